Background: an optimization exercise with open tools, aiming at small area, a short achievable clock period and few clock cycles per item. Do not read the settings as production practice. Where RTL was checked, it was by simulation tests only, not by an equivalence proof against the original. Order is by start time. A run may have started before the one above it ended, and the first run may already hold edits. The series may have gaps, and a smaller design here may also do less where the tests do not look. Function not checked in runs 2, 4 and 5: the RTL went through the layout flow alone. Power is estimated from default activity; no workload was simulated.

<file path="flow/design.v">
package mbf_pkg;
  localparam int WINDOW_MAX_DEF = 16;
  localparam int SAMPLE_W       = 32;
  localparam int LEN_REG_W      = 5;
  localparam int WEIGHT_W       = 17;
  localparam int FRAC_W         = 16;
  localparam int ACC_W          = 48;
  localparam int PROD_W         = 49;
  localparam int CFG_ADDR_W     = 3;
  localparam int CFG_DATA_W     = 32;
  localparam logic [LEN_REG_W-1:0] LEN_RESET    = LEN_REG_W'(5);
  localparam logic [WEIGHT_W-1:0]  WEIGHT_RESET = WEIGHT_W'(32768);
  localparam logic [WEIGHT_W-1:0]  ONE_Q16      = WEIGHT_W'(65536);
  localparam logic [SAMPLE_W-1:0]  SIGN_BIAS    = 32'h8000_0000;
  typedef enum logic {
    REG_WINDOW_LEN   = 1'b0,
    REG_BLEND_WEIGHT = 1'b1
  } mbf_reg_t;
  typedef struct packed {
    logic shift;
    logic scan;
  } mbf_win_ctl_t;
  typedef struct packed {
    logic med_load;
    logic mul;
    logic sel_sample;
    logic acc_load;
    logic acc_add;
  } mbf_mac_ctl_t;
endpackage
module mbf_cfg (
  input  logic                                clk,
  input  logic                                rst_n,
  input  logic                                psel,
  input  logic                                penable,
  input  logic                                pwrite,
  input  logic [mbf_pkg::CFG_ADDR_W-1:0]      paddr,
  input  logic [mbf_pkg::CFG_DATA_W-1:0]      pwdata,
  output logic [mbf_pkg::CFG_DATA_W-1:0]      prdata,
  output logic                                pready,
  output logic [mbf_pkg::LEN_REG_W-1:0]       window_len,
  output logic [mbf_pkg::WEIGHT_W-1:0]        weight_sat
);
  logic [mbf_pkg::LEN_REG_W-1:0] len_r;
  logic [mbf_pkg::LEN_REG_W-1:0] len_nxt;
  logic [mbf_pkg::WEIGHT_W-1:0]  weight_r;
  logic [mbf_pkg::WEIGHT_W-1:0]  weight_nxt;
  mbf_pkg::mbf_reg_t             reg_sel;
  logic                          wr_en;
  assign pready  = 1'b1;
  assign reg_sel = mbf_pkg::mbf_reg_t'(paddr[2]);
  assign wr_en   = psel && penable && pwrite && pready;
  always_comb begin
    len_nxt    = len_r;
    weight_nxt = weight_r;
    if (wr_en) begin
      case (reg_sel)
        mbf_pkg::REG_WINDOW_LEN:   len_nxt    = pwdata[mbf_pkg::LEN_REG_W-1:0];
        mbf_pkg::REG_BLEND_WEIGHT: weight_nxt = pwdata[mbf_pkg::WEIGHT_W-1:0];
        default: ;
      endcase
    end
  end
  always_ff @(posedge clk) begin
    if (!rst_n) begin
      len_r    <= mbf_pkg::LEN_RESET;
      weight_r <= mbf_pkg::WEIGHT_RESET;
    end else begin
      len_r    <= len_nxt;
      weight_r <= weight_nxt;
    end
  end
  always_comb begin
    case (reg_sel)
      mbf_pkg::REG_WINDOW_LEN:   prdata = mbf_pkg::CFG_DATA_W'(len_r);
      mbf_pkg::REG_BLEND_WEIGHT: prdata = mbf_pkg::CFG_DATA_W'(weight_r);
      default:                   prdata = '0;
    endcase
  end
  assign window_len = len_r;
  assign weight_sat = (weight_r > mbf_pkg::ONE_Q16) ? mbf_pkg::ONE_Q16 : weight_r;
endmodule
module mbf_window #(
  parameter int WINDOW_MAX = mbf_pkg::WINDOW_MAX_DEF,
  localparam int IDX_W = (WINDOW_MAX > 1) ? $clog2(WINDOW_MAX) : 1,
  localparam int LEN_W = $clog2(WINDOW_MAX + 1)
) (
  input  logic                           clk,
  input  logic                           rst_n,
  input  mbf_pkg::mbf_win_ctl_t          ctl,
  input  logic [mbf_pkg::SAMPLE_W-1:0]   sample_b,
  input  logic [IDX_W-1:0]               idx,
  input  logic [LEN_W-1:0]               n_len,
  input  logic [LEN_W-1:0]               k_lo,
  input  logic [LEN_W-1:0]               k_hi,
  output logic [mbf_pkg::SAMPLE_W-1:0]   newest_b,
  output logic [mbf_pkg::SAMPLE_W-1:0]   lo_r,
  output logic [mbf_pkg::SAMPLE_W-1:0]   hi_r
);
  logic [mbf_pkg::SAMPLE_W-1:0] taps_r [WINDOW_MAX];
  logic [mbf_pkg::SAMPLE_W-1:0] cand;
  logic [mbf_pkg::SAMPLE_W-1:0] cand_r;
  logic [WINDOW_MAX-1:0]        less_nxt;
  logic [WINDOW_MAX-1:0]        leq_nxt;
  logic [WINDOW_MAX-1:0]        less_r;
  logic [WINDOW_MAX-1:0]        leq_r;
  logic                         rank_vld_r;
  logic [LEN_W-1:0]             less_cnt;
  logic [LEN_W-1:0]             leq_cnt;
  logic                         hit_lo;
  logic                         hit_hi;
  assign cand     = taps_r[idx];
  assign newest_b = taps_r[0];
  always_comb begin
    for (int j = 0; j < WINDOW_MAX; j++) begin
      less_nxt[j] = (LEN_W'(j) < n_len) && (taps_r[j] <  cand);
      leq_nxt[j]  = (LEN_W'(j) < n_len) && (taps_r[j] <= cand);
    end
  end
  assign less_cnt = LEN_W'($countones(less_r));
  assign leq_cnt  = LEN_W'($countones(leq_r));
  assign hit_lo   = rank_vld_r && (less_cnt <= k_lo) && (k_lo < leq_cnt);
  assign hit_hi   = rank_vld_r && (less_cnt <= k_hi) && (k_hi < leq_cnt);
  always_ff @(posedge clk) begin
    if (ctl.shift) begin
      taps_r[0] <= sample_b;
      for (int i = 1; i < WINDOW_MAX; i++) begin
        taps_r[i] <= taps_r[i-1];
      end
    end
    less_r <= less_nxt;
    leq_r  <= leq_nxt;
    cand_r <= cand;
    if (hit_lo) begin
      lo_r <= cand_r;
    end
    if (hit_hi) begin
      hi_r <= cand_r;
    end
  end
  always_ff @(posedge clk) begin
    if (!rst_n) begin
      rank_vld_r <= 1'b0;
    end else begin
      rank_vld_r <= ctl.scan;
    end
  end
endmodule
module mbf_mac (
  input  logic                           clk,
  input  mbf_pkg::mbf_mac_ctl_t          ctl,
  input  logic [mbf_pkg::SAMPLE_W-1:0]   lo_b,
  input  logic [mbf_pkg::SAMPLE_W-1:0]   hi_b,
  input  logic [mbf_pkg::SAMPLE_W-1:0]   sample_b,
  input  logic [mbf_pkg::WEIGHT_W-1:0]   weight,
  output logic [mbf_pkg::SAMPLE_W-1:0]   filtered
);
  logic [mbf_pkg::SAMPLE_W:0]    mid_sum;
  logic [mbf_pkg::SAMPLE_W-1:0]  med_r;
  logic [mbf_pkg::SAMPLE_W-1:0]  mul_a;
  logic [mbf_pkg::WEIGHT_W-1:0]  mul_b;
  logic [mbf_pkg::PROD_W-1:0]    prod_r;
  logic [mbf_pkg::ACC_W-1:0]     acc_r;
  assign mid_sum = (mbf_pkg::SAMPLE_W+1)'(lo_b) + (mbf_pkg::SAMPLE_W+1)'(hi_b);
  assign mul_a   = ctl.sel_sample ? sample_b : med_r;
  assign mul_b   = ctl.sel_sample ? mbf_pkg::WEIGHT_W'(mbf_pkg::ONE_Q16 - weight) : weight;
  always_ff @(posedge clk) begin
    if (ctl.med_load) begin
      med_r <= mid_sum[mbf_pkg::SAMPLE_W:1];
    end
    if (ctl.mul) begin
      prod_r <= mbf_pkg::PROD_W'(mul_a) * mbf_pkg::PROD_W'(mul_b);
    end
    if (ctl.acc_load) begin
      acc_r <= prod_r[mbf_pkg::ACC_W-1:0];
    end else if (ctl.acc_add) begin
      acc_r <= acc_r + prod_r[mbf_pkg::ACC_W-1:0];
    end
  end
  assign filtered = acc_r[mbf_pkg::FRAC_W +: mbf_pkg::SAMPLE_W] ^ mbf_pkg::SIGN_BIAS;
endmodule
module median_blend_filter_unit #(
  parameter int WINDOW_MAX = mbf_pkg::WINDOW_MAX_DEF
) (
  input  logic                              clk,
  input  logic                              rst_n,
  input  logic                              in_valid,
  output logic                              in_ready,
  input  logic [mbf_pkg::SAMPLE_W-1:0]      in_sample,
  output logic                              out_valid,
  input  logic                              out_ready,
  output logic [mbf_pkg::SAMPLE_W-1:0]      out_filtered,
  output logic                              out_valid_res,
  input  logic                              cfg_psel,
  input  logic                              cfg_penable,
  input  logic                              cfg_pwrite,
  input  logic [mbf_pkg::CFG_ADDR_W-1:0]    cfg_paddr,
  input  logic [mbf_pkg::CFG_DATA_W-1:0]    cfg_pwdata,
  output logic [mbf_pkg::CFG_DATA_W-1:0]    cfg_prdata,
  output logic                              cfg_pready
);
  localparam int IDX_W = (WINDOW_MAX > 1) ? $clog2(WINDOW_MAX) : 1;
  localparam int LEN_W = $clog2(WINDOW_MAX + 1);
  typedef enum logic [2:0] {
    ST_IDLE,
    ST_SCAN,
    ST_DRAIN,
    ST_MED,
    ST_MUL0,
    ST_MUL1,
    ST_MUL2,
    ST_DONE
  } state_t;
  state_t                         state_r, state_nxt;
  logic [LEN_W-1:0]               fill_r, fill_nxt;
  logic [LEN_W-1:0]               n_r, n_nxt;
  logic [LEN_W-1:0]               k_lo_r, k_lo_nxt;
  logic [LEN_W-1:0]               k_hi_r, k_hi_nxt;
  logic [IDX_W-1:0]               idx_r, idx_nxt;
  logic                           full_r, full_nxt;
  logic                           out_valid_r, out_valid_nxt;
  logic [mbf_pkg::SAMPLE_W-1:0]   out_filtered_r, out_filtered_nxt;
  logic                           out_res_r, out_res_nxt;
  logic [mbf_pkg::LEN_REG_W-1:0]  window_len;
  logic [mbf_pkg::WEIGHT_W-1:0]   weight_sat;
  logic [LEN_W-1:0]               n_eff;
  logic [LEN_W-1:0]               fill_inc;
  logic                           in_acc;
  mbf_pkg::mbf_win_ctl_t          win_ctl;
  mbf_pkg::mbf_mac_ctl_t          mac_ctl;
  logic [mbf_pkg::SAMPLE_W-1:0]   newest_b;
  logic [mbf_pkg::SAMPLE_W-1:0]   lo_b;
  logic [mbf_pkg::SAMPLE_W-1:0]   hi_b;
  logic [mbf_pkg::SAMPLE_W-1:0]   blend;
  mbf_cfg u_cfg (
    .clk        (clk),
    .rst_n      (rst_n),
    .psel       (cfg_psel),
    .penable    (cfg_penable),
    .pwrite     (cfg_pwrite),
    .paddr      (cfg_paddr),
    .pwdata     (cfg_pwdata),
    .prdata     (cfg_prdata),
    .pready     (cfg_pready),
    .window_len (window_len),
    .weight_sat (weight_sat)
  );
  mbf_window #(
    .WINDOW_MAX (WINDOW_MAX)
  ) u_window (
    .clk      (clk),
    .rst_n    (rst_n),
    .ctl      (win_ctl),
    .sample_b (in_sample ^ mbf_pkg::SIGN_BIAS),
    .idx      (idx_r),
    .n_len    (n_r),
    .k_lo     (k_lo_r),
    .k_hi     (k_hi_r),
    .newest_b (newest_b),
    .lo_r     (lo_b),
    .hi_r     (hi_b)
  );
  mbf_mac u_mac (
    .clk      (clk),
    .ctl      (mac_ctl),
    .lo_b     (lo_b),
    .hi_b     (hi_b),
    .sample_b (newest_b),
    .weight   (weight_sat),
    .filtered (blend)
  );
  always_comb begin
    if (window_len == '0) begin
      n_eff = LEN_W'(1);
    end else if (32'(window_len) > 32'(WINDOW_MAX)) begin
      n_eff = LEN_W'(WINDOW_MAX);
    end else begin
      n_eff = LEN_W'(window_len);
    end
  end
  assign fill_inc = (fill_r == LEN_W'(WINDOW_MAX)) ? fill_r : LEN_W'(fill_r + 1'b1);
  assign in_ready = (state_r == ST_IDLE);
  assign in_acc        = in_valid && in_ready;
  always_comb begin
    win_ctl       = '0;
    mac_ctl       = '0;
    win_ctl.shift = in_acc;
    win_ctl.scan  = (state_r == ST_SCAN);
    case (state_r)
      ST_MED:  mac_ctl.med_load = 1'b1;
      ST_MUL0: mac_ctl.mul = 1'b1;
      ST_MUL1: begin
        mac_ctl.mul        = 1'b1;
        mac_ctl.sel_sample = 1'b1;
        mac_ctl.acc_load   = 1'b1;
      end
      ST_MUL2: mac_ctl.acc_add = 1'b1;
      default: ;
    endcase
  end
  always_comb begin
    state_nxt        = state_r;
    fill_nxt         = fill_r;
    n_nxt            = n_r;
    k_lo_nxt         = k_lo_r;
    k_hi_nxt         = k_hi_r;
    idx_nxt          = idx_r;
    full_nxt         = full_r;
    out_valid_nxt    = out_valid_r;
    out_filtered_nxt = out_filtered_r;
    out_res_nxt      = out_res_r;
    if (out_valid_r && out_ready) begin
      out_valid_nxt = 1'b0;
    end
    case (state_r)
      ST_IDLE: begin
        if (in_acc) begin
          fill_nxt = fill_inc;
          n_nxt    = n_eff;
          k_lo_nxt = LEN_W'((n_eff - 1'b1) >> 1);
          k_hi_nxt = LEN_W'(n_eff >> 1);
          idx_nxt  = '0;
          full_nxt = (fill_inc >= n_eff);
          state_nxt = (fill_inc >= n_eff) ? ST_SCAN : ST_DONE;
        end
      end
      ST_SCAN: begin
        idx_nxt = IDX_W'(idx_r + 1'b1);
        if (LEN_W'(idx_r) == LEN_W'(n_r - 1'b1)) begin
          state_nxt = ST_DRAIN;
        end
      end
      ST_DRAIN: state_nxt = ST_MED;
      ST_MED:   state_nxt = ST_MUL0;
      ST_MUL0:  state_nxt = ST_MUL1;
      ST_MUL1:  state_nxt = ST_MUL2;
      ST_MUL2:  state_nxt = ST_DONE;
      ST_DONE: begin
        if (!out_valid_r || out_ready) begin
          out_valid_nxt    = 1'b1;
          out_filtered_nxt = full_r ? blend : '0;
          out_res_nxt      = full_r;
          state_nxt        = ST_IDLE;
        end
      end
      default: state_nxt = ST_IDLE;
    endcase
  end
  always_ff @(posedge clk) begin
    if (!rst_n) begin
      state_r     <= ST_IDLE;
      fill_r      <= '0;
      n_r         <= LEN_W'(1);
      k_lo_r      <= '0;
      k_hi_r      <= '0;
      idx_r       <= '0;
      full_r      <= 1'b0;
      out_valid_r <= 1'b0;
      out_res_r   <= 1'b0;
    end else begin
      state_r     <= state_nxt;
      fill_r      <= fill_nxt;
      n_r         <= n_nxt;
      k_lo_r      <= k_lo_nxt;
      k_hi_r      <= k_hi_nxt;
      idx_r       <= idx_nxt;
      full_r      <= full_nxt;
      out_valid_r <= out_valid_nxt;
      out_res_r   <= out_res_nxt;
    end
    out_filtered_r <= out_filtered_nxt;
  end
  assign out_valid     = out_valid_r;
  assign out_filtered  = out_filtered_r;
  assign out_valid_res = out_res_r;
endmodule
</file>
<file path="flow/run.sh">
#!/bin/bash
# synth_recipe.tcl (not shown) runs the flow's synth.tcl, then flattens the netlist and writes it again
# the make line also repeats each setting of config.mk as NAME=value (left out here)
make -C /OpenROAD-flow-scripts/flow DESIGN_CONFIG=/design/flow/config.mk WORK_HOME=/design/flow/orfs CLKGATE_MAP_FILE= SYNTH_SCRIPT=/design/flow/synth_recipe.tcl finish
</file>
<file path="flow/config.mk">
export PLATFORM = sky130hd
export DESIGN_NAME = median_blend_filter_unit
export DESIGN_NICKNAME = median_blend_filter_unit
export VERILOG_FILES = /design/flow/design.v
export SDC_FILE = /design/flow/constraint.sdc
export NUM_CORES = 4
export LEC_CHECK = 0
export CAP_MARGIN = 20
export CORE_MARGIN = 2
export CORE_UTILIZATION = 40
export SLEW_MARGIN = 20
</file>
<file path="flow/constraint.sdc">
create_clock -name core_clock -period 10.0 [get_ports {clk}]
set_input_delay 2.0000 -clock core_clock [delete_from_list [all_inputs] [get_ports {clk}]]
set_output_delay 2.0000 -clock core_clock [all_outputs]
set_load 0.01 [all_outputs]
</file>
==> impl_results.md, run 1 <==
* Ys flop type: edfxtp_1
* Peak VDD IR at 0.000169 V
* FF-to-FF setup slack at 0.64 ns
* HPWL Detailed at 150 mm
* Final setup fails at 0
* Worst skew pair latency at 0.74 ns
* Max-Cap Viols at 0
* Core footprint at 0.158 sq mm
* Layout Nets at between 7000 and 8000
* Ys Warns at 5
* Area grow syn2layout at 11.3%
* Endpoints failing hold at 0
* Final Slew Violations at 0
* Pwr/cell area at 288 mW/mm^2
* Antenna Violating Nets Remaining at 0
* Initial DRC Count at 4450
* Max-Slew Margin vs Limit at 0.221
* Fmax at about 110 MHz
* Min-delay worst type: register to register
* Row Count at 146
* Synth top area share at 0.346
* Gr usage total at 0.238
* Post-synthesis async set-or-reset flop share at 0
* Fin cells at 8223
* Fraction of layout cells with a size suffix above 1 at 0.0530
* CTS max path bufs at 3
* Drt pass-1 iters at 7
* Hold-fix buffers, CTS at 0
* DP Area at 0.0677 sq mm
* Clock Skews at 0.0565 ns
* Most frequent CP cell: fa_1
* Endpoint class of the critical path: register
* Sequential element share of the synthesized area at 0.381
* Drt wl/cell at 23.7 um
* Leakage power at ~31 nW
* Post-route cell area at 0.0710 sq mm
* Cell taking the most area after synthesis: edfxtp_1
* Boundary Pins at 142
* Post-route minimum period at between 9 and 10 ns
* Initial cell density of the core at 0.403
* Synth cell types at 84
* Cells after DPL at 8044
* Worst-Margin Slew at 1.16 ns
* Gpl congestion at 0.950
* Netlist Area Pre-Place at between 0.06 and 0.07 sq mm
* Vias per cell at 5.68
* Pre-CTS WS at ~0.39 ns
* Die Width at 403 um
* CTS clock-pin slew for the worst setup and hold paths at 0.06 ns
* Initial antenna violation count at 3
* EDFF count, synth at ~740
* Port-buffer cells at 108
* Synth Register Bits at 847
* Die Area at 0.163 sq mm
* Total power at ~20 mW
* Remaining DRCs at 0
* Number of global-route vias before repair at 46900
* Req. time, crit path at 10.46 ns
* Top cells by area, synth: edfxtp_1 (35%), ha_1 (15%), fa_1 (15%)
* # fillers at 14700
* Ant diodes at 0
* DR WL met3 at 16.3 mm
* H-Tree Depth at 3
* CP Max Fanout at 7
* Critical path class: register to register
* First-pass GRT wire length at around 300 mm
* Clock sink count at ~850
* Final WL at 195 mm
* Grt total ovfl at 0
* Status: no timing/DRC/antenna violations
* Avg Inst Size Synth at roughly 11 sq um
* Startpoint types: register
* CP max stage delay at 0.60 ns
* Syn Inst Count at 5944
* Final TNS setup at 0 ns
* Worst path slowest cell: or4_1
* Die Span Y at 403 um
* Vias at 46700
* Post-route setup slack at between 0.6 and 0.7 ns
* DR top layer: met4
* CTS tree: done
* Tcrit/Tclk final at 0.936
* Largest net degree at the start of global routing at between 100 and 150
* Clock root buffer: clkbuf_16
* Routed met1 length at around 80 mm
* DR WL met2 at between 90 and 100 mm
* Num CTS Buffers at 95
* CP Data Arrival Time at about 9.8 ns
[what timing repair did]
action,4_1_cts,5_1_grt
resized for setup,0,8
endpoints found under the setup margin,0,6
setup buffers,0,0
[flip-flops by register name, summed over array words and instances (netlist names)]
signal               flops
u_window.taps_r        512
u_window.leq_r          16
k_lo_r                   4
u_cfg.weight_r          17
fill_r                   5
out_filtered_r          32
u_mac.acc_r             48
full_r                   1
u_cfg.len_r              5
u_window.cand_r         32
u_mac.prod_r            48
u_window.lo_r           32
idx_r                    4
state_r                  3
out_res_r                1
u_window.hi_r           32
out_valid_r              1
u_mac.med_r             32
u_window.rank_vld_r      1
n_r                      5
u_window.less_r         16
[layer usage]
layer  vias to the layer above  track usage
met2                      1997        0.386
met5                         -            0
met3                       385       0.0440
li1                      21100            -
met1                     23200        0.317
met4                         0       0.0897
[Yosys cell counts (all sizes together) (12+ instances only)]
cell,instances
ha,753
edfxtp,736
inv,714
nand2,679
fa,470
nor2,314
a21oi,261
o21ai,185
a21o,178
clkbuf,169
nand4,144
a22oi,126
o21a,121
dfxtp,111
nor2b,96
xnor2,92
and2,87
nand2b,78
nand3,68
xor2,55
a221oi,44
nor3,43
a22o,37
mux2i,34
and3,31
buf,31
o21bai,29
a222oi,26
a21boi,25
a211oi,20
o211ai,19
nor4,15
or2,15
or3,13
o31ai,12
[metrics by stage]
step,util,hold slack (ns)
after global placement,0.427,0.404
after floorplan,-,0.404
after detailed placement,0.427,0.414
after CTS,0.448,0.428
final,0.448,0.420
after global routing,0.448,0.433
[where the power goes]
part / switching, mW / internal (mW) / leakage [nW]
registers: 0.818 / 5.35 / 7.73
clock network: 1.60 / 2.12 / 1.59
logic: 6.47 / 4.12 / 21.3
total: 8.89 / 11.6 / 30.6
[cell usage in the layout, fill, tap and decap left out, types with 121 or more instances in the layout]
| cell | netlist | routed |
|---|---|---|
| a21oi_1 | 258 | 257 |
| a22oi_1 | 126 | 126 |
| a21o_1 | 178 | 178 |
| o21ai_0 | 157 | 157 |
| inv_1 | 713 | 713 |
| edfxtp_1 | 736 | 736 |
| nand4_1 | 144 | 144 |
| nor2_1 | 314 | 308 |
| ha_1 | 753 | 753 |
| fa_1 | 470 | 470 |
| o21a_1 | 121 | 121 |
| nand2_1 | 679 | 677 |
[cell families after synthesis]
family,after synthesis,share of synthesized area
AO/OA/AOI/OAI,1161,0.124
multiplexers,42,0.00675
buffers and inverters,915,0.0549
flip-flops,847,0.381
XOR/XNOR,147,0.0202
AND/OR/NAND/NOR,1607,0.117
other,2,0.000118
adder cells (fa/ha/maj),1223,0.295
[worst paths after layout]
| kind | depth (start not counted) | start | endpoint |
|---|---|---|---|
| min reg2reg | 0 | u_window.cand_r[31]$_DFF_P_ | u_window.lo_r[31]$_DFFE_PP_ |
| min | 0 | u_window.cand_r[31]$_DFF_P_ | u_window.lo_r[31]$_DFFE_PP_ |
| max reg2reg | 29 | u_cfg.weight_r[0]$_SDFFE_PN0P_ | u_mac.prod_r[46]$_DFFE_PP_ |
| max | 29 | u_cfg.weight_r[0]$_SDFFE_PN0P_ | u_mac.prod_r[46]$_DFFE_PP_ |
[worst max-delay path: cells and delay by family (launching register included)]
kind / cells / cell delay [ns]
AO/OA/AOI/OAI: 12 / 3.32
XOR/XNOR: 1 / 0.09
adder cells (fa/ha/maj): 7 / 3.46
buffers and inverters: 3 / 0.15
flip-flops: 1 / 0.35
AND/OR/NAND/NOR: 6 / 1.74
[layout make-up]
cell class | instances | area (sq um) | share of cell area
Inverter | 715 | 2680 | 0.0378
Multi-Input combinational cell | 4196 | 36200 | 0.510
Sequential cell | 847 | 24300 | 0.343
Tap cell | 2072 | 2590 | 0.0365
Clock inverter | 61 | 742 | 0.0104
Timing Repair Buffer | 214 | 1910 | 0.0269
Clock buffer | 118 | 2550 | 0.0360
Testbench counts, summed over its fixed seeds: cycles 72,850, items 4,800.
==> inputs of run 2 (changes only) <==
==> flow/design.v (replaced) <==
package mbf_pkg;
  localparam int WINDOW_MAX_DEF = 16;
  localparam int SAMPLE_W       = 32;
  localparam int LEN_REG_W      = 5;
  localparam int WEIGHT_W       = 17;
  localparam int FRAC_W         = 16;
  localparam int CFG_ADDR_W     = 3;
  localparam int CFG_DATA_W     = 32;
  localparam int NBOOTH         = 9;    
  localparam logic [LEN_REG_W-1:0] LEN_RESET    = LEN_REG_W'(5);
  localparam logic [WEIGHT_W-1:0]  WEIGHT_RESET = WEIGHT_W'(32768);
  localparam logic [WEIGHT_W-1:0]  ONE_Q16      = WEIGHT_W'(65536);
endpackage
module mbf_cfg (
  input  logic                                clk,
  input  logic                                rst_n,
  input  logic                                psel,
  input  logic                                penable,
  input  logic                                pwrite,
  input  logic [mbf_pkg::CFG_ADDR_W-1:0]      paddr,
  input  logic [mbf_pkg::CFG_DATA_W-1:0]      pwdata,
  output logic [mbf_pkg::CFG_DATA_W-1:0]      prdata,
  output logic                                pready,
  output logic [4:0]                          n_eff,      
  output logic [14:0]                         old_msk,    
  output logic [3:0]                          k_lo,       
  output logic [3:0]                          k_lo_m1,    
  output logic [3:0]                          k_hi,
  output logic [3:0]                          k_hi_m1,
  output logic [mbf_pkg::NBOOTH-1:0]          bneg,       
  output logic [mbf_pkg::NBOOTH-1:0]          bone,
  output logic [mbf_pkg::NBOOTH-1:0]          btwo
);
  logic [mbf_pkg::LEN_REG_W-1:0] len_r;
  logic [mbf_pkg::WEIGHT_W-1:0]  weight_r;
  logic [mbf_pkg::CFG_DATA_W-1:0] prdata_r;
  logic                          wr_en;
  assign pready = 1'b1;
  assign wr_en  = psel && penable && pwrite;
  always_ff @(posedge clk) begin
    if (!rst_n) begin
      len_r    <= mbf_pkg::LEN_RESET;
      weight_r <= mbf_pkg::WEIGHT_RESET;
    end else if (wr_en) begin
      if (paddr[2]) weight_r <= pwdata[mbf_pkg::WEIGHT_W-1:0];
      else          len_r    <= pwdata[mbf_pkg::LEN_REG_W-1:0];
    end
  end
  always_ff @(posedge clk) begin
    prdata_r <= paddr[2] ? mbf_pkg::CFG_DATA_W'(weight_r) : mbf_pkg::CFG_DATA_W'(len_r);
  end
  assign prdata = prdata_r;
  function automatic logic [4:0] clamp_len(logic [4:0] l);
    if (l == 5'd0)       clamp_len = 5'd1;
    else if (l > 5'd16)  clamp_len = 5'd16;
    else                 clamp_len = l;
  endfunction
  logic [4:0]  len_src, n_d;
  logic [16:0] w_src, w_sat;
  logic [18:0] w_ext;
  logic [3:0]  klo_d, khi_d;
  logic [14:0] msk_d;
  logic [mbf_pkg::NBOOTH-1:0] bneg_d, bone_d, btwo_d;
  always_comb begin
    len_src = rst_n ? len_r : mbf_pkg::LEN_RESET;
    w_src   = rst_n ? weight_r : mbf_pkg::WEIGHT_RESET;
    n_d     = clamp_len(len_src);
    klo_d   = 4'((n_d - 5'd1) >> 1);
    khi_d   = 4'(n_d >> 1);
    for (int j = 0; j < 15; j++) msk_d[j] = (5'(j) < (n_d - 5'd1));
    w_sat = (w_src > mbf_pkg::ONE_Q16) ? mbf_pkg::ONE_Q16 : w_src;
    w_ext = {1'b0, w_sat, 1'b0};
    for (int i = 0; i < mbf_pkg::NBOOTH; i++) begin
      bneg_d[i] = w_ext[2*i+2] && !(w_ext[2*i+1] && w_ext[2*i]);
      bone_d[i] = w_ext[2*i+1] ^ w_ext[2*i];
      btwo_d[i] = (w_ext[2*i+2] && !w_ext[2*i+1] && !w_ext[2*i]) ||
                  (!w_ext[2*i+2] && w_ext[2*i+1] && w_ext[2*i]);
    end
  end
  logic [4:0]  n_r;
  logic [14:0] msk_r;
  logic [3:0]  klo_r, klo_m1_r, khi_r, khi_m1_r;
  logic [mbf_pkg::NBOOTH-1:0] bneg_r, bone_r, btwo_r;
  always_ff @(posedge clk) begin
    n_r      <= n_d;
    msk_r    <= msk_d;
    klo_r    <= klo_d;
    klo_m1_r <= (klo_d == 4'd0) ? 4'd15 : klo_d - 4'd1;
    khi_r    <= khi_d;
    khi_m1_r <= (khi_d == 4'd0) ? 4'd15 : khi_d - 4'd1;
    bneg_r   <= bneg_d;
    bone_r   <= bone_d;
    btwo_r   <= btwo_d;
  end
  assign n_eff   = n_r;
  assign old_msk = msk_r;
  assign k_lo    = klo_r;
  assign k_lo_m1 = klo_m1_r;
  assign k_hi    = khi_r;
  assign k_hi_m1 = khi_m1_r;
  assign bneg    = bneg_r;
  assign bone    = bone_r;
  assign btwo    = btwo_r;
endmodule
module mbf_window (
  input  logic                           clk,
  input  logic                           ins,         
  input  logic                           adv,         
  input  logic [31:0]                    x,
  input  logic [14:0]                    old_msk,
  input  logic [3:0]                     k_lo,
  input  logic [3:0]                     k_lo_m1,
  input  logic [3:0]                     k_hi,
  input  logic [3:0]                     k_hi_m1,
  output logic [15:0][31:0]              hist,
  output logic [15:0]                    sel_lo,
  output logic [15:0]                    sel_hi
);
  logic [15:0][31:0] hist_r;
  logic [15:0][15:0] prec_r;      
  logic [14:0] c_new;              
  logic [14:0][3:0] q;
  logic [14:0] lo_old, hi_old;
  logic        lo_x, hi_x;
  logic [15:0] sel_lo_r, sel_hi_r;
  always_comb begin
    for (int j = 0; j < 15; j++) begin
      c_new[j] = $signed(hist_r[j]) < $signed(x);
    end
  end
  always_comb begin
    for (int i = 0; i < 15; i++) begin
      logic [3:0] cnt;
      cnt = '0;
      for (int j = 0; j < 15; j++) begin
        if (j > i) cnt = cnt + 4'(old_msk[j] & prec_r[i][j]);
        else if (j < i) cnt = cnt + 4'(old_msk[j] & !prec_r[j][i]);
      end
      q[i] = cnt;
    end
  end
  always_comb begin
    for (int i = 0; i < 15; i++) begin
      lo_old[i] = old_msk[i] && (c_new[i] ? (q[i] == k_lo) : (q[i] == k_lo_m1));
      hi_old[i] = old_msk[i] && (c_new[i] ? (q[i] == k_hi) : (q[i] == k_hi_m1));
    end
    lo_x = ~|lo_old;
    hi_x = ~|hi_old;
  end
  always_ff @(posedge clk) begin
    if (ins) begin
      hist_r[0] <= x;
      for (int i = 1; i < 16; i++) hist_r[i] <= hist_r[i-1];
      for (int j = 1; j < 16; j++) prec_r[0][j] <= c_new[j-1];
      for (int i = 1; i < 16; i++)
        for (int j = i + 1; j < 16; j++)
          prec_r[i][j] <= prec_r[i-1][j-1];
    end
    if (adv) begin
      sel_lo_r <= {lo_old, lo_x};
      sel_hi_r <= {hi_old, hi_x};
    end
  end
  assign hist   = hist_r;
  assign sel_lo = sel_lo_r;
  assign sel_hi = sel_hi_r;
endmodule
module mbf_mac (
  input  logic                           clk,
  input  logic                           adv,
  input  logic [15:0][31:0]              hist,
  input  logic [15:0]                    sel_lo,
  input  logic [15:0]                    sel_hi,
  input  logic [mbf_pkg::NBOOTH-1:0]     bneg,
  input  logic [mbf_pkg::NBOOTH-1:0]     bone,
  input  logic [mbf_pkg::NBOOTH-1:0]     btwo,
  output logic [31:0]                    blend
);
  localparam int PW = 48;
  logic [31:0] lo, hi, s;
  logic [33:0] d2;
  logic [32:0] d_r;
  logic [31:0] s_r;
  always_comb begin
    lo = '0;
    hi = '0;
    for (int i = 0; i < 16; i++) begin
      lo = lo | (hist[i] & {32{sel_lo[i]}});
      hi = hi | (hist[i] & {32{sel_hi[i]}});
    end
    s  = hist[0];
    d2 = 34'($signed(lo)) + 34'($signed(hi)) - {s[31], s, 1'b0};
  end
  always_ff @(posedge clk) begin
    if (adv) begin
      d_r <= d2[33:1];
      s_r <= s;
    end
  end
  function automatic logic [2*PW-1:0] csa(logic [PW-1:0] a, logic [PW-1:0] b, logic [PW-1:0] c);
    logic [PW-1:0] sm, cy;
    sm = a ^ b ^ c;
    cy = (a & b) | (a & c) | (b & c);
    csa = {sm, cy << 1};
  endfunction
  logic [10:0][PW-1:0] row;
  logic [7:0][PW-1:0] l1;
  logic [5:0][PW-1:0] l2;
  logic [3:0][PW-1:0] l3;
  logic [2:0][PW-1:0] l4;
  logic [1:0][PW-1:0] l5;
  logic [16:0]   lo_sum;
  logic [31:0]   a_r, b_r;
  logic          c16_r;
  always_comb begin
    logic [PW-1:0] k;
    logic [PW-1:0] negv;
    k    = '0;
    negv = '0;
    for (int i = 0; i < mbf_pkg::NBOOTH; i++) begin
      logic [33:0] mag, r;
      mag = btwo[i] ? {d_r, 1'b0} : (bone[i] ? {d_r[32], d_r} : 34'd0);
      r   = bneg[i] ? ~mag : mag;
      row[i] = PW'({~r[33], r[32:0]}) << (2 * i);
      negv[2*i] = bneg[i];
      k = k - (PW'(1) << (33 + 2 * i));
    end
    row[9]  = PW'(s_r) << 16;
    row[10] = k | negv;
    {l1[0], l1[1]} = csa(row[0], row[1], row[2]);
    {l1[2], l1[3]} = csa(row[3], row[4], row[5]);
    {l1[4], l1[5]} = csa(row[6], row[7], row[8]);
    l1[6] = row[9];
    l1[7] = row[10];
    {l2[0], l2[1]} = csa(l1[0], l1[1], l1[2]);
    {l2[2], l2[3]} = csa(l1[3], l1[4], l1[5]);
    l2[4] = l1[6];
    l2[5] = l1[7];
    {l3[0], l3[1]} = csa(l2[0], l2[1], l2[2]);
    {l3[2], l3[3]} = csa(l2[3], l2[4], l2[5]);
    {l4[0], l4[1]} = csa(l3[0], l3[1], l3[2]);
    l4[2] = l3[3];
    {l5[0], l5[1]} = csa(l4[0], l4[1], l4[2]);
    lo_sum = {1'b0, l5[0][15:0]} + {1'b0, l5[1][15:0]};
  end
  always_ff @(posedge clk) begin
    if (adv) begin
      a_r   <= l5[0][47:16];
      b_r   <= l5[1][47:16];
      c16_r <= lo_sum[16];
    end
  end
  assign blend = a_r + b_r + 32'(c16_r);
endmodule
module median_blend_filter_unit #(
  parameter int WINDOW_MAX = mbf_pkg::WINDOW_MAX_DEF
) (
  input  logic                              clk,
  input  logic                              rst_n,
  input  logic                              in_valid,
  output logic                              in_ready,
  input  logic [mbf_pkg::SAMPLE_W-1:0]      in_sample,
  output logic                              out_valid,
  input  logic                              out_ready,
  output logic [mbf_pkg::SAMPLE_W-1:0]      out_filtered,
  output logic                              out_valid_res,
  input  logic                              cfg_psel,
  input  logic                              cfg_penable,
  input  logic                              cfg_pwrite,
  input  logic [mbf_pkg::CFG_ADDR_W-1:0]    cfg_paddr,
  input  logic [mbf_pkg::CFG_DATA_W-1:0]    cfg_pwdata,
  output logic [mbf_pkg::CFG_DATA_W-1:0]    cfg_prdata,
  output logic                              cfg_pready
);
  logic [4:0]  n_eff;
  logic [14:0] old_msk;
  logic [3:0]  k_lo, k_lo_m1, k_hi, k_hi_m1;
  logic [mbf_pkg::NBOOTH-1:0] bneg, bone, btwo;
  logic        adv;
  logic [31:0] x_r;
  logic        xv_r;
  logic [4:0]  fill_r;
  logic        cv_r, cfull_r;
  logic        dv_r, dfull_r;
  logic        ev_r, efull_r;
  logic        ov_r, sv_r;
  logic [31:0] o_data_r, s_data_r;
  logic        o_res_r, s_res_r;
  logic [15:0][31:0] hist;
  logic [15:0] sel_lo, sel_hi;
  logic [31:0] blend;
  logic        ins;
  logic [4:0]  fill_inc;
  logic        push, pop;
  logic [31:0] new_data;
  logic        new_res;
  mbf_cfg u_cfg (
    .clk     (clk),
    .rst_n   (rst_n),
    .psel    (cfg_psel),
    .penable (cfg_penable),
    .pwrite  (cfg_pwrite),
    .paddr   (cfg_paddr),
    .pwdata  (cfg_pwdata),
    .prdata  (cfg_prdata),
    .pready  (cfg_pready),
    .n_eff   (n_eff),
    .old_msk (old_msk),
    .k_lo    (k_lo),
    .k_lo_m1 (k_lo_m1),
    .k_hi    (k_hi),
    .k_hi_m1 (k_hi_m1),
    .bneg    (bneg),
    .bone    (bone),
    .btwo    (btwo)
  );
  mbf_window u_window (
    .clk     (clk),
    .ins     (ins),
    .adv     (adv),
    .x       (x_r),
    .old_msk (old_msk),
    .k_lo    (k_lo),
    .k_lo_m1 (k_lo_m1),
    .k_hi    (k_hi),
    .k_hi_m1 (k_hi_m1),
    .hist    (hist),
    .sel_lo  (sel_lo),
    .sel_hi  (sel_hi)
  );
  mbf_mac u_mac (
    .clk    (clk),
    .adv    (adv),
    .hist   (hist),
    .sel_lo (sel_lo),
    .sel_hi (sel_hi),
    .bneg   (bneg),
    .bone   (bone),
    .btwo   (btwo),
    .blend  (blend)
  );
  assign adv      = !sv_r;
  assign in_ready = !sv_r;
  assign ins      = adv && xv_r;
  assign fill_inc = (fill_r == 5'd16) ? fill_r : fill_r + 5'd1;
  always_ff @(posedge clk) begin
    if (adv) x_r <= in_sample;
  end
  always_ff @(posedge clk) begin
    if (!rst_n) begin
      xv_r   <= 1'b0;
      fill_r <= '0;
      cv_r   <= 1'b0;
      dv_r   <= 1'b0;
      ev_r   <= 1'b0;
    end else if (adv) begin
      xv_r <= in_valid;
      if (xv_r) fill_r <= fill_inc;
      cv_r <= xv_r;
      dv_r <= cv_r;
      ev_r <= dv_r;
    end
  end
  always_ff @(posedge clk) begin
    if (adv) begin
      cfull_r <= (fill_inc >= n_eff);
      dfull_r <= cfull_r;
      efull_r <= dfull_r;
    end
  end
  assign push     = adv && ev_r;
  assign pop      = ov_r && out_ready;
  assign new_data = efull_r ? blend : '0;
  assign new_res  = efull_r;
  always_ff @(posedge clk) begin
    if (!rst_n) begin
      ov_r <= 1'b0;
      sv_r <= 1'b0;
    end else begin
      ov_r <= (ov_r && !pop) || push || sv_r;
      sv_r <= (sv_r && !pop) || (ov_r && !pop && push);
    end
  end
  always_ff @(posedge clk) begin
    if (sv_r) begin
      if (pop) begin
        o_data_r <= s_data_r;
        o_res_r  <= s_res_r;
      end
    end else if (push && (!ov_r || pop)) begin
      o_data_r <= new_data;
      o_res_r  <= new_res;
    end
    if (push && ov_r && !pop) begin
      s_data_r <= new_data;
      s_res_r  <= new_res;
    end
  end
  assign out_valid     = ov_r;
  assign out_filtered  = o_data_r;
  assign out_valid_res = o_res_r;
endmodule
==> run 2 against run 1 <==
Compared with the run above:
- still clean
- core utilization decreased by 0.49 points
- routed wire length increased by 35%
- clock skew increased by 0.0035 ns
==> impl_results.md, run 2 <==
* Gr usage total at 0.272 (+0.0341)
* Number of global-route vias before repair at 57500 (+23%)
* Die Span Y at 435 um (+7.9%)
* Avg Inst Size Synth at 10.9 sq um (+1.6%)
* First-pass GRT wire length at 386 mm (+32%)
* Commonest non-fill, non-tap cell in the layout: edfxtp_1
* Post-synthesis async set-or-reset flop share at 0 (unchanged)
* Clock root buffer: clkbuf_16
* Synth top area share at 0.355 (+0.00904)
* Die Area at 0.189 sq mm (+16%)
* CP endpoint: u_mac.d_r[29]$_DFFE_PN_
* Row Count at 158 (+8.2%)
* Post-route minimum period at 7.65 ns (-1.71 ns)
* Grt total ovfl at 0 (unchanged)
* Initial DRC Count at 7451 (+67%)
* Ys Warns at 4 (-1)
* CTS max path bufs at 3 (unchanged)
* Fmax at 131 MHz (+22%)
* H-Tree Depth at 3 (unchanged)
* Tcrit/Tclk final at 0.765 (-0.171)
* Min-delay worst type: register to register
* Clock sink count at 988 (+17%)
* Final Core Density at 0.444 (-0.00486)
* Num CTS Buffers at 114 (+20%)
* Status: no timing/DRC/antenna violations
* Initial cell density of the core at 0.402 (-0.00106)
* CTS clock-pin slew for the worst setup and hold paths at 0.06 ns (about the same)
* Area grow syn2layout at 10.4%
* CTS tree: done
* Pwr/cell area at 266 mW/mm^2 (-7.6%)
* Ys flop type: edfxtp_1
* Hold-fix buffers, CTS at 0 (unchanged)
* Largest net degree at the start of global routing at 156 (+37%)
* Netlist Area Pre-Place at 0.0743 sq mm (+17%)
* Layout Nets at 8003 (+8.6%)
* Gpl congestion at 0.986 (+3.8%)
* Peak VDD IR at 0.000226 V (+34%)
* Max reg flops at 512 (unchanged)
* Req. time, crit path at 10.51 ns (+0.05 ns)
* Total power at 21.9 mW (+6.8%)
* Sequential element share of the synthesized area at 0.385 (+0.00330)
* Worst-Margin Slew at 1.31 ns (+0.151 ns)
* EDFF count, synth at 880 (+20%)
* Post-CTS Setup Bufs at 0 (unchanged)
* Drt wl/cell at 28.0 um (+18%)
* Pre-CTS WS at 2.57 ns (+2.18 ns)
* CP Max Fanout at 12 (+5)
* Final Slew Violations at 0 (unchanged)
* Final TNS setup at 0 ns (unchanged)
* FF-to-FF setup slack at 2.35 ns (+1.71 ns)
* Port-buffer cells at 108 (unchanged)
* Worst skew pair latency at 0.79 ns (+0.05 ns)
* Most flops, register: u_window.hist_r
* Synth cell types at 108 (+29%)
* RSZ-0062 raised after global routing: false
* Commonest cells after routing, fill and taps aside: edfxtp_1 (880), ha_1 (722), inv_1 (584)
* Drt pass-1 iters at 8 (+1)
* HPWL Detailed at 188 mm (+25%)
* Top cells by area, synth: edfxtp_1 (36%), ha_1 (12%), fa_1 (10%)
* Final WL at 263 mm (+35%)
* Most common cell in the netlist: edfxtp_1
* Worst setup path start: u_window.sel_hi_r[0]$_DFFE_PN_
* Startpoint types: register
* Vias at 58100 (+24%)
* Syn Inst Count at 6819 (+15%)
* Vias per cell at 6.17 (+8.8%)
* Clock Skews at 0.0599 ns (+0.00345 ns)
* Top Registers: u_window.hist_r: 512 flops, u_window.prec_r: 105 flops, u_mac.d_r: 33 flops
* Final setup fails at 0 (unchanged)
* Antenna Violating Nets Remaining at 0 (unchanged)
* Synth Register Bits at 988 (+17%)
* # resized after CTS at 0 (unchanged)
* Post-route setup slack at 2.35 ns (+1.71 ns)
* Critical path class: register to register
* Endpoint class of the critical path: register
* Reg2reg end: u_mac.d_r[29]$_DFFE_PN_
* Final hold slack at 0.428 ns (+0.00735 ns)
* R2R depth at 25 (-14%)
* Launch point of the worst reg-to-reg path: u_window.sel_hi_r[0]$_DFFE_PN_
* Remaining DRCs at 0 (unchanged)
* Max-Cap Viols at 0 (unchanged)
* Boundary Pins at 142 (unchanged)
* Endpoints failing hold at 0 (unchanged)
* Initial antenna violation count at 9 (+6)
* CP Data Arrival Time at 8.16 ns (-1.66 ns)
* Cell taking the most area after synthesis: edfxtp_1
* Leakage power at 32.6 nW (+6.7%)
* Die Width at 435 um (+7.9%)
* Max-Slew Margin vs Limit at 0.128 (-0.0934)
* Core footprint at 0.185 sq mm (+17%)
* Fraction of layout cells with a size suffix above 1 at 0.0600 (+0.00697)
* Most frequent cells after synthesis: edfxtp_1 (880), ha_1 (722), inv_1 (584)
==> run 2: power by group <==
| part | internal, mW | switching [mW] | leakage (nW) |
|---|---|---|---|
| logic | 4.69 | 6.80 | 21.3 |
| clock network | 2.46 | 1.83 | 1.86 |
| registers | 5.43 | 0.654 | 9.46 |
==> run 2: logic make-up after synthesis <==
family                     Yosys count  synth area share
AOI/OAI and AO/OA                 1706             0.168
xor gates and xnor gates           490            0.0577
adders and majority gates         1107             0.225
buffers and inverters              975            0.0504
DFF                                988             0.385
muxes                               89            0.0129
other                                2          0.000101
and+or+nand+nor                   1462             0.101
==> run 2: how the worst min path moves through the flow <==
stage,startpoint,endpoint,slack [ns],depth (start not counted)
floorplan,cfull_r$_DFFE_PN_,dfull_r$_DFFE_PN_,0.40,0
global placement,dfull_r$_DFFE_PN_,efull_r$_DFFE_PN_,0.41,0
detailed placement,cfull_r$_DFFE_PN_,dfull_r$_DFFE_PN_,0.41,0
CTS,cfull_r$_DFFE_PN_,dfull_r$_DFFE_PN_,0.43,0
global route,cfull_r$_DFFE_PN_,dfull_r$_DFFE_PN_,0.43,0
finish,cfull_r$_DFFE_PN_,dfull_r$_DFFE_PN_,0.43,0
==> run 2: stage by stage <==
step	instance area (sq um)	cells
after floorplan	74400	6833
after global placement	78300	9186
after detailed placement	78300	9186
after CTS	82100	9400
after global routing	82100	9400
final	82100	9404
==> run 2: metal layers <==
metal / global-route usage / up-vias / share of wire
li1: - / 25200 / -
met1: 0.347 / 28300 / 0.39
met2: 0.429 / 3574 / 0.44
met3: 0.0698 / 951 / 0.11
met4: 0.135 / 6 / 0.059
met5: 0.00176 / - / 0.00013
==> run 2: layout make-up <==
cell class | instances | area [sq um]
clock buffers | 139 | 3040
diodes | 4 | 10.0
multi-input cells | 4870 | 42100
fillers | 17200 | 103000
flip-flops and latches | 988 | 28600
clock inverters | 75 | 751
repair buffers | 258 | 2250
inverters | 590 | 2220
well taps | 2480 | 3100
==> run 2: critical path, cell delays in order (launching register included) <==
cell,delay (ns)
edfxtp_1,1.05
buf_4,0.50
a22o_1,0.21
a221oi_1,0.05
and4_1,0.25
or2_2,0.30
fa_1,0.46
nor2b_1,0.13
o21ai_0,0.13
a21bo_2,0.27
a21boi_1,0.29
o41ai_1,0.21
o311ai_1,0.47
a2111oi_0,0.19
buf_4,0.20
nor3_1,0.28
a21oi_1,0.13
xnor2_1,0.48
ha_1,0.39
o21a_1,0.13
o21ai_0,0.16
a41oi_1,0.08
o41ai_1,0.62
o21bai_1,0.12
a21oi_1,0.19
xnor2_1,0.08
==> inputs of run 3 (changes only) <==
--- a/flow/design.v
+++ b/flow/design.v
@@ -33,7 +33,6 @@
 );
   logic [mbf_pkg::LEN_REG_W-1:0] len_r;
   logic [mbf_pkg::WEIGHT_W-1:0]  weight_r;
-  logic [mbf_pkg::CFG_DATA_W-1:0] prdata_r;
   logic                          wr_en;
   assign pready = 1'b1;
   assign wr_en  = psel && penable && pwrite;
@@ -46,10 +45,7 @@
       else          len_r    <= pwdata[mbf_pkg::LEN_REG_W-1:0];
     end
   end
-  always_ff @(posedge clk) begin
-    prdata_r <= paddr[2] ? mbf_pkg::CFG_DATA_W'(weight_r) : mbf_pkg::CFG_DATA_W'(len_r);
-  end
-  assign prdata = prdata_r;
+  assign prdata = paddr[2] ? mbf_pkg::CFG_DATA_W'(weight_r) : mbf_pkg::CFG_DATA_W'(len_r);
   function automatic logic [4:0] clamp_len(logic [4:0] l);
     if (l == 5'd0)       clamp_len = 5'd1;
     else if (l > 5'd16)  clamp_len = 5'd16;
@@ -62,8 +58,8 @@
   logic [14:0] msk_d;
   logic [mbf_pkg::NBOOTH-1:0] bneg_d, bone_d, btwo_d;
   always_comb begin
-    len_src = rst_n ? len_r : mbf_pkg::LEN_RESET;
-    w_src   = rst_n ? weight_r : mbf_pkg::WEIGHT_RESET;
+    len_src = len_r;
+    w_src   = weight_r;
     n_d     = clamp_len(len_src);
     klo_d   = 4'((n_d - 5'd1) >> 1);
     khi_d   = 4'(n_d >> 1);
@@ -82,6 +78,17 @@
   logic [3:0]  klo_r, klo_m1_r, khi_r, khi_m1_r;
   logic [mbf_pkg::NBOOTH-1:0] bneg_r, bone_r, btwo_r;
   always_ff @(posedge clk) begin
+    if (!rst_n) begin
+      n_r      <= 5'd5;
+      msk_r    <= 15'b000_0000_0000_1111;
+      klo_r    <= 4'd2;
+      klo_m1_r <= 4'd1;
+      khi_r    <= 4'd2;
+      khi_m1_r <= 4'd1;
+      bneg_r   <= mbf_pkg::NBOOTH'(1 << 7);
+      bone_r   <= mbf_pkg::NBOOTH'(1 << 8);
+      btwo_r   <= mbf_pkg::NBOOTH'(1 << 7);
+    end else begin
     n_r      <= n_d;
     msk_r    <= msk_d;
     klo_r    <= klo_d;
@@ -91,6 +98,7 @@
     bneg_r   <= bneg_d;
     bone_r   <= bone_d;
     btwo_r   <= btwo_d;
+    end
   end
   assign n_eff   = n_r;
   assign old_msk = msk_r;
@@ -125,7 +133,7 @@
   logic [15:0] sel_lo_r, sel_hi_r;
   always_comb begin
     for (int j = 0; j < 15; j++) begin
-      c_new[j] = $signed(hist_r[j]) < $signed(x);
+      c_new[j] = {~hist_r[j][31], hist_r[j][30:0]} < {~x[31], x[30:0]};
     end
   end
   always_comb begin
@@ -189,7 +197,7 @@
       hi = hi | (hist[i] & {32{sel_hi[i]}});
     end
     s  = hist[0];
-    d2 = 34'($signed(lo)) + 34'($signed(hi)) - {s[31], s, 1'b0};
+    d2 = {{2{lo[31]}}, lo} + {{2{hi[31]}}, hi} - {s[31], s, 1'b0};
   end
   always_ff @(posedge clk) begin
     if (adv) begin
==> run 3 against run 2 <==
Compared with the run above:
- core utilization hardly changed
- highest routed layer unchanged
- hold slack worse by 0.018 ns
- synthesized area shrank 2.4%
- total power is 1.4% lower
==> impl_results.md, run 3 <==
* Top cells by area, synth: edfxtp_1 (36%), ha_1 (12%), fa_1 (11%)
* # fillers at 16600 (-3.7%)
* First-pass GRT wire length at 377 mm (-2.3%)
* Cell taking the most area after synthesis: edfxtp_1
* Status: no timing/DRC/antenna violations
* Row Count at 156 (-1.3%)
* Die Width at 430 um (-1.2%)
* Vias per cell at 6.24 (+1.1%)
* Commonest non-fill, non-tap cell in the layout: edfxtp_1
* Max-Slew Margin vs Limit at 0.140 (+0.0124)
* Final Core Density at 0.444 (about the same)
* Worst-Margin Slew at 1.27 ns (-0.0359 ns)
* CP Data Arrival Time at 8.37 ns (+0.21 ns)
* Gr usage total at 0.275 (+0.00303)
* Hold-fix buffers, CTS at 0 (unchanged)
* Boundary Pins at 142 (unchanged)
* Synth top area share at 0.364 (+0.00875)
* Die Span Y at 430 um (-1.2%)
* Max-Cap Viols at 0 (unchanged)
* Remaining DRCs at 0 (unchanged)
* Port-buffer cells at 108 (unchanged)
* Leakage power at 32.3 nW (-1.1%)
* Antenna Violating Nets Remaining at 0 (unchanged)
* Commonest cells after routing, fill and taps aside: edfxtp_1 (880), ha_1 (720), inv_1 (591)
* Post-route setup slack at 2.17 ns (-0.176 ns)
* Most flops, register: u_window.hist_r
* Post-synthesis async set-or-reset flop share at 0 (unchanged)
* Max reg flops at 512 (unchanged)
* Clock sink count at 971 (-1.7%)
* Pre-CTS WS at 2.50 ns (-0.0778 ns)
* Clock Skews at 0.0705 ns (+0.0106 ns)
* Min-delay worst type: register to register
* Grt total ovfl at 0 (unchanged)
* Initial antenna violation count at 11 (+2)
* Gpl congestion at 0.979 (-0.72%)
* Tcrit/Tclk final at 0.783 (+0.0176)
* Top Registers: u_window.hist_r: 512 flops, u_window.prec_r: 105 flops, u_mac.d_r: 33 flops
* Clock root buffer: clkbuf_16
* Drt pass-1 iters at 7 (-1)
* EDFF count, synth at 880 (unchanged)
* CP Max Fanout at 25 (+13)
* Area grow syn2layout at 10.4% (about the same)
* # resized after CTS at 0 (unchanged)
* Critical path class: register to register
* Final Slew Violations at 0 (unchanged)
* Final hold slack at 0.410 ns (-0.0177 ns)
* CTS max path bufs at 3 (unchanged)
* Initial cell density of the core at 0.402 (about the same)
* Number of global-route vias before repair at 55700 (-3.2%)
* Die Area at 0.185 sq mm (-2.4%)
* Most common cell in the netlist: edfxtp_1
* Post-route minimum period at 7.83 ns (+0.176 ns)
* Layout Nets at 7720 (-3.5%)
* Drt wl/cell at 28.8 um (+3.1%)
* Sequential cell area at 0.0283 sq mm (-1.2%)
* Syn Inst Count at 6536 (-4.2%)
* Netlist Area Pre-Place at 0.0726 sq mm (-2.4%)
* Sequential element share of the synthesized area at 0.389 (+0.00477)
* Avg Inst Size Synth at 11.1 sq um (+1.8%)
* Largest net degree at the start of global routing at 165 (+5.8%)
* Synth Register Bits at 971 (-1.7%)
* Most frequent cells after synthesis: edfxtp_1 (880), ha_1 (720), inv_1 (593)
* Req. time, crit path at 10.54 ns (+0.03 ns)
* Endpoints failing hold at 0 (unchanged)
* Worst skew pair latency at 0.80 ns (about the same)
* FF-to-FF setup slack at 2.17 ns (-0.18 ns)
* RSZ-0062 raised after global routing: false
* HPWL Detailed at 183 mm (-2.9%)
* Vias at 56300 (-3.1%)
* Fraction of layout cells with a size suffix above 1 at 0.0578 (-0.00215)
* Final setup fails at 0 (unchanged)
* Startpoint types: register
* CTS clock-pin slew for the worst setup and hold paths at 0.06 ns (about the same)
* Ys flop type: edfxtp_1
* Area of the multi-input gates at 0.0408 sq mm (-3.2%)
* H-Tree Depth at 3 (unchanged)
* Core footprint at 0.181 sq mm (-2.4%)
* Peak VDD IR at 0.000257 V (+14%)
* CTS tree: done
* Final WL at 260 mm (-1.2%)
* Synth cell types at 85 (-21%)
* Post-CTS Setup Bufs at 0 (unchanged)
* Initial DRC Count at 6959 (-6.6%)
* Endpoint class of the critical path: register
* Num CTS Buffers at 114 (unchanged)
* Ys Warns at 4 (unchanged)
* Fmax at 128 MHz (-2.2%)
* Pwr/cell area at 269 mW/mm^2 (+1.1%)
-- run 3: changes by cell type after synthesis, moves of 24 or more --
cell / previous run / this run
nand3_1: 83 / 51
clkbuf_1: 323 / 281
a22oi_1: 209 / 238
a21o_1: 121 / 195
o21ai_0: 221 / 174
and3_1: 44 / 20
nand2_1: 448 / 334
nor2_1: 177 / 239
nor2b_1: 156 / 106
nor3_1: 84 / 46
-- run 3: kinds of logic after synthesis --
group           count (synthesis)  share of synthesized area
compound gates               1678                      0.170
mux                            86                     0.0125
other cells                     2                   0.000104
flops                         971                      0.389
fa+ha+maj                    1105                      0.230
buf+inv                       954                     0.0504
xor+xnor                      497                     0.0600
simple gates                 1243                     0.0876
-- run 3: critical path: stages (launching register included) --
cell and delay (ns):
edfxtp_1 0.65, buf_4 0.47, a22o_1 0.29, a221oi_1 0.28, nand4_1 0.27, ha_1 0.41, nand2_1 0.13, o21bai_1 0.11
a21boi_0 0.16, o21ai_0 0.34, a21oi_1 0.19, o41ai_1 0.78, nand2_1 0.19, a21boi_0 0.40, xnor2_1 0.26, ha_1 0.36
and4_1 0.21, a221o_1 0.34, a21o_1 0.21, a221o_1 0.38, a311o_1 0.31, o41ai_1 0.44, o21bai_1 0.12, a21oi_1 0.20
xnor2_1 0.08
-- run 3: final cells by class --
type,instances,area share
antenna,4,0.000125
clock buffer,131,0.0368
clock inverter,85,0.0109
inverter,600,0.0283
multi-input combinational,4625,0.509
sequential,971,0.353
tap,2370,0.0370
timing repair buffer,229,0.0253
-- run 3: path summary, 6_finish.rpt --
kind,start,endpoint,depth (start not counted)
setup reg to reg,u_window.sel_lo_r[14]$_DFFE_PN_,u_mac.d_r[31]$_DFFE_PN_,24
hold / removal,dfull_r$_DFFE_PN_,efull_r$_DFFE_PN_,0
setup / recovery,u_window.sel_lo_r[14]$_DFFE_PN_,u_mac.d_r[31]$_DFFE_PN_,24
hold reg to reg,dfull_r$_DFFE_PN_,efull_r$_DFFE_PN_,0
-- run 3: per-layer routing --
metal  GRT usage  routed length, um
met5     0.00234                188
met4       0.140              16500
met3      0.0682              28100
met2       0.432             115000
met1       0.352             100000
-- run 3: through the flow --
step                setup TNS (ns)  instances  power (mW)  instance area, sq um
floorplan                  -216.06       6550        13.7                 72600
global placement                 0       8794        16.9                 76200
detailed placement               0       8795        17.1                 76300
CTS                              0       9011        21.4                 80100
global route                     0       9012        23.0                 80100
finish                           0       9015        21.6                 80100
-- run 3: power by group --
group	internal [mW]	switching [mW]	leakage [nW]
Sequential	5.34	0.562	9.31
Combinational	4.53	6.83	21.1
Clock	2.44	1.86	1.84
Total	12.3	9.26	32.3
Testbench counts for the RTL of run 3, summed over its fixed seeds: cycles 5,040, items 4,800.
==> inputs of run 4 (changes only) <==
--- a/flow/design.v
+++ b/flow/design.v
@@ -136,17 +136,18 @@
       c_new[j] = {~hist_r[j][31], hist_r[j][30:0]} < {~x[31], x[30:0]};
     end
   end
+  logic [14:0][13:0] pc_in;
   always_comb begin
     for (int i = 0; i < 15; i++) begin
-      logic [3:0] cnt;
-      cnt = '0;
       for (int j = 0; j < 15; j++) begin
-        if (j > i) cnt = cnt + 4'(old_msk[j] & prec_r[i][j]);
-        else if (j < i) cnt = cnt + 4'(old_msk[j] & !prec_r[j][i]);
+        if (j > i)      pc_in[i][j-1] = old_msk[j] & prec_r[i][j];
+        else if (j < i) pc_in[i][j]   = old_msk[j] & !prec_r[j][i];
       end
-      q[i] = cnt;
     end
   end
+  for (genvar g = 0; g < 15; g++) begin : g_pc
+    mbf_popcnt14 u_pc (.a(pc_in[g]), .y(q[g]));
+  end
   always_comb begin
     for (int i = 0; i < 15; i++) begin
       lo_old[i] = old_msk[i] && (c_new[i] ? (q[i] == k_lo) : (q[i] == k_lo_m1));
@@ -184,20 +185,25 @@
   input  logic [mbf_pkg::NBOOTH-1:0]     btwo,
   output logic [31:0]                    blend
 );
-  localparam int PW = 48;
   logic [31:0] lo, hi, s;
-  logic [33:0] d2;
+  logic [33:0] t_sum, t_cy, d2;
   logic [32:0] d_r;
   logic [31:0] s_r;
   always_comb begin
+    logic [33:0] lo_x, hi_x, ns_x;
     lo = '0;
     hi = '0;
     for (int i = 0; i < 16; i++) begin
       lo = lo | (hist[i] & {32{sel_lo[i]}});
       hi = hi | (hist[i] & {32{sel_hi[i]}});
     end
-    s  = hist[0];
-    d2 = {{2{lo[31]}}, lo} + {{2{hi[31]}}, hi} - {s[31], s, 1'b0};
+    s    = hist[0];
+    lo_x = {{2{lo[31]}}, lo};
+    hi_x = {{2{hi[31]}}, hi};
+    ns_x = ~{s[31], s, 1'b0};
+    t_sum = lo_x ^ hi_x ^ ns_x;
+    t_cy  = (lo_x & hi_x) | (lo_x & ns_x) | (hi_x & ns_x);
+    d2    = t_sum + {t_cy[32:0], 1'b1};
   end
   always_ff @(posedge clk) begin
     if (adv) begin
@@ -205,61 +211,1033 @@
       s_r <= s;
     end
   end
-  function automatic logic [2*PW-1:0] csa(logic [PW-1:0] a, logic [PW-1:0] b, logic [PW-1:0] c);
-    logic [PW-1:0] sm, cy;
-    sm = a ^ b ^ c;
-    cy = (a & b) | (a & c) | (b & c);
-    csa = {sm, cy << 1};
-  endfunction
-  logic [10:0][PW-1:0] row;
-  logic [7:0][PW-1:0] l1;
-  logic [5:0][PW-1:0] l2;
-  logic [3:0][PW-1:0] l3;
-  logic [2:0][PW-1:0] l4;
-  logic [1:0][PW-1:0] l5;
-  logic [16:0]   lo_sum;
-  logic [31:0]   a_r, b_r;
-  logic          c16_r;
-  always_comb begin
-    logic [PW-1:0] k;
-    logic [PW-1:0] negv;
-    k    = '0;
-    negv = '0;
-    for (int i = 0; i < mbf_pkg::NBOOTH; i++) begin
-      logic [33:0] mag, r;
-      mag = btwo[i] ? {d_r, 1'b0} : (bone[i] ? {d_r[32], d_r} : 34'd0);
-      r   = bneg[i] ? ~mag : mag;
-      row[i] = PW'({~r[33], r[32:0]}) << (2 * i);
-      negv[2*i] = bneg[i];
-      k = k - (PW'(1) << (33 + 2 * i));
-    end
-    row[9]  = PW'(s_r) << 16;
-    row[10] = k | negv;
-    {l1[0], l1[1]} = csa(row[0], row[1], row[2]);
-    {l1[2], l1[3]} = csa(row[3], row[4], row[5]);
-    {l1[4], l1[5]} = csa(row[6], row[7], row[8]);
-    l1[6] = row[9];
-    l1[7] = row[10];
-    {l2[0], l2[1]} = csa(l1[0], l1[1], l1[2]);
-    {l2[2], l2[3]} = csa(l1[3], l1[4], l1[5]);
-    l2[4] = l1[6];
-    l2[5] = l1[7];
-    {l3[0], l3[1]} = csa(l2[0], l2[1], l2[2]);
-    {l3[2], l3[3]} = csa(l2[3], l2[4], l2[5]);
-    {l4[0], l4[1]} = csa(l3[0], l3[1], l3[2]);
-    l4[2] = l3[3];
-    {l5[0], l5[1]} = csa(l4[0], l4[1], l4[2]);
-    lo_sum = {1'b0, l5[0][15:0]} + {1'b0, l5[1][15:0]};
-  end
+  logic [31:0] row_a, row_b, a_r, b_r;
+  logic        c16, c16_r;
+  mbf_mul_tree u_tree (
+    .d     (d_r),
+    .s     (s_r),
+    .bneg  (bneg),
+    .bone  (bone),
+    .btwo  (btwo),
+    .row_a (row_a),
+    .row_b (row_b),
+    .c16   (c16)
+  );
   always_ff @(posedge clk) begin
     if (adv) begin
-      a_r   <= l5[0][47:16];
-      b_r   <= l5[1][47:16];
-      c16_r <= lo_sum[16];
+      a_r   <= row_a;
+      b_r   <= row_b;
+      c16_r <= c16;
     end
   end
   assign blend = a_r + b_r + 32'(c16_r);
 endmodule
+module mbf_mul_tree (
+  input  logic [32:0] d,
+  input  logic [31:0] s,
+  input  logic [8:0]  bneg,
+  input  logic [8:0]  bone,
+  input  logic [8:0]  btwo,
+  output logic [31:0] row_a,
+  output logic [31:0] row_b,
+  output logic        c16
+);
+  logic m_1, m_2, m_3, m_4, m_5, m_6, m_7, m_8, m_9, m_10, m_11, m_12, m_13, m_14, m_15, m_16, m_17, m_18, m_19, m_20, m_21, m_22, m_23, m_24, m_25, m_26, m_27, m_28, m_29, m_30, m_31, m_32, m_33, m_34, m_35, m_36, m_37, m_38, m_39, m_40, m_41, m_42, m_43, m_44, m_45, m_46, m_47, m_48, m_49, m_50, m_51, m_52, m_53, m_54, m_55, m_56, m_57, m_58, m_59, m_60, m_61, m_62, m_63, m_64, m_65, m_66, m_67, m_68, m_69, m_70, m_71, m_72, m_73, m_74, m_75, m_76, m_77, m_78, m_79, m_80, m_81, m_82, m_83, m_84, m_85, m_86, m_87, m_88, m_89, m_90, m_91, m_92, m_93, m_94, m_95, m_96, m_97, m_98, m_99, m_100, m_101, m_102, m_103, m_104, m_105, m_106, m_107, m_108, m_109, m_110, m_111, m_112, m_113, m_114, m_115, m_116, m_117, m_118, m_119, m_120, m_121, m_122, m_123, m_124, m_125, m_126, m_127, m_128, m_129, m_130, m_131, m_132, m_133, m_134, m_135, m_136, m_137, m_138, m_139, m_140, m_141, m_142, m_143, m_144, m_145, m_146, m_147, m_148, m_149, m_150, m_151, m_152, m_153, m_154, m_155, m_156, m_157, m_158, m_159, m_160, m_161, m_162, m_163, m_164, m_165, m_166, m_167, m_168, m_169, m_170, m_171, m_172, m_173, m_174, m_175, m_176, m_177, m_178, m_179, m_180, m_181, m_182, m_183, m_184, m_185, m_186, m_187, m_188, m_189, m_190, m_191, m_192, m_193, m_194, m_195, m_196, m_197, m_198, m_199, m_200, m_201, m_202, m_203, m_204, m_205, m_206, m_207, m_208, m_209, m_210, m_211, m_212, m_213, m_214, m_215, m_216, m_217, m_218, m_219, m_220, m_221, m_222, m_223, m_224, m_225, m_226, m_227, m_228, m_229, m_230, m_231, m_232, m_233, m_234, m_235, m_236, m_237, m_238, m_239, m_240, m_241, m_242, m_243, m_244, m_245, m_246, m_247, m_248, m_249, m_250, m_251, m_252, m_253, m_254, m_255, m_256, m_257, m_258, m_259, m_260, m_261, m_262, m_263, m_264, m_265, m_266, m_267, m_268, m_269, m_270, m_271, m_272, m_273, m_274, m_275, m_276, m_277, m_278, m_279, m_280, m_281, m_282, m_283, m_284, m_285, m_286, m_287, m_288, m_289, m_290, m_291, m_292, m_293, m_294, m_295, m_296, m_297, m_298, m_299, m_300, m_301, m_302, m_303, m_304, m_305, m_306, m_307, m_308, m_309, m_310, m_311, m_312, m_313, m_314, m_315, m_316, m_317, m_318, m_319, m_320, m_321, m_322, m_323, m_324, m_325, m_326, m_327, m_328, m_329, m_330, m_331, m_332, m_333, m_334, m_335, m_336, m_337, m_338, m_339, m_340, m_341, m_342, m_343, m_344, m_345, m_346, m_347, m_348, m_349, m_350, m_351, m_352, m_353, m_354, m_355, m_356, m_357, m_358, m_359, m_360, m_361, m_362, m_363, m_364, m_365, m_366, m_367, m_368, m_369, m_370, m_371, m_372, m_373, m_374, m_375, m_376, m_377, m_378, m_379, m_380, m_381, m_382, m_383, m_384, m_385, m_386, m_387, m_388, m_389, m_390, m_391, m_392, m_393, m_394, m_395, m_396, m_397, m_398, m_399, m_400, m_401, m_402, m_403, m_404, m_405, m_406, m_407, m_408, m_409, m_410, m_411, m_412, m_413, m_414, m_415, m_416, m_417, m_418, m_419, m_420, m_421, m_422, m_423, m_424, m_425, m_426, m_427, m_428, m_429, m_430, m_431, m_432, m_433, m_434, m_435, m_436, m_437, m_438, m_439, m_440, m_441, m_442, m_443, m_444, m_445, m_446, m_447, m_448, m_449, m_450, m_451, m_452, m_453, m_454, m_455, m_456, m_457, m_458, m_459, m_460, m_461, m_462, m_463, m_464, m_465, m_466, m_467, m_468, m_469, m_470, m_471, m_472, m_473, m_474, m_475, m_476, m_477, m_478, m_479, m_480, m_481, m_482, m_483, m_484, m_485, m_486, m_487, m_488, m_489, m_490, m_491, m_492, m_493, m_494, m_495, m_496, m_497, m_498, m_499, m_500, m_501, m_502, m_503, m_504, m_505, m_506, m_507, m_508, m_509, m_510, m_511, m_512, m_513, m_514, m_515, m_516, m_517, m_518, m_519, m_520, m_521, m_522, m_523, m_524, m_525, m_526, m_527, m_528, m_529, m_530, m_531, m_532, m_533, m_534, m_535, m_536, m_537, m_538, m_539, m_540, m_541, m_542, m_543, m_544, m_545, m_546, m_547, m_548, m_549, m_550, m_551, m_552, m_553, m_554, m_555, m_556, m_557, m_558, m_559, m_560, m_561, m_562, m_563, m_564, m_565, m_566, m_567, m_568, m_569, m_570, m_571, m_572, m_573, m_574, m_575, m_576, m_577, m_578, m_579, m_580, m_581, m_582, m_583, m_584, m_585, m_586, m_587, m_588, m_589, m_590, m_591, m_592, m_593, m_594, m_595, m_596, m_597, m_598, m_599, m_600, m_601, m_602, m_603, m_604, m_605, m_606, m_607, m_608, m_609, m_610, m_611, m_612, m_613, m_614, m_615, m_616, m_617, m_618, m_619, m_620, m_621, m_622, m_623, m_624, m_625, m_626, m_627, m_628, m_629, m_630, m_631, m_632, m_633, m_634, m_635, m_636, m_637, m_638, m_639, m_640, m_641, m_642, m_643, m_644, m_645, m_646, m_647, m_648, m_649, m_650, m_651, m_652, m_653, m_654, m_655, m_656, m_657, m_658, m_659, m_660, m_661, m_662, m_663, m_664, m_665, m_666, m_667, m_668, m_669, m_670, m_671, m_672, m_673, m_674, m_675, m_676, m_677, m_678, m_679, m_680, m_681, m_682, m_683, m_684, m_685, m_686, m_687, m_688, m_689, m_690, m_691, m_692, m_693, m_694, m_695, m_696, m_697, m_698, m_699, m_700, m_701, m_702, m_703, m_704, m_705, m_706, m_707, m_708, m_709, m_710, m_711, m_712, m_713, m_714, m_715, m_716, m_717, m_718, m_719, m_720, m_721, m_722, m_723, m_724, m_725, m_726, m_727, m_728, m_729, m_730, m_731, m_732, m_733, m_734, m_735, m_736, m_737, m_738, m_739, m_740, m_741, m_742, m_743, m_744, m_745, m_746, m_747, m_748, m_749, m_750, m_751, m_752, m_753, m_754, m_755, m_756, m_757, m_758, m_759, m_760, m_761, m_762, m_763, m_764, m_765, m_766, m_767, m_768, m_769, m_770, m_771, m_772, m_773, m_774, m_775, m_776, m_777, m_778, m_779, m_780, m_781, m_782, m_783, m_784, m_785, m_786, m_787, m_788, m_789, m_790, m_791, m_792, m_793, m_794, m_795, m_796, m_797, m_798, m_799, m_800, m_801, m_802, m_803, m_804, m_805, m_806, m_807, m_808, m_809, m_810, m_811, m_812, m_813, m_814, m_815, m_816, m_817, m_818, m_819, m_820, m_821, m_822, m_823, m_824, m_825, m_826, m_827, m_828, m_829, m_830, m_831, m_832, m_833, m_834, m_835, m_836, m_837, m_838, m_839, m_840, m_841, m_842, m_843, m_844, m_845, m_846, m_847, m_848, m_849, m_850, m_851, m_852, m_853, m_854, m_855, m_856, m_857, m_858, m_859, m_860;
+  logic [47:0] ra, rb;
+  logic [16:0] lo_sum;
+  assign m_1 = (bneg[0] ^ ((btwo[0] & 1'b0) | (bone[0] & d[0])));
+  assign m_2 = (bneg[0] ^ ((btwo[0] & d[0]) | (bone[0] & d[1])));
+  assign m_3 = (bneg[0] ^ ((btwo[0] & d[1]) | (bone[0] & d[2])));
+  assign m_4 = (bneg[0] ^ ((btwo[0] & d[2]) | (bone[0] & d[3])));
+  assign m_5 = (bneg[0] ^ ((btwo[0] & d[3]) | (bone[0] & d[4])));
+  assign m_6 = (bneg[0] ^ ((btwo[0] & d[4]) | (bone[0] & d[5])));
+  assign m_7 = (bneg[0] ^ ((btwo[0] & d[5]) | (bone[0] & d[6])));
+  assign m_8 = (bneg[0] ^ ((btwo[0] & d[6]) | (bone[0] & d[7])));
+  assign m_9 = (bneg[0] ^ ((btwo[0] & d[7]) | (bone[0] & d[8])));
+  assign m_10 = (bneg[0] ^ ((btwo[0] & d[8]) | (bone[0] & d[9])));
+  assign m_11 = (bneg[0] ^ ((btwo[0] & d[9]) | (bone[0] & d[10])));
+  assign m_12 = (bneg[0] ^ ((btwo[0] & d[10]) | (bone[0] & d[11])));
+  assign m_13 = (bneg[0] ^ ((btwo[0] & d[11]) | (bone[0] & d[12])));
+  assign m_14 = (bneg[0] ^ ((btwo[0] & d[12]) | (bone[0] & d[13])));
+  assign m_15 = (bneg[0] ^ ((btwo[0] & d[13]) | (bone[0] & d[14])));
+  assign m_16 = (bneg[0] ^ ((btwo[0] & d[14]) | (bone[0] & d[15])));
+  assign m_17 = (bneg[0] ^ ((btwo[0] & d[15]) | (bone[0] & d[16])));
+  assign m_18 = (bneg[0] ^ ((btwo[0] & d[16]) | (bone[0] & d[17])));
+  assign m_19 = (bneg[0] ^ ((btwo[0] & d[17]) | (bone[0] & d[18])));
+  assign m_20 = (bneg[0] ^ ((btwo[0] & d[18]) | (bone[0] & d[19])));
+  assign m_21 = (bneg[0] ^ ((btwo[0] & d[19]) | (bone[0] & d[20])));
+  assign m_22 = (bneg[0] ^ ((btwo[0] & d[20]) | (bone[0] & d[21])));
+  assign m_23 = (bneg[0] ^ ((btwo[0] & d[21]) | (bone[0] & d[22])));
+  assign m_24 = (bneg[0] ^ ((btwo[0] & d[22]) | (bone[0] & d[23])));
+  assign m_25 = (bneg[0] ^ ((btwo[0] & d[23]) | (bone[0] & d[24])));
+  assign m_26 = (bneg[0] ^ ((btwo[0] & d[24]) | (bone[0] & d[25])));
+  assign m_27 = (bneg[0] ^ ((btwo[0] & d[25]) | (bone[0] & d[26])));
+  assign m_28 = (bneg[0] ^ ((btwo[0] & d[26]) | (bone[0] & d[27])));
+  assign m_29 = (bneg[0] ^ ((btwo[0] & d[27]) | (bone[0] & d[28])));
+  assign m_30 = (bneg[0] ^ ((btwo[0] & d[28]) | (bone[0] & d[29])));
+  assign m_31 = (bneg[0] ^ ((btwo[0] & d[29]) | (bone[0] & d[30])));
+  assign m_32 = (bneg[0] ^ ((btwo[0] & d[30]) | (bone[0] & d[31])));
+  assign m_33 = (bneg[0] ^ ((btwo[0] & d[31]) | (bone[0] & d[32])));
+  assign m_34 = ~(bneg[0] ^ ((btwo[0] & d[32]) | (bone[0] & d[32])));
+  assign m_35 = (bneg[1] ^ ((btwo[1] & 1'b0) | (bone[1] & d[0])));
+  assign m_36 = (bneg[1] ^ ((btwo[1] & d[0]) | (bone[1] & d[1])));
+  assign m_37 = (bneg[1] ^ ((btwo[1] & d[1]) | (bone[1] & d[2])));
+  assign m_38 = (bneg[1] ^ ((btwo[1] & d[2]) | (bone[1] & d[3])));
+  assign m_39 = (bneg[1] ^ ((btwo[1] & d[3]) | (bone[1] & d[4])));
+  assign m_40 = (bneg[1] ^ ((btwo[1] & d[4]) | (bone[1] & d[5])));
+  assign m_41 = (bneg[1] ^ ((btwo[1] & d[5]) | (bone[1] & d[6])));
+  assign m_42 = (bneg[1] ^ ((btwo[1] & d[6]) | (bone[1] & d[7])));
+  assign m_43 = (bneg[1] ^ ((btwo[1] & d[7]) | (bone[1] & d[8])));
+  assign m_44 = (bneg[1] ^ ((btwo[1] & d[8]) | (bone[1] & d[9])));
+  assign m_45 = (bneg[1] ^ ((btwo[1] & d[9]) | (bone[1] & d[10])));
+  assign m_46 = (bneg[1] ^ ((btwo[1] & d[10]) | (bone[1] & d[11])));
+  assign m_47 = (bneg[1] ^ ((btwo[1] & d[11]) | (bone[1] & d[12])));
+  assign m_48 = (bneg[1] ^ ((btwo[1] & d[12]) | (bone[1] & d[13])));
+  assign m_49 = (bneg[1] ^ ((btwo[1] & d[13]) | (bone[1] & d[14])));
+  assign m_50 = (bneg[1] ^ ((btwo[1] & d[14]) | (bone[1] & d[15])));
+  assign m_51 = (bneg[1] ^ ((btwo[1] & d[15]) | (bone[1] & d[16])));
+  assign m_52 = (bneg[1] ^ ((btwo[1] & d[16]) | (bone[1] & d[17])));
+  assign m_53 = (bneg[1] ^ ((btwo[1] & d[17]) | (bone[1] & d[18])));
+  assign m_54 = (bneg[1] ^ ((btwo[1] & d[18]) | (bone[1] & d[19])));
+  assign m_55 = (bneg[1] ^ ((btwo[1] & d[19]) | (bone[1] & d[20])));
+  assign m_56 = (bneg[1] ^ ((btwo[1] & d[20]) | (bone[1] & d[21])));
+  assign m_57 = (bneg[1] ^ ((btwo[1] & d[21]) | (bone[1] & d[22])));
+  assign m_58 = (bneg[1] ^ ((btwo[1] & d[22]) | (bone[1] & d[23])));
+  assign m_59 = (bneg[1] ^ ((btwo[1] & d[23]) | (bone[1] & d[24])));
+  assign m_60 = (bneg[1] ^ ((btwo[1] & d[24]) | (bone[1] & d[25])));
+  assign m_61 = (bneg[1] ^ ((btwo[1] & d[25]) | (bone[1] & d[26])));
+  assign m_62 = (bneg[1] ^ ((btwo[1] & d[26]) | (bone[1] & d[27])));
+  assign m_63 = (bneg[1] ^ ((btwo[1] & d[27]) | (bone[1] & d[28])));
+  assign m_64 = (bneg[1] ^ ((btwo[1] & d[28]) | (bone[1] & d[29])));
+  assign m_65 = (bneg[1] ^ ((btwo[1] & d[29]) | (bone[1] & d[30])));
+  assign m_66 = (bneg[1] ^ ((btwo[1] & d[30]) | (bone[1] & d[31])));
+  assign m_67 = (bneg[1] ^ ((btwo[1] & d[31]) | (bone[1] & d[32])));
+  assign m_68 = ~(bneg[1] ^ ((btwo[1] & d[32]) | (bone[1] & d[32])));
+  assign m_69 = (bneg[2] ^ ((btwo[2] & 1'b0) | (bone[2] & d[0])));
+  assign m_70 = (bneg[2] ^ ((btwo[2] & d[0]) | (bone[2] & d[1])));
+  assign m_71 = (bneg[2] ^ ((btwo[2] & d[1]) | (bone[2] & d[2])));
+  assign m_72 = (bneg[2] ^ ((btwo[2] & d[2]) | (bone[2] & d[3])));
+  assign m_73 = (bneg[2] ^ ((btwo[2] & d[3]) | (bone[2] & d[4])));
+  assign m_74 = (bneg[2] ^ ((btwo[2] & d[4]) | (bone[2] & d[5])));
+  assign m_75 = (bneg[2] ^ ((btwo[2] & d[5]) | (bone[2] & d[6])));
+  assign m_76 = (bneg[2] ^ ((btwo[2] & d[6]) | (bone[2] & d[7])));
+  assign m_77 = (bneg[2] ^ ((btwo[2] & d[7]) | (bone[2] & d[8])));
+  assign m_78 = (bneg[2] ^ ((btwo[2] & d[8]) | (bone[2] & d[9])));
+  assign m_79 = (bneg[2] ^ ((btwo[2] & d[9]) | (bone[2] & d[10])));
+  assign m_80 = (bneg[2] ^ ((btwo[2] & d[10]) | (bone[2] & d[11])));
+  assign m_81 = (bneg[2] ^ ((btwo[2] & d[11]) | (bone[2] & d[12])));
+  assign m_82 = (bneg[2] ^ ((btwo[2] & d[12]) | (bone[2] & d[13])));
+  assign m_83 = (bneg[2] ^ ((btwo[2] & d[13]) | (bone[2] & d[14])));
+  assign m_84 = (bneg[2] ^ ((btwo[2] & d[14]) | (bone[2] & d[15])));
+  assign m_85 = (bneg[2] ^ ((btwo[2] & d[15]) | (bone[2] & d[16])));
+  assign m_86 = (bneg[2] ^ ((btwo[2] & d[16]) | (bone[2] & d[17])));
+  assign m_87 = (bneg[2] ^ ((btwo[2] & d[17]) | (bone[2] & d[18])));
+  assign m_88 = (bneg[2] ^ ((btwo[2] & d[18]) | (bone[2] & d[19])));
+  assign m_89 = (bneg[2] ^ ((btwo[2] & d[19]) | (bone[2] & d[20])));
+  assign m_90 = (bneg[2] ^ ((btwo[2] & d[20]) | (bone[2] & d[21])));
+  assign m_91 = (bneg[2] ^ ((btwo[2] & d[21]) | (bone[2] & d[22])));
+  assign m_92 = (bneg[2] ^ ((btwo[2] & d[22]) | (bone[2] & d[23])));
+  assign m_93 = (bneg[2] ^ ((btwo[2] & d[23]) | (bone[2] & d[24])));
+  assign m_94 = (bneg[2] ^ ((btwo[2] & d[24]) | (bone[2] & d[25])));
+  assign m_95 = (bneg[2] ^ ((btwo[2] & d[25]) | (bone[2] & d[26])));
+  assign m_96 = (bneg[2] ^ ((btwo[2] & d[26]) | (bone[2] & d[27])));
+  assign m_97 = (bneg[2] ^ ((btwo[2] & d[27]) | (bone[2] & d[28])));
+  assign m_98 = (bneg[2] ^ ((btwo[2] & d[28]) | (bone[2] & d[29])));
+  assign m_99 = (bneg[2] ^ ((btwo[2] & d[29]) | (bone[2] & d[30])));
+  assign m_100 = (bneg[2] ^ ((btwo[2] & d[30]) | (bone[2] & d[31])));
+  assign m_101 = (bneg[2] ^ ((btwo[2] & d[31]) | (bone[2] & d[32])));
+  assign m_102 = ~(bneg[2] ^ ((btwo[2] & d[32]) | (bone[2] & d[32])));
+  assign m_103 = (bneg[3] ^ ((btwo[3] & 1'b0) | (bone[3] & d[0])));
+  assign m_104 = (bneg[3] ^ ((btwo[3] & d[0]) | (bone[3] & d[1])));
+  assign m_105 = (bneg[3] ^ ((btwo[3] & d[1]) | (bone[3] & d[2])));
+  assign m_106 = (bneg[3] ^ ((btwo[3] & d[2]) | (bone[3] & d[3])));
+  assign m_107 = (bneg[3] ^ ((btwo[3] & d[3]) | (bone[3] & d[4])));
+  assign m_108 = (bneg[3] ^ ((btwo[3] & d[4]) | (bone[3] & d[5])));
+  assign m_109 = (bneg[3] ^ ((btwo[3] & d[5]) | (bone[3] & d[6])));
+  assign m_110 = (bneg[3] ^ ((btwo[3] & d[6]) | (bone[3] & d[7])));
+  assign m_111 = (bneg[3] ^ ((btwo[3] & d[7]) | (bone[3] & d[8])));
+  assign m_112 = (bneg[3] ^ ((btwo[3] & d[8]) | (bone[3] & d[9])));
+  assign m_113 = (bneg[3] ^ ((btwo[3] & d[9]) | (bone[3] & d[10])));
+  assign m_114 = (bneg[3] ^ ((btwo[3] & d[10]) | (bone[3] & d[11])));
+  assign m_115 = (bneg[3] ^ ((btwo[3] & d[11]) | (bone[3] & d[12])));
+  assign m_116 = (bneg[3] ^ ((btwo[3] & d[12]) | (bone[3] & d[13])));
+  assign m_117 = (bneg[3] ^ ((btwo[3] & d[13]) | (bone[3] & d[14])));
+  assign m_118 = (bneg[3] ^ ((btwo[3] & d[14]) | (bone[3] & d[15])));
+  assign m_119 = (bneg[3] ^ ((btwo[3] & d[15]) | (bone[3] & d[16])));
+  assign m_120 = (bneg[3] ^ ((btwo[3] & d[16]) | (bone[3] & d[17])));
+  assign m_121 = (bneg[3] ^ ((btwo[3] & d[17]) | (bone[3] & d[18])));
+  assign m_122 = (bneg[3] ^ ((btwo[3] & d[18]) | (bone[3] & d[19])));
+  assign m_123 = (bneg[3] ^ ((btwo[3] & d[19]) | (bone[3] & d[20])));
+  assign m_124 = (bneg[3] ^ ((btwo[3] & d[20]) | (bone[3] & d[21])));
+  assign m_125 = (bneg[3] ^ ((btwo[3] & d[21]) | (bone[3] & d[22])));
+  assign m_126 = (bneg[3] ^ ((btwo[3] & d[22]) | (bone[3] & d[23])));
+  assign m_127 = (bneg[3] ^ ((btwo[3] & d[23]) | (bone[3] & d[24])));
+  assign m_128 = (bneg[3] ^ ((btwo[3] & d[24]) | (bone[3] & d[25])));
+  assign m_129 = (bneg[3] ^ ((btwo[3] & d[25]) | (bone[3] & d[26])));
+  assign m_130 = (bneg[3] ^ ((btwo[3] & d[26]) | (bone[3] & d[27])));
+  assign m_131 = (bneg[3] ^ ((btwo[3] & d[27]) | (bone[3] & d[28])));
+  assign m_132 = (bneg[3] ^ ((btwo[3] & d[28]) | (bone[3] & d[29])));
+  assign m_133 = (bneg[3] ^ ((btwo[3] & d[29]) | (bone[3] & d[30])));
+  assign m_134 = (bneg[3] ^ ((btwo[3] & d[30]) | (bone[3] & d[31])));
+  assign m_135 = (bneg[3] ^ ((btwo[3] & d[31]) | (bone[3] & d[32])));
+  assign m_136 = ~(bneg[3] ^ ((btwo[3] & d[32]) | (bone[3] & d[32])));
+  assign m_137 = (bneg[4] ^ ((btwo[4] & 1'b0) | (bone[4] & d[0])));
+  assign m_138 = (bneg[4] ^ ((btwo[4] & d[0]) | (bone[4] & d[1])));
+  assign m_139 = (bneg[4] ^ ((btwo[4] & d[1]) | (bone[4] & d[2])));
+  assign m_140 = (bneg[4] ^ ((btwo[4] & d[2]) | (bone[4] & d[3])));
+  assign m_141 = (bneg[4] ^ ((btwo[4] & d[3]) | (bone[4] & d[4])));
+  assign m_142 = (bneg[4] ^ ((btwo[4] & d[4]) | (bone[4] & d[5])));
+  assign m_143 = (bneg[4] ^ ((btwo[4] & d[5]) | (bone[4] & d[6])));
+  assign m_144 = (bneg[4] ^ ((btwo[4] & d[6]) | (bone[4] & d[7])));
+  assign m_145 = (bneg[4] ^ ((btwo[4] & d[7]) | (bone[4] & d[8])));
+  assign m_146 = (bneg[4] ^ ((btwo[4] & d[8]) | (bone[4] & d[9])));
+  assign m_147 = (bneg[4] ^ ((btwo[4] & d[9]) | (bone[4] & d[10])));
+  assign m_148 = (bneg[4] ^ ((btwo[4] & d[10]) | (bone[4] & d[11])));
+  assign m_149 = (bneg[4] ^ ((btwo[4] & d[11]) | (bone[4] & d[12])));
+  assign m_150 = (bneg[4] ^ ((btwo[4] & d[12]) | (bone[4] & d[13])));
+  assign m_151 = (bneg[4] ^ ((btwo[4] & d[13]) | (bone[4] & d[14])));
+  assign m_152 = (bneg[4] ^ ((btwo[4] & d[14]) | (bone[4] & d[15])));
+  assign m_153 = (bneg[4] ^ ((btwo[4] & d[15]) | (bone[4] & d[16])));
+  assign m_154 = (bneg[4] ^ ((btwo[4] & d[16]) | (bone[4] & d[17])));
+  assign m_155 = (bneg[4] ^ ((btwo[4] & d[17]) | (bone[4] & d[18])));
+  assign m_156 = (bneg[4] ^ ((btwo[4] & d[18]) | (bone[4] & d[19])));
+  assign m_157 = (bneg[4] ^ ((btwo[4] & d[19]) | (bone[4] & d[20])));
+  assign m_158 = (bneg[4] ^ ((btwo[4] & d[20]) | (bone[4] & d[21])));
+  assign m_159 = (bneg[4] ^ ((btwo[4] & d[21]) | (bone[4] & d[22])));
+  assign m_160 = (bneg[4] ^ ((btwo[4] & d[22]) | (bone[4] & d[23])));
+  assign m_161 = (bneg[4] ^ ((btwo[4] & d[23]) | (bone[4] & d[24])));
+  assign m_162 = (bneg[4] ^ ((btwo[4] & d[24]) | (bone[4] & d[25])));
+  assign m_163 = (bneg[4] ^ ((btwo[4] & d[25]) | (bone[4] & d[26])));
+  assign m_164 = (bneg[4] ^ ((btwo[4] & d[26]) | (bone[4] & d[27])));
+  assign m_165 = (bneg[4] ^ ((btwo[4] & d[27]) | (bone[4] & d[28])));
+  assign m_166 = (bneg[4] ^ ((btwo[4] & d[28]) | (bone[4] & d[29])));
+  assign m_167 = (bneg[4] ^ ((btwo[4] & d[29]) | (bone[4] & d[30])));
+  assign m_168 = (bneg[4] ^ ((btwo[4] & d[30]) | (bone[4] & d[31])));
+  assign m_169 = (bneg[4] ^ ((btwo[4] & d[31]) | (bone[4] & d[32])));
+  assign m_170 = ~(bneg[4] ^ ((btwo[4] & d[32]) | (bone[4] & d[32])));
+  assign m_171 = (bneg[5] ^ ((btwo[5] & 1'b0) | (bone[5] & d[0])));
+  assign m_172 = (bneg[5] ^ ((btwo[5] & d[0]) | (bone[5] & d[1])));
+  assign m_173 = (bneg[5] ^ ((btwo[5] & d[1]) | (bone[5] & d[2])));
+  assign m_174 = (bneg[5] ^ ((btwo[5] & d[2]) | (bone[5] & d[3])));
+  assign m_175 = (bneg[5] ^ ((btwo[5] & d[3]) | (bone[5] & d[4])));
+  assign m_176 = (bneg[5] ^ ((btwo[5] & d[4]) | (bone[5] & d[5])));
+  assign m_177 = (bneg[5] ^ ((btwo[5] & d[5]) | (bone[5] & d[6])));
+  assign m_178 = (bneg[5] ^ ((btwo[5] & d[6]) | (bone[5] & d[7])));
+  assign m_179 = (bneg[5] ^ ((btwo[5] & d[7]) | (bone[5] & d[8])));
+  assign m_180 = (bneg[5] ^ ((btwo[5] & d[8]) | (bone[5] & d[9])));
+  assign m_181 = (bneg[5] ^ ((btwo[5] & d[9]) | (bone[5] & d[10])));
+  assign m_182 = (bneg[5] ^ ((btwo[5] & d[10]) | (bone[5] & d[11])));
+  assign m_183 = (bneg[5] ^ ((btwo[5] & d[11]) | (bone[5] & d[12])));
+  assign m_184 = (bneg[5] ^ ((btwo[5] & d[12]) | (bone[5] & d[13])));
+  assign m_185 = (bneg[5] ^ ((btwo[5] & d[13]) | (bone[5] & d[14])));
+  assign m_186 = (bneg[5] ^ ((btwo[5] & d[14]) | (bone[5] & d[15])));
+  assign m_187 = (bneg[5] ^ ((btwo[5] & d[15]) | (bone[5] & d[16])));
+  assign m_188 = (bneg[5] ^ ((btwo[5] & d[16]) | (bone[5] & d[17])));
+  assign m_189 = (bneg[5] ^ ((btwo[5] & d[17]) | (bone[5] & d[18])));
+  assign m_190 = (bneg[5] ^ ((btwo[5] & d[18]) | (bone[5] & d[19])));
+  assign m_191 = (bneg[5] ^ ((btwo[5] & d[19]) | (bone[5] & d[20])));
+  assign m_192 = (bneg[5] ^ ((btwo[5] & d[20]) | (bone[5] & d[21])));
+  assign m_193 = (bneg[5] ^ ((btwo[5] & d[21]) | (bone[5] & d[22])));
+  assign m_194 = (bneg[5] ^ ((btwo[5] & d[22]) | (bone[5] & d[23])));
+  assign m_195 = (bneg[5] ^ ((btwo[5] & d[23]) | (bone[5] & d[24])));
+  assign m_196 = (bneg[5] ^ ((btwo[5] & d[24]) | (bone[5] & d[25])));
+  assign m_197 = (bneg[5] ^ ((btwo[5] & d[25]) | (bone[5] & d[26])));
+  assign m_198 = (bneg[5] ^ ((btwo[5] & d[26]) | (bone[5] & d[27])));
+  assign m_199 = (bneg[5] ^ ((btwo[5] & d[27]) | (bone[5] & d[28])));
+  assign m_200 = (bneg[5] ^ ((btwo[5] & d[28]) | (bone[5] & d[29])));
+  assign m_201 = (bneg[5] ^ ((btwo[5] & d[29]) | (bone[5] & d[30])));
+  assign m_202 = (bneg[5] ^ ((btwo[5] & d[30]) | (bone[5] & d[31])));
+  assign m_203 = (bneg[5] ^ ((btwo[5] & d[31]) | (bone[5] & d[32])));
+  assign m_204 = ~(bneg[5] ^ ((btwo[5] & d[32]) | (bone[5] & d[32])));
+  assign m_205 = (bneg[6] ^ ((btwo[6] & 1'b0) | (bone[6] & d[0])));
+  assign m_206 = (bneg[6] ^ ((btwo[6] & d[0]) | (bone[6] & d[1])));
+  assign m_207 = (bneg[6] ^ ((btwo[6] & d[1]) | (bone[6] & d[2])));
+  assign m_208 = (bneg[6] ^ ((btwo[6] & d[2]) | (bone[6] & d[3])));
+  assign m_209 = (bneg[6] ^ ((btwo[6] & d[3]) | (bone[6] & d[4])));
+  assign m_210 = (bneg[6] ^ ((btwo[6] & d[4]) | (bone[6] & d[5])));
+  assign m_211 = (bneg[6] ^ ((btwo[6] & d[5]) | (bone[6] & d[6])));
+  assign m_212 = (bneg[6] ^ ((btwo[6] & d[6]) | (bone[6] & d[7])));
+  assign m_213 = (bneg[6] ^ ((btwo[6] & d[7]) | (bone[6] & d[8])));
+  assign m_214 = (bneg[6] ^ ((btwo[6] & d[8]) | (bone[6] & d[9])));
+  assign m_215 = (bneg[6] ^ ((btwo[6] & d[9]) | (bone[6] & d[10])));
+  assign m_216 = (bneg[6] ^ ((btwo[6] & d[10]) | (bone[6] & d[11])));
+  assign m_217 = (bneg[6] ^ ((btwo[6] & d[11]) | (bone[6] & d[12])));
+  assign m_218 = (bneg[6] ^ ((btwo[6] & d[12]) | (bone[6] & d[13])));
+  assign m_219 = (bneg[6] ^ ((btwo[6] & d[13]) | (bone[6] & d[14])));
+  assign m_220 = (bneg[6] ^ ((btwo[6] & d[14]) | (bone[6] & d[15])));
+  assign m_221 = (bneg[6] ^ ((btwo[6] & d[15]) | (bone[6] & d[16])));
+  assign m_222 = (bneg[6] ^ ((btwo[6] & d[16]) | (bone[6] & d[17])));
+  assign m_223 = (bneg[6] ^ ((btwo[6] & d[17]) | (bone[6] & d[18])));
+  assign m_224 = (bneg[6] ^ ((btwo[6] & d[18]) | (bone[6] & d[19])));
+  assign m_225 = (bneg[6] ^ ((btwo[6] & d[19]) | (bone[6] & d[20])));
+  assign m_226 = (bneg[6] ^ ((btwo[6] & d[20]) | (bone[6] & d[21])));
+  assign m_227 = (bneg[6] ^ ((btwo[6] & d[21]) | (bone[6] & d[22])));
+  assign m_228 = (bneg[6] ^ ((btwo[6] & d[22]) | (bone[6] & d[23])));
+  assign m_229 = (bneg[6] ^ ((btwo[6] & d[23]) | (bone[6] & d[24])));
+  assign m_230 = (bneg[6] ^ ((btwo[6] & d[24]) | (bone[6] & d[25])));
+  assign m_231 = (bneg[6] ^ ((btwo[6] & d[25]) | (bone[6] & d[26])));
+  assign m_232 = (bneg[6] ^ ((btwo[6] & d[26]) | (bone[6] & d[27])));
+  assign m_233 = (bneg[6] ^ ((btwo[6] & d[27]) | (bone[6] & d[28])));
+  assign m_234 = (bneg[6] ^ ((btwo[6] & d[28]) | (bone[6] & d[29])));
+  assign m_235 = (bneg[6] ^ ((btwo[6] & d[29]) | (bone[6] & d[30])));
+  assign m_236 = (bneg[6] ^ ((btwo[6] & d[30]) | (bone[6] & d[31])));
+  assign m_237 = (bneg[6] ^ ((btwo[6] & d[31]) | (bone[6] & d[32])));
+  assign m_238 = ~(bneg[6] ^ ((btwo[6] & d[32]) | (bone[6] & d[32])));
+  assign m_239 = (bneg[7] ^ ((btwo[7] & 1'b0) | (bone[7] & d[0])));
+  assign m_240 = (bneg[7] ^ ((btwo[7] & d[0]) | (bone[7] & d[1])));
+  assign m_241 = (bneg[7] ^ ((btwo[7] & d[1]) | (bone[7] & d[2])));
+  assign m_242 = (bneg[7] ^ ((btwo[7] & d[2]) | (bone[7] & d[3])));
+  assign m_243 = (bneg[7] ^ ((btwo[7] & d[3]) | (bone[7] & d[4])));
+  assign m_244 = (bneg[7] ^ ((btwo[7] & d[4]) | (bone[7] & d[5])));
+  assign m_245 = (bneg[7] ^ ((btwo[7] & d[5]) | (bone[7] & d[6])));
+  assign m_246 = (bneg[7] ^ ((btwo[7] & d[6]) | (bone[7] & d[7])));
+  assign m_247 = (bneg[7] ^ ((btwo[7] & d[7]) | (bone[7] & d[8])));
+  assign m_248 = (bneg[7] ^ ((btwo[7] & d[8]) | (bone[7] & d[9])));
+  assign m_249 = (bneg[7] ^ ((btwo[7] & d[9]) | (bone[7] & d[10])));
+  assign m_250 = (bneg[7] ^ ((btwo[7] & d[10]) | (bone[7] & d[11])));
+  assign m_251 = (bneg[7] ^ ((btwo[7] & d[11]) | (bone[7] & d[12])));
+  assign m_252 = (bneg[7] ^ ((btwo[7] & d[12]) | (bone[7] & d[13])));
+  assign m_253 = (bneg[7] ^ ((btwo[7] & d[13]) | (bone[7] & d[14])));
+  assign m_254 = (bneg[7] ^ ((btwo[7] & d[14]) | (bone[7] & d[15])));
+  assign m_255 = (bneg[7] ^ ((btwo[7] & d[15]) | (bone[7] & d[16])));
+  assign m_256 = (bneg[7] ^ ((btwo[7] & d[16]) | (bone[7] & d[17])));
+  assign m_257 = (bneg[7] ^ ((btwo[7] & d[17]) | (bone[7] & d[18])));
+  assign m_258 = (bneg[7] ^ ((btwo[7] & d[18]) | (bone[7] & d[19])));
+  assign m_259 = (bneg[7] ^ ((btwo[7] & d[19]) | (bone[7] & d[20])));
+  assign m_260 = (bneg[7] ^ ((btwo[7] & d[20]) | (bone[7] & d[21])));
+  assign m_261 = (bneg[7] ^ ((btwo[7] & d[21]) | (bone[7] & d[22])));
+  assign m_262 = (bneg[7] ^ ((btwo[7] & d[22]) | (bone[7] & d[23])));
+  assign m_263 = (bneg[7] ^ ((btwo[7] & d[23]) | (bone[7] & d[24])));
+  assign m_264 = (bneg[7] ^ ((btwo[7] & d[24]) | (bone[7] & d[25])));
+  assign m_265 = (bneg[7] ^ ((btwo[7] & d[25]) | (bone[7] & d[26])));
+  assign m_266 = (bneg[7] ^ ((btwo[7] & d[26]) | (bone[7] & d[27])));
+  assign m_267 = (bneg[7] ^ ((btwo[7] & d[27]) | (bone[7] & d[28])));
+  assign m_268 = (bneg[7] ^ ((btwo[7] & d[28]) | (bone[7] & d[29])));
+  assign m_269 = (bneg[7] ^ ((btwo[7] & d[29]) | (bone[7] & d[30])));
+  assign m_270 = (bneg[7] ^ ((btwo[7] & d[30]) | (bone[7] & d[31])));
+  assign m_271 = (bneg[7] ^ ((btwo[7] & d[31]) | (bone[7] & d[32])));
+  assign m_272 = ~(bneg[7] ^ ((btwo[7] & d[32]) | (bone[7] & d[32])));
+  assign m_273 = (bneg[8] ^ ((btwo[8] & 1'b0) | (bone[8] & d[0])));
+  assign m_274 = (bneg[8] ^ ((btwo[8] & d[0]) | (bone[8] & d[1])));
+  assign m_275 = (bneg[8] ^ ((btwo[8] & d[1]) | (bone[8] & d[2])));
+  assign m_276 = (bneg[8] ^ ((btwo[8] & d[2]) | (bone[8] & d[3])));
+  assign m_277 = (bneg[8] ^ ((btwo[8] & d[3]) | (bone[8] & d[4])));
+  assign m_278 = (bneg[8] ^ ((btwo[8] & d[4]) | (bone[8] & d[5])));
+  assign m_279 = (bneg[8] ^ ((btwo[8] & d[5]) | (bone[8] & d[6])));
+  assign m_280 = (bneg[8] ^ ((btwo[8] & d[6]) | (bone[8] & d[7])));
+  assign m_281 = (bneg[8] ^ ((btwo[8] & d[7]) | (bone[8] & d[8])));
+  assign m_282 = (bneg[8] ^ ((btwo[8] & d[8]) | (bone[8] & d[9])));
+  assign m_283 = (bneg[8] ^ ((btwo[8] & d[9]) | (bone[8] & d[10])));
+  assign m_284 = (bneg[8] ^ ((btwo[8] & d[10]) | (bone[8] & d[11])));
+  assign m_285 = (bneg[8] ^ ((btwo[8] & d[11]) | (bone[8] & d[12])));
+  assign m_286 = (bneg[8] ^ ((btwo[8] & d[12]) | (bone[8] & d[13])));
+  assign m_287 = (bneg[8] ^ ((btwo[8] & d[13]) | (bone[8] & d[14])));
+  assign m_288 = (bneg[8] ^ ((btwo[8] & d[14]) | (bone[8] & d[15])));
+  assign m_289 = (bneg[8] ^ ((btwo[8] & d[15]) | (bone[8] & d[16])));
+  assign m_290 = (bneg[8] ^ ((btwo[8] & d[16]) | (bone[8] & d[17])));
+  assign m_291 = (bneg[8] ^ ((btwo[8] & d[17]) | (bone[8] & d[18])));
+  assign m_292 = (bneg[8] ^ ((btwo[8] & d[18]) | (bone[8] & d[19])));
+  assign m_293 = (bneg[8] ^ ((btwo[8] & d[19]) | (bone[8] & d[20])));
+  assign m_294 = (bneg[8] ^ ((btwo[8] & d[20]) | (bone[8] & d[21])));
+  assign m_295 = (bneg[8] ^ ((btwo[8] & d[21]) | (bone[8] & d[22])));
+  assign m_296 = (bneg[8] ^ ((btwo[8] & d[22]) | (bone[8] & d[23])));
+  assign m_297 = (bneg[8] ^ ((btwo[8] & d[23]) | (bone[8] & d[24])));
+  assign m_298 = (bneg[8] ^ ((btwo[8] & d[24]) | (bone[8] & d[25])));
+  assign m_299 = (bneg[8] ^ ((btwo[8] & d[25]) | (bone[8] & d[26])));
+  assign m_300 = (bneg[8] ^ ((btwo[8] & d[26]) | (bone[8] & d[27])));
+  assign m_301 = (bneg[8] ^ ((btwo[8] & d[27]) | (bone[8] & d[28])));
+  assign m_302 = (bneg[8] ^ ((btwo[8] & d[28]) | (bone[8] & d[29])));
+  assign m_303 = (bneg[8] ^ ((btwo[8] & d[29]) | (bone[8] & d[30])));
+  assign m_304 = (bneg[8] ^ ((btwo[8] & d[30]) | (bone[8] & d[31])));
+  assign m_305 = m_17 ^ m_49 ^ m_81;
+  assign m_306 = (m_17 & m_49) | (m_17 & m_81) | (m_49 & m_81);
+  assign m_307 = m_18 ^ m_50 ^ m_82;
+  assign m_308 = (m_18 & m_50) | (m_18 & m_82) | (m_50 & m_82);
+  assign m_309 = m_19 ^ m_51 ^ m_83;
+  assign m_310 = (m_19 & m_51) | (m_19 & m_83) | (m_51 & m_83);
+  assign m_311 = m_20 ^ m_52 ^ m_84;
+  assign m_312 = (m_20 & m_52) | (m_20 & m_84) | (m_52 & m_84);
+  assign m_313 = m_21 ^ m_53 ^ m_85;
+  assign m_314 = (m_21 & m_53) | (m_21 & m_85) | (m_53 & m_85);
+  assign m_315 = m_22 ^ m_54 ^ m_86;
+  assign m_316 = (m_22 & m_54) | (m_22 & m_86) | (m_54 & m_86);
+  assign m_317 = m_23 ^ m_55 ^ m_87;
+  assign m_318 = (m_23 & m_55) | (m_23 & m_87) | (m_55 & m_87);
+  assign m_319 = m_24 ^ m_56 ^ m_88;
+  assign m_320 = (m_24 & m_56) | (m_24 & m_88) | (m_56 & m_88);
+  assign m_321 = m_25 ^ m_57 ^ m_89;
+  assign m_322 = (m_25 & m_57) | (m_25 & m_89) | (m_57 & m_89);
+  assign m_323 = m_26 ^ m_58 ^ m_90;
+  assign m_324 = (m_26 & m_58) | (m_26 & m_90) | (m_58 & m_90);
+  assign m_325 = m_27 ^ m_59 ^ m_91;
+  assign m_326 = (m_27 & m_59) | (m_27 & m_91) | (m_59 & m_91);
+  assign m_327 = m_28 ^ m_60 ^ m_92;
+  assign m_328 = (m_28 & m_60) | (m_28 & m_92) | (m_60 & m_92);
+  assign m_329 = m_29 ^ m_61 ^ m_93;
+  assign m_330 = (m_29 & m_61) | (m_29 & m_93) | (m_61 & m_93);
+  assign m_331 = m_30 ^ m_62 ^ m_94;
+  assign m_332 = (m_30 & m_62) | (m_30 & m_94) | (m_62 & m_94);
+  assign m_333 = m_31 ^ m_63 ^ m_95;
+  assign m_334 = (m_31 & m_63) | (m_31 & m_95) | (m_63 & m_95);
+  assign m_335 = m_32 ^ m_64 ^ m_96;
+  assign m_336 = (m_32 & m_64) | (m_32 & m_96) | (m_64 & m_96);
+  assign m_337 = m_33 ^ m_65 ^ m_97;
+  assign m_338 = (m_33 & m_65) | (m_33 & m_97) | (m_65 & m_97);
+  assign m_339 = m_34 ^ m_66 ^ m_98;
+  assign m_340 = (m_34 & m_66) | (m_34 & m_98) | (m_66 & m_98);
+  assign m_341 = m_130 ^ m_162;
+  assign m_342 = m_130 & m_162;
+  assign m_343 = m_67 ^ m_99 ^ m_131;
+  assign m_344 = (m_67 & m_99) | (m_67 & m_131) | (m_99 & m_131);
+  assign m_345 = m_163 ^ m_195;
+  assign m_346 = m_163 & m_195;
+  assign m_347 = m_68 ^ m_100 ^ m_132;
+  assign m_348 = (m_68 & m_100) | (m_68 & m_132) | (m_100 & m_132);
+  assign m_349 = m_101 ^ m_133;
+  assign m_350 = m_101 & m_133;
+  assign m_351 = m_11 ^ m_43;
+  assign m_352 = m_11 & m_43;
+  assign m_353 = m_12 ^ m_44;
+  assign m_354 = m_12 & m_44;
+  assign m_355 = m_13 ^ m_45 ^ m_77;
+  assign m_356 = (m_13 & m_45) | (m_13 & m_77) | (m_45 & m_77);
+  assign m_357 = m_109 ^ m_141;
+  assign m_358 = m_109 & m_141;
+  assign m_359 = m_14 ^ m_46 ^ m_78;
+  assign m_360 = (m_14 & m_46) | (m_14 & m_78) | (m_46 & m_78);
+  assign m_361 = m_110 ^ m_142;
+  assign m_362 = m_110 & m_142;
+  assign m_363 = m_15 ^ m_47 ^ m_79;
+  assign m_364 = (m_15 & m_47) | (m_15 & m_79) | (m_47 & m_79);
+  assign m_365 = m_111 ^ m_143 ^ m_175;
+  assign m_366 = (m_111 & m_143) | (m_111 & m_175) | (m_143 & m_175);
+  assign m_367 = m_207 ^ m_239;
+  assign m_368 = m_207 & m_239;
+  assign m_369 = m_16 ^ m_48 ^ m_80;
+  assign m_370 = (m_16 & m_48) | (m_16 & m_80) | (m_48 & m_80);
+  assign m_371 = m_112 ^ m_144 ^ m_176;
+  assign m_372 = (m_112 & m_144) | (m_112 & m_176) | (m_144 & m_176);
+  assign m_373 = m_208 ^ m_240;
+  assign m_374 = m_208 & m_240;
+  assign m_375 = m_113 ^ m_145 ^ m_177;
+  assign m_376 = (m_113 & m_145) | (m_113 & m_177) | (m_145 & m_177);
+  assign m_377 = m_209 ^ m_241 ^ m_273;
+  assign m_378 = (m_209 & m_241) | (m_209 & m_273) | (m_241 & m_273);
+  assign m_379 = bneg[8] ^ s[0] ^ m_305;
+  assign m_380 = (bneg[8] & s[0]) | (bneg[8] & m_305) | (s[0] & m_305);
+  assign m_381 = m_114 ^ m_146 ^ m_178;
+  assign m_382 = (m_114 & m_146) | (m_114 & m_178) | (m_146 & m_178);
+  assign m_383 = m_210 ^ m_242 ^ m_274;
+  assign m_384 = (m_210 & m_242) | (m_210 & m_274) | (m_242 & m_274);
+  assign m_385 = s[1] ^ m_306 ^ m_307;
+  assign m_386 = (s[1] & m_306) | (s[1] & m_307) | (m_306 & m_307);
+  assign m_387 = m_115 ^ m_147 ^ m_179;
+  assign m_388 = (m_115 & m_147) | (m_115 & m_179) | (m_147 & m_179);
+  assign m_389 = m_211 ^ m_243 ^ m_275;
+  assign m_390 = (m_211 & m_243) | (m_211 & m_275) | (m_243 & m_275);
+  assign m_391 = s[2] ^ m_308 ^ m_309;
+  assign m_392 = (s[2] & m_308) | (s[2] & m_309) | (m_308 & m_309);
+  assign m_393 = m_116 ^ m_148 ^ m_180;
+  assign m_394 = (m_116 & m_148) | (m_116 & m_180) | (m_148 & m_180);
+  assign m_395 = m_212 ^ m_244 ^ m_276;
+  assign m_396 = (m_212 & m_244) | (m_212 & m_276) | (m_244 & m_276);
+  assign m_397 = s[3] ^ m_310 ^ m_311;
+  assign m_398 = (s[3] & m_310) | (s[3] & m_311) | (m_310 & m_311);
+  assign m_399 = m_117 ^ m_149 ^ m_181;
+  assign m_400 = (m_117 & m_149) | (m_117 & m_181) | (m_149 & m_181);
+  assign m_401 = m_213 ^ m_245 ^ m_277;
+  assign m_402 = (m_213 & m_245) | (m_213 & m_277) | (m_245 & m_277);
+  assign m_403 = s[4] ^ m_312 ^ m_313;
+  assign m_404 = (s[4] & m_312) | (s[4] & m_313) | (m_312 & m_313);
+  assign m_405 = m_118 ^ m_150 ^ m_182;
+  assign m_406 = (m_118 & m_150) | (m_118 & m_182) | (m_150 & m_182);
+  assign m_407 = m_214 ^ m_246 ^ m_278;
+  assign m_408 = (m_214 & m_246) | (m_214 & m_278) | (m_246 & m_278);
+  assign m_409 = s[5] ^ m_314 ^ m_315;
+  assign m_410 = (s[5] & m_314) | (s[5] & m_315) | (m_314 & m_315);
+  assign m_411 = m_119 ^ m_151 ^ m_183;
+  assign m_412 = (m_119 & m_151) | (m_119 & m_183) | (m_151 & m_183);
+  assign m_413 = m_215 ^ m_247 ^ m_279;
+  assign m_414 = (m_215 & m_247) | (m_215 & m_279) | (m_247 & m_279);
+  assign m_415 = s[6] ^ m_316 ^ m_317;
+  assign m_416 = (s[6] & m_316) | (s[6] & m_317) | (m_316 & m_317);
+  assign m_417 = m_120 ^ m_152 ^ m_184;
+  assign m_418 = (m_120 & m_152) | (m_120 & m_184) | (m_152 & m_184);
+  assign m_419 = m_216 ^ m_248 ^ m_280;
+  assign m_420 = (m_216 & m_248) | (m_216 & m_280) | (m_248 & m_280);
+  assign m_421 = s[7] ^ m_318 ^ m_319;
+  assign m_422 = (s[7] & m_318) | (s[7] & m_319) | (m_318 & m_319);
+  assign m_423 = m_121 ^ m_153 ^ m_185;
+  assign m_424 = (m_121 & m_153) | (m_121 & m_185) | (m_153 & m_185);
+  assign m_425 = m_217 ^ m_249 ^ m_281;
+  assign m_426 = (m_217 & m_249) | (m_217 & m_281) | (m_249 & m_281);
+  assign m_427 = s[8] ^ m_320 ^ m_321;
+  assign m_428 = (s[8] & m_320) | (s[8] & m_321) | (m_320 & m_321);
+  assign m_429 = m_122 ^ m_154 ^ m_186;
+  assign m_430 = (m_122 & m_154) | (m_122 & m_186) | (m_154 & m_186);
+  assign m_431 = m_218 ^ m_250 ^ m_282;
+  assign m_432 = (m_218 & m_250) | (m_218 & m_282) | (m_250 & m_282);
+  assign m_433 = s[9] ^ m_322 ^ m_323;
+  assign m_434 = (s[9] & m_322) | (s[9] & m_323) | (m_322 & m_323);
+  assign m_435 = m_123 ^ m_155 ^ m_187;
+  assign m_436 = (m_123 & m_155) | (m_123 & m_187) | (m_155 & m_187);
+  assign m_437 = m_219 ^ m_251 ^ m_283;
+  assign m_438 = (m_219 & m_251) | (m_219 & m_283) | (m_251 & m_283);
+  assign m_439 = s[10] ^ m_324 ^ m_325;
+  assign m_440 = (s[10] & m_324) | (s[10] & m_325) | (m_324 & m_325);
+  assign m_441 = m_124 ^ m_156 ^ m_188;
+  assign m_442 = (m_124 & m_156) | (m_124 & m_188) | (m_156 & m_188);
+  assign m_443 = m_220 ^ m_252 ^ m_284;
+  assign m_444 = (m_220 & m_252) | (m_220 & m_284) | (m_252 & m_284);
+  assign m_445 = s[11] ^ m_326 ^ m_327;
+  assign m_446 = (s[11] & m_326) | (s[11] & m_327) | (m_326 & m_327);
+  assign m_447 = m_125 ^ m_157 ^ m_189;
+  assign m_448 = (m_125 & m_157) | (m_125 & m_189) | (m_157 & m_189);
+  assign m_449 = m_221 ^ m_253 ^ m_285;
+  assign m_450 = (m_221 & m_253) | (m_221 & m_285) | (m_253 & m_285);
+  assign m_451 = s[12] ^ m_328 ^ m_329;
+  assign m_452 = (s[12] & m_328) | (s[12] & m_329) | (m_328 & m_329);
+  assign m_453 = m_126 ^ m_158 ^ m_190;
+  assign m_454 = (m_126 & m_158) | (m_126 & m_190) | (m_158 & m_190);
+  assign m_455 = m_222 ^ m_254 ^ m_286;
+  assign m_456 = (m_222 & m_254) | (m_222 & m_286) | (m_254 & m_286);
+  assign m_457 = s[13] ^ m_330 ^ m_331;
+  assign m_458 = (s[13] & m_330) | (s[13] & m_331) | (m_330 & m_331);
+  assign m_459 = m_127 ^ m_159 ^ m_191;
+  assign m_460 = (m_127 & m_159) | (m_127 & m_191) | (m_159 & m_191);
+  assign m_461 = m_223 ^ m_255 ^ m_287;
+  assign m_462 = (m_223 & m_255) | (m_223 & m_287) | (m_255 & m_287);
+  assign m_463 = s[14] ^ m_332 ^ m_333;
+  assign m_464 = (s[14] & m_332) | (s[14] & m_333) | (m_332 & m_333);
+  assign m_465 = m_128 ^ m_160 ^ m_192;
+  assign m_466 = (m_128 & m_160) | (m_128 & m_192) | (m_160 & m_192);
+  assign m_467 = m_224 ^ m_256 ^ m_288;
+  assign m_468 = (m_224 & m_256) | (m_224 & m_288) | (m_256 & m_288);
+  assign m_469 = s[15] ^ m_334 ^ m_335;
+  assign m_470 = (s[15] & m_334) | (s[15] & m_335) | (m_334 & m_335);
+  assign m_471 = m_129 ^ m_161 ^ m_193;
+  assign m_472 = (m_129 & m_161) | (m_129 & m_193) | (m_161 & m_193);
+  assign m_473 = m_225 ^ m_257 ^ m_289;
+  assign m_474 = (m_225 & m_257) | (m_225 & m_289) | (m_257 & m_289);
+  assign m_475 = s[16] ^ m_336 ^ m_337;
+  assign m_476 = (s[16] & m_336) | (s[16] & m_337) | (m_336 & m_337);
+  assign m_477 = m_194 ^ m_226 ^ m_258;
+  assign m_478 = (m_194 & m_226) | (m_194 & m_258) | (m_226 & m_258);
+  assign m_479 = m_290 ^ s[17] ^ 1'b1;
+  assign m_480 = (m_290 & s[17]) | (m_290 & 1'b1) | (s[17] & 1'b1);
+  assign m_481 = m_338 ^ m_339 ^ m_341;
+  assign m_482 = (m_338 & m_339) | (m_338 & m_341) | (m_339 & m_341);
+  assign m_483 = m_227 ^ m_259 ^ m_291;
+  assign m_484 = (m_227 & m_259) | (m_227 & m_291) | (m_259 & m_291);
+  assign m_485 = s[18] ^ 1'b1 ^ m_340;
+  assign m_486 = (s[18] & 1'b1) | (s[18] & m_340) | (1'b1 & m_340);
+  assign m_487 = m_342 ^ m_343 ^ m_345;
+  assign m_488 = (m_342 & m_343) | (m_342 & m_345) | (m_343 & m_345);
+  assign m_489 = m_164 ^ m_196 ^ m_228;
+  assign m_490 = (m_164 & m_196) | (m_164 & m_228) | (m_196 & m_228);
+  assign m_491 = m_260 ^ m_292 ^ s[19];
+  assign m_492 = (m_260 & m_292) | (m_260 & s[19]) | (m_292 & s[19]);
+  assign m_493 = m_344 ^ m_346 ^ m_347;
+  assign m_494 = (m_344 & m_346) | (m_344 & m_347) | (m_346 & m_347);
+  assign m_495 = m_165 ^ m_197 ^ m_229;
+  assign m_496 = (m_165 & m_197) | (m_165 & m_229) | (m_197 & m_229);
+  assign m_497 = m_261 ^ m_293 ^ s[20];
+  assign m_498 = (m_261 & m_293) | (m_261 & s[20]) | (m_293 & s[20]);
+  assign m_499 = 1'b1 ^ m_348 ^ m_349;
+  assign m_500 = (1'b1 & m_348) | (1'b1 & m_349) | (m_348 & m_349);
+  assign m_501 = m_102 ^ m_134 ^ m_166;
+  assign m_502 = (m_102 & m_134) | (m_102 & m_166) | (m_134 & m_166);
+  assign m_503 = m_198 ^ m_230 ^ m_262;
+  assign m_504 = (m_198 & m_230) | (m_198 & m_262) | (m_230 & m_262);
+  assign m_505 = m_294 ^ s[21] ^ m_350;
+  assign m_506 = (m_294 & s[21]) | (m_294 & m_350) | (s[21] & m_350);
+  assign m_507 = m_135 ^ m_167 ^ m_199;
+  assign m_508 = (m_135 & m_167) | (m_135 & m_199) | (m_167 & m_199);
+  assign m_509 = m_231 ^ m_263 ^ m_295;
+  assign m_510 = (m_231 & m_263) | (m_231 & m_295) | (m_263 & m_295);
+  assign m_511 = s[22] ^ 1'b1;
+  assign m_512 = s[22] & 1'b1;
+  assign m_513 = m_136 ^ m_168 ^ m_200;
+  assign m_514 = (m_136 & m_168) | (m_136 & m_200) | (m_168 & m_200);
+  assign m_515 = m_232 ^ m_264 ^ m_296;
+  assign m_516 = (m_232 & m_264) | (m_232 & m_296) | (m_264 & m_296);
+  assign m_517 = m_169 ^ m_201 ^ m_233;
+  assign m_518 = (m_169 & m_201) | (m_169 & m_233) | (m_201 & m_233);
+  assign m_519 = m_265 ^ m_297;
+  assign m_520 = m_265 & m_297;
+  assign m_521 = m_170 ^ m_202 ^ m_234;
+  assign m_522 = (m_170 & m_202) | (m_170 & m_234) | (m_202 & m_234);
+  assign m_523 = m_203 ^ m_235;
+  assign m_524 = m_203 & m_235;
+  assign m_525 = m_7 ^ m_39;
+  assign m_526 = m_7 & m_39;
+  assign m_527 = m_8 ^ m_40;
+  assign m_528 = m_8 & m_40;
+  assign m_529 = m_9 ^ m_41 ^ m_73;
+  assign m_530 = (m_9 & m_41) | (m_9 & m_73) | (m_41 & m_73);
+  assign m_531 = m_105 ^ m_137;
+  assign m_532 = m_105 & m_137;
+  assign m_533 = m_10 ^ m_42 ^ m_74;
+  assign m_534 = (m_10 & m_42) | (m_10 & m_74) | (m_42 & m_74);
+  assign m_535 = m_106 ^ m_138;
+  assign m_536 = m_106 & m_138;
+  assign m_537 = m_75 ^ m_107 ^ m_139;
+  assign m_538 = (m_75 & m_107) | (m_75 & m_139) | (m_107 & m_139);
+  assign m_539 = m_171 ^ bneg[5] ^ m_351;
+  assign m_540 = (m_171 & bneg[5]) | (m_171 & m_351) | (bneg[5] & m_351);
+  assign m_541 = m_76 ^ m_108 ^ m_140;
+  assign m_542 = (m_76 & m_108) | (m_76 & m_140) | (m_108 & m_140);
+  assign m_543 = m_172 ^ m_352 ^ m_353;
+  assign m_544 = (m_172 & m_352) | (m_172 & m_353) | (m_352 & m_353);
+  assign m_545 = m_173 ^ m_205 ^ bneg[6];
+  assign m_546 = (m_173 & m_205) | (m_173 & bneg[6]) | (m_205 & bneg[6]);
+  assign m_547 = m_354 ^ m_355 ^ m_357;
+  assign m_548 = (m_354 & m_355) | (m_354 & m_357) | (m_355 & m_357);
+  assign m_549 = m_174 ^ m_206 ^ m_356;
+  assign m_550 = (m_174 & m_206) | (m_174 & m_356) | (m_206 & m_356);
+  assign m_551 = m_358 ^ m_359 ^ m_361;
+  assign m_552 = (m_358 & m_359) | (m_358 & m_361) | (m_359 & m_361);
+  assign m_553 = bneg[7] ^ m_360 ^ m_362;
+  assign m_554 = (bneg[7] & m_360) | (bneg[7] & m_362) | (m_360 & m_362);
+  assign m_555 = m_363 ^ m_365 ^ m_367;
+  assign m_556 = (m_363 & m_365) | (m_363 & m_367) | (m_365 & m_367);
+  assign m_557 = m_364 ^ m_366 ^ m_368;
+  assign m_558 = (m_364 & m_366) | (m_364 & m_368) | (m_366 & m_368);
+  assign m_559 = m_369 ^ m_371 ^ m_373;
+  assign m_560 = (m_369 & m_371) | (m_369 & m_373) | (m_371 & m_373);
+  assign m_561 = m_370 ^ m_372 ^ m_374;
+  assign m_562 = (m_370 & m_372) | (m_370 & m_374) | (m_372 & m_374);
+  assign m_563 = m_375 ^ m_377 ^ m_379;
+  assign m_564 = (m_375 & m_377) | (m_375 & m_379) | (m_377 & m_379);
+  assign m_565 = m_376 ^ m_378 ^ m_380;
+  assign m_566 = (m_376 & m_378) | (m_376 & m_380) | (m_378 & m_380);
+  assign m_567 = m_381 ^ m_383 ^ m_385;
+  assign m_568 = (m_381 & m_383) | (m_381 & m_385) | (m_383 & m_385);
+  assign m_569 = m_382 ^ m_384 ^ m_386;
+  assign m_570 = (m_382 & m_384) | (m_382 & m_386) | (m_384 & m_386);
+  assign m_571 = m_387 ^ m_389 ^ m_391;
+  assign m_572 = (m_387 & m_389) | (m_387 & m_391) | (m_389 & m_391);
+  assign m_573 = m_388 ^ m_390 ^ m_392;
+  assign m_574 = (m_388 & m_390) | (m_388 & m_392) | (m_390 & m_392);
+  assign m_575 = m_393 ^ m_395 ^ m_397;
+  assign m_576 = (m_393 & m_395) | (m_393 & m_397) | (m_395 & m_397);
+  assign m_577 = m_394 ^ m_396 ^ m_398;
+  assign m_578 = (m_394 & m_396) | (m_394 & m_398) | (m_396 & m_398);
+  assign m_579 = m_399 ^ m_401 ^ m_403;
+  assign m_580 = (m_399 & m_401) | (m_399 & m_403) | (m_401 & m_403);
+  assign m_581 = m_400 ^ m_402 ^ m_404;
+  assign m_582 = (m_400 & m_402) | (m_400 & m_404) | (m_402 & m_404);
+  assign m_583 = m_405 ^ m_407 ^ m_409;
+  assign m_584 = (m_405 & m_407) | (m_405 & m_409) | (m_407 & m_409);
+  assign m_585 = m_406 ^ m_408 ^ m_410;
+  assign m_586 = (m_406 & m_408) | (m_406 & m_410) | (m_408 & m_410);
+  assign m_587 = m_411 ^ m_413 ^ m_415;
+  assign m_588 = (m_411 & m_413) | (m_411 & m_415) | (m_413 & m_415);
+  assign m_589 = m_412 ^ m_414 ^ m_416;
+  assign m_590 = (m_412 & m_414) | (m_412 & m_416) | (m_414 & m_416);
+  assign m_591 = m_417 ^ m_419 ^ m_421;
+  assign m_592 = (m_417 & m_419) | (m_417 & m_421) | (m_419 & m_421);
+  assign m_593 = m_418 ^ m_420 ^ m_422;
+  assign m_594 = (m_418 & m_420) | (m_418 & m_422) | (m_420 & m_422);
+  assign m_595 = m_423 ^ m_425 ^ m_427;
+  assign m_596 = (m_423 & m_425) | (m_423 & m_427) | (m_425 & m_427);
+  assign m_597 = m_424 ^ m_426 ^ m_428;
+  assign m_598 = (m_424 & m_426) | (m_424 & m_428) | (m_426 & m_428);
+  assign m_599 = m_429 ^ m_431 ^ m_433;
+  assign m_600 = (m_429 & m_431) | (m_429 & m_433) | (m_431 & m_433);
+  assign m_601 = m_430 ^ m_432 ^ m_434;
+  assign m_602 = (m_430 & m_432) | (m_430 & m_434) | (m_432 & m_434);
+  assign m_603 = m_435 ^ m_437 ^ m_439;
+  assign m_604 = (m_435 & m_437) | (m_435 & m_439) | (m_437 & m_439);
+  assign m_605 = m_436 ^ m_438 ^ m_440;
+  assign m_606 = (m_436 & m_438) | (m_436 & m_440) | (m_438 & m_440);
+  assign m_607 = m_441 ^ m_443 ^ m_445;
+  assign m_608 = (m_441 & m_443) | (m_441 & m_445) | (m_443 & m_445);
+  assign m_609 = m_442 ^ m_444 ^ m_446;
+  assign m_610 = (m_442 & m_444) | (m_442 & m_446) | (m_444 & m_446);
+  assign m_611 = m_447 ^ m_449 ^ m_451;
+  assign m_612 = (m_447 & m_449) | (m_447 & m_451) | (m_449 & m_451);
+  assign m_613 = m_448 ^ m_450 ^ m_452;
+  assign m_614 = (m_448 & m_450) | (m_448 & m_452) | (m_450 & m_452);
+  assign m_615 = m_453 ^ m_455 ^ m_457;
+  assign m_616 = (m_453 & m_455) | (m_453 & m_457) | (m_455 & m_457);
+  assign m_617 = m_454 ^ m_456 ^ m_458;
+  assign m_618 = (m_454 & m_456) | (m_454 & m_458) | (m_456 & m_458);
+  assign m_619 = m_459 ^ m_461 ^ m_463;
+  assign m_620 = (m_459 & m_461) | (m_459 & m_463) | (m_461 & m_463);
+  assign m_621 = m_460 ^ m_462 ^ m_464;
+  assign m_622 = (m_460 & m_462) | (m_460 & m_464) | (m_462 & m_464);
+  assign m_623 = m_465 ^ m_467 ^ m_469;
+  assign m_624 = (m_465 & m_467) | (m_465 & m_469) | (m_467 & m_469);
+  assign m_625 = m_466 ^ m_468 ^ m_470;
+  assign m_626 = (m_466 & m_468) | (m_466 & m_470) | (m_468 & m_470);
+  assign m_627 = m_471 ^ m_473 ^ m_475;
+  assign m_628 = (m_471 & m_473) | (m_471 & m_475) | (m_473 & m_475);
+  assign m_629 = m_472 ^ m_474 ^ m_476;
+  assign m_630 = (m_472 & m_474) | (m_472 & m_476) | (m_474 & m_476);
+  assign m_631 = m_477 ^ m_479 ^ m_481;
+  assign m_632 = (m_477 & m_479) | (m_477 & m_481) | (m_479 & m_481);
+  assign m_633 = m_478 ^ m_480 ^ m_482;
+  assign m_634 = (m_478 & m_480) | (m_478 & m_482) | (m_480 & m_482);
+  assign m_635 = m_483 ^ m_485 ^ m_487;
+  assign m_636 = (m_483 & m_485) | (m_483 & m_487) | (m_485 & m_487);
+  assign m_637 = m_484 ^ m_486 ^ m_488;
+  assign m_638 = (m_484 & m_486) | (m_484 & m_488) | (m_486 & m_488);
+  assign m_639 = m_489 ^ m_491 ^ m_493;
+  assign m_640 = (m_489 & m_491) | (m_489 & m_493) | (m_491 & m_493);
+  assign m_641 = m_490 ^ m_492 ^ m_494;
+  assign m_642 = (m_490 & m_492) | (m_490 & m_494) | (m_492 & m_494);
+  assign m_643 = m_495 ^ m_497 ^ m_499;
+  assign m_644 = (m_495 & m_497) | (m_495 & m_499) | (m_497 & m_499);
+  assign m_645 = m_496 ^ m_498 ^ m_500;
+  assign m_646 = (m_496 & m_498) | (m_496 & m_500) | (m_498 & m_500);
+  assign m_647 = m_501 ^ m_503 ^ m_505;
+  assign m_648 = (m_501 & m_503) | (m_501 & m_505) | (m_503 & m_505);
+  assign m_649 = m_502 ^ m_504 ^ m_506;
+  assign m_650 = (m_502 & m_504) | (m_502 & m_506) | (m_504 & m_506);
+  assign m_651 = m_507 ^ m_509 ^ m_511;
+  assign m_652 = (m_507 & m_509) | (m_507 & m_511) | (m_509 & m_511);
+  assign m_653 = s[23] ^ m_508 ^ m_510;
+  assign m_654 = (s[23] & m_508) | (s[23] & m_510) | (m_508 & m_510);
+  assign m_655 = m_512 ^ m_513 ^ m_515;
+  assign m_656 = (m_512 & m_513) | (m_512 & m_515) | (m_513 & m_515);
+  assign m_657 = s[24] ^ 1'b1 ^ m_514;
+  assign m_658 = (s[24] & 1'b1) | (s[24] & m_514) | (1'b1 & m_514);
+  assign m_659 = m_516 ^ m_517 ^ m_519;
+  assign m_660 = (m_516 & m_517) | (m_516 & m_519) | (m_517 & m_519);
+  assign m_661 = m_266 ^ m_298 ^ s[25];
+  assign m_662 = (m_266 & m_298) | (m_266 & s[25]) | (m_298 & s[25]);
+  assign m_663 = m_518 ^ m_520 ^ m_521;
+  assign m_664 = (m_518 & m_520) | (m_518 & m_521) | (m_520 & m_521);
+  assign m_665 = m_267 ^ m_299 ^ s[26];
+  assign m_666 = (m_267 & m_299) | (m_267 & s[26]) | (m_299 & s[26]);
+  assign m_667 = 1'b1 ^ m_522 ^ m_523;
+  assign m_668 = (1'b1 & m_522) | (1'b1 & m_523) | (m_522 & m_523);
+  assign m_669 = m_204 ^ m_236 ^ m_268;
+  assign m_670 = (m_204 & m_236) | (m_204 & m_268) | (m_236 & m_268);
+  assign m_671 = m_300 ^ s[27] ^ m_524;
+  assign m_672 = (m_300 & s[27]) | (m_300 & m_524) | (s[27] & m_524);
+  assign m_673 = m_237 ^ m_269 ^ m_301;
+  assign m_674 = (m_237 & m_269) | (m_237 & m_301) | (m_269 & m_301);
+  assign m_675 = s[28] ^ 1'b1;
+  assign m_676 = s[28] & 1'b1;
+  assign m_677 = m_238 ^ m_270 ^ m_302;
+  assign m_678 = (m_238 & m_270) | (m_238 & m_302) | (m_270 & m_302);
+  assign m_679 = m_271 ^ m_303;
+  assign m_680 = m_271 & m_303;
+  assign m_681 = m_5 ^ m_37;
+  assign m_682 = m_5 & m_37;
+  assign m_683 = m_6 ^ m_38;
+  assign m_684 = m_6 & m_38;
+  assign m_685 = m_71 ^ m_103 ^ bneg[3];
+  assign m_686 = (m_71 & m_103) | (m_71 & bneg[3]) | (m_103 & bneg[3]);
+  assign m_687 = m_72 ^ m_104 ^ m_526;
+  assign m_688 = (m_72 & m_104) | (m_72 & m_526) | (m_104 & m_526);
+  assign m_689 = bneg[4] ^ m_528 ^ m_529;
+  assign m_690 = (bneg[4] & m_528) | (bneg[4] & m_529) | (m_528 & m_529);
+  assign m_691 = m_530 ^ m_532 ^ m_533;
+  assign m_692 = (m_530 & m_532) | (m_530 & m_533) | (m_532 & m_533);
+  assign m_693 = m_534 ^ m_536 ^ m_537;
+  assign m_694 = (m_534 & m_536) | (m_534 & m_537) | (m_536 & m_537);
+  assign m_695 = m_538 ^ m_540 ^ m_541;
+  assign m_696 = (m_538 & m_540) | (m_538 & m_541) | (m_540 & m_541);
+  assign m_697 = m_542 ^ m_544 ^ m_545;
+  assign m_698 = (m_542 & m_544) | (m_542 & m_545) | (m_544 & m_545);
+  assign m_699 = m_546 ^ m_548 ^ m_549;
+  assign m_700 = (m_546 & m_548) | (m_546 & m_549) | (m_548 & m_549);
+  assign m_701 = m_550 ^ m_552 ^ m_553;
+  assign m_702 = (m_550 & m_552) | (m_550 & m_553) | (m_552 & m_553);
+  assign m_703 = m_554 ^ m_556 ^ m_557;
+  assign m_704 = (m_554 & m_556) | (m_554 & m_557) | (m_556 & m_557);
+  assign m_705 = m_558 ^ m_560 ^ m_561;
+  assign m_706 = (m_558 & m_560) | (m_558 & m_561) | (m_560 & m_561);
+  assign m_707 = m_562 ^ m_564 ^ m_565;
+  assign m_708 = (m_562 & m_564) | (m_562 & m_565) | (m_564 & m_565);
+  assign m_709 = m_566 ^ m_568 ^ m_569;
+  assign m_710 = (m_566 & m_568) | (m_566 & m_569) | (m_568 & m_569);
+  assign m_711 = m_570 ^ m_572 ^ m_573;
+  assign m_712 = (m_570 & m_572) | (m_570 & m_573) | (m_572 & m_573);
+  assign m_713 = m_574 ^ m_576 ^ m_577;
+  assign m_714 = (m_574 & m_576) | (m_574 & m_577) | (m_576 & m_577);
+  assign m_715 = m_578 ^ m_580 ^ m_581;
+  assign m_716 = (m_578 & m_580) | (m_578 & m_581) | (m_580 & m_581);
+  assign m_717 = m_582 ^ m_584 ^ m_585;
+  assign m_718 = (m_582 & m_584) | (m_582 & m_585) | (m_584 & m_585);
+  assign m_719 = m_586 ^ m_588 ^ m_589;
+  assign m_720 = (m_586 & m_588) | (m_586 & m_589) | (m_588 & m_589);
+  assign m_721 = m_590 ^ m_592 ^ m_593;
+  assign m_722 = (m_590 & m_592) | (m_590 & m_593) | (m_592 & m_593);
+  assign m_723 = m_594 ^ m_596 ^ m_597;
+  assign m_724 = (m_594 & m_596) | (m_594 & m_597) | (m_596 & m_597);
+  assign m_725 = m_598 ^ m_600 ^ m_601;
+  assign m_726 = (m_598 & m_600) | (m_598 & m_601) | (m_600 & m_601);
+  assign m_727 = m_602 ^ m_604 ^ m_605;
+  assign m_728 = (m_602 & m_604) | (m_602 & m_605) | (m_604 & m_605);
+  assign m_729 = m_606 ^ m_608 ^ m_609;
+  assign m_730 = (m_606 & m_608) | (m_606 & m_609) | (m_608 & m_609);
+  assign m_731 = m_610 ^ m_612 ^ m_613;
+  assign m_732 = (m_610 & m_612) | (m_610 & m_613) | (m_612 & m_613);
+  assign m_733 = m_614 ^ m_616 ^ m_617;
+  assign m_734 = (m_614 & m_616) | (m_614 & m_617) | (m_616 & m_617);
+  assign m_735 = m_618 ^ m_620 ^ m_621;
+  assign m_736 = (m_618 & m_620) | (m_618 & m_621) | (m_620 & m_621);
+  assign m_737 = m_622 ^ m_624 ^ m_625;
+  assign m_738 = (m_622 & m_624) | (m_622 & m_625) | (m_624 & m_625);
+  assign m_739 = m_626 ^ m_628 ^ m_629;
+  assign m_740 = (m_626 & m_628) | (m_626 & m_629) | (m_628 & m_629);
+  assign m_741 = m_630 ^ m_632 ^ m_633;
+  assign m_742 = (m_630 & m_632) | (m_630 & m_633) | (m_632 & m_633);
+  assign m_743 = m_634 ^ m_636 ^ m_637;
+  assign m_744 = (m_634 & m_636) | (m_634 & m_637) | (m_636 & m_637);
+  assign m_745 = m_638 ^ m_640 ^ m_641;
+  assign m_746 = (m_638 & m_640) | (m_638 & m_641) | (m_640 & m_641);
+  assign m_747 = m_642 ^ m_644 ^ m_645;
+  assign m_748 = (m_642 & m_644) | (m_642 & m_645) | (m_644 & m_645);
+  assign m_749 = m_646 ^ m_648 ^ m_649;
+  assign m_750 = (m_646 & m_648) | (m_646 & m_649) | (m_648 & m_649);
+  assign m_751 = m_650 ^ m_652 ^ m_653;
+  assign m_752 = (m_650 & m_652) | (m_650 & m_653) | (m_652 & m_653);
+  assign m_753 = m_654 ^ m_656 ^ m_657;
+  assign m_754 = (m_654 & m_656) | (m_654 & m_657) | (m_656 & m_657);
+  assign m_755 = m_658 ^ m_660 ^ m_661;
+  assign m_756 = (m_658 & m_660) | (m_658 & m_661) | (m_660 & m_661);
+  assign m_757 = m_662 ^ m_664 ^ m_665;
+  assign m_758 = (m_662 & m_664) | (m_662 & m_665) | (m_664 & m_665);
+  assign m_759 = m_666 ^ m_668 ^ m_669;
+  assign m_760 = (m_666 & m_668) | (m_666 & m_669) | (m_668 & m_669);
+  assign m_761 = m_670 ^ m_672 ^ m_673;
+  assign m_762 = (m_670 & m_672) | (m_670 & m_673) | (m_672 & m_673);
+  assign m_763 = s[29] ^ m_674 ^ m_676;
+  assign m_764 = (s[29] & m_674) | (s[29] & m_676) | (m_674 & m_676);
+  assign m_765 = s[30] ^ 1'b1 ^ m_678;
+  assign m_766 = (s[30] & 1'b1) | (s[30] & m_678) | (1'b1 & m_678);
+  assign m_767 = m_272 ^ m_304 ^ s[31];
+  assign m_768 = (m_272 & m_304) | (m_272 & s[31]) | (m_304 & s[31]);
+  assign m_769 = m_3 ^ m_35;
+  assign m_770 = m_3 & m_35;
+  assign m_771 = m_4 ^ m_36;
+  assign m_772 = m_4 & m_36;
+  assign m_773 = m_69 ^ bneg[2] ^ m_681;
+  assign m_774 = (m_69 & bneg[2]) | (m_69 & m_681) | (bneg[2] & m_681);
+  assign m_775 = m_70 ^ m_682 ^ m_683;
+  assign m_776 = (m_70 & m_682) | (m_70 & m_683) | (m_682 & m_683);
+  assign m_777 = m_525 ^ m_684 ^ m_685;
+  assign m_778 = (m_525 & m_684) | (m_525 & m_685) | (m_684 & m_685);
+  assign m_779 = m_527 ^ m_686 ^ m_687;
+  assign m_780 = (m_527 & m_686) | (m_527 & m_687) | (m_686 & m_687);
+  assign m_781 = m_531 ^ m_688 ^ m_689;
+  assign m_782 = (m_531 & m_688) | (m_531 & m_689) | (m_688 & m_689);
+  assign m_783 = m_535 ^ m_690 ^ m_691;
+  assign m_784 = (m_535 & m_690) | (m_535 & m_691) | (m_690 & m_691);
+  assign m_785 = m_539 ^ m_692 ^ m_693;
+  assign m_786 = (m_539 & m_692) | (m_539 & m_693) | (m_692 & m_693);
+  assign m_787 = m_543 ^ m_694 ^ m_695;
+  assign m_788 = (m_543 & m_694) | (m_543 & m_695) | (m_694 & m_695);
+  assign m_789 = m_547 ^ m_696 ^ m_697;
+  assign m_790 = (m_547 & m_696) | (m_547 & m_697) | (m_696 & m_697);
+  assign m_791 = m_551 ^ m_698 ^ m_699;
+  assign m_792 = (m_551 & m_698) | (m_551 & m_699) | (m_698 & m_699);
+  assign m_793 = m_555 ^ m_700 ^ m_701;
+  assign m_794 = (m_555 & m_700) | (m_555 & m_701) | (m_700 & m_701);
+  assign m_795 = m_559 ^ m_702 ^ m_703;
+  assign m_796 = (m_559 & m_702) | (m_559 & m_703) | (m_702 & m_703);
+  assign m_797 = m_563 ^ m_704 ^ m_705;
+  assign m_798 = (m_563 & m_704) | (m_563 & m_705) | (m_704 & m_705);
+  assign m_799 = m_567 ^ m_706 ^ m_707;
+  assign m_800 = (m_567 & m_706) | (m_567 & m_707) | (m_706 & m_707);
+  assign m_801 = m_571 ^ m_708 ^ m_709;
+  assign m_802 = (m_571 & m_708) | (m_571 & m_709) | (m_708 & m_709);
+  assign m_803 = m_575 ^ m_710 ^ m_711;
+  assign m_804 = (m_575 & m_710) | (m_575 & m_711) | (m_710 & m_711);
+  assign m_805 = m_579 ^ m_712 ^ m_713;
+  assign m_806 = (m_579 & m_712) | (m_579 & m_713) | (m_712 & m_713);
+  assign m_807 = m_583 ^ m_714 ^ m_715;
+  assign m_808 = (m_583 & m_714) | (m_583 & m_715) | (m_714 & m_715);
+  assign m_809 = m_587 ^ m_716 ^ m_717;
+  assign m_810 = (m_587 & m_716) | (m_587 & m_717) | (m_716 & m_717);
+  assign m_811 = m_591 ^ m_718 ^ m_719;
+  assign m_812 = (m_591 & m_718) | (m_591 & m_719) | (m_718 & m_719);
+  assign m_813 = m_595 ^ m_720 ^ m_721;
+  assign m_814 = (m_595 & m_720) | (m_595 & m_721) | (m_720 & m_721);
+  assign m_815 = m_599 ^ m_722 ^ m_723;
+  assign m_816 = (m_599 & m_722) | (m_599 & m_723) | (m_722 & m_723);
+  assign m_817 = m_603 ^ m_724 ^ m_725;
+  assign m_818 = (m_603 & m_724) | (m_603 & m_725) | (m_724 & m_725);
+  assign m_819 = m_607 ^ m_726 ^ m_727;
+  assign m_820 = (m_607 & m_726) | (m_607 & m_727) | (m_726 & m_727);
+  assign m_821 = m_611 ^ m_728 ^ m_729;
+  assign m_822 = (m_611 & m_728) | (m_611 & m_729) | (m_728 & m_729);
+  assign m_823 = m_615 ^ m_730 ^ m_731;
+  assign m_824 = (m_615 & m_730) | (m_615 & m_731) | (m_730 & m_731);
+  assign m_825 = m_619 ^ m_732 ^ m_733;
+  assign m_826 = (m_619 & m_732) | (m_619 & m_733) | (m_732 & m_733);
+  assign m_827 = m_623 ^ m_734 ^ m_735;
+  assign m_828 = (m_623 & m_734) | (m_623 & m_735) | (m_734 & m_735);
+  assign m_829 = m_627 ^ m_736 ^ m_737;
+  assign m_830 = (m_627 & m_736) | (m_627 & m_737) | (m_736 & m_737);
+  assign m_831 = m_631 ^ m_738 ^ m_739;
+  assign m_832 = (m_631 & m_738) | (m_631 & m_739) | (m_738 & m_739);
+  assign m_833 = m_635 ^ m_740 ^ m_741;
+  assign m_834 = (m_635 & m_740) | (m_635 & m_741) | (m_740 & m_741);
+  assign m_835 = m_639 ^ m_742 ^ m_743;
+  assign m_836 = (m_639 & m_742) | (m_639 & m_743) | (m_742 & m_743);
+  assign m_837 = m_643 ^ m_744 ^ m_745;
+  assign m_838 = (m_643 & m_744) | (m_643 & m_745) | (m_744 & m_745);
+  assign m_839 = m_647 ^ m_746 ^ m_747;
+  assign m_840 = (m_647 & m_746) | (m_647 & m_747) | (m_746 & m_747);
+  assign m_841 = m_651 ^ m_748 ^ m_749;
+  assign m_842 = (m_651 & m_748) | (m_651 & m_749) | (m_748 & m_749);
+  assign m_843 = m_655 ^ m_750 ^ m_751;
+  assign m_844 = (m_655 & m_750) | (m_655 & m_751) | (m_750 & m_751);
+  assign m_845 = m_659 ^ m_752 ^ m_753;
+  assign m_846 = (m_659 & m_752) | (m_659 & m_753) | (m_752 & m_753);
+  assign m_847 = m_663 ^ m_754 ^ m_755;
+  assign m_848 = (m_663 & m_754) | (m_663 & m_755) | (m_754 & m_755);
+  assign m_849 = m_667 ^ m_756 ^ m_757;
+  assign m_850 = (m_667 & m_756) | (m_667 & m_757) | (m_756 & m_757);
+  assign m_851 = m_671 ^ m_758 ^ m_759;
+  assign m_852 = (m_671 & m_758) | (m_671 & m_759) | (m_758 & m_759);
+  assign m_853 = m_675 ^ m_760 ^ m_761;
+  assign m_854 = (m_675 & m_760) | (m_675 & m_761) | (m_760 & m_761);
+  assign m_855 = m_677 ^ m_762 ^ m_763;
+  assign m_856 = (m_677 & m_762) | (m_677 & m_763) | (m_762 & m_763);
+  assign m_857 = m_679 ^ m_764 ^ m_765;
+  assign m_858 = (m_679 & m_764) | (m_679 & m_765) | (m_764 & m_765);
+  assign m_859 = m_680 ^ m_766 ^ m_767;
+  assign m_860 = (m_680 & m_766) | (m_680 & m_767) | (m_766 & m_767);
+  assign ra[0] = m_1;
+  assign rb[0] = bneg[0];
+  assign ra[1] = m_2;
+  assign rb[1] = 1'b0;
+  assign ra[2] = bneg[1];
+  assign rb[2] = m_769;
+  assign ra[3] = m_770;
+  assign rb[3] = m_771;
+  assign ra[4] = m_772;
+  assign rb[4] = m_773;
+  assign ra[5] = m_774;
+  assign rb[5] = m_775;
+  assign ra[6] = m_776;
+  assign rb[6] = m_777;
+  assign ra[7] = m_778;
+  assign rb[7] = m_779;
+  assign ra[8] = m_780;
+  assign rb[8] = m_781;
+  assign ra[9] = m_782;
+  assign rb[9] = m_783;
+  assign ra[10] = m_784;
+  assign rb[10] = m_785;
+  assign ra[11] = m_786;
+  assign rb[11] = m_787;
+  assign ra[12] = m_788;
+  assign rb[12] = m_789;
+  assign ra[13] = m_790;
+  assign rb[13] = m_791;
+  assign ra[14] = m_792;
+  assign rb[14] = m_793;
+  assign ra[15] = m_794;
+  assign rb[15] = m_795;
+  assign ra[16] = m_796;
+  assign rb[16] = m_797;
+  assign ra[17] = m_798;
+  assign rb[17] = m_799;
+  assign ra[18] = m_800;
+  assign rb[18] = m_801;
+  assign ra[19] = m_802;
+  assign rb[19] = m_803;
+  assign ra[20] = m_804;
+  assign rb[20] = m_805;
+  assign ra[21] = m_806;
+  assign rb[21] = m_807;
+  assign ra[22] = m_808;
+  assign rb[22] = m_809;
+  assign ra[23] = m_810;
+  assign rb[23] = m_811;
+  assign ra[24] = m_812;
+  assign rb[24] = m_813;
+  assign ra[25] = m_814;
+  assign rb[25] = m_815;
+  assign ra[26] = m_816;
+  assign rb[26] = m_817;
+  assign ra[27] = m_818;
+  assign rb[27] = m_819;
+  assign ra[28] = m_820;
+  assign rb[28] = m_821;
+  assign ra[29] = m_822;
+  assign rb[29] = m_823;
+  assign ra[30] = m_824;
+  assign rb[30] = m_825;
+  assign ra[31] = m_826;
+  assign rb[31] = m_827;
+  assign ra[32] = m_828;
+  assign rb[32] = m_829;
+  assign ra[33] = m_830;
+  assign rb[33] = m_831;
+  assign ra[34] = m_832;
+  assign rb[34] = m_833;
+  assign ra[35] = m_834;
+  assign rb[35] = m_835;
+  assign ra[36] = m_836;
+  assign rb[36] = m_837;
+  assign ra[37] = m_838;
+  assign rb[37] = m_839;
+  assign ra[38] = m_840;
+  assign rb[38] = m_841;
+  assign ra[39] = m_842;
+  assign rb[39] = m_843;
+  assign ra[40] = m_844;
+  assign rb[40] = m_845;
+  assign ra[41] = m_846;
+  assign rb[41] = m_847;
+  assign ra[42] = m_848;
+  assign rb[42] = m_849;
+  assign ra[43] = m_850;
+  assign rb[43] = m_851;
+  assign ra[44] = m_852;
+  assign rb[44] = m_853;
+  assign ra[45] = m_854;
+  assign rb[45] = m_855;
+  assign ra[46] = m_856;
+  assign rb[46] = m_857;
+  assign ra[47] = m_858;
+  assign rb[47] = m_859;
+  assign lo_sum = {1'b0, ra[15:0]} + {1'b0, rb[15:0]};
+  assign c16 = lo_sum[16];
+  assign row_a = ra[47:16];
+  assign row_b = rb[47:16];
+endmodule
+module mbf_popcnt14 (
+  input  logic [13:0] a,
+  output logic [3:0]  y
+);
+  logic p_1, p_2, p_3, p_4, p_5, p_6, p_7, p_8, p_9, p_10, p_11, p_12, p_13, p_14, p_15, p_16, p_17, p_18, p_19, p_20, p_21, p_22;
+  assign p_1 = a[0] ^ a[1] ^ a[2];
+  assign p_2 = (a[0] & a[1]) | (a[0] & a[2]) | (a[1] & a[2]);
+  assign p_3 = a[3] ^ a[4] ^ a[5];
+  assign p_4 = (a[3] & a[4]) | (a[3] & a[5]) | (a[4] & a[5]);
+  assign p_5 = a[6] ^ a[7] ^ a[8];
+  assign p_6 = (a[6] & a[7]) | (a[6] & a[8]) | (a[7] & a[8]);
+  assign p_7 = a[9] ^ a[10] ^ a[11];
+  assign p_8 = (a[9] & a[10]) | (a[9] & a[11]) | (a[10] & a[11]);
+  assign p_9 = a[12] ^ a[13] ^ p_1;
+  assign p_10 = (a[12] & a[13]) | (a[12] & p_1) | (a[13] & p_1);
+  assign p_11 = p_3 ^ p_5 ^ p_7;
+  assign p_12 = (p_3 & p_5) | (p_3 & p_7) | (p_5 & p_7);
+  assign p_13 = p_2 ^ p_4 ^ p_6;
+  assign p_14 = (p_2 & p_4) | (p_2 & p_6) | (p_4 & p_6);
+  assign p_15 = p_9 ^ p_11;
+  assign p_16 = p_9 & p_11;
+  assign p_17 = p_8 ^ p_10 ^ p_12;
+  assign p_18 = (p_8 & p_10) | (p_8 & p_12) | (p_10 & p_12);
+  assign p_19 = p_13 ^ p_16 ^ p_17;
+  assign p_20 = (p_13 & p_16) | (p_13 & p_17) | (p_16 & p_17);
+  assign p_21 = p_14 ^ p_18 ^ p_20;
+  assign p_22 = (p_14 & p_18) | (p_14 & p_20) | (p_18 & p_20);
+  assign y[0] = p_15;
+  assign y[1] = p_19;
+  assign y[2] = p_21;
+  assign y[3] = p_22;
+endmodule
 module median_blend_filter_unit #(
   parameter int WINDOW_MAX = mbf_pkg::WINDOW_MAX_DEF
 ) (
@@ -291,7 +1269,7 @@
   logic        cv_r, cfull_r;
   logic        dv_r, dfull_r;
   logic        ev_r, efull_r;
-  logic        ov_r, sv_r;
+  logic        ov_r, sv_r, rdy_r;
   logic [31:0] o_data_r, s_data_r;
   logic        o_res_r, s_res_r;
   logic [15:0][31:0] hist;
@@ -348,7 +1326,7 @@
     .blend  (blend)
   );
   assign adv      = !sv_r;
-  assign in_ready = !sv_r;
+  assign in_ready = rdy_r;     
   assign ins      = adv && xv_r;
   assign fill_inc = (fill_r == 5'd16) ? fill_r : fill_r + 5'd1;
   always_ff @(posedge clk) begin
@@ -382,11 +1360,13 @@
   assign new_res  = efull_r;
   always_ff @(posedge clk) begin
     if (!rst_n) begin
-      ov_r <= 1'b0;
-      sv_r <= 1'b0;
+      ov_r  <= 1'b0;
+      sv_r  <= 1'b0;
+      rdy_r <= 1'b1;
     end else begin
-      ov_r <= (ov_r && !pop) || push || sv_r;
-      sv_r <= (sv_r && !pop) || (ov_r && !pop && push);
+      ov_r  <= (ov_r && !pop) || push || sv_r;
+      sv_r  <= (sv_r && !pop) || (ov_r && !pop && push);
+      rdy_r <= !((sv_r && !pop) || (ov_r && !pop && push));
     end
   end
   always_ff @(posedge clk) begin
--- a/flow/config.mk
+++ b/flow/config.mk
@@ -8,4 +8,5 @@
 export CAP_MARGIN = 20
 export CORE_MARGIN = 2
 export CORE_UTILIZATION = 40
+export SETUP_SLACK_MARGIN = 5
 export SLEW_MARGIN = 20
==> run 4 against run 3 <==
Compared with the run above:
- still clean on timing, DRC and antenna
- sequential power decreased by 4.9%
- routed wire length decreased by 4.5%
- total power fell by 13%
- critical path type unchanged
- largest cell class unchanged
==> impl_results.md, run 4 <==
* Drt pass-1 iters at 6 (-1)
* Top Registers: u_window.hist_r: 512 flops, u_window.prec_r: 105 flops, u_mac.d_r: 33 flops
* Commonest non-fill, non-tap cell in the layout: edfxtp_1
* Sw Share at 0.396 (-0.0326)
* Req. time, crit path at 10.60 ns (+0.06 ns)
* CTS clock-pin slew for the worst setup and hold paths at 0.06 ns (about the same)
* CTS max path bufs at 3 (unchanged)
* CP Data Arrival Time at 5.73 ns (-2.64 ns)
* RSZ-0062 raised after global routing: true
* Synth Register Bits at 972 (+0.10%)
* Max-Slew Margin vs Limit at 0.104 (-0.0354)
* Area grow syn2layout at 13.6%
* Final TNS setup at 0 ns (unchanged)
* Met2 usage at 0.415 (-0.0172)
* Clock sink count at 972 (+0.10%)
* Fmax at 195 MHz (+53%)
* Final WL at 248 mm (-4.5%)
* Clock Skews at 0.0455 ns (-0.0250 ns)
* GRT busiest layer: met2
* Total power at 18.7 mW (-13%)
* Final setup fails at 0 (unchanged)
* GRT met3 Usage at 0.0636 (-0.00467)
* Number of global-route vias before repair at 52700 (-5.3%)
* Die Area at 0.180 sq mm (-2.6%)
* WP buf/inv at 1 (unchanged)
* Num CTS Buffers at 111 (-2.6%)
* Final Core Density at 0.457 (+0.0129)
* Remaining DRCs at 0 (unchanged)
* Most common cell in the netlist: edfxtp_1
* Cell taking the most area after synthesis: edfxtp_1
* Cells after DPL at 8348 (-5.1%)
* Max reg flops at 512 (unchanged)
* Synth top area share at 0.374 (+0.00996)
* Min-delay worst type: register to register
* Grt total ovfl at 0 (unchanged)
* Startpoint types: register
* Die Width at 424 um (-1.3%)
* Ys flop type: edfxtp_1
* Peak VDD IR at 0.000183 V (-29%)
* Logic pwr share at 0.474 (-0.053)
* Drt wl/cell at 28.6 um (-0.69%)
* Port-buffer cells at 108 (unchanged)
* Core footprint at 0.176 sq mm (-2.7%)
* Vias per cell at 6.17 (-1.1%)
* CTS tree: done
* Gr usage total at 0.270 (-0.00547)
* Largest net degree at the start of global routing at 143 (-13%)
* # fillers at 15900 (-3.9%)
* EDFF count, synth at 880 (unchanged)
* Commonest cells after routing, fill and taps aside: edfxtp_1 (880), ha_1 (600), inv_1 (547)
* Synth cell types at 93 (+9.4%)
* Seq pwr share at 0.300 (+0.026)
* Avg Inst Size Synth at 11.5 sq um (+4.0%)
* Endpoint class of the critical path: register
* Worst-Margin Slew at 1.33 ns (+0.0616 ns)
* Tcrit/Tclk final at 0.513 (-0.270)
* Sequential element share of the synthesized area at 0.400 (+0.0109)
* CP max stage delay at 0.75 ns (-0.03 ns)
* Initial antenna violation count at 5 (-6)
* Worst skew pair latency at 0.78 ns (-0.02 ns)
* Top cells by area, synth: edfxtp_1 (37%), fa_1 (12%), ha_1 (11%)
* Netlist Area Pre-Place at 0.0706 sq mm (-2.7%)
* Final Slew Violations at 0 (unchanged)
* Worst path slowest cell: a311oi_1
* Syn Inst Count at 6120 (-6.4%)
* Boundary Pins at 142 (unchanged)
* Fin cells at 8669 (-3.8%)
* Die Span Y at 424 um (-1.3%)
* Post-route minimum period at 5.13 ns (-2.70 ns)
* Initial cell density of the core at 0.402 (about the same)
* NetSw at 7.42 mW (-20%)
* GRT met1 Usage at 0.357 (+0.00548)
* Max-Cap Viols at 0 (unchanged)
* HPWL Detailed at 168 mm (-8.1%)
* Pwr/cell area at 233 mW/mm^2 (-13%)
* Clock root buffer: clkbuf_16
* Status: no timing/DRC/antenna violations
* Crit path cell chain: inv_1 -> ha_1 -> nand4_1 -> nor2_1 -> o311ai_2 -> a311oi_1 -> a211o_2 -> mux2i_4 -> xor2_2 -> o311ai_1 -> or4_4 -> nor4b_4
* Fraction of layout cells with a size suffix above 1 at 0.0996 (+0.0417)
* Critical path class: register to register
* H-Tree Depth at 3 (unchanged)
* Row Count at 154 (-1.3%)
* Most frequent cells after synthesis: edfxtp_1 (880), ha_1 (607), inv_1 (562)
* Vias at 53500 (-4.9%)
* Clock power frac at 0.225 (+0.026)
* Endpoints failing hold at 0 (unchanged)
* First-pass GRT wire length at 361 mm (-4.3%)
* Initial DRC Count at 6833 (-1.8%)
* Leakage power at 31.6 nW (-2.1%)
* Most flops, register: u_window.hist_r
* Post-synthesis async set-or-reset flop share at 0 (unchanged)
* Final hold slack at 0.445 ns (+0.0353 ns)
* Gpl congestion at 0.968 (-1.1%)
* Ys Warns at 4 (unchanged)
* CP Max Fanout at 15 (-40%)
* Antenna Violating Nets Remaining at 0 (unchanged)
* Int Pwr at 11.3 mW (-8.3%)
* Layout Nets at 7343 (-4.9%)
* CP top delay family: compound AO/OA/AOI/OAI gates
==> run 4: cell types whose count changed after synthesis, sizes merged, moves of 43 or more <==
cell / delta
nand2: -122
ha: -113
nor2: -105
xor2: +103
xnor2: -94
a22oi: +64
a21o: -61
o21ai: -58
a21oi: -52
fa: +43
==> run 4: path summary, 6_finish.rpt <==
kind,from,endpoint,slack (ns),cells past startpoint
setup / recovery,x_r[23]$_DFFE_PN_,u_window.sel_lo_r[0]$_DFFE_PN_,4.87,12
hold / removal,x_r[13]$_DFFE_PN_,u_window.hist_r[13]$_DFFE_PP_,0.45,0
setup reg to reg,x_r[23]$_DFFE_PN_,u_window.sel_lo_r[0]$_DFFE_PN_,4.87,12
hold reg to reg,x_r[13]$_DFFE_PN_,u_window.hist_r[13]$_DFFE_PP_,0.45,0
==> run 4: cell type report <==
type | instances | area, sq um | area share
inverters | 565 | 2150 | 0.0268
diodes | 1 | 2.50 | 0.0000312
flip-flops and latches | 972 | 28300 | 0.353
multi-input cells | 4239 | 39700 | 0.494
clock buffers | 140 | 3060 | 0.0381
clock inverters | 67 | 676 | 0.00842
well taps | 2340 | 2930 | 0.0365
repair buffers | 345 | 3420 | 0.0427
==> run 4: repair_timing <==
action,in CTS,in global routing
pin swaps,42,68
cloned,2,5
hold buffers,0,0
setup buffers,83,22
endpoints found under the setup margin,37,12
resized for setup,168,125
==> run 4: cell families (layout without fill, tap and decap cells) <==
group                      count (synthesis)  count (layout)  synth area share
AOI/OAI and AO/OA                       1524            1524             0.163
and+or+nand+nor                         1068            1068            0.0815
adders and majority gates               1035            1035             0.229
DFF                                      972             972             0.400
buffers and inverters                    923            1117            0.0501
xor gates and xnor gates                 506             506            0.0629
muxes                                     90              90            0.0135
other                                      2              17          0.000106
==> run 4: power by group through the flow <==
stage | combinational (mW) | clock, mW | sequential, mW
final | 8.88 | 4.22 | 5.62
after global routing | 9.68 | 4.44 | 5.65
after CTS | 8.29 | 4.29 | 5.60
after detailed placement | 7.83 | 0 | 5.74
after global placement | 7.66 | 0 | 5.73
after floorplan | 5.61 | 0 | 5.44
==> run 4: through the flow <==
| step | area [sq um] | worst slack, ns |
|---|---|---|
| after floorplan | 70700 | -0.166 |
| after global placement | 74200 | 4.02 |
| after detailed placement | 74200 | 3.95 |
| after CTS | 79300 | 4.90 |
| after global routing | 80200 | 4.82 |
| final | 80200 | 4.87 |
==> run 4: per-layer routing <==
metal  routed length [um]  vias up
met5                   51        -
met4                14500        8
met3                27100      888
met2               109000     3288
met1                97500    26400
li1                     -    22900
==> run 4: worst reg2reg max path, delay by kind of cell, from the launching register on <==
family,cells,cell delay (ns)
simple gates,4,1.59
buf+inv,1,0.53
mux,1,0.31
xor+xnor,1,0.18
flops,1,0.39
fa+ha+maj,1,0.27
compound gates,4,1.68
==> inputs of run 5 (changes only) <==
--- a/flow/design.v
+++ b/flow/design.v
@@ -45,7 +45,11 @@
       else          len_r    <= pwdata[mbf_pkg::LEN_REG_W-1:0];
     end
   end
-  assign prdata = paddr[2] ? mbf_pkg::CFG_DATA_W'(weight_r) : mbf_pkg::CFG_DATA_W'(len_r);
+  logic rd_sel_r;
+  always_ff @(posedge clk) begin
+    rd_sel_r <= paddr[2];
+  end
+  assign prdata = rd_sel_r ? mbf_pkg::CFG_DATA_W'(weight_r) : mbf_pkg::CFG_DATA_W'(len_r);
   function automatic logic [4:0] clamp_len(logic [4:0] l);
     if (l == 5'd0)       clamp_len = 5'd1;
     else if (l > 5'd16)  clamp_len = 5'd16;
@@ -121,16 +125,15 @@
   input  logic [3:0]                     k_hi,
   input  logic [3:0]                     k_hi_m1,
   output logic [15:0][31:0]              hist,
-  output logic [15:0]                    sel_lo,
-  output logic [15:0]                    sel_hi
+  output logic [14:0]                    sel_lo,    
+  output logic [14:0]                    sel_hi
 );
   logic [15:0][31:0] hist_r;
   logic [15:0][15:0] prec_r;      
   logic [14:0] c_new;              
   logic [14:0][3:0] q;
   logic [14:0] lo_old, hi_old;
-  logic        lo_x, hi_x;
-  logic [15:0] sel_lo_r, sel_hi_r;
+  logic [14:0] sel_lo_r, sel_hi_r;
   always_comb begin
     for (int j = 0; j < 15; j++) begin
       c_new[j] = {~hist_r[j][31], hist_r[j][30:0]} < {~x[31], x[30:0]};
@@ -153,8 +156,6 @@
       lo_old[i] = old_msk[i] && (c_new[i] ? (q[i] == k_lo) : (q[i] == k_lo_m1));
       hi_old[i] = old_msk[i] && (c_new[i] ? (q[i] == k_hi) : (q[i] == k_hi_m1));
     end
-    lo_x = ~|lo_old;
-    hi_x = ~|hi_old;
   end
   always_ff @(posedge clk) begin
     if (ins) begin
@@ -166,8 +167,8 @@
           prec_r[i][j] <= prec_r[i-1][j-1];
     end
     if (adv) begin
-      sel_lo_r <= {lo_old, lo_x};
-      sel_hi_r <= {hi_old, hi_x};
+      sel_lo_r <= lo_old;
+      sel_hi_r <= hi_old;
     end
   end
   assign hist   = hist_r;
@@ -178,37 +179,52 @@
   input  logic                           clk,
   input  logic                           adv,
   input  logic [15:0][31:0]              hist,
-  input  logic [15:0]                    sel_lo,
-  input  logic [15:0]                    sel_hi,
+  input  logic [14:0]                    sel_lo,    
+  input  logic [14:0]                    sel_hi,
   input  logic [mbf_pkg::NBOOTH-1:0]     bneg,
   input  logic [mbf_pkg::NBOOTH-1:0]     bone,
   input  logic [mbf_pkg::NBOOTH-1:0]     btwo,
   output logic [31:0]                    blend
 );
-  logic [31:0] lo, hi, s;
-  logic [33:0] t_sum, t_cy, d2;
-  logic [32:0] d_r;
-  logic [31:0] s_r;
+  logic [31:0] lo_o, hi_o, lo, hi, s;
+  logic        lo_x, hi_x;
+  logic [33:0] t_sum, t_cy;
+  logic [33:0] ts_r, tc_r;
+  logic [31:0] s1_r;
   always_comb begin
-    logic [33:0] lo_x, hi_x, ns_x;
-    lo = '0;
-    hi = '0;
-    for (int i = 0; i < 16; i++) begin
-      lo = lo | (hist[i] & {32{sel_lo[i]}});
-      hi = hi | (hist[i] & {32{sel_hi[i]}});
+    logic [33:0] lo_e, hi_e, ns_e;
+    lo_o = '0;
+    hi_o = '0;
+    for (int i = 0; i < 15; i++) begin
+      lo_o = lo_o | (hist[i+1] & {32{sel_lo[i]}});
+      hi_o = hi_o | (hist[i+1] & {32{sel_hi[i]}});
     end
+    lo_x = ~|sel_lo;
+    hi_x = ~|sel_hi;
     s    = hist[0];
-    lo_x = {{2{lo[31]}}, lo};
-    hi_x = {{2{hi[31]}}, hi};
-    ns_x = ~{s[31], s, 1'b0};
-    t_sum = lo_x ^ hi_x ^ ns_x;
-    t_cy  = (lo_x & hi_x) | (lo_x & ns_x) | (hi_x & ns_x);
-    d2    = t_sum + {t_cy[32:0], 1'b1};
+    lo   = lo_x ? s : lo_o;
+    hi   = hi_x ? s : hi_o;
+    lo_e  = {{2{lo[31]}}, lo};
+    hi_e  = {{2{hi[31]}}, hi};
+    ns_e  = ~{s[31], s, 1'b0};
+    t_sum = lo_e ^ hi_e ^ ns_e;
+    t_cy  = {((lo_e[32:0] & hi_e[32:0]) | (lo_e[32:0] & ns_e[32:0]) | (hi_e[32:0] & ns_e[32:0])), 1'b1};
   end
   always_ff @(posedge clk) begin
     if (adv) begin
+      ts_r <= t_sum;
+      tc_r <= t_cy;
+      s1_r <= s;
+    end
+  end
+  logic [33:0] d2;
+  logic [32:0] d_r;
+  logic [31:0] s_r;
+  assign d2 = ts_r + tc_r;
+  always_ff @(posedge clk) begin
+    if (adv) begin
       d_r <= d2[33:1];
-      s_r <= s;
+      s_r <= s1_r;
     end
   end
   logic [31:0] row_a, row_b, a_r, b_r;
@@ -1267,13 +1283,14 @@
   logic        xv_r;
   logic [4:0]  fill_r;
   logic        cv_r, cfull_r;
+  logic        c2v_r, c2full_r;
   logic        dv_r, dfull_r;
   logic        ev_r, efull_r;
   logic        ov_r, sv_r, rdy_r;
   logic [31:0] o_data_r, s_data_r;
   logic        o_res_r, s_res_r;
   logic [15:0][31:0] hist;
-  logic [15:0] sel_lo, sel_hi;
+  logic [14:0] sel_lo, sel_hi;
   logic [31:0] blend;
   logic        ins;
   logic [4:0]  fill_inc;
@@ -1337,20 +1354,23 @@
       xv_r   <= 1'b0;
       fill_r <= '0;
       cv_r   <= 1'b0;
+      c2v_r  <= 1'b0;
       dv_r   <= 1'b0;
       ev_r   <= 1'b0;
     end else if (adv) begin
       xv_r <= in_valid;
       if (xv_r) fill_r <= fill_inc;
-      cv_r <= xv_r;
-      dv_r <= cv_r;
+      cv_r  <= xv_r;
+      c2v_r <= cv_r;
+      dv_r  <= c2v_r;
       ev_r <= dv_r;
     end
   end
   always_ff @(posedge clk) begin
     if (adv) begin
-      cfull_r <= (fill_inc >= n_eff);
-      dfull_r <= cfull_r;
+      cfull_r  <= (fill_inc >= n_eff);
+      c2full_r <= cfull_r;
+      dfull_r  <= c2full_r;
       efull_r <= dfull_r;
     end
   end
==> flow/flow/run.sh (new file) <==
#!/bin/bash
set -euo pipefail
MARGIN=6.3
sed -e "s/SETUP_SLACK_MARGIN=5 /SETUP_SLACK_MARGIN=$MARGIN /" standard.sh > standard_margin.sh
grep -q "SETUP_SLACK_MARGIN=$MARGIN " standard_margin.sh
bash standard_margin.sh > flow.log 2>&1
==> flow/standard.sh (new file) <==
#!/bin/bash
# synth_recipe.tcl (not shown) runs the flow's synth.tcl, then flattens the netlist and writes it again
# the make line also repeats each setting of config.mk as NAME=value (left out here)
make -C /OpenROAD-flow-scripts/flow DESIGN_CONFIG=/design/flow/config.mk WORK_HOME=/design/flow/orfs CLKGATE_MAP_FILE= SYNTH_SCRIPT=/design/flow/synth_recipe.tcl "${@:-finish}"
removed: flow/run.sh
==> run 5 against run 4 <==
Compared with the run above:
- still clean on timing, DRC and antenna
- non-clock buffer count up 192
- register-to-register slack improved by 1.1 ns
- cell count up 3.5%
- critical path type unchanged
- critical endpoint is now u_mac.c16_r$_DFFE_PN_
- largest power group unchanged
==> impl_results.md, run 5 <==
* Largest net degree at the start of global routing at 163 (+14%)
* HPWL Detailed at 167 mm (-0.43%)
* Endpoints failing hold at 0 (unchanged)
* NetSw at 7.28 mW (-1.8%)
* Worst-Margin Slew at 1.09 ns (-0.245 ns)
* Int Pwr at 11.7 mW (+4.0%)
* Ys flop type: edfxtp_1
* H-Tree Depth at 3 (unchanged)
* Initial cell density of the core at 0.403 (+0.00141)
* Gpl congestion at 0.956 (-1.3%)
* Row Count at 156 (+1.3%)
* Die Area at 0.186 sq mm (+3.3%)
* Final Core Density at 0.471 (+0.0145)
* Final WL at 255 mm (+2.6%)
* EDFF count, synth at 977 (+11%)
* Seq pwr share at 0.330 (+0.030)
* Max-Cap Viols at 0 (unchanged)
* Pwr/cell area at 223 mW/mm^2 (-4.3%)
* Worst path slowest cell: dfxtp_2
* Clock power frac at 0.243 (+0.018)
* Max reg flops at 512 (unchanged)
* Crit path cell chain: buf_8 -> xnor2_1 -> fa_1 -> fa_1 -> inv_1 -> fa_1 -> fa_1 -> inv_1 -> ha_1 -> a21oi_1 -> o21ai_1
* CTS max path bufs at 3 (unchanged)
* Pre-CTS WS at 5.13 ns (+1.18 ns)
* CTS tree: done
* WP buf/inv at 3 (+2)
* Top cells by area, synth: edfxtp_1 (40%), fa_1 (12%), ha_1 (10%)
* Die Span Y at 431 um (+1.6%)
* First-pass GRT wire length at 367 mm (+1.8%)
* Startpoint types: register
* Clock root buffer: clkbuf_16
* Post-synthesis async set-or-reset flop share at 0 (unchanged)
* Fmax at 249 MHz (+28%)
* Ys Warns at 4 (unchanged)
* Final setup fails at 0 (unchanged)
* Post-route minimum period at 4.01 ns (-1.12 ns)
* Commonest non-fill, non-tap cell in the layout: edfxtp_1
* CTS clock-pin slew for the worst setup and hold paths at 0.07 ns (about the same)
* Synth cell types at 82 (-12%)
* Leakage power at 33.0 nW (+4.6%)
* Sequential element share of the synthesized area at 0.428 (+0.0276)
* Vias per cell at 6.22 (+0.85%)
* Port-buffer cells at 108 (unchanged)
* DR WL met2 at 110 mm (+0.56%)
* Final TNS setup at 0 ns (unchanged)
* Cell taking the most area after synthesis: edfxtp_1
* Clock sink count at 1071 (+10%)
* Num CTS Buffers at 118 (+6.3%)
* Number of global-route vias before repair at 54900 (+4.1%)
* Most common cell in the netlist: edfxtp_1
* Top Registers: u_window.hist_r: 512 flops, u_window.prec_r: 105 flops
* Fin cells at 8970 (+3.5%)
* Min-delay worst type: register to register
* Sw Share at 0.383 (-0.0137)
* Critical path class: register to register
* Gr usage total at 0.265 (-0.00425)
* RSZ-0062 raised after global routing: true
* Boundary Pins at 142 (unchanged)
* Most frequent cells after synthesis: edfxtp_1 (977), ha_1 (607), a22oi_1 (532)
* Fraction of layout cells with a size suffix above 1 at 0.161 (+0.0612)
* Req. time, crit path at 10.50 ns (-0.10 ns)
* Logic pwr share at 0.427 (-0.047)
* Worst skew pair latency at 0.78 ns (about the same)
* # fillers at 16000 (+0.44%)
* Most flops, register: u_window.hist_r
* Sequential cell area at 0.0313 sq mm (+11%)
* Status: no timing/DRC/antenna violations
* CP top delay family: adder cells
* Tcrit/Tclk final at 0.401 (-0.112)
* Initial antenna violation count at 7 (+2)
* Final Slew Violations at 0 (unchanged)
* Most frequent CP cell: fa_1
* Antenna Violating Nets Remaining at 0 (unchanged)
* Clock Skews at 0.0435 ns (-0.00193 ns)
* Layout Nets at 7598 (+3.5%)
* Synth Register Bits at 1071 (+10%)
* Avg Inst Size Synth at 11.8 sq um (+2.0%)
* Cells after DPL at 8434 (+1.0%)
* Max-Slew Margin vs Limit at 0.273 (+0.169)
* Remaining DRCs at 0 (unchanged)
* CP Data Arrival Time at 4.51 ns (-1.22 ns)
* DR top layer: met5
* CP max stage delay at 0.58 ns (-0.17 ns)
* Die Width at 431 um (+1.6%)
* Vias at 55800 (+4.4%)
* CP Max Fanout at 25 (+10)
* Post-route setup slack at 5.99 ns (+1.12 ns)
* Drt wl/cell at 28.4 um (-0.87%)
* Area grow syn2layout at 16.8%
* Routed met1 length at 98.6 mm (+1.1%)
* Netlist Area Pre-Place at 0.0730 sq mm (+3.3%)
* Initial DRC Count at 7578 (+11%)
* Commonest cells after routing, fill and taps aside: edfxtp_1 (977), ha_1 (603), a22oi_1 (494)
* Core footprint at 0.181 sq mm (+3.0%)
* Grt total ovfl at 0 (unchanged)
* Syn Inst Count at 6202 (+1.3%)
* Area of the multi-input gates at 0.0399 sq mm (+0.47%)
* Endpoint class of the critical path: register
* Synth top area share at 0.402 (+0.0279)
* DR WL met3 at 31.7 mm (+17%)
* Peak VDD IR at 0.000176 V (-3.9%)
* Drt pass-1 iters at 10 (+4)
* Hold-fix buffers, CTS at 0 (unchanged)
## run 5: repair_timing
item | 4_1_cts | 5_1_grt
setup buffers | 243 | 55
pin swaps | 117 | 136
gates resized for setup | 357 | 255
endpoints found under the setup margin | 104 | 230
cloned | 4 | 4
## run 5: worst reg2reg max path, cell delays in order (launching register included)
cell	delay [ns]
dfxtp_2	0.58
buf_8	0.34
xnor2_1	0.23
fa_1	0.46
fa_1	0.40
inv_1	0.10
fa_1	0.44
fa_1	0.51
inv_1	0.05
ha_1	0.33
a21oi_1	0.21
o21ai_1	0.12
## run 5: worst paths after layout
kind,startpoint,end,slack (ns),cells past startpoint
min,u_mac.s1_r[20]$_DFFE_PN_,u_mac.s_r[20]$_DFFE_PN_,0.41,0
min reg2reg,u_mac.s1_r[20]$_DFFE_PN_,u_mac.s_r[20]$_DFFE_PN_,0.41,0
max reg2reg,u_cfg.bneg_r[5]$_SDFF_PN0_,u_mac.c16_r$_DFFE_PN_,5.99,11
max,u_cfg.bneg_r[5]$_SDFF_PN0_,u_mac.c16_r$_DFFE_PN_,5.99,11
## run 5: metrics by stage
stage | cell area (sq um) | hold slack (ns) | total power [mW]
finish | 85200 | 0.408 | 19.0
global route | 85200 | 0.423 | 20.0
CTS | 83800 | 0.411 | 18.6
detailed placement | 76600 | 0.405 | 13.6
global placement | 76600 | 0.405 | 13.5
floorplan | 73300 | 0.400 | 11.3
## run 5: power by group through the flow
| stage | Clock [mW] | Sequential (mW) | Combinational (mW) |
|---|---|---|---|
| floorplan | 0 | 6.12 | 5.17 |
| global placement | 0 | 6.70 | 6.78 |
| CTS | 4.68 | 6.26 | 7.70 |
| detailed placement | 0 | 6.70 | 6.91 |
| finish | 4.62 | 6.28 | 8.12 |
| global route | 4.85 | 6.32 | 8.87 |
## run 5: area by class of cell
type                       instances  share of cell area
inverter                         504              0.0233
tap                             2370              0.0348
sequential                      1071               0.367
clock buffer                     147              0.0378
multi-input combinational       4258               0.468
timing repair inverter             1           0.0000881
antenna                            5            0.000147
clock inverter                    77             0.00973
timing repair buffer             537              0.0592
## run 5: cell families (layout without fill, tap and decap cells)
family,Yosys count,count (layout),share of synthesized area
buffers and inverters,888,1266,0.0473
flip-flops,1071,1071,0.428
XOR/XNOR,431,431,0.0517
AND/OR/NAND/NOR,1075,1076,0.0772
multiplexers,125,125,0.0175
adder cells (fa/ha/maj),1033,1033,0.221
AO/OA/AOI/OAI,1577,1577,0.157
other,2,21,0.000103
## run 5: routing by layer
metal,vias up,GRT usage
met5,-,0.00598
met4,4,0.123
met3,918,0.0802
met2,3689,0.400
met1,27600,0.349
li1,23700,-
==> inputs of run 6 (changes only) <==
--- a/flow/design.v
+++ b/flow/design.v
@@ -45,11 +45,11 @@
       else          len_r    <= pwdata[mbf_pkg::LEN_REG_W-1:0];
     end
   end
-  logic rd_sel_r;
+  logic [mbf_pkg::WEIGHT_W-1:0] prdata_r;
   always_ff @(posedge clk) begin
-    rd_sel_r <= paddr[2];
+    prdata_r <= paddr[2] ? weight_r : mbf_pkg::WEIGHT_W'(len_r);
   end
-  assign prdata = rd_sel_r ? mbf_pkg::CFG_DATA_W'(weight_r) : mbf_pkg::CFG_DATA_W'(len_r);
+  assign prdata = mbf_pkg::CFG_DATA_W'(prdata_r);
   function automatic logic [4:0] clamp_len(logic [4:0] l);
     if (l == 5'd0)       clamp_len = 5'd1;
     else if (l > 5'd16)  clamp_len = 5'd16;
@@ -133,7 +133,7 @@
   logic [14:0] c_new;              
   logic [14:0][3:0] q;
   logic [14:0] lo_old, hi_old;
-  logic [14:0] sel_lo_r, sel_hi_r;
+  logic [14:0][3:0] q_r;
   always_comb begin
     for (int j = 0; j < 15; j++) begin
       c_new[j] = {~hist_r[j][31], hist_r[j][30:0]} < {~x[31], x[30:0]};
@@ -153,8 +153,8 @@
   end
   always_comb begin
     for (int i = 0; i < 15; i++) begin
-      lo_old[i] = old_msk[i] && (c_new[i] ? (q[i] == k_lo) : (q[i] == k_lo_m1));
-      hi_old[i] = old_msk[i] && (c_new[i] ? (q[i] == k_hi) : (q[i] == k_hi_m1));
+      lo_old[i] = old_msk[i] && (prec_r[0][i+1] ? (q_r[i] == k_lo) : (q_r[i] == k_lo_m1));
+      hi_old[i] = old_msk[i] && (prec_r[0][i+1] ? (q_r[i] == k_hi) : (q_r[i] == k_hi_m1));
     end
   end
   always_ff @(posedge clk) begin
@@ -167,13 +167,12 @@
           prec_r[i][j] <= prec_r[i-1][j-1];
     end
     if (adv) begin
-      sel_lo_r <= lo_old;
-      sel_hi_r <= hi_old;
+      q_r <= q;
     end
   end
   assign hist   = hist_r;
-  assign sel_lo = sel_lo_r;
-  assign sel_hi = sel_hi_r;
+  assign sel_lo = lo_old;
+  assign sel_hi = hi_old;
 endmodule
 module mbf_mac (
   input  logic                           clk,
@@ -184,13 +183,13 @@
   input  logic [mbf_pkg::NBOOTH-1:0]     bneg,
   input  logic [mbf_pkg::NBOOTH-1:0]     bone,
   input  logic [mbf_pkg::NBOOTH-1:0]     btwo,
+  input  logic [1:0]                     s_pos,     
   output logic [31:0]                    blend
 );
   logic [31:0] lo_o, hi_o, lo, hi, s;
   logic        lo_x, hi_x;
   logic [33:0] t_sum, t_cy;
   logic [33:0] ts_r, tc_r;
-  logic [31:0] s1_r;
   always_comb begin
     logic [33:0] lo_e, hi_e, ns_e;
     lo_o = '0;
@@ -214,39 +213,49 @@
     if (adv) begin
       ts_r <= t_sum;
       tc_r <= t_cy;
-      s1_r <= s;
     end
   end
   logic [33:0] d2;
   logic [32:0] d_r;
-  logic [31:0] s_r;
   assign d2 = ts_r + tc_r;
   always_ff @(posedge clk) begin
     if (adv) begin
       d_r <= d2[33:1];
-      s_r <= s1_r;
     end
   end
+  logic [31:0] s_d;
+  always_comb begin
+    case (s_pos)
+      2'd1:    s_d = hist[1];
+      2'd2:    s_d = hist[2];
+      default: s_d = hist[0];
+    endcase
+  end
   logic [31:0] row_a, row_b, a_r, b_r;
-  logic        c16, c16_r;
+  logic [3:0]  gen16, prop16, gen16_r, prop16_r;
+  logic        c16;
   mbf_mul_tree u_tree (
     .d     (d_r),
-    .s     (s_r),
+    .s     (s_d),
     .bneg  (bneg),
     .bone  (bone),
     .btwo  (btwo),
     .row_a (row_a),
     .row_b (row_b),
-    .c16   (c16)
+    .gen16 (gen16),
+    .prop16(prop16)
   );
   always_ff @(posedge clk) begin
     if (adv) begin
       a_r   <= row_a;
       b_r   <= row_b;
-      c16_r <= c16;
+      gen16_r  <= gen16;
+      prop16_r <= prop16;
     end
   end
-  assign blend = a_r + b_r + 32'(c16_r);
+  assign c16 = gen16_r[3] | (prop16_r[3] & (gen16_r[2] | (prop16_r[2] &
+               (gen16_r[1] | (prop16_r[1] & gen16_r[0])))));
+  assign blend = a_r + b_r + 32'(c16);
 endmodule
 module mbf_mul_tree (
   input  logic [32:0] d,
@@ -256,11 +265,12 @@
   input  logic [8:0]  btwo,
   output logic [31:0] row_a,
   output logic [31:0] row_b,
-  output logic        c16
+  output logic [3:0]  gen16,    
+  output logic [3:0]  prop16    
 );
   logic m_1, m_2, m_3, m_4, m_5, m_6, m_7, m_8, m_9, m_10, m_11, m_12, m_13, m_14, m_15, m_16, m_17, m_18, m_19, m_20, m_21, m_22, m_23, m_24, m_25, m_26, m_27, m_28, m_29, m_30, m_31, m_32, m_33, m_34, m_35, m_36, m_37, m_38, m_39, m_40, m_41, m_42, m_43, m_44, m_45, m_46, m_47, m_48, m_49, m_50, m_51, m_52, m_53, m_54, m_55, m_56, m_57, m_58, m_59, m_60, m_61, m_62, m_63, m_64, m_65, m_66, m_67, m_68, m_69, m_70, m_71, m_72, m_73, m_74, m_75, m_76, m_77, m_78, m_79, m_80, m_81, m_82, m_83, m_84, m_85, m_86, m_87, m_88, m_89, m_90, m_91, m_92, m_93, m_94, m_95, m_96, m_97, m_98, m_99, m_100, m_101, m_102, m_103, m_104, m_105, m_106, m_107, m_108, m_109, m_110, m_111, m_112, m_113, m_114, m_115, m_116, m_117, m_118, m_119, m_120, m_121, m_122, m_123, m_124, m_125, m_126, m_127, m_128, m_129, m_130, m_131, m_132, m_133, m_134, m_135, m_136, m_137, m_138, m_139, m_140, m_141, m_142, m_143, m_144, m_145, m_146, m_147, m_148, m_149, m_150, m_151, m_152, m_153, m_154, m_155, m_156, m_157, m_158, m_159, m_160, m_161, m_162, m_163, m_164, m_165, m_166, m_167, m_168, m_169, m_170, m_171, m_172, m_173, m_174, m_175, m_176, m_177, m_178, m_179, m_180, m_181, m_182, m_183, m_184, m_185, m_186, m_187, m_188, m_189, m_190, m_191, m_192, m_193, m_194, m_195, m_196, m_197, m_198, m_199, m_200, m_201, m_202, m_203, m_204, m_205, m_206, m_207, m_208, m_209, m_210, m_211, m_212, m_213, m_214, m_215, m_216, m_217, m_218, m_219, m_220, m_221, m_222, m_223, m_224, m_225, m_226, m_227, m_228, m_229, m_230, m_231, m_232, m_233, m_234, m_235, m_236, m_237, m_238, m_239, m_240, m_241, m_242, m_243, m_244, m_245, m_246, m_247, m_248, m_249, m_250, m_251, m_252, m_253, m_254, m_255, m_256, m_257, m_258, m_259, m_260, m_261, m_262, m_263, m_264, m_265, m_266, m_267, m_268, m_269, m_270, m_271, m_272, m_273, m_274, m_275, m_276, m_277, m_278, m_279, m_280, m_281, m_282, m_283, m_284, m_285, m_286, m_287, m_288, m_289, m_290, m_291, m_292, m_293, m_294, m_295, m_296, m_297, m_298, m_299, m_300, m_301, m_302, m_303, m_304, m_305, m_306, m_307, m_308, m_309, m_310, m_311, m_312, m_313, m_314, m_315, m_316, m_317, m_318, m_319, m_320, m_321, m_322, m_323, m_324, m_325, m_326, m_327, m_328, m_329, m_330, m_331, m_332, m_333, m_334, m_335, m_336, m_337, m_338, m_339, m_340, m_341, m_342, m_343, m_344, m_345, m_346, m_347, m_348, m_349, m_350, m_351, m_352, m_353, m_354, m_355, m_356, m_357, m_358, m_359, m_360, m_361, m_362, m_363, m_364, m_365, m_366, m_367, m_368, m_369, m_370, m_371, m_372, m_373, m_374, m_375, m_376, m_377, m_378, m_379, m_380, m_381, m_382, m_383, m_384, m_385, m_386, m_387, m_388, m_389, m_390, m_391, m_392, m_393, m_394, m_395, m_396, m_397, m_398, m_399, m_400, m_401, m_402, m_403, m_404, m_405, m_406, m_407, m_408, m_409, m_410, m_411, m_412, m_413, m_414, m_415, m_416, m_417, m_418, m_419, m_420, m_421, m_422, m_423, m_424, m_425, m_426, m_427, m_428, m_429, m_430, m_431, m_432, m_433, m_434, m_435, m_436, m_437, m_438, m_439, m_440, m_441, m_442, m_443, m_444, m_445, m_446, m_447, m_448, m_449, m_450, m_451, m_452, m_453, m_454, m_455, m_456, m_457, m_458, m_459, m_460, m_461, m_462, m_463, m_464, m_465, m_466, m_467, m_468, m_469, m_470, m_471, m_472, m_473, m_474, m_475, m_476, m_477, m_478, m_479, m_480, m_481, m_482, m_483, m_484, m_485, m_486, m_487, m_488, m_489, m_490, m_491, m_492, m_493, m_494, m_495, m_496, m_497, m_498, m_499, m_500, m_501, m_502, m_503, m_504, m_505, m_506, m_507, m_508, m_509, m_510, m_511, m_512, m_513, m_514, m_515, m_516, m_517, m_518, m_519, m_520, m_521, m_522, m_523, m_524, m_525, m_526, m_527, m_528, m_529, m_530, m_531, m_532, m_533, m_534, m_535, m_536, m_537, m_538, m_539, m_540, m_541, m_542, m_543, m_544, m_545, m_546, m_547, m_548, m_549, m_550, m_551, m_552, m_553, m_554, m_555, m_556, m_557, m_558, m_559, m_560, m_561, m_562, m_563, m_564, m_565, m_566, m_567, m_568, m_569, m_570, m_571, m_572, m_573, m_574, m_575, m_576, m_577, m_578, m_579, m_580, m_581, m_582, m_583, m_584, m_585, m_586, m_587, m_588, m_589, m_590, m_591, m_592, m_593, m_594, m_595, m_596, m_597, m_598, m_599, m_600, m_601, m_602, m_603, m_604, m_605, m_606, m_607, m_608, m_609, m_610, m_611, m_612, m_613, m_614, m_615, m_616, m_617, m_618, m_619, m_620, m_621, m_622, m_623, m_624, m_625, m_626, m_627, m_628, m_629, m_630, m_631, m_632, m_633, m_634, m_635, m_636, m_637, m_638, m_639, m_640, m_641, m_642, m_643, m_644, m_645, m_646, m_647, m_648, m_649, m_650, m_651, m_652, m_653, m_654, m_655, m_656, m_657, m_658, m_659, m_660, m_661, m_662, m_663, m_664, m_665, m_666, m_667, m_668, m_669, m_670, m_671, m_672, m_673, m_674, m_675, m_676, m_677, m_678, m_679, m_680, m_681, m_682, m_683, m_684, m_685, m_686, m_687, m_688, m_689, m_690, m_691, m_692, m_693, m_694, m_695, m_696, m_697, m_698, m_699, m_700, m_701, m_702, m_703, m_704, m_705, m_706, m_707, m_708, m_709, m_710, m_711, m_712, m_713, m_714, m_715, m_716, m_717, m_718, m_719, m_720, m_721, m_722, m_723, m_724, m_725, m_726, m_727, m_728, m_729, m_730, m_731, m_732, m_733, m_734, m_735, m_736, m_737, m_738, m_739, m_740, m_741, m_742, m_743, m_744, m_745, m_746, m_747, m_748, m_749, m_750, m_751, m_752, m_753, m_754, m_755, m_756, m_757, m_758, m_759, m_760, m_761, m_762, m_763, m_764, m_765, m_766, m_767, m_768, m_769, m_770, m_771, m_772, m_773, m_774, m_775, m_776, m_777, m_778, m_779, m_780, m_781, m_782, m_783, m_784, m_785, m_786, m_787, m_788, m_789, m_790, m_791, m_792, m_793, m_794, m_795, m_796, m_797, m_798, m_799, m_800, m_801, m_802, m_803, m_804, m_805, m_806, m_807, m_808, m_809, m_810, m_811, m_812, m_813, m_814, m_815, m_816, m_817, m_818, m_819, m_820, m_821, m_822, m_823, m_824, m_825, m_826, m_827, m_828, m_829, m_830, m_831, m_832, m_833, m_834, m_835, m_836, m_837, m_838, m_839, m_840, m_841, m_842, m_843, m_844, m_845, m_846, m_847, m_848, m_849, m_850, m_851, m_852, m_853, m_854, m_855, m_856, m_857, m_858, m_859, m_860;
   logic [47:0] ra, rb;
-  logic [16:0] lo_sum;
+  logic [3:0][4:0] nib;
   assign m_1 = (bneg[0] ^ ((btwo[0] & 1'b0) | (bone[0] & d[0])));
   assign m_2 = (bneg[0] ^ ((btwo[0] & d[0]) | (bone[0] & d[1])));
   assign m_3 = (bneg[0] ^ ((btwo[0] & d[1]) | (bone[0] & d[2])));
@@ -1217,8 +1227,11 @@
   assign rb[46] = m_857;
   assign ra[47] = m_858;
   assign rb[47] = m_859;
-  assign lo_sum = {1'b0, ra[15:0]} + {1'b0, rb[15:0]};
-  assign c16 = lo_sum[16];
+  for (genvar g = 0; g < 4; g++) begin : g_nib
+    assign nib[g]    = {1'b0, ra[4*g +: 4]} + {1'b0, rb[4*g +: 4]};
+    assign gen16[g]  = nib[g][4];
+    assign prop16[g] = &(ra[4*g +: 4] ^ rb[4*g +: 4]);
+  end
   assign row_a = ra[47:16];
   assign row_b = rb[47:16];
 endmodule
@@ -1340,6 +1353,7 @@
     .bneg   (bneg),
     .bone   (bone),
     .btwo   (btwo),
+    .s_pos  (2'(cv_r) + 2'(c2v_r)),
     .blend  (blend)
   );
   assign adv      = !sv_r;
==> flow/flow/run.sh (replaced) <==
#!/bin/bash
set -euo pipefail
MARGIN=6.5
sed -e "s/SETUP_SLACK_MARGIN=5 /SETUP_SLACK_MARGIN=$MARGIN /" standard.sh > standard_margin.sh
grep -q "SETUP_SLACK_MARGIN=$MARGIN " standard_margin.sh
bash standard_margin.sh > flow.log 2>&1
--- a/flow/config.mk
+++ b/flow/config.mk
@@ -7,6 +7,7 @@
 export LEC_CHECK = 0
 export CAP_MARGIN = 20
 export CORE_MARGIN = 2
-export CORE_UTILIZATION = 40
+export CORE_UTILIZATION = 55
+export PLACE_DENSITY = 0.65
 export SETUP_SLACK_MARGIN = 5
 export SLEW_MARGIN = 20
==> run 6 against run 5 <==
Compared with the run above:
- die area is 27% lower
- critical path type unchanged
- clock power is 2% higher
- hold slack better by 0.011 ns
- clock-buffer cell count is 3 higher
- global-route usage is 11 points higher
- synthesized cell count hardly changed
- first-iteration DRC count is 26% higher
- largest power group unchanged
==> impl_results.md, run 6 <==
* Endpoint class of the critical path: register
* Final WL at 270 mm (+5.9%)
* Startpoint types: register
* Max reg flops at 512 (unchanged)
* CP Data Arrival Time at 4.34 ns (-0.17 ns)
* Pwr/cell area at 246 mW/mm^2 (+10%)
* Post-route minimum period at 3.85 ns (-0.161 ns)
* Post-synthesis compound-gate area fraction at 0.149 (-0.00828)
* Final hold slack at 0.419 ns (+0.0110 ns)
* Seq pwr share at 0.298 (-0.032)
* Hold path depth at 0 (unchanged)
* Remaining DRCs at 0 (unchanged)
* Die Width at 367 um (-15%)
* CP Max Fanout at 7 (-72%)
* NetSw at 8.27 mW (+14%)
* RSZ-0062 raised after global routing: true
* Leakage power at 34.4 nW (+4.3%)
* Max-Cap Viols at 0 (unchanged)
* Layout Nets at 7603 (+0.066%)
* Final Core Density at 0.655 (+0.184)
* H-Tree Depth at 3 (unchanged)
* Worst skew pair latency at 0.79 ns (about the same)
* Req. time, crit path at 10.49 ns (about the same)
* Critical path class: register to register
* Main combinational cell family by area after synthesis: adder cells
* Tcrit/Tclk final at 0.385 (-0.0161)
* R2R depth at 12 (+1)
* Commonest cells after routing, fill and taps aside: edfxtp_1 (950), ha_1 (602), inv_1 (496)
* Clock Skews at 0.0568 ns (+0.0133 ns)
* Post-synthesis async set-or-reset flop share at 0 (unchanged)
* Syn Inst Count at 6207 (+0.081%)
* Port-buffer cells at 108 (unchanged)
* Boundary Pins at 142 (unchanged)
* Post-synthesis simple-gate area fraction at 0.0780 (+0.000772)
* Vias at 57600 (+3.2%)
* Most common cell in the netlist: edfxtp_1
* Status: no timing/DRC/antenna violations
* Num CTS Buffers at 117 (-0.85%)
* Multiplexer share of the synthesized area at 0.0225 (+0.00504)
* Max-Slew Margin vs Limit at 0.193 (-0.0806)
* DP Area at 0.0757 sq mm (-1.1%)
* Worst-Margin Slew at 1.21 ns (+0.121 ns)
* Final TNS setup at 0 ns (unchanged)
* Ys flop type: edfxtp_1
* Sequential element share of the synthesized area at 0.423 (-0.00476)
* Most frequent cells after synthesis: edfxtp_1 (950), ha_1 (609), a22oi_1 (569)
* Synth cell types at 84 (+2.4%)
* # fillers at 9786 (-39%)
* Number of global-route vias before repair at 55600 (+1.3%)
* Ys Warns at 4 (unchanged)
* Post-synthesis adder-cell area fraction at 0.222 (+0.00137)
* CP max stage delay at 0.55 ns (-0.03 ns)
* Drt pass-1 iters at 13 (+3)
* Initial cell density of the core at 0.553 (+0.150)
* HPWL Detailed at 157 mm (-6.1%)
* Clock power frac at 0.223 (-0.020)
* Netlist Area Pre-Place at 0.0726 sq mm (-0.46%)
* Grt total ovfl at 0 (unchanged)
* Clock sink count at 1060 (-1.0%)
* Logic pwr share at 0.479 (+0.052)
* Area grow syn2layout at 18.4%
* Final setup fails at 0 (unchanged)
* Worst path slowest cell: fa_2
* CTS tree: done
* Initial DRC Count at 9561 (+26%)
* Die Area at 0.135 sq mm (-27%)
* Drt wl/cell at 32.3 um (+14%)
* Row Count at 133 (-15%)
* First-pass GRT wire length at 376 mm (+2.4%)
* Fmax at 260 MHz (+4.2%)
* Final Slew Violations at 0 (unchanged)
* Die Span Y at 367 um (-15%)
* Commonest non-fill, non-tap cell in the layout: edfxtp_1
* Clock root buffer: clkbuf_16
* Avg Inst Size Synth at 11.7 sq um (-0.54%)
* Min-delay worst type: register to register
* Core footprint at 0.131 sq mm (-27%)
* Crit path cell chain: buf_12 -> buf_4 -> a22oi_2 -> xor2_1 -> fa_1 -> fa_2 -> inv_2 -> fa_2 -> inv_2 -> fa_1 -> inv_1 -> fa_1
* EDFF count, synth at 950 (-2.8%)
* Top Registers: u_window.hist_r: 512 flops, u_window.prec_r: 106 flops, u_window.q_r: 60 flops
* Antenna Violating Nets Remaining at 0 (unchanged)
* Initial antenna violation count at 17 (+10)
* Most flops, register: u_window.hist_r
* Cell taking the most area after synthesis: edfxtp_1
* CTS clock-pin slew for the worst setup and hold paths at 0.07 ns (about the same)
* Synth Register Bits at 1060 (-1.0%)
* Fraction of layout cells with a size suffix above 1 at 0.164 (+0.00308)
* Int Pwr at 12.8 mW (+9.4%)
* Fin cells at 8356 (-6.8%)
* Most frequent CP cell: fa_1
* CTS max path bufs at 3 (unchanged)
* Largest net degree at the start of global routing at 156 (-4.3%)
* Gpl congestion at 0.964 (+0.83%)
* Gr usage total at 0.378 (+0.113)
* Post-synthesis xor/xnor area fraction at 0.0553 (+0.00362)
* Sw Share at 0.392 (+0.00905)
* Synth top area share at 0.393 (-0.00929)
* Top cells by area, synth: edfxtp_1 (39%), fa_1 (12%), ha_1 (10%)
* Peak VDD IR at 0.000194 V (+10%)
* Vias per cell at 6.90 (+11%)
* Post-route cell area at 0.0860 sq mm (+0.89%)
* Cells after DPL at 7807 (-7.4%)
* Endpoints failing hold at 0 (unchanged)
==> run 6: cell count changes in the layout (fill, tap and decap cells not counted), sizes merged, moves of 46 or more <==
| cell | previous run | this run |
|---|---|---|
| a211oi | 78 | 12 |
| nand2 | 242 | 182 |
| buf | 430 | 384 |
| inv | 487 | 535 |
| dlygate4sd2 | 3 | 52 |
| nor2 | 165 | 241 |
==> run 6: power by group through the flow <==
stage	combinational (mW)	sequential (mW)	clock, mW
after floorplan	5.26	6.13	0
after global placement	7.14	6.60	0
after detailed placement	7.29	6.60	0
after CTS	8.65	6.26	4.73
after global routing	10.7	6.32	4.89
final	10.1	6.29	4.72
==> run 6: logic make-up (layout without fill, tap and decap cells) <==
group / after synthesis / after routing
buffers and inverters: 918 / 1289
other: 2 / 24
adder cells (fa/ha/maj): 1035 / 1035
AO/OA/AOI/OAI: 1485 / 1485
AND/OR/NAND/NOR: 1088 / 1089
multiplexers: 160 / 160
XOR/XNOR: 459 / 459
flip-flops: 1060 / 1060
==> run 6: per-layer routing <==
metal  routed length, um  GRT usage
met1               99200      0.509
met2              110000      0.542
met3               39600      0.125
met4               20400      0.200
met5                 512          0
==> run 6: worst paths after layout <==
| kind | from | endpoint | slack (ns) |
|---|---|---|---|
| min reg2reg | dfull_r$_DFFE_PN_ | efull_r$_DFFE_PN_ | 0.42 |
| min | dfull_r$_DFFE_PN_ | efull_r$_DFFE_PN_ | 0.42 |
| max reg2reg | u_mac.d_r[16]$_DFFE_PN_ | u_mac.b_r[6]$_DFFE_PN_ | 6.15 |
| max | u_mac.d_r[16]$_DFFE_PN_ | u_mac.b_r[6]$_DFFE_PN_ | 6.15 |
==> run 6: final cells by class <==
| type | instances | area (sq um) | area share |
|---|---|---|---|
| Multi-Input combinational cell | 4244 | 40300 | 0.469 |
| Sequential cell | 1060 | 30800 | 0.359 |
| Timing Repair Buffer | 530 | 6450 | 0.0750 |
| Clock buffer | 150 | 3240 | 0.0377 |
| Tap cell | 1755 | 2200 | 0.0255 |
| Inverter | 541 | 2070 | 0.0240 |
| Clock inverter | 68 | 870 | 0.0101 |
| Antenna cell | 8 | 20.0 | 0.000233 |
==> run 6: metrics by stage <==
step                      setup WS [ns]  power (mW)
after floorplan                    6.32        11.4
after global placement             4.90        13.7
after detailed placement           4.89        13.9
after CTS                          6.25        19.6
after global routing               6.07        21.9
final                              6.15        21.1
==> run 6: worst max-delay path, delay by kind of cell (launching register included) <==
kind | cells | cell delay, ns
adder cells (fa/ha/maj) | 5 | 2.19
buffers and inverters | 5 | 0.51
flip-flops | 1 | 0.44
XOR/XNOR | 1 | 0.21
AO/OA/AOI/OAI | 1 | 0.19
==> run 6: repair_timing <==
action                                  4_1_cts  5_1_grt
setup buffers                               163      116
gates resized for setup                     383      297
cloned                                       23       21
hold buffers                                  0        0
hold endpoints to repair                      0        0
pin swaps                                    71      176
endpoints found under the setup margin      451      370
Testbench counts for the RTL of run 6, summed over its fixed seeds: cycles 5,088, items 4,800.
==> inputs of run 7 (changes only) <==
--- a/flow/config.mk
+++ b/flow/config.mk
@@ -7,7 +7,9 @@
 export LEC_CHECK = 0
 export CAP_MARGIN = 20
 export CORE_MARGIN = 2
-export CORE_UTILIZATION = 55
-export PLACE_DENSITY = 0.65
+export CORE_UTILIZATION = 60
+export CTS_CLUSTER_DIAMETER = 100
+export CTS_CLUSTER_SIZE = 20
+export PLACE_DENSITY = 0.7
 export SETUP_SLACK_MARGIN = 5
 export SLEW_MARGIN = 20
==> run 7 against run 6 <==
Compared with the run above:
- still clean
- clock power fell by 44%
- sequential share of layout area rose by 1.2 points
- hold slack improved by 0.0067 ns
- cell count is 3.4% lower
- core utilization up 4.0 points
- critical endpoint is now u_window.prec_r[8]$_DFFE_PP_
==> impl_results.md, run 7 <==
* Initial cell density of the core at 0.605 (+0.0522)
* Max-Cap Viols at 0 (unchanged)
* Worst skew pair latency at 0.77 ns (-0.02 ns)
* Worst-Margin Slew at 1.28 ns (+0.0676 ns)
* First-pass GRT wire length at 366 mm (-2.6%)
* H-Tree Depth at 2 (-1)
* Leakage power at 33.1 nW (-4.0%)
* Int Pwr at 10.8 mW (-16%)
* Post-route cell area at 0.0833 sq mm (-3.1%)
* Grt total ovfl at 0 (unchanged)
* Clock power frac at 0.142 (-0.081)
* Area grow syn2layout at 14.7%
* Peak VDD IR at 0.000192 V (-1.4%)
* Number of global-route vias before repair at 54700 (-1.6%)
* Netlist Area Pre-Place at 0.0726 sq mm (unchanged)
* Req. time, crit path at 10.48 ns (about the same)
* CTS tree: done
* Tcrit/Tclk final at 0.394 (+0.00903)
* Initial DRC Count at 9390 (-1.8%)
* Fraction of layout cells with a size suffix above 1 at 0.155 (-0.00928)
* Top cells by area, synth: edfxtp_1 (39%), fa_1 (12%), ha_1 (10%)
* RSZ-0062 raised after global routing: true
* Logic pwr share at 0.517 (+0.038)
* Crit path cell chain: clkinvlp_4 -> buf_8 -> ha_1 -> a21o_1 -> a21o_1 -> a21oi_2 -> nor2b_1 -> o21ai_1 -> a21oi_2 -> a221oi_4 -> o211ai_1 -> a221oi_2
* CTS clock-pin slew for the worst setup and hold paths at 0.10 ns (+0.03 ns)
* Ys Warns at 4 (unchanged)
* Drt wl/cell at 32.6 um (+1.2%)
* Boundary Pins at 142 (unchanged)
* Synth cell types at 84 (unchanged)
* Max reg flops at 512 (unchanged)
* Initial antenna violation count at 11 (-6)
* Die Area at 0.124 sq mm (-8.2%)
* Antenna Violating Nets Remaining at 0 (unchanged)
* CP Data Arrival Time at 4.42 ns (+0.08 ns)
* Seq pwr share at 0.341 (+0.043)
* Commonest cells after routing, fill and taps aside: edfxtp_1 (950), ha_1 (599), a22oi_1 (489)
* Clock sink count at 1060 (unchanged)
* Syn Inst Count at 6207 (unchanged)
* Post-synthesis async set-or-reset flop share at 0 (unchanged)
* Synth Register Bits at 1060 (unchanged)
* Most common cell in the netlist: edfxtp_1
* CP Max Fanout at 5 (-2)
* Final WL at 263 mm (-2.3%)
* Commonest non-fill, non-tap cell in the layout: edfxtp_1
* Clock Skews at 0.0490 ns (-0.00783 ns)
* Sw Share at 0.415 (+0.0237)
* Synth top area share at 0.393 (unchanged)
* # fillers at 8534 (-13%)
* Row Count at 127 (-4.5%)
* Post-route minimum period at 3.94 ns (+0.0903 ns)
* Fmax at 254 MHz (-2.3%)
* Remaining DRCs at 0 (unchanged)
* Drt pass-1 iters at 13 (unchanged)
* Clock root buffer: clkbuf_16
* Final TNS setup at 0 ns (unchanged)
* Worst path slowest cell: a221oi_2
* Pwr/cell area at 222 mW/mm^2 (-9.4%)
* Gr usage total at 0.399 (+0.0204)
* NetSw at 7.70 mW (-6.9%)
* Ys flop type: edfxtp_1
* Most flops, register: u_window.hist_r
* CTS max path bufs at 3 (unchanged)
* Core footprint at 0.120 sq mm (-8.6%)
* Sequential element share of the synthesized area at 0.423 (unchanged)
* Min-delay worst type: register to register
* Cell taking the most area after synthesis: edfxtp_1
* Critical path class: register to register
* Largest net degree at the start of global routing at 189 (+21%)
* WP buf/inv at 2 (-3)
* Top Registers: u_window.hist_r: 512 flops, u_window.prec_r: 106 flops, u_window.q_r: 60 flops
* Port-buffer cells at 108 (unchanged)
* Endpoint class of the critical path: register
* Final Slew Violations at 0 (unchanged)
* Vias at 56800 (-1.5%)
* Post-route setup slack at 6.06 ns (-0.0903 ns)
* Die Span Y at 352 um (-4.2%)
* Gpl congestion at 0.974 (+1.1%)
* Num CTS Buffers at 59 (-50%)
* CP max stage delay at 0.67 ns (+0.12 ns)
* Pre-CTS WS at 5.32 ns (+0.430 ns)
* EDFF count, synth at 950 (unchanged)
* Endpoints failing hold at 0 (unchanged)
* DP Area at 0.0755 sq mm (-0.29%)
* Layout Nets at 7536 (-0.88%)
* Status: no timing/DRC/antenna violations
* Avg Inst Size Synth at 11.7 sq um (unchanged)
* Startpoint types: register
* Max-Slew Margin vs Limit at 0.144 (-0.0488)
* Die Width at 352 um (-4.2%)
* Vias per cell at 7.03 (+2.0%)
* Final setup fails at 0 (unchanged)
* HPWL Detailed at 155 mm (-1.3%)
* CP top delay family: compound AO/OA/AOI/OAI gates
* Most frequent cells after synthesis: edfxtp_1 (950), ha_1 (609), a22oi_1 (569)
## run 7: cell counts after synthesis
No cell type changed its count.
## run 7: routing by layer
layer	wire length, um	global-route usage	vias up	share of wire
met1	93100	0.523	27400	0.35
li1	-	-	23200	-
met5	176	0.00192	-	0.00067
met4	22300	0.246	16	0.085
met3	38700	0.126	1345	0.15
met2	109000	0.577	4775	0.41
## run 7: final timing paths
check	from	end	slack, ns	depth (start not counted)
setup / recovery	x_r[1]$_DFFE_PN_	u_window.prec_r[8]$_DFFE_PP_	6.06	12
hold / removal	dfull_r$_DFFE_PN_	efull_r$_DFFE_PN_	0.43	0
setup reg to reg	x_r[1]$_DFFE_PN_	u_window.prec_r[8]$_DFFE_PP_	6.06	12
hold reg to reg	dfull_r$_DFFE_PN_	efull_r$_DFFE_PN_	0.43	0
## run 7: cell type report
| cell class | instances | area (sq um) | area share |
|---|---|---|---|
| tap | 1612 | 2020 | 0.0242 |
| timing repair buffer | 522 | 6140 | 0.0737 |
| clock inverter | 6 | 58.8 | 0.000706 |
| multi-input combinational | 4243 | 40600 | 0.487 |
| inverter | 541 | 2080 | 0.0249 |
| antenna | 8 | 20.0 | 0.000240 |
| clock buffer | 80 | 1580 | 0.0189 |
| sequential | 1060 | 30900 | 0.370 |
## run 7: kinds of logic (layout without fill, tap and decap cells)
family                     count (synthesis)  in the layout  share of synthesized area
other                                      2             24                   0.000103
xor gates and xnor gates                 459            459                     0.0553
adders and majority gates               1035           1035                      0.222
muxes                                    160            160                     0.0225
AOI/OAI and AO/OA                       1485           1485                      0.149
and+or+nand+nor                         1088           1088                     0.0780
buffers and inverters                    918           1149                     0.0495
DFF                                     1060           1060                      0.423
## run 7: worst reg2reg max path: stages, from the launching register on
cell,delay [ns]
edfxtp_1,0.57
clkinvlp_4,0.17
buf_8,0.15
ha_1,0.27
a21o_1,0.18
a21o_1,0.21
a21oi_2,0.17
nor2b_1,0.08
o21ai_1,0.18
a21oi_2,0.13
a221oi_4,0.34
o211ai_1,0.54
a221oi_2,0.68
## run 7: power by group through the flow
stage          combinational (mW)  clock [mW]  sequential [mW]
5_1_grt                      10.1        2.79             6.35
3_5_place_dp                 7.21           0             6.71
6_report                     9.58        2.63             6.31
3_3_place_gp                 7.03           0             6.71
4_1_cts                      8.38        2.63             6.28
2_1_floorplan                5.26           0             6.13
## run 7: timing repair
action | 4_1_cts | 5_1_grt
setup buffers | 163 | 125
pin swaps | 87 | 227
gates cloned | 17 | 18
gates resized for setup | 441 | 271
hold buffers | 0 | 0
setup endpoints to repair | 247 | 165
## run 7: metrics by stage
stage	util	hold WS (ns)	power (mW)	instances
after global routing	0.694	0.450	19.2	8064
after detailed placement	0.629	0.405	13.9	7655
after CTS	0.672	0.425	17.3	7921
after global placement	0.629	0.403	13.7	7655
final	0.694	0.426	18.5	8072
after floorplan	-	0.400	11.4	6221

separate check: timing with driven ports:
How much do the figures lean on ideal ports? The routed layouts below were timed once more, with nothing changed but the port constraints. Step 1 sets driving cells, clkbuf_16 on the clock port and buf_2 on the other inputs (assumed; they add their load-dependent delay and slew). Step 2 moves the port delays by t, midway between the first and last clock arrival at a register: inputs arrive t later, outputs are due t later. That takes back most of the time a late clock gives input paths. Slacks: ideal / step 1 / step 2; pairs: ideal / step 1.
run	t, ns	setup slack, ns	worst setup path after step 2
run 1	0.792	0.638 / 0.638 / 0.638	register to register
run 2	0.848	2.348 / 2.348 / 2.348	register to register
run 3	0.842	2.172 / 2.172 / 2.172	register to register
run 4	0.851	4.872 / 4.872 / 4.872	register to register
run 5	0.844	5.990 / 5.990 / 5.959	input to register
run 6	0.845	6.151 / 6.151 / 5.939	input to register
run 7	0.821	6.060 / 6.060 / 6.060	register to register
After both steps setup and hold are still met in every run listed. For run 6, which loses most, drivers alone change the setup slack by 0.000 ns; drivers and shift together by -0.212 ns.
